What follows belongs to an exercise in optimizing a design on an open flow for small area, a short achievable clock period and few clock cycles per item; a production flow would make more cautious choices. RTL that was checked went through simulation tests only; none was proved equivalent to the original. Order is by start time. A run may have started before the one above it ended, and the first run may already hold edits. The series may have gaps, and a smaller design here may also do less where the tests do not look. Function not checked in runs 7, 8, 10 to 12 and 14 to 16: the RTL went through the layout flow alone. No activity file was given, so power comes from the tool's default toggle rates.

$ cat design/flow/design.v
module host_regs (
   input  logic                  clk_in,
   input  logic                  rst_in,
   input  logic                  host_req,
   input  logic                  host_sel,      
   input  logic [(1 + $clog2(8) + $clog2(16))-1:0] host_addr,
   input  logic [(3 * 3)-1:0]  host_wdata,
   output logic                  host_ack,
   output logic                  pix_we,
   output logic [(1 + $clog2(8) + $clog2(16))-1:0] pix_addr,
   output logic [(3 * 3)-1:0]  pix_data,
   output logic                  ctrl_enable,
   output logic [8-1:0] ctrl_unit
);
   localparam logic H_IDLE = 1'b0;
   localparam logic H_ACK  = 1'b1;
   logic hstate;
   logic take;      
   assign take     = (hstate == H_IDLE) && host_req;
   assign host_ack = (hstate == H_ACK);    
   always_ff @(posedge clk_in) begin
      if (rst_in) begin
         hstate <= H_IDLE;
         pix_we <= 1'b0;
         ctrl_enable <= 1'b0;
         ctrl_unit   <= {{(8-1){1'b0}}, 1'b1};
      end else begin
         pix_we <= 1'b0;    
         case (hstate)
            H_IDLE: begin
               if (host_req) begin
                  hstate <= H_ACK;
                  if (host_sel == 1'b0) begin
                     ctrl_enable <= host_wdata[0];
                     ctrl_unit   <= host_wdata[(8 + 1)-1:1];
                  end else begin
                     pix_we <= 1'b1;    
                  end
               end
            end
            H_ACK: begin
               if (!host_req) begin
                  hstate <= H_IDLE;    
               end
            end
            default: begin
               hstate <= H_IDLE;
            end
         endcase
      end
   end
   always_ff @(posedge clk_in) begin
      if (take) begin
         pix_addr <= host_addr;
         pix_data <= host_wdata;
      end
   end
endmodule
module frame_memory (
   input  logic                  clk_in,
   input  logic                  pix_we,
   input  logic [(1 + $clog2(8) + $clog2(16))-1:0] pix_addr,
   input  logic [(3 * 3)-1:0]  pix_data,
   input  logic [$clog2(8)-1:0]  rd_row,
   output logic [(2 * (16 * (3 * 3)))-1:0] rd_data
);
   logic                 wr_half;
   logic [$clog2(8)-1:0] wr_row;
   logic [$clog2(16)-1:0] wr_col;
   assign {wr_half, wr_row, wr_col} = pix_addr;
   logic [(16 * (3 * 3))-1:0] bank0 [8];
   logic [(16 * (3 * 3))-1:0] bank1 [8];
   always_ff @(posedge clk_in) begin
      if (pix_we && !wr_half) begin
         bank0[wr_row][wr_col*(3 * 3) +: (3 * 3)] <= pix_data;
      end
      if (pix_we && wr_half) begin
         bank1[wr_row][wr_col*(3 * 3) +: (3 * 3)] <= pix_data;
      end
   end
   always_ff @(posedge clk_in) begin
      rd_data <= {bank1[rd_row], bank0[rd_row]};
   end
endmodule
module scan_sequencer (
   input  logic                  clk_in,
   input  logic                  rst_in,
   input  logic                  enable,
   input  logic [(2 * (16 * (3 * 3)))-1:0] rd_data,
   input  logic                  line_ready,
   output logic [$clog2(8)-1:0]  rd_row,
   output logic                  line_valid,
   output logic [(2 * (16 * (3 * 3)))-1:0] line_data,
   output logic [$clog2(8)-1:0]  line_row
);
   localparam logic [1:0] S_READ    = 2'd0;    
   localparam logic [1:0] S_PRESENT = 2'd1;    
   localparam logic [1:0] S_HOLD    = 2'd2;    
   logic [1:0]           sstate;
   logic [$clog2(8)-1:0] cur_row;
   logic [$clog2(8)-1:0] next_row;
   logic                 capture;
   assign rd_row   = cur_row;    
   assign next_row = (cur_row == $clog2(8)'(8 - 1)) ? '0 : cur_row + 1'b1;
   assign capture  = (sstate == S_PRESENT) && enable;
   always_ff @(posedge clk_in) begin
      if (rst_in) begin
         sstate     <= S_READ;
         cur_row    <= '0;
         line_valid <= 1'b0;
      end else begin
         case (sstate)
            S_READ: begin
               sstate <= S_PRESENT;
            end
            S_PRESENT: begin
               if (enable) begin
                  line_valid <= 1'b1;
                  sstate     <= S_HOLD;
               end
            end
            S_HOLD: begin
               if (line_ready) begin    
                  line_valid <= 1'b0;
                  cur_row    <= next_row;
                  sstate     <= S_READ;
               end
            end
            default: begin
               sstate <= S_READ;
            end
         endcase
      end
   end
   always_ff @(posedge clk_in) begin
      if (capture) begin
         line_data <= rd_data;
         line_row  <= cur_row;
      end
   end
endmodule
module hub75_output (
   input  logic                  clk_in,
   input  logic                  rst_in,
   input  logic                  line_valid,
   input  logic [(2 * (16 * (3 * 3)))-1:0] line_data,
   input  logic [$clog2(8)-1:0]  line_row,
   input  logic [8-1:0] unit,
   output logic                  line_ready,
   output logic [2:0]            rgb0,
   output logic [2:0]            rgb1,
   output logic                  led_clk,
   output logic                  led_latch,
   output logic                  led_output_enable,
   output logic [$clog2(8)-1:0]  hub75_address
);
   localparam logic [1:0] O_IDLE    = 2'd0;    
   localparam logic [1:0] O_SHIFT   = 2'd1;    
   localparam logic [1:0] O_LATCH   = 2'd2;    
   localparam logic [1:0] O_DISPLAY = 2'd3;    
   logic [1:0]                 ostate;
   logic [(2 * (16 * (3 * 3)))-1:0]      line_q;      
   logic [$clog2(8)-1:0]       row_q;
   logic [8-1:0]      unit_q;      
   logic [(8 + 3 - 1)-1:0]      unit_ext;
   logic [$clog2(16)-1:0]       col;
   logic [$clog2(3)-1:0] plane;
   logic [(8 + 3 - 1)-1:0]      disp_cnt;
   logic                       accept;
   logic [(3 * 3)-1:0]       top_pix;
   logic [(3 * 3)-1:0]       bot_pix;
   assign line_ready = (ostate == O_IDLE);
   assign accept     = line_ready && line_valid;
   assign unit_ext   = {{(3-1){1'b0}}, unit_q};
   assign top_pix = line_q[col*(3 * 3) +: (3 * 3)];
   assign bot_pix = line_q[(16 * (3 * 3)) + col*(3 * 3) +: (3 * 3)];
   assign rgb0 = {top_pix[2*3 + plane], top_pix[3 + plane], top_pix[plane]};
   assign rgb1 = {bot_pix[2*3 + plane], bot_pix[3 + plane], bot_pix[plane]};
   always_ff @(posedge clk_in) begin
      if (rst_in) begin
         ostate            <= O_IDLE;
         col               <= '0;
         plane             <= '0;
         disp_cnt          <= '0;
         led_clk           <= 1'b0;
         led_latch         <= 1'b0;
         led_output_enable <= 1'b1;    
         hub75_address     <= '0;
      end else begin
         case (ostate)
            O_IDLE: begin
               if (line_valid) begin
                  ostate  <= O_SHIFT;
                  col     <= '0;
                  plane   <= '0;
                  led_clk <= 1'b0;
               end
            end
            O_SHIFT: begin
               if (!led_clk) begin
                  led_clk <= 1'b1;    
               end else begin
                  led_clk <= 1'b0;
                  if (col == $clog2(16)'(16 - 1)) begin
                     ostate        <= O_LATCH;
                     led_latch     <= 1'b1;
                     hub75_address <= row_q;
                  end else begin
                     col <= col + 1'b1;
                  end
               end
            end
            O_LATCH: begin
               led_latch         <= 1'b0;
               led_output_enable <= 1'b0;                 
               disp_cnt          <= unit_ext << plane;    
               ostate            <= O_DISPLAY;
            end
            O_DISPLAY: begin
               if (disp_cnt == 1) begin    
                  led_output_enable <= 1'b1;
                  col               <= '0;
                  if (plane == 3 - 1) begin
                     ostate <= O_IDLE;    
                  end else begin
                     plane  <= plane + 1'b1;
                     ostate <= O_SHIFT;
                  end
               end else begin
                  disp_cnt <= disp_cnt - 1'b1;
               end
            end
            default: begin
               ostate <= O_IDLE;
            end
         endcase
      end
   end
   always_ff @(posedge clk_in) begin
      if (accept) begin
         line_q <= line_data;
         row_q  <= line_row;
         unit_q <= (unit == '0) ? {{(8-1){1'b0}}, 1'b1} : unit;
      end
   end
endmodule
module pov_panel_top (
   input  logic                  clk_in,
   input  logic                  rst_in,
   input  logic                  host_req,
   input  logic                  host_sel,      
   input  logic [(1 + $clog2(8) + $clog2(16))-1:0] host_addr,     
   input  logic [(3 * 3)-1:0]  host_wdata,
   output logic                  host_ack,
   output logic [2:0]            rgb0,
   output logic [2:0]            rgb1,
   output logic                  led_clk,
   output logic                  led_latch,
   output logic                  led_output_enable,
   output logic [$clog2(8)-1:0]  hub75_address
);
   logic                  pix_we;
   logic [(1 + $clog2(8) + $clog2(16))-1:0] pix_addr;
   logic [(3 * 3)-1:0]  pix_data;
   logic                  ctrl_enable;
   logic [8-1:0] ctrl_unit;
   logic [$clog2(8)-1:0]  rd_row;
   logic [(2 * (16 * (3 * 3)))-1:0] rd_data;
   logic                  line_valid;
   logic                  line_ready;
   logic [(2 * (16 * (3 * 3)))-1:0] line_data;
   logic [$clog2(8)-1:0]  line_row;
   host_regs u_host_regs (
      .clk_in      (clk_in),
      .rst_in      (rst_in),
      .host_req    (host_req),
      .host_sel    (host_sel),
      .host_addr   (host_addr),
      .host_wdata  (host_wdata),
      .host_ack    (host_ack),
      .pix_we      (pix_we),
      .pix_addr    (pix_addr),
      .pix_data    (pix_data),
      .ctrl_enable (ctrl_enable),
      .ctrl_unit   (ctrl_unit)
   );
   frame_memory u_frame_memory (
      .clk_in   (clk_in),
      .pix_we   (pix_we),
      .pix_addr (pix_addr),
      .pix_data (pix_data),
      .rd_row   (rd_row),
      .rd_data  (rd_data)
   );
   scan_sequencer u_scan_sequencer (
      .clk_in     (clk_in),
      .rst_in     (rst_in),
      .enable     (ctrl_enable),
      .rd_data    (rd_data),
      .line_ready (line_ready),
      .rd_row     (rd_row),
      .line_valid (line_valid),
      .line_data  (line_data),
      .line_row   (line_row)
   );
   hub75_output u_hub75_output (
      .clk_in            (clk_in),
      .rst_in            (rst_in),
      .line_valid        (line_valid),
      .line_data         (line_data),
      .line_row          (line_row),
      .unit              (ctrl_unit),
      .line_ready        (line_ready),
      .rgb0              (rgb0),
      .rgb1              (rgb1),
      .led_clk           (led_clk),
      .led_latch         (led_latch),
      .led_output_enable (led_output_enable),
      .hub75_address     (hub75_address)
   );
endmodule
$ cat design/flow/run.sh
#!/bin/bash
# synth_recipe.tcl (not shown) runs the flow's synth.tcl, then flattens the netlist and writes it again
# the make line also repeats each setting of config.mk as NAME=value (left out here)
make -C /OpenROAD-flow-scripts/flow DESIGN_CONFIG=/design/flow/config.mk WORK_HOME=/design/flow/orfs CLKGATE_MAP_FILE= SYNTH_SCRIPT=/design/flow/synth_recipe.tcl finish
$ cat design/flow/config.mk
export PLATFORM = sky130hd
export DESIGN_NAME = pov_panel_top
export DESIGN_NICKNAME = pov_panel_top
export VERILOG_FILES = /design/flow/design.v
export SDC_FILE = /design/flow/constraint.sdc
export NUM_CORES = 4
export LEC_CHECK = 0
export CAP_MARGIN = 20
export CORE_MARGIN = 2
export CORE_UTILIZATION = 30
export SLEW_MARGIN = 20
$ cat design/flow/constraint.sdc
create_clock -name core_clock -period 8.0 [get_ports {clk_in}]
set_input_delay 1.6000 -clock core_clock [delete_from_list [all_inputs] [get_ports {clk_in}]]
set_output_delay 1.6000 -clock core_clock [all_outputs]
set_load 0.01 [all_outputs]
==> results of run 1 <==
Yosys cell counts, drive strengths merged (4+ instances only):
master,number,area [sq um]
o221ai,6,52.6
inv,13,48.8
nor2b,29,181
edfxtp,2911,87400
ha,14,175
a221oi,8,70.1
and2,153,957
mux4,905,20400
o22ai,14,87.6
o2111ai,8,70.1
a211oi,24,180
and3,6,37.5
nand3,36,180
nand2b,21,131
a22o,5,43.8
a211o,8,70.1
a31oi,14,87.6
mux2i,161,1610
o211ai,16,120
a311oi,10,87.6
a2111oi,4,35.0
dfxtp,329,6590
clkbuf,197,739
a21oi,60,300
or3,11,68.8
nand4,17,106
nor4,11,68.8
buf,191,1150
nor3,30,155
nor2,382,1430
o21ai,40,200
nand3b,10,75.1
clkinv,4,15.0
a22oi,17,128
nand2,179,672
mux2,327,3680
routing by layer:
layer	part of all wire, %	routed length, um
met3	8.7	29000
met1	41	138000
met2	47	156000
met5	0.012	40
met4	3.0	9870
worst max-delay path, cell delays in order, from the launching register on:
cell and delay (ns):
dfxtp_1 0.30, buf_4 0.22, ha_4 0.20, ha_2 0.17
ha_1 0.34, ha_1 0.32, xor3_1 0.50, nor2_1 0.80
nand4_1 0.45, a41oi_1 0.39, a2bb2oi_1 0.20, o32a_1 0.50
clkdlybuf4s50_1 0.64
metrics by stage:
step | hold WS, ns | area [sq um]
after detailed placement | 0.389 | 135000
after global routing | 0.380 | 146000
after CTS | 0.373 | 145000
after global placement | 0.389 | 135000
final | 0.366 | 146000
after floorplan | 0.386 | 128000
power groups by stage:
stage / clock network [W] / logic (W) / registers [W]
final: 0.0151 / 0.00110 / 0.0185
after global routing: 0.0161 / 0.00115 / 0.0185
after CTS: 0.0154 / 0.00109 / 0.0185
after detailed placement: 0 / 0.00109 / 0.0188
after global placement: 0 / 0.00108 / 0.0188
after floorplan: 0 / 0.000681 / 0.0188
cell type report:
cell class | count | area [sq um] | area share (%)
inverter | 17 | 80.1 | 0.0550
clock inverter | 136 | 1440 | 0.991
sequential | 3240 | 94000 | 64.6
timing repair buffer | 140 | 1350 | 0.930
tap | 5663 | 7090 | 4.87
antenna | 33 | 82.6 | 0.0567
multi-input combinational | 2592 | 32200 | 22.1
clock buffer | 469 | 9360 | 6.43
final timing paths:
| path | from | endpoint | cells after the start |
|---|---|---|---|
| max | u_hub75_output.col[3]$_SDFFE_PP0P_ | rgb1[0] | 12 |
| min | u_frame_memory.rd_data[281]$_DFF_P_ | u_scan_sequencer.line_data[281]$_DFFE_PP_ | 0 |
| max reg2reg | u_host_regs.pix_addr[1]$_DFFE_PP_ | u_frame_memory.bank0[0][66]$_DFFE_PP_ | 4 |
| min reg2reg | u_frame_memory.rd_data[281]$_DFF_P_ | u_scan_sequencer.line_data[281]$_DFFE_PP_ | 0 |
layout by cell type, fill, tap and decap left out, types with 60 or more instances in the layout:
cell type,count
mux2_2,327
and2_1,151
mux4_2,899
nand2_1,178
nor2_1,368
a21oi_1,60
edfxtp_1,2911
clkbuf_1,89
mux2i_1,161
dfxtp_1,323
clkbuf_16,337
buf_4,89
logic make-up (layout without fill, tap and decap cells):
logic type / Yosys count / after routing / share of synthesized area, %
multiplexers: 1393 / 1393 / 20.1
AO/OA/AOI/OAI: 281 / 281 / 1.53
buffers and inverters: 405 / 762 / 1.52
XOR/XNOR: 3 / 3 / 0.0430
other: 0 / 33 / 0
flip-flops: 3240 / 3240 / 73.4
AND/OR/NAND/NOR: 901 / 901 / 3.28
adder cells (fa/ha/maj): 14 / 14 / 0.137
flip-flops by register name (all words and copies together) (netlist names), 4 cells and up:
| signal | count |
|---|---|
| u_host_regs.ctrl_unit | 8 |
| u_hub75_output.col | 4 |
| u_hub75_output.line_q | 288 |
| u_scan_sequencer.line_data | 288 |
| u_frame_memory.rd_data | 288 |
| u_frame_memory.bank0 | 1152 |
| u_host_regs.pix_addr | 8 |
| u_hub75_output.unit_q | 8 |
| u_host_regs.pix_data | 9 |
| u_hub75_output.disp_cnt | 10 |
| u_frame_memory.bank1 | 1152 |
==> impl_metrics.tcl, run 1 <==
set metrics [dict create \
    fin_skew_ns 0.0603 \
    power.density_nw_per_um2 238 \
    wl_per_cell_um 27.2 \
    cts.path.max_buffers 4 \
    placement.setup.worst_slack_ns 1.44 \
    unrepaired_setup_endpoints_after_global_routing "no" \
    via_count 63100 \
    final.period_utilization_pct 94.7 \
    path_clk_slew_ns 0.07 \
    static-leakage-power_nw 49.7 \
    element_type_at_the_critical_path_end "output pin" \
    synth.yosys.warnings 4 \
    netSwitchingPower_w 0.00724 \
    final_layout_size_suffix_gt1_share_pct 28.3 \
    min_period_ns 7.57 \
    power_frac_seq_pct 53.2 \
    full_die_area_sq_um 432000 \
    layout.nets 6355 \
    p_sw_share_pct 20.9 \
    globalRoute.busiestLayer "met2" \
    cts_made_buffers 329 \
    ys_seq_area_share_pct 73.4 \
    synth_edf_count 2911 \
    core.rowCount 239 \
    die_h_um 657 \
    worstSetupPathType "reg -> out" \
    finalSetupViolations 0 \
    detail_route.drc_violations 0 \
    layout.filler_cells 39000 \
    syn-num-nets 6272 \
    tritoncts "done" \
    layoutNonFillerInstCount 12300 \
    worstHoldPathType "reg -> reg" \
    drv_cap 0 \
    num_io_pins 34 \
    worst_skew_pair_latency_ns 0.92 \
    routed_via_density 5.13 \
    p_int_w 0.0275 \
    mappedNetlistArea_sq_um 128000 \
    grt_pass1_vias 62900 \
    portBuffers 33 \
    cts.hold.buffers_added 0 \
    gr-usage-met3_pct 2.86 \
    report.final.hold_viol_count 0 \
    cts.repair.resized 0 \
    synthFlopType "edfxtp_1" \
    worst_ep_required_time_ns 6.40 \
    die_w_um 657 \
    worst_slack_ns 0.426 \
    async_flop_share_pct 0 \
    globalRoute.totalOverflow 0 \
    total_power_w 0.0347 \
    grt_first_pass_wirelength_um 473000 \
    crit_path_max_fanout 24 \
    placed_cells 11600 \
    status "timing/DRC/antenna clean" \
    clock_power_share_pct 43.6 \
    detailed_place_hpwl_um 214000 \
    setup.worst_path.start_class "register" \
    drtPass1Iterations 6 \
    irDropWorstVdd_mv 0.172 \
    setup_buffers_after_cts 0 \
    setup-tns-final_ns 0 \
    synthesis.instances 6237 \
    numClockSinks 3240 \
    slew_headroom_pct 21.3 \
    cts_htree_levels 5 \
    synth_seq_cells 3240 \
    max_slew.worst_pin.slew_ns 1.18 \
    grt.met1_usage_pct 21.0 \
    synth_area_per_cell_sq_um 20.5 \
    post-route-util_pct 34.3 \
    start_util_pct 30.2 \
    routed_wl_um 334000 \
    grt_start_max_net_pins 158 \
    timing.critical_path.arrival_ns 5.97 \
    slew_viol_final 0 \
    timing.reg2reg.setup_slack_ns 3.91 \
    grt_usage_pct 15.0 \
    clock-root-buffer "clkbuf_16" \
    antenna_found_initial 41 \
    synthDistinctLibCells 81 \
    first_iter_violations 7511 \
    syn2layout_area_growth_pct 13.7 \
    design.core.area_sq_um 424000 \
    power.combinational.fraction_pct 3.2 \
    detail-route-antenna-nets 0 \
    timing.fmax_mhz 132 \
    grt.met2_usage_pct 23.7 \
    place_congestion 0.942 \
]
Testbench counts, summed over its fixed seeds: cycles 24,768, lines 192.
==> run 2, diff against run 1 <==
==> design/flow/design.v (replaced) <==
module host_regs (
   input  logic                  clk_in,
   input  logic                  rst_in,
   input  logic                  host_req,
   input  logic                  host_sel,      
   input  logic [(1 + $clog2(8) + $clog2(16))-1:0] host_addr,
   input  logic [(3 * 3)-1:0]  host_wdata,
   input  logic [$clog2(16)-1:0]  ph,            
   output logic                  host_ack,
   output logic                  wr_en,         
   output logic [$clog2(8):0]    wr_ring,       
   output logic [(3 * 3)-1:0]  wr_data,
   output logic                  pend_v,
   output logic                  ctrl_enable,
   output logic [8-1:0] ctrl_unit
);
   logic [$clog2(16)-1:0] pend_slot;    
   logic                 take_ctrl;
   logic                 take_pix;
   assign take_ctrl = !host_ack && host_req && !host_sel;
   assign take_pix  = !host_ack && host_req && host_sel && !pend_v;
   assign wr_en     = pend_v && (ph == pend_slot);
   always_ff @(posedge clk_in) begin
      if (rst_in) begin
         host_ack    <= 1'b0;
         ctrl_enable <= 1'b0;
         ctrl_unit   <= {{(8-1){1'b0}}, 1'b1};
      end else begin
         if (host_ack) begin
            host_ack <= host_req;
         end else if (take_ctrl || take_pix) begin
            host_ack <= 1'b1;
         end
         if (take_ctrl) begin
            ctrl_enable <= host_wdata[0];
            ctrl_unit   <= host_wdata[(8 + 1)-1:1];
         end
      end
   end
   always_ff @(posedge clk_in) begin
      pend_v <= take_pix || (pend_v && !wr_en);
      if (!host_ack && !pend_v) begin
         pend_slot <= {host_addr[$clog2(16)-2:0], host_addr[$clog2(16)-1]};
         wr_ring   <= host_addr[(1 + $clog2(8) + $clog2(16))-1:$clog2(16)];
         wr_data   <= host_wdata;
      end
   end
endmodule
module frame_memory (
   input  logic                  clk_in,
   input  logic                  wr_en,
   input  logic [$clog2(8):0]    wr_ring,
   input  logic [(3 * 3)-1:0]  wr_data,
   input  logic [$clog2(8)-1:0]  rd_row,
   input  logic [1:0]            rd_plane,
   output logic [2:0]            rd_top,
   output logic [2:0]            rd_bot
);
   localparam int NRING = 2 * 8;
   localparam int RBITS = 16 * (3 * 3);
   logic [(3 * 3)-1:0] tap [NRING];
   for (genvar g = 0; g < NRING; g++) begin : g_ring
      logic [RBITS-1:0] ring;
      always_ff @(posedge clk_in) begin
         ring <= {(wr_en && wr_ring == g) ? wr_data : ring[(3 * 3)-1:0],
                  ring[RBITS-1:(3 * 3)]};
      end
      assign tap[g] = ring[(3 * 3)-1:0];
   end
   logic [(3 * 3)-1:0] top_pix;
   logic [(3 * 3)-1:0] bot_pix;
   assign top_pix = tap[{1'b0, rd_row}];
   assign bot_pix = tap[{1'b1, rd_row}];
   always_comb begin
      case (rd_plane)
         2'd1:    begin
            rd_top = {top_pix[7], top_pix[4], top_pix[1]};
            rd_bot = {bot_pix[7], bot_pix[4], bot_pix[1]};
         end
         2'd2:    begin
            rd_top = {top_pix[8], top_pix[5], top_pix[2]};
            rd_bot = {bot_pix[8], bot_pix[5], bot_pix[2]};
         end
         default: begin
            rd_top = {top_pix[6], top_pix[3], top_pix[0]};
            rd_bot = {bot_pix[6], bot_pix[3], bot_pix[0]};
         end
      endcase
   end
endmodule
module scan_sequencer (
   input  logic                  clk_in,
   input  logic                  rst_in,
   input  logic                  enable,
   input  logic                  pend_v,       
   input  logic                  lit_free,     
   input  logic [2:0]            rd_top,
   input  logic [2:0]            rd_bot,
   output logic [$clog2(16)-1:0]  ph,
   output logic [$clog2(8)-1:0]  rd_row,
   output logic [1:0]            rd_plane,
   output logic [1:0]            lat_plane,    
   output logic [2:0]            rgb0,
   output logic [2:0]            rgb1,
   output logic                  led_clk,
   output logic                  led_latch,
   output logic [$clog2(8)-1:0]  hub75_address
);
   localparam logic [1:0] S_IDLE  = 2'd0;    
   localparam logic [1:0] S_SHIFT = 2'd1;    
   localparam logic [1:0] S_DONE  = 2'd2;    
   logic [1:0]           sstate;
   logic                 turn;       
   logic [$clog2(8)-1:0] sh_row;     
   logic [1:0]           sh_plane;
   logic [$clog2(8)-1:0] lat_row;    
   logic                 fresh;      
   logic                 allowed;
   logic                 latch_now;
   logic                 start;
   logic [5:0]           col_q;
   assign rd_row   = sh_row;
   assign rd_plane = sh_plane;
   assign allowed   = (sh_plane != 2'd0) || (enable && !fresh);
   assign latch_now = (sstate == S_DONE) && lit_free;
   assign start     = (ph == '0) && allowed && ((sstate == S_IDLE) || latch_now);
   always_ff @(posedge clk_in) begin
      ph <= ph + 1'b1;
   end
   always_ff @(posedge clk_in) begin
      if (rst_in) begin
         sstate    <= S_IDLE;
         turn      <= 1'b0;
         sh_row    <= '0;
         sh_plane  <= '0;
         led_clk   <= 1'b0;
         led_latch <= 1'b0;
         fresh     <= 1'b1;
      end else begin
         led_clk   <= (sstate == S_SHIFT) && ph[0];
         led_latch <= latch_now;
         if (!pend_v) fresh <= 1'b0;
         case (sstate)
            S_IDLE: begin
               if (start) begin
                  sstate <= S_SHIFT;
                  turn   <= 1'b0;
               end
            end
            S_SHIFT: begin
               if (ph == '1) begin
                  turn <= 1'b1;
                  if (turn) begin
                     sstate <= S_DONE;
                     if (sh_plane == 2'd2) begin
                        sh_plane <= '0;
                        sh_row   <= sh_row + 1'b1;
                     end else begin
                        sh_plane <= sh_plane + 1'b1;
                     end
                  end
               end
            end
            S_DONE: begin
               if (latch_now) begin
                  sstate <= start ? S_SHIFT : S_IDLE;
                  turn   <= 1'b0;
               end
            end
            default: begin
               sstate <= S_IDLE;
            end
         endcase
      end
   end
   always_ff @(posedge clk_in) begin
      if (sstate == S_SHIFT && ph == '1 && turn) begin
         lat_row   <= sh_row;
         lat_plane <= sh_plane;
      end
      if (latch_now) hub75_address <= lat_row;
   end
   always_ff @(posedge clk_in) begin
      col_q <= {rd_bot, rd_top};
      {rgb1, rgb0} <= turn ? {rd_bot, rd_top} : col_q;
   end
endmodule
module hub75_output (
   input  logic                  clk_in,
   input  logic                  rst_in,
   input  logic                  led_latch,
   input  logic [1:0]            lat_plane,
   input  logic [8-1:0] unit,
   output logic                  lit_free,
   output logic                  led_output_enable
);
   logic [(8 + 3 - 1)-1:0] disp_cnt;
   logic [8-1:0] unit_n;
   logic [8-1:0] unit_q;
   logic [8-1:0] unit_l;
   assign unit_n   = (unit == '0) ? {{(8-1){1'b0}}, 1'b1} : unit;
   assign unit_l   = (lat_plane == 2'd0) ? unit_n : unit_q;
   assign lit_free = led_output_enable || (disp_cnt == (8 + 3 - 1)'(1));
   always_ff @(posedge clk_in) begin
      if (rst_in) begin
         led_output_enable <= 1'b1;
      end else if (led_latch) begin
         led_output_enable <= 1'b0;
      end else if (disp_cnt == (8 + 3 - 1)'(1)) begin
         led_output_enable <= 1'b1;
      end
   end
   always_ff @(posedge clk_in) begin
      if (led_latch) begin
         disp_cnt <= {{(3-1){1'b0}}, unit_l} << lat_plane;
         if (lat_plane == 2'd0) unit_q <= unit_n;
      end else begin
         disp_cnt <= disp_cnt - 1'b1;
      end
   end
endmodule
module pov_panel_top (
   input  logic                  clk_in,
   input  logic                  rst_in,
   input  logic                  host_req,
   input  logic                  host_sel,      
   input  logic [(1 + $clog2(8) + $clog2(16))-1:0] host_addr,     
   input  logic [(3 * 3)-1:0]  host_wdata,
   output logic                  host_ack,
   output logic [2:0]            rgb0,
   output logic [2:0]            rgb1,
   output logic                  led_clk,
   output logic                  led_latch,
   output logic                  led_output_enable,
   output logic [$clog2(8)-1:0]  hub75_address
);
   logic                  wr_en;
   logic [$clog2(8):0]    wr_ring;
   logic [(3 * 3)-1:0]  wr_data;
   logic                  pend_v;
   logic                  ctrl_enable;
   logic [8-1:0] ctrl_unit;
   logic [$clog2(16)-1:0]  ph;
   logic [$clog2(8)-1:0]  rd_row;
   logic [1:0]            rd_plane;
   logic [2:0]            rd_top;
   logic [2:0]            rd_bot;
   logic [1:0]            lat_plane;
   logic                  lit_free;
   host_regs u_host_regs (
      .clk_in      (clk_in),
      .rst_in      (rst_in),
      .host_req    (host_req),
      .host_sel    (host_sel),
      .host_addr   (host_addr),
      .host_wdata  (host_wdata),
      .ph          (ph),
      .host_ack    (host_ack),
      .wr_en       (wr_en),
      .wr_ring     (wr_ring),
      .wr_data     (wr_data),
      .pend_v      (pend_v),
      .ctrl_enable (ctrl_enable),
      .ctrl_unit   (ctrl_unit)
   );
   frame_memory u_frame_memory (
      .clk_in   (clk_in),
      .wr_en    (wr_en),
      .wr_ring  (wr_ring),
      .wr_data  (wr_data),
      .rd_row   (rd_row),
      .rd_plane (rd_plane),
      .rd_top   (rd_top),
      .rd_bot   (rd_bot)
   );
   scan_sequencer u_scan_sequencer (
      .clk_in        (clk_in),
      .rst_in        (rst_in),
      .enable        (ctrl_enable),
      .pend_v        (pend_v),
      .lit_free      (lit_free),
      .rd_top        (rd_top),
      .rd_bot        (rd_bot),
      .ph            (ph),
      .rd_row        (rd_row),
      .rd_plane      (rd_plane),
      .lat_plane     (lat_plane),
      .rgb0          (rgb0),
      .rgb1          (rgb1),
      .led_clk       (led_clk),
      .led_latch     (led_latch),
      .hub75_address (hub75_address)
   );
   hub75_output u_hub75_output (
      .clk_in            (clk_in),
      .rst_in            (rst_in),
      .led_latch         (led_latch),
      .lat_plane         (lat_plane),
      .unit              (ctrl_unit),
      .lit_free          (lit_free),
      .led_output_enable (led_output_enable)
   );
endmodule
==> run 2 against run 1 <==
Register-to-register slack improved by 0.67 ns. Flip-flop and latch count down 854. Clock skew shrank 0.018 ns. Still clean on timing, DRC and antenna. Cell area down 57%. Critical path type unchanged. Largest cell class unchanged.
==> impl_metrics.tcl, run 2 <==
set metrics [dict create \
    timing.fmax_mhz 236 \
    final_layout_size_suffix_gt1_share_pct 15.4 \
    synthesis.instances 2918 \
    timing.critical_path.arrival_ns 2.65 \
    cp_cell_sequence "clkdlybuf4s50_1" \
    worst_skew_pair_latency_ns 0.78 \
    worst_ep_required_time_ns 6.40 \
    power.density_nw_per_um2 350 \
    p_sw_share_pct 19.6 \
    num_io_pins 34 \
    min_period_ns 4.25 \
    largest_reg_flops 2304 \
    slew_headroom_pct 19.8 \
    grt_first_pass_wirelength_um 114000 \
    core.rowCount 153 \
    synthFlopType "dfxtp_1" \
    synth_seq_cells 2386 \
    biggestRegsByFlops "u_frame_memory.g_ring.ring (2304), u_hub75_output.disp_cnt (10), u_host_regs.wr_data (9)" \
    synthDominantCellAreaShare_pct 89.9 \
    unrepaired_setup_endpoints_after_global_routing "no" \
    synthDistinctLibCells 61 \
    full_die_area_sq_um 178000 \
    timing.hold.worst.start "u_frame_memory.g_ring[1].ring[109]$_DFF_P_" \
    syn2layout_area_growth_pct 19.1 \
    synth_edf_count 33 \
    cts.path.max_buffers 3 \
    synth.yosys.warnings 5 \
    via_count 20100 \
    power.combinational.fraction_pct 0.6 \
    tritoncts "done" \
    p_int_w 0.0176 \
    drv_cap 0 \
    max_slew.worst_pin.slew_ns 1.20 \
    clock-root-buffer "clkbuf_16" \
    cts.repair.resized 0 \
    grt_start_max_net_pins 42 \
    synth.cells.most_frequent "2353 x dfxtp_1, 154 x mux2_2, 37 x nor2_1" \
    slew_viol_final 0 \
    irDropWorstVdd_mv 0.210 \
    synth.top_cells.by_area "dfxtp_1 90%, mux2_2 3.3%, edfxtp_1 1.9%" \
    final_common_cell "dfxtp_1" \
    cp_slowest_cell "dfxtp_1" \
    finalSetupViolations 0 \
    static-leakage-power_nw 24.4 \
    place_congestion 0.760 \
    drtPass1Iterations 5 \
    r2r_start "u_scan_sequencer.sh_row[2]$_SDFFE_PP0P_" \
    die_w_um 422 \
    setup.worst_path.start_class "register" \
    first_iter_violations 1092 \
    mappedNetlistArea_sq_um 52400 \
    status "timing/DRC/antenna clean" \
    element_type_at_the_critical_path_end "output pin" \
    die_h_um 422 \
    power_frac_seq_pct 55.6 \
    cts_made_buffers 203 \
    launch_point_of_the_worst_path "u_scan_sequencer.led_latch$_SDFF_PP0_" \
    detail-route-antenna-nets 0 \
    crit_path_max_incr_delay_ns 0.98 \
    syn-num-nets 2952 \
    setup-tns-final_ns 0 \
    design.core.area_sq_um 174000 \
    worstHoldPathType "reg -> reg" \
    synth_top_cell_by_area "dfxtp_1" \
    antenna_found_initial 2 \
    ys_seq_area_share_pct 91.8 \
    start_util_pct 30.2 \
    setup_buffers_after_cts 0 \
    final.period_utilization_pct 53.1 \
    worst_path_buf_inv 1 \
    grt_pass1_vias 19600 \
    finalHoldWorstSlack_ns 0.290 \
    portBuffers 33 \
    crit_path_max_fanout 30 \
    path_clk_slew_ns 0.06 \
    registers.top_by_ff_count "u_frame_memory.g_ring.ring" \
    worstSetupPathType "reg -> out" \
    synth_area_per_cell_sq_um 18.0 \
    routed_via_density 3.57 \
    yosysMostFrequentCell "dfxtp_1" \
    fin_skew_ns 0.0422 \
    cts.hold.buffers_added 0 \
    clock_power_share_pct 43.8 \
    detailed_place_hpwl_um 44900 \
    numClockSinks 2386 \
    report.final.hold_viol_count 0 \
    timing.critical_path.max_delay_family "flip-flops" \
    layout.nets 3156 \
    grt_usage_pct 8.44 \
    globalRoute.totalOverflow 0 \
    mostFrequentLayoutCells "2352 x dfxtp_1, 206 x clkbuf_16, 154 x mux2_2, 58 x clkbuf_1, 50 x clkbuf_8" \
    async_flop_share_pct 0 \
    wl_per_cell_um 13.4 \
    routed_wl_um 75400 \
    cts_htree_levels 4 \
    timing.reg2reg.setup_slack_ns 4.58 \
    detail_route.drc_violations 0 \
    netSwitchingPower_w 0.00427 \
    total_power_w 0.0218 \
]
run 2: cells by family after synthesis:
| group | after synthesis | synth area share, % |
|---|---|---|
| buffers and inverters | 60 | 0.437 |
| DFF | 2386 | 91.8 |
| muxes | 176 | 3.85 |
| AOI/OAI and AO/OA | 137 | 1.89 |
| and+or+nand+nor | 132 | 1.46 |
| xor gates and xnor gates | 14 | 0.234 |
| adders and majority gates | 13 | 0.310 |
run 2: power by group through the flow:
stage	Clock, W	Sequential, W	Combinational [W]
after floorplan	0	0.0124	0.0000804
after global placement	0	0.0124	0.000135
after detailed placement	0	0.0124	0.000140
after CTS	0.00983	0.0121	0.000140
after global routing	0.0103	0.0121	0.000147
final	0.00957	0.0121	0.000137
run 2: final timing paths:
path,endpoint,cells past startpoint
worst max-delay path,led_latch,1
worst min-delay path,u_frame_memory.g_ring[1].ring[100]$_DFF_P_,0
worst max register to register,u_scan_sequencer.rgb0[0]$_DFF_P_,7
worst min register to register,u_frame_memory.g_ring[1].ring[100]$_DFF_P_,0
run 2: through the flow:
step | cell area, sq um | setup WS (ns) | utilization (%) | instances
global placement | 55500 | 4.52 | 32.0 | 5242
CTS | 62400 | 3.61 | 35.9 | 5614
global route | 62400 | 3.53 | 35.9 | 5614
finish | 62400 | 3.75 | 35.9 | 5620
detailed placement | 55500 | 4.47 | 32.0 | 5242
floorplan | 52400 | 5.35 | - | 2918
run 2: final cells by class:
class                      count  area [sq um]
clock buffer                 314          6060
timing repair buffer          43           405
antenna                        6          15.0
multi-input combinational    472          4080
clock inverter                58           768
fill                       16000        111000
sequential                  2386         48100
inverter                      16          60.1
tap                         2325          2910
run 2: layer usage:
layer  up-vias  wire length, um  global-route usage [%]
met5         -                0                       0
met4         0             2490                    3.98
met2       365            31500                    12.2
met1      9641            38200                    11.7
li1       9909                -                       -
met3       163             3200                    2.16
Testbench counts for the RTL of run 2, summed over its fixed seeds: cycles 18,708, lines 192.
==> run 3, diff against run 2 <==
--- a/design/flow/config.mk
+++ b/design/flow/config.mk
@@ -8,4 +8,6 @@
 export CAP_MARGIN = 20
 export CORE_MARGIN = 2
 export CORE_UTILIZATION = 30
+export SETUP_SLACK_MARGIN = 5
 export SLEW_MARGIN = 20
+export TNS_END_PERCENT = 100
==> run 3 against run 2 <==
Via count grew 0.28%. Still clean. Critical endpoint is now rgb1[1]. Maximum frequency up 45%. Total power is essentially flat. Core utilization is essentially flat. Setup slack better by 1.3 ns. Hold slack lost 0.00053 ns. Die area is the same. Synthesized cell count did not move. Routed wire length rose by 0.30%. Count of clock-buffer cells in the layout is the same.
==> impl_metrics.tcl, run 3 <==
set metrics [dict create \
    total_power_w 0.0218 \
    timing.critical_path.max_delay_family "flip-flops" \
    gr-usage-met3_pct 2.16 \
    synth_edf_count 33 \
    synth_comb_area_leader "multiplexers" \
    synth.cells.most_frequent "2353 x dfxtp_1, 154 x mux2_2, 37 x nor2_1" \
    worst_ep_required_time_ns 6.40 \
    num_io_pins 34 \
    globalRoute.totalOverflow 0 \
    layout.filler_cells 16000 \
    power_frac_seq_pct 55.5 \
    synth.yosys.warnings 5 \
    static-leakage-power_nw 24.5 \
    tritoncts "done" \
    synthesis.instances 2918 \
    drtPass1Iterations 6 \
    power.density_nw_per_um2 350 \
    irDropWorstVdd_mv 0.209 \
    cp_slowest_cell "dfxtp_1" \
    globalRoute.busiestLayer "met2" \
    max_slew.worst_pin.slew_ns 1.02 \
    mostFrequentLayoutCells "2347 x dfxtp_1, 206 x clkbuf_16, 154 x mux2_2, 58 x clkbuf_1, 50 x clkbuf_8" \
    layout.nets 3159 \
    via_count 20100 \
    grt_first_pass_wirelength_um 114000 \
    worstHoldPathType "reg -> reg" \
    synthFlopType "dfxtp_1" \
    clock_power_share_pct 43.8 \
    routed_via_density 3.58 \
    biggestRegsByFlops "u_frame_memory.g_ring.ring (2304), u_hub75_output.disp_cnt (10), u_host_regs.wr_data (9)" \
    routed_wl_um 75600 \
    registers.top_by_ff_count "u_frame_memory.g_ring.ring" \
    grt.met2_usage_pct 12.2 \
    syn2layout_area_growth_pct 19.2 \
    final.period_utilization_pct 36.7 \
    cp_cell_sequence "buf_4" \
    worst_skew_pair_latency_ns 0.79 \
    crit_path_max_incr_delay_ns 0.38 \
    worstSetupPathType "reg -> out" \
    full_die_area_sq_um 178000 \
    detail_route.drc_violations 0 \
    netSwitchingPower_w 0.00428 \
    portBuffers 33 \
    die_w_um 422 \
    placed_cells 5242 \
    first_iter_violations 1115 \
    crit_path_max_fanout 1 \
    synth_simple_gate_area_share_pct 1.46 \
    finalSetupViolations 0 \
    largest_reg_flops 2304 \
    report.final.hold_viol_count 0 \
    detailed_place_hpwl_um 44900 \
    post-route-util_pct 36.0 \
    grt.met1_usage_pct 11.7 \
    wl_per_cell_um 13.4 \
    power.combinational.fraction_pct 0.6 \
    grt_pass1_vias 19700 \
    grt_usage_pct 8.46 \
    place_congestion 0.760 \
    synth.top_cells.by_area "dfxtp_1 90%, mux2_2 3.3%, edfxtp_1 1.9%" \
    layoutNonFillerInstCount 5625 \
    min_period_ns 2.94 \
    p_int_w 0.0176 \
    async_flop_share_pct 0 \
    cts.hold.buffers_added 0 \
    synthDistinctLibCells 61 \
    slew_headroom_pct 31.9 \
    core.rowCount 153 \
    start_util_pct 30.2 \
    die_h_um 422 \
    slew_viol_final 0 \
    drv_cap 0 \
    synth_compound_gate_area_share_pct 1.89 \
    synth_top_cell_by_area "dfxtp_1" \
    element_type_at_the_critical_path_end "output pin" \
    timing.reg2reg.setup_slack_ns 5.07 \
    unrepaired_setup_endpoints_after_global_routing "yes" \
    synth_fa_ha_area_share_pct 0.310 \
    status "timing/DRC/antenna clean" \
    synthDominantCellAreaShare_pct 89.9 \
    synth-xor-area-share_pct 0.234 \
    cts_htree_levels 4 \
    worst_path_buf_inv 1 \
    synth.area.mux_share_pct 3.85 \
    yosysMostFrequentCell "dfxtp_1" \
    numClockSinks 2386 \
    antenna_found_initial 2 \
    syn-num-nets 2952 \
    grt_start_max_net_pins 42 \
    final_common_cell "dfxtp_1" \
    timing.critical_path.arrival_ns 1.34 \
    synth_seq_cells 2386 \
    detail-route-antenna-nets 0 \
    design.core.area_sq_um 174000 \
    ys_seq_area_share_pct 91.8 \
    setup.worst_path.start_class "register" \
    cts_made_buffers 203 \
    clock-root-buffer "clkbuf_16" \
    path_clk_slew_ns 0.06 \
    fin_skew_ns 0.0438 \
    timing.fmax_mhz 341 \
    cts.path.max_buffers 3 \
    mappedNetlistArea_sq_um 52400 \
    final_layout_size_suffix_gt1_share_pct 16.1 \
    p_sw_share_pct 19.6 \
    setup-tns-final_ns 0 \
    synth_area_per_cell_sq_um 18.0 \
]
## run 3: cell counts after synthesis
No cell type changed its count.
## run 3: final cells by class
| class | instances | area (sq um) | share of cell area [%] |
|---|---|---|---|
| multi-input cells | 472 | 4110 | 6.58 |
| clock inverters | 58 | 768 | 1.23 |
| repair buffers | 46 | 400 | 0.641 |
| inverters | 16 | 63.8 | 0.102 |
| clock buffers | 314 | 6060 | 9.71 |
| diodes | 8 | 20.0 | 0.0321 |
| well taps | 2325 | 2910 | 4.66 |
| flip-flops and latches | 2386 | 48100 | 77.1 |
## run 3: metal layers
metal	up-vias	wire, um
li1	9920	-
met1	9688	38200
met2	363	31400
met3	163	3320
met4	0	2690
met5	-	0
## run 3: cell families (layout without fill, tap and decap cells)
kind of cell / after synthesis / after routing
other cells: 0 / 8
buf+inv: 60 / 434
xor+xnor: 14 / 14
compound gates: 137 / 137
simple gates: 132 / 132
mux: 176 / 176
flops: 2386 / 2386
fa+ha+maj: 13 / 13
## run 3: path summary, 6_finish.rpt
path / startpoint / to / cells past startpoint
min: u_frame_memory.g_ring[1].ring[109]$_DFF_P_ / u_frame_memory.g_ring[1].ring[100]$_DFF_P_ / 0
max: u_scan_sequencer.rgb1[1]$_DFF_P_ / rgb1[1] / 1
min reg2reg: u_frame_memory.g_ring[1].ring[109]$_DFF_P_ / u_frame_memory.g_ring[1].ring[100]$_DFF_P_ / 0
max reg2reg: u_scan_sequencer.ph[2]$_DFF_P_ / u_frame_memory.g_ring[14].ring[136]$_DFF_P_ / 5
## run 3: power groups by stage
| stage | logic [W] | clock network, W | registers (W) |
|---|---|---|---|
| 2_1_floorplan | 0.0000804 | 0 | 0.0124 |
| 3_3_place_gp | 0.000135 | 0 | 0.0124 |
| 3_5_place_dp | 0.000140 | 0 | 0.0124 |
| 4_1_cts | 0.000140 | 0.00983 | 0.0121 |
| 5_1_grt | 0.000148 | 0.0103 | 0.0121 |
| 6_report | 0.000138 | 0.00957 | 0.0121 |
## run 3: through the flow
step	hold WS [ns]	instance area [sq um]	setup WS [ns]
2_1_floorplan	0.310	52400	5.35
3_3_place_gp	0.310	55500	4.52
3_5_place_dp	0.312	55500	4.47
4_1_cts	0.286	62400	4.99
5_1_grt	0.297	62400	4.94
6_report	0.289	62400	5.06
## run 3: what timing repair did
action | in CTS | in global routing
setup endpoints to repair | 23 | 30
gates cloned | 0 | 0
resized for setup | 78 | 2
setup buffers | 3 | 0
==> run 4, diff against run 3 <==
--- a/design/flow/config.mk
+++ b/design/flow/config.mk
@@ -7,7 +7,10 @@
 export LEC_CHECK = 0
 export CAP_MARGIN = 20
 export CORE_MARGIN = 2
-export CORE_UTILIZATION = 30
+export CORE_UTILIZATION = 50
+export CTS_BUF_LIST = sky130_fd_sc_hd__clkbuf_16
+export CTS_CLUSTER_DIAMETER = 100
+export CTS_CLUSTER_SIZE = 30
 export SETUP_SLACK_MARGIN = 5
 export SLEW_MARGIN = 20
 export TNS_END_PERCENT = 100
==> run 4 against run 3 <==
Still clean. Clock power down 45%. Register-to-register slack better by 0.09 ns. Critical path depth unchanged. Maximum frequency up 0.14%. Count of clock-buffer cells in the layout down 225. Core utilization up 19 points.
==> impl_metrics.tcl, run 4 <==
set metrics [dict create \
    start_util_pct 50.5 \
    detail_route.drc_violations 0 \
    num_io_pins 34 \
    syn-num-nets 2952 \
    finalSetupViolations 0 \
    path_clk_slew_ns 0.11 \
    topRoutingLayerUsed "met4" \
    layout.filler_cells 7993 \
    numClockSinks 2386 \
    post-route-util_pct 54.7 \
    tritoncts "done" \
    setup.worst_path.end "led_clk" \
    cp_cell_sequence "dlygate4sd2_1" \
    die_w_um 328 \
    total_power_w 0.0176 \
    layoutNonFillerInstCount 4403 \
    crit_path_max_incr_delay_ns 0.35 \
    slew_headroom_pct 27.5 \
    largest_reg_flops 2304 \
    cts_htree_levels 3 \
    grt_pass1_vias 19500 \
    placed_cells 4295 \
    synth_seq_cells 2386 \
    worstHoldPathType "reg -> reg" \
    report.final.hold_viol_count 0 \
    design.core.area_sq_um 104000 \
    cts.path.max_buffers 3 \
    cts.hold.buffers_added 0 \
    grt_start_max_net_pins 42 \
    die_h_um 328 \
    timing.critical_path.max_delay_family "flip-flops" \
    setup-tns-final_ns 0 \
    element_type_at_the_critical_path_end "output pin" \
    multi_input_area_sq_um 4080 \
    detailed_place_hpwl_um 45400 \
    synthesis.instances 2918 \
    synthDistinctLibCells 61 \
    first_iter_violations 1152 \
    clock-root-buffer "clkbuf_16" \
    routed_via_density 4.39 \
    routedLengthMet1_um 37900 \
    layout.nets 3043 \
    synth_top_cell_by_area "dfxtp_1" \
    grt_usage_pct 14.0 \
    r2r_start "u_scan_sequencer.ph[2]$_DFF_P_" \
    status "timing/DRC/antenna clean" \
    detail-route-antenna-nets 0 \
    final_common_cell "dfxtp_1" \
    place_area_sq_um 54300 \
    launch_point_of_the_worst_path "u_scan_sequencer.led_clk$_SDFF_PP0_" \
    synth.yosys.warnings 5 \
    final_layout_size_suffix_gt1_share_pct 10.2 \
    path_depth 1 \
    drv_cap 0 \
    synthDominantCellAreaShare_pct 89.9 \
    static-leakage-power_nw 22.3 \
    timing.fmax_mhz 341 \
    place_congestion 0.847 \
    min_period_ns 2.93 \
    synth_edf_count 33 \
    registers.top_by_ff_count "u_frame_memory.g_ring.ring" \
    postLayoutCellArea_sq_um 56800 \
    grt_first_pass_wirelength_um 114000 \
    core.rowCount 118 \
    cp_slowest_cell "dfxtp_1" \
    power.density_nw_per_um2 309 \
    mostFrequentLayoutCells "2343 x dfxtp_1, 154 x mux2_2, 89 x clkbuf_16, 36 x nor2_1, 33 x edfxtp_1" \
    mappedNetlistArea_sq_um 52400 \
    biggestRegsByFlops "u_frame_memory.g_ring.ring (2304), u_hub75_output.disp_cnt (10), u_host_regs.wr_data (9)" \
    globalRoute.totalOverflow 0 \
    via_count 19300 \
    max_slew.worst_pin.slew_ns 1.09 \
    syn2layout_area_growth_pct 8.40 \
    worst_path_buf_inv 1 \
    yosysMostFrequentCell "dfxtp_1" \
    synth_area_per_cell_sq_um 18.0 \
    routed-wl-met3_um 3120 \
    cts_made_buffers 89 \
    rr_endpoint "u_frame_memory.g_ring[4].ring[142]$_DFF_P_" \
    antenna_found_initial 5 \
    synth.top_cells.by_area "dfxtp_1 90%, mux2_2 3.3%, edfxtp_1 1.9%" \
    wl_per_cell_um 17.0 \
    worstSetupPathType "reg -> out" \
    reg2regPathDepth 5 \
    ys_seq_area_share_pct 91.8 \
    timing.reg2reg.setup_slack_ns 5.16 \
    seqCellArea_sq_um 48100 \
    portBuffers 33 \
    worst_skew_pair_latency_ns 0.71 \
    unrepaired_setup_endpoints_after_global_routing "no" \
    drtPass1Iterations 5 \
    routed_wl_um 74700 \
    timing.critical_path.arrival_ns 1.33 \
    slew_viol_final 0 \
    crit_path_max_fanout 1 \
    async_flop_share_pct 0 \
    synth.cells.most_frequent "2353 x dfxtp_1, 154 x mux2_2, 37 x nor2_1" \
    final.period_utilization_pct 36.6 \
    worst_ep_required_time_ns 6.40 \
    synthFlopType "dfxtp_1" \
    fin_skew_ns 0.0363 \
    full_die_area_sq_um 107000 \
    wl_met2_um 31000 \
    irDropWorstVdd_mv 0.211 \
    setup.worst_path.start_class "register" \
]
-- run 4: cell counts after synthesis --
No cell type changed its count.
-- run 4: cells by family after synthesis --
logic type,count (synthesis),synth area share (%)
xor gates and xnor gates,14,0.234
DFF,2386,91.8
buffers and inverters,60,0.437
muxes,176,3.85
adders and majority gates,13,0.310
AOI/OAI and AO/OA,137,1.89
and+or+nand+nor,132,1.46
-- run 4: how the worst min path moves through the flow --
stage / endpoint / start / slack (ns) / cells after the start
6_report: u_frame_memory.g_ring[0].ring[33]$_DFF_P_ / u_frame_memory.g_ring[0].ring[42]$_DFF_P_ / 0.31 / 0
5_1_grt: u_frame_memory.g_ring[1].ring[61]$_DFF_P_ / u_frame_memory.g_ring[1].ring[70]$_DFF_P_ / 0.31 / 0
4_1_cts: u_frame_memory.g_ring[1].ring[61]$_DFF_P_ / u_frame_memory.g_ring[1].ring[70]$_DFF_P_ / 0.30 / 0
3_5_place_dp: u_frame_memory.g_ring[11].ring[83]$_DFF_P_ / u_frame_memory.g_ring[11].ring[92]$_DFF_P_ / 0.31 / 0
3_3_place_gp: u_frame_memory.g_ring[9].ring[122]$_DFF_P_ / u_frame_memory.g_ring[9].ring[131]$_DFF_P_ / 0.31 / 0
2_1_floorplan: u_frame_memory.g_ring[0].ring[0]$_DFF_P_ / u_frame_memory.g_ring[0].ring[9]$_DFF_P_ / 0.31 / 0
-- run 4: worst register-to-register path, delay by kind of cell (launching register included) --
kind                      cells  cell delay (ns)
DFF                           1             0.46
muxes                         1             0.41
and+or+nand+nor               3             1.70
xor gates and xnor gates      1             0.14
-- run 4: metal layers --
metal | GRT usage [%] | vias to the layer above
li1 | - | 9524
met1 | 20.7 | 9267
met2 | 20.5 | 353
met3 | 2.45 | 168
met4 | 5.67 | 0
met5 | 0 | -
-- run 4: repair_timing --
| action | CTS | global route |
|---|---|---|
| setup buffers | 2 | 0 |
| endpoints found under the setup margin | 22 | 10 |
| resized for setup | 43 | 5 |
-- run 4: through the flow --
stage	setup WS, ns	hold WS [ns]
2_1_floorplan	5.35	0.310
3_3_place_gp	4.79	0.310
3_5_place_dp	4.75	0.312
4_1_cts	4.75	0.302
5_1_grt	5.01	0.312
6_report	5.07	0.310
-- run 4: cell type report --
| type | instances | area share, % |
|---|---|---|
| timing repair buffer | 44 | 0.709 |
| sequential | 2386 | 84.7 |
| inverter | 16 | 0.108 |
| clock inverter | 15 | 0.300 |
| antenna | 1 | 0.00441 |
| multi-input combinational | 472 | 7.19 |
| tap | 1380 | 3.04 |
| clock buffer | 89 | 3.92 |
-- run 4: power breakdown --
group | switching [W] | internal, W | leakage (nW) | total (W)
logic | 0.0000576 | 0.0000517 | 1.87 | 0.000109
clock network | 0.00325 | 0.00205 | 1.20 | 0.00530
registers | 0.000104 | 0.0120 | 19.3 | 0.0121
total | 0.00341 | 0.0141 | 22.3 | 0.0176
==> run 5, diff against run 4 <==
--- a/design/flow/design.v
+++ b/design/flow/design.v
@@ -15,21 +15,28 @@
    output logic [8-1:0] ctrl_unit
 );
    logic [$clog2(16)-1:0] pend_slot;    
+   logic [$clog2(16)-1:0] host_slot;
+   logic [$clog2(16)-1:0] ph_next;
+   logic                 idle_q;       
    logic                 take_ctrl;
    logic                 take_pix;
-   assign take_ctrl = !host_ack && host_req && !host_sel;
-   assign take_pix  = !host_ack && host_req && host_sel && !pend_v;
-   assign wr_en     = pend_v && (ph == pend_slot);
+   assign host_slot = {host_addr[$clog2(16)-2:0], host_addr[$clog2(16)-1]};
+   assign ph_next   = ph + 1'b1;
+   assign take_ctrl = idle_q && host_req && !host_sel;
+   assign take_pix  = idle_q && host_req && host_sel && !pend_v;
    always_ff @(posedge clk_in) begin
       if (rst_in) begin
          host_ack    <= 1'b0;
+         idle_q      <= 1'b1;
          ctrl_enable <= 1'b0;
          ctrl_unit   <= {{(8-1){1'b0}}, 1'b1};
       end else begin
-         if (host_ack) begin
+         if (!idle_q) begin
             host_ack <= host_req;
+            idle_q   <= !host_req;
          end else if (take_ctrl || take_pix) begin
             host_ack <= 1'b1;
+            idle_q   <= 1'b0;
          end
          if (take_ctrl) begin
             ctrl_enable <= host_wdata[0];
@@ -39,8 +46,10 @@
    end
    always_ff @(posedge clk_in) begin
       pend_v <= take_pix || (pend_v && !wr_en);
-      if (!host_ack && !pend_v) begin
-         pend_slot <= {host_addr[$clog2(16)-2:0], host_addr[$clog2(16)-1]};
+      wr_en  <= take_pix ? (host_slot == ph_next)
+                         : (pend_v && !wr_en && (pend_slot == ph_next));
+      if (idle_q && !pend_v) begin
+         pend_slot <= host_slot;
          wr_ring   <= host_addr[(1 + $clog2(8) + $clog2(16))-1:$clog2(16)];
          wr_data   <= host_wdata;
       end
@@ -100,6 +109,7 @@
    output logic [$clog2(8)-1:0]  rd_row,
    output logic [1:0]            rd_plane,
    output logic [1:0]            lat_plane,    
+   output logic                  lat_load_n,   
    output logic [2:0]            rgb0,
    output logic [2:0]            rgb1,
    output logic                  led_clk,
@@ -121,6 +131,8 @@
    logic [5:0]           col_q;
    assign rd_row   = sh_row;
    assign rd_plane = sh_plane;
+   assign lat_plane = (sh_plane == 2'd0) ? 2'd2 : sh_plane - 1'b1;
+   assign lat_row   = (sh_plane == 2'd0) ? sh_row - 1'b1 : sh_row;
    assign allowed   = (sh_plane != 2'd0) || (enable && !fresh);
    assign latch_now = (sstate == S_DONE) && lit_free;
    assign start     = (ph == '0) && allowed && ((sstate == S_IDLE) || latch_now);
@@ -133,12 +145,14 @@
          turn      <= 1'b0;
          sh_row    <= '0;
          sh_plane  <= '0;
-         led_clk   <= 1'b0;
-         led_latch <= 1'b0;
-         fresh     <= 1'b1;
+         led_clk    <= 1'b0;
+         led_latch  <= 1'b0;
+         lat_load_n <= 1'b1;
+         fresh      <= 1'b1;
       end else begin
-         led_clk   <= (sstate == S_SHIFT) && ph[0];
-         led_latch <= latch_now;
+         led_clk    <= (sstate == S_SHIFT) && ph[0];
+         led_latch  <= latch_now;
+         lat_load_n <= !latch_now;
          if (!pend_v) fresh <= 1'b0;
          case (sstate)
             S_IDLE: begin
@@ -174,10 +188,6 @@
       end
    end
    always_ff @(posedge clk_in) begin
-      if (sstate == S_SHIFT && ph == '1 && turn) begin
-         lat_row   <= sh_row;
-         lat_plane <= sh_plane;
-      end
       if (latch_now) hub75_address <= lat_row;
    end
    always_ff @(posedge clk_in) begin
@@ -188,7 +198,7 @@
 module hub75_output (
    input  logic                  clk_in,
    input  logic                  rst_in,
-   input  logic                  led_latch,
+   input  logic                  lat_load_n,   
    input  logic [1:0]            lat_plane,
    input  logic [8-1:0] unit,
    output logic                  lit_free,
@@ -198,20 +208,24 @@
    logic [8-1:0] unit_n;
    logic [8-1:0] unit_q;
    logic [8-1:0] unit_l;
+   logic                  lit_n;       
    assign unit_n   = (unit == '0) ? {{(8-1){1'b0}}, 1'b1} : unit;
    assign unit_l   = (lat_plane == 2'd0) ? unit_n : unit_q;
-   assign lit_free = led_output_enable || (disp_cnt == (8 + 3 - 1)'(1));
+   assign lit_free = lit_n || (disp_cnt == (8 + 3 - 1)'(1));
    always_ff @(posedge clk_in) begin
       if (rst_in) begin
          led_output_enable <= 1'b1;
-      end else if (led_latch) begin
+         lit_n             <= 1'b1;
+      end else if (!lat_load_n) begin
          led_output_enable <= 1'b0;
+         lit_n             <= 1'b0;
       end else if (disp_cnt == (8 + 3 - 1)'(1)) begin
          led_output_enable <= 1'b1;
+         lit_n             <= 1'b1;
       end
    end
    always_ff @(posedge clk_in) begin
-      if (led_latch) begin
+      if (!lat_load_n) begin
          disp_cnt <= {{(3-1){1'b0}}, unit_l} << lat_plane;
          if (lat_plane == 2'd0) unit_q <= unit_n;
       end else begin
@@ -247,6 +261,7 @@
    logic [2:0]            rd_bot;
    logic [1:0]            lat_plane;
    logic                  lit_free;
+   logic                  lat_load_n;
    host_regs u_host_regs (
       .clk_in      (clk_in),
       .rst_in      (rst_in),
@@ -285,6 +300,7 @@
       .rd_row        (rd_row),
       .rd_plane      (rd_plane),
       .lat_plane     (lat_plane),
+      .lat_load_n    (lat_load_n),
       .rgb0          (rgb0),
       .rgb1          (rgb1),
       .led_clk       (led_clk),
@@ -294,7 +310,7 @@
    hub75_output u_hub75_output (
       .clk_in            (clk_in),
       .rst_in            (rst_in),
-      .led_latch         (led_latch),
+      .lat_load_n        (lat_load_n),
       .lat_plane         (lat_plane),
       .unit              (ctrl_unit),
       .lit_free          (lit_free),
==> run 5 against run 4 <==
Flip-flop and latch count is 2 lower. Core utilization hardly changed. Clock skew is 0.0079 ns lower. Register-to-register slack worse by 0.03 ns. Maximum frequency is 0.24% lower. Largest power group unchanged.
==> impl_metrics.tcl, run 5 <==
set metrics [dict create \
    synthDominantCellAreaShare_pct 90.0 \
    place_congestion 0.774 \
    syn-num-nets 2987 \
    cts.hold.buffers_added 0 \
    final_layout_size_suffix_gt1_share_pct 9.82 \
    irDropWorstVdd_mv 0.269 \
    cp_cell_sequence "clkdlybuf4s15_1" \
    async_flop_share_pct 0 \
    yosysMostFrequentCell "dfxtp_1" \
    slew_headroom_pct 26.1 \
    tritoncts "done" \
    drv_cap 0 \
    synth_edf_count 28 \
    timing.critical_path.max_delay_family "flip-flops" \
    cp_slowest_cell "dfxtp_2" \
    slew_viol_final 0 \
    layout.nets 3079 \
    wl_per_cell_um 16.6 \
    timing.critical_path.arrival_ns 1.34 \
    crit_path_max_incr_delay_ns 0.40 \
    synth.top_cells.by_area "dfxtp_1 90%, mux2_2 3.4%, edfxtp_1 1.6%" \
    report.final.hold_viol_count 0 \
    syn2layout_area_growth_pct 8.38 \
    num_io_pins 34 \
    synthFlopType "dfxtp_1" \
    largest_reg_flops 2304 \
    crit_path_max_fanout 1 \
    max_slew.worst_pin.slew_ns 1.11 \
    synthesis.instances 2950 \
    full_die_area_sq_um 107000 \
    min_period_ns 2.94 \
    grt_start_max_net_pins 45 \
    mappedNetlistArea_sq_um 52400 \
    setup-tns-final_ns 0 \
    gr-usage-met3_pct 2.53 \
    cts.repair.resized 29 \
    ys_seq_area_share_pct 91.6 \
    cts.path.max_buffers 3 \
    finalSetupViolations 0 \
    worst_ep_required_time_ns 6.40 \
    detailed_place_hpwl_um 45100 \
    clock-root-buffer "clkbuf_16" \
    die_h_um 328 \
    final_common_cell "dfxtp_1" \
    synth_top_cell_by_area "dfxtp_1" \
    grt.met1_usage_pct 20.7 \
    timing.reg2reg.setup_slack_ns 5.13 \
    mostFrequentLayoutCells "2347 x dfxtp_1, 157 x mux2_2, 91 x clkbuf_16, 42 x nor2_1, 31 x inv_1" \
    power.density_nw_per_um2 312 \
    synth_seq_cells 2384 \
    worstSetupPathType "reg -> out" \
    globalRoute.busiestLayer "met1" \
    antenna_found_initial 2 \
    unrepaired_setup_endpoints_after_global_routing "yes" \
    synthDistinctLibCells 59 \
    detail_route.drc_violations 0 \
    numClockSinks 2384 \
    total_power_w 0.0177 \
    portBuffers 33 \
    setup_buffers_after_cts 0 \
    biggestRegsByFlops "u_frame_memory.g_ring.ring (2304), u_hub75_output.disp_cnt (10), u_host_regs.wr_data (9)" \
    worstHoldPathType "reg -> reg" \
    setup.worst_path.start_class "register" \
    registers.top_by_ff_count "u_frame_memory.g_ring.ring" \
    layout.filler_cells 8030 \
    final.period_utilization_pct 36.7 \
    timing.fmax_mhz 340 \
    worst_path_buf_inv 1 \
    start_util_pct 50.5 \
    grt_pass1_vias 19500 \
    drtPass1Iterations 6 \
    routed_wl_um 73900 \
    core.rowCount 118 \
    fin_skew_ns 0.0284 \
    grt_first_pass_wirelength_um 114000 \
    cts_made_buffers 90 \
    routed_via_density 4.36 \
    grt_usage_pct 13.9 \
    via_count 19400 \
    path_clk_slew_ns 0.11 \
    synth_area_per_cell_sq_um 17.8 \
    detail-route-antenna-nets 0 \
    synth.cells.most_frequent "2356 x dfxtp_1, 157 x mux2_2, 46 x nor2_1" \
    grt.met2_usage_pct 20.6 \
    synth.yosys.warnings 5 \
    globalRoute.totalOverflow 0 \
    status "timing/DRC/antenna clean" \
    design.core.area_sq_um 104000 \
    die_w_um 328 \
    static-leakage-power_nw 22.3 \
    cts_htree_levels 3 \
    element_type_at_the_critical_path_end "output pin" \
    worst_skew_pair_latency_ns 0.68 \
    first_iter_violations 1281 \
]
run 5: cell types whose count changed after synthesis, sizes merged, moves of 5 or more:
cell    before  now
nand3       11   16
inv         15   22
edfxtp      33   28
mux4         5    0
mux2i       15   22
nor3        10   18
xor2         6   11
and2         6    1
a22oi       19   27
run 5: cells by family (layout without fill, tap and decap cells):
| group | after synthesis | count (layout) | share of synthesized area, % |
|---|---|---|---|
| fa+ha+maj | 16 | 16 | 0.382 |
| xor+xnor | 18 | 18 | 0.301 |
| compound gates | 136 | 136 | 1.87 |
| flops | 2384 | 2384 | 91.6 |
| buf+inv | 70 | 175 | 0.554 |
| other cells | 0 | 5 | 0 |
| mux | 179 | 179 | 3.79 |
| simple gates | 147 | 147 | 1.49 |
run 5: worst paths after layout:
check | endpoint | start | cells past startpoint
max | rgb1[0] | u_scan_sequencer.rgb1[0]$_DFF_P_ | 1
min | u_frame_memory.g_ring[2].ring[93]$_DFF_P_ | u_frame_memory.g_ring[2].ring[102]$_DFF_P_ | 0
max reg2reg | u_scan_sequencer.rgb0[2]$_DFF_P_ | u_scan_sequencer.sh_row[0]$_SDFFE_PP0P_ | 7
min reg2reg | u_frame_memory.g_ring[2].ring[93]$_DFF_P_ | u_frame_memory.g_ring[2].ring[102]$_DFF_P_ | 0
run 5: stage by stage:
step	area, sq um	hold WS [ns]	instances	setup slack (ns)	util [%]
after floorplan	52400	0.310	2950	5.46	-
after CTS	56800	0.302	4435	4.96	54.7
final	56800	0.302	4440	5.06	54.7
after global placement	54400	0.310	4330	4.56	52.4
after global routing	56800	0.302	4435	5.00	54.7
after detailed placement	54400	0.312	4330	4.66	52.4
run 5: per-layer routing:
metal	share of wire [%]	up-vias
met5	0	-
met1	52	9331
met2	42	279
met3	3.3	144
li1	-	9619
met4	2.8	0
run 5: area by class of cell:
type                    instances  area, sq um  share of cell area (%)
clock buffers                  91         2280                    4.01
well taps                    1380         1730                    3.04
inverters                      23         90.1                   0.159
clock inverters                14          110                   0.194
diodes                          5         12.5                  0.0220
flip-flops and latches       2384        48000                    84.6
repair buffers                 47          410                   0.723
multi-input cells             496         4150                    7.30
run 5: where the power goes:
part	internal (W)	switching (W)	total, W
registers	0.0121	0.000172	0.0123
logic	0.0000696	0.000101	0.000170
clock network	0.00208	0.00321	0.00529
Testbench counts for the RTL of run 5, summed over its fixed seeds: cycles 18,708, lines 192.
==> run 6, diff against run 5 <==
==> design/flow/flow/run.sh (new file) <==
#!/bin/bash
set -euo pipefail
bash standard.sh SETUP_SLACK_MARGIN=5.4 MATCH_CELL_FOOTPRINT=0 finish > standard_make.log 2>&1
==> design/flow/standard.sh (new file) <==
#!/bin/bash
# synth_recipe.tcl (not shown) runs the flow's synth.tcl, then flattens the netlist and writes it again
# the make line also repeats each setting of config.mk as NAME=value (left out here)
make -C /OpenROAD-flow-scripts/flow DESIGN_CONFIG=/design/flow/config.mk WORK_HOME=/design/flow/orfs CLKGATE_MAP_FILE= SYNTH_SCRIPT=/design/flow/synth_recipe.tcl "${@:-finish}"
removed: design/flow/run.sh
==> run 6 against run 5 <==
Critical endpoint is now hub75_address[0]. Still clean. Area after synthesis did not move. Largest cell class unchanged. Maximum frequency grew 4.4%. Cell count grew 0.27%.
==> impl_metrics.tcl, run 6 <==
set metrics [dict create \
    status "timing/DRC/antenna clean" \
    antenna_found_initial 1 \
    synthDistinctLibCells 59 \
    core.rowCount 118 \
    detail-route-antenna-nets 0 \
    routed_wl_um 74800 \
    routed_via_density 4.38 \
    timing.critical_path.arrival_ns 1.22 \
    detailed_place_hpwl_um 45100 \
    via_count 19500 \
    synth_area_per_cell_sq_um 17.8 \
    design.core.area_sq_um 104000 \
    die_w_um 328 \
    reg2regPathDepth 9 \
    final_common_cell "dfxtp_1" \
    final_layout_size_suffix_gt1_share_pct 11.1 \
    largest_reg_flops 2304 \
    grt_pass1_vias 19500 \
    cp_cell_sequence "clkbuf_2" \
    drv_cap 0 \
    worst_skew_pair_latency_ns 0.69 \
    synth.top_cells.by_area "dfxtp_1 90%, mux2_2 3.4%, edfxtp_1 1.6%" \
    ys_seq_area_share_pct 91.6 \
    synth.cells.most_frequent "2356 x dfxtp_1, 157 x mux2_2, 46 x nor2_1" \
    setup.worst_path.end "hub75_address[0]" \
    report.final.hold_viol_count 0 \
    timing.fmax_mhz 355 \
    worst_ep_required_time_ns 6.40 \
    cp_slowest_cell "edfxtp_1" \
    crit_path_max_fanout 1 \
    max_slew.worst_pin.slew_ns 1.07 \
    start_util_pct 50.5 \
    grt_usage_pct 14.0 \
    mappedNetlistArea_sq_um 52400 \
    portBuffers 33 \
    async_flop_share_pct 0 \
    min_period_ns 2.82 \
    timing.critical_path.max_delay_family "flip-flops" \
    crit_path_max_incr_delay_ns 0.40 \
    grt_start_max_net_pins 45 \
    irDropWorstVdd_mv 0.272 \
    place_congestion 0.774 \
    rr_endpoint "u_scan_sequencer.rgb0[1]$_DFF_P_" \
    num_io_pins 34 \
    registers.top_by_ff_count "u_frame_memory.g_ring.ring" \
    power.density_nw_per_um2 310 \
    cts_made_buffers 90 \
    layout.nets 3094 \
    full_die_area_sq_um 107000 \
    numClockSinks 2384 \
    mostFrequentLayoutCells "2344 x dfxtp_1, 155 x mux2_2, 92 x clkbuf_16, 41 x nor2_1, 31 x inv_1" \
    worstHoldPathType "reg -> reg" \
    globalRoute.totalOverflow 0 \
    finalSetupViolations 0 \
    cts_htree_levels 3 \
    element_type_at_the_critical_path_end "output pin" \
    cts.path.max_buffers 3 \
    drtPass1Iterations 5 \
    synthFlopType "dfxtp_1" \
    launch_point_of_the_worst_path "u_scan_sequencer.hub75_address[0]$_DFFE_PP_" \
    path_depth 1 \
    synth_edf_count 28 \
    biggestRegsByFlops "u_frame_memory.g_ring.ring (2304), u_hub75_output.disp_cnt (10), u_host_regs.wr_data (9)" \
    synth.yosys.warnings 5 \
    wl_per_cell_um 16.8 \
    static-leakage-power_nw 22.5 \
    detail_route.drc_violations 0 \
    path_clk_slew_ns 0.11 \
    worstSetupPathType "reg -> out" \
    finalHoldWorstSlack_ns 0.302 \
    fin_skew_ns 0.0296 \
    die_h_um 328 \
    syn-num-nets 2987 \
    synthesis.instances 2950 \
    first_iter_violations 1316 \
    synthDominantCellAreaShare_pct 90.0 \
    r2r_start "u_scan_sequencer.sh_row[1]$_SDFFE_PP0P_" \
    yosysMostFrequentCell "dfxtp_1" \
    unrepaired_setup_endpoints_after_global_routing "yes" \
    syn2layout_area_growth_pct 8.99 \
    slew_headroom_pct 28.7 \
    tritoncts "done" \
    final.period_utilization_pct 35.2 \
    grt_first_pass_wirelength_um 114000 \
    synth_top_cell_by_area "dfxtp_1" \
    clock-root-buffer "clkbuf_16" \
    setup-tns-final_ns 0 \
    worst_path_buf_inv 1 \
    slew_viol_final 0 \
    synth_seq_cells 2384 \
    timing.reg2reg.setup_slack_ns 5.47 \
    setup.worst_path.start_class "register" \
]
-- run 6: stage by stage --
stage	setup slack [ns]	total power (W)	cell area, sq um	util, %	instances
finish	5.18	0.0177	57100	55.0	4452
global route	5.11	0.0184	57100	55.0	4450
CTS	5.12	0.0179	56900	54.8	4442
detailed placement	4.66	0.0127	54400	52.4	4330
global placement	4.56	0.0127	54400	52.4	4330
floorplan	5.46	0.0125	52400	-	2950
-- run 6: area by class of cell --
type / instances / area, sq um
Sequential cell: 2384 / 48000
Fill cell: 7998 / 46700
Multi-Input combinational cell: 496 / 4260
Clock buffer: 91 / 2280
Tap cell: 1380 / 1730
Timing Repair Buffer: 62 / 602
Clock inverter: 14 / 110
Inverter: 23 / 90.1
Antenna cell: 2 / 5.00
-- run 6: how the worst min path moves through the flow --
stage | from | to | slack, ns | cells after the start
5_1_grt | u_frame_memory.g_ring[2].ring[102]$_DFF_P_ | u_frame_memory.g_ring[2].ring[93]$_DFF_P_ | 0.30 | 0
6_report | u_frame_memory.g_ring[2].ring[102]$_DFF_P_ | u_frame_memory.g_ring[2].ring[93]$_DFF_P_ | 0.30 | 0
3_5_place_dp | u_frame_memory.g_ring[10].ring[10]$_DFF_P_ | u_frame_memory.g_ring[10].ring[1]$_DFF_P_ | 0.31 | 0
2_1_floorplan | u_frame_memory.g_ring[0].ring[9]$_DFF_P_ | u_frame_memory.g_ring[0].ring[0]$_DFF_P_ | 0.31 | 0
3_3_place_gp | u_frame_memory.g_ring[2].ring[61]$_DFF_P_ | u_frame_memory.g_ring[2].ring[52]$_DFF_P_ | 0.31 | 0
4_1_cts | u_frame_memory.g_ring[2].ring[102]$_DFF_P_ | u_frame_memory.g_ring[2].ring[93]$_DFF_P_ | 0.30 | 0
-- run 6: repair_timing --
item                                    4_1_cts  5_1_grt
pin swaps                                     2        7
hold buffers                                  0        0
endpoints found under the setup margin       26       22
resized for setup                            77       25
cloned                                        0        1
setup buffers                                 7        7
-- run 6: per-layer routing --
layer | wire [um] | global-route usage [%] | up-vias
li1 | - | - | 9643
met1 | 38500 | 20.7 | 9413
met2 | 31500 | 20.7 | 289
met3 | 2700 | 2.55 | 144
met4 | 2200 | 4.74 | 0
met5 | 0 | 0 | -
-- run 6: kinds of logic after synthesis --
kind of cell / after synthesis / share of synthesized area [%]
compound gates: 136 / 1.87
xor+xnor: 18 / 0.301
fa+ha+maj: 16 / 0.382
buf+inv: 70 / 0.554
flops: 2384 / 91.6
mux: 179 / 3.79
simple gates: 147 / 1.49
-- run 6: report_power, final --
group          switching (W)  internal (W)
clock                0.00321       0.00208
combinational       0.000101     0.0000713
sequential          0.000173        0.0121
total                0.00349        0.0142
==> run 7, diff against run 6 <==
--- a/design/flow/design.v
+++ b/design/flow/design.v
@@ -31,12 +31,11 @@
          ctrl_enable <= 1'b0;
          ctrl_unit   <= {{(8-1){1'b0}}, 1'b1};
       end else begin
+         host_ack <= idle_q ? (take_ctrl || take_pix) : host_req;
          if (!idle_q) begin
-            host_ack <= host_req;
-            idle_q   <= !host_req;
+            idle_q <= !host_req;
          end else if (take_ctrl || take_pix) begin
-            host_ack <= 1'b1;
-            idle_q   <= 1'b0;
+            idle_q <= 1'b0;
          end
          if (take_ctrl) begin
             ctrl_enable <= host_wdata[0];
@@ -132,7 +131,8 @@
    assign rd_row   = sh_row;
    assign rd_plane = sh_plane;
    assign lat_plane = (sh_plane == 2'd0) ? 2'd2 : sh_plane - 1'b1;
-   assign lat_row   = (sh_plane == 2'd0) ? sh_row - 1'b1 : sh_row;
+   assign lat_row   = ((sh_plane == 2'd2) || (sh_plane == 2'd1 && sstate != S_DONE))
+                      ? sh_row : sh_row - 1'b1;
    assign allowed   = (sh_plane != 2'd0) || (enable && !fresh);
    assign latch_now = (sstate == S_DONE) && lit_free;
    assign start     = (ph == '0) && allowed && ((sstate == S_IDLE) || latch_now);
@@ -188,7 +188,7 @@
       end
    end
    always_ff @(posedge clk_in) begin
-      if (latch_now) hub75_address <= lat_row;
+      hub75_address <= lat_row;
    end
    always_ff @(posedge clk_in) begin
       col_q <= {rd_bot, rd_top};
==> design/flow/flow/run.sh (replaced) <==
#!/bin/bash
set -euo pipefail
KNOBS="SETUP_SLACK_MARGIN=5.3 MATCH_CELL_FOOTPRINT=0"
bash standard.sh $KNOBS BUFFER_PORTS_ARGS="-buffer_cell sky130_fd_sc_hd__buf_1" place > make_place.log 2>&1
PLACE_ODB=orfs/results/sky130hd/pov_panel_top/base/3_place.odb \
  openroad -no_init -exit flow/pin_flops.tcl > pin_flops.log 2>&1
bash standard.sh $KNOBS finish > make_finish.log 2>&1
==> design/flow/flow/pin_flops.tcl (new file) <==
# Move the flip-flop behind each output port's buffer next to that buffer,
# then legalise. Reads and rewrites the placed database named in PLACE_ODB.
read_db $::env(PLACE_ODB)
set block [ord::get_db_block]
set moved 0
foreach bterm [$block getBTerms] {
  if {[$bterm getIoType] ne "OUTPUT"} { continue }
  set net [$bterm getNet]
  set buf ""
  foreach it [$net getITerms] {
    if {[$it isOutputSignal]} { set buf [$it getInst] }
  }
  if {$buf eq ""} { continue }
  set in_net ""
  foreach it [$buf getITerms] {
    if {[$it isInputSignal] && [$it getNet] ne "NULL"} { set in_net [$it getNet] }
  }
  if {$in_net eq ""} { continue }
  set ff ""
  foreach it [$in_net getITerms] {
    if {[$it isOutputSignal]} { set ff [$it getInst] }
  }
  if {$ff eq ""} { continue }
  set mname [[$ff getMaster] getName]
  if {![string match "sky130_fd_sc_hd__*df*" $mname]} { continue }
  lassign [$buf getLocation] bx by
  $ff setLocation $bx $by
  $ff setPlacementStatus PLACED
  incr moved
  puts "moved [$ff getName] ($mname) to the buffer of [$bterm getName] at $bx $by"
}
puts "moved $moved flip-flops"
detailed_placement
check_placement -verbose
write_db $::env(PLACE_ODB)
--- a/design/flow/config.mk
+++ b/design/flow/config.mk
@@ -7,10 +7,11 @@
 export LEC_CHECK = 0
 export CAP_MARGIN = 20
 export CORE_MARGIN = 2
-export CORE_UTILIZATION = 50
+export CORE_UTILIZATION = 62
 export CTS_BUF_LIST = sky130_fd_sc_hd__clkbuf_16
 export CTS_CLUSTER_DIAMETER = 100
 export CTS_CLUSTER_SIZE = 30
+export PLACE_DENSITY = 0.72
 export SETUP_SLACK_MARGIN = 5
 export SLEW_MARGIN = 20
 export TNS_END_PERCENT = 100
==> run 7 against run 6 <==
Still clean on timing, DRC and antenna. Non-clock buffer count shrank 16. Total power is essentially flat. Core utilization grew 12 points. Clock power is essentially flat. Register-to-register slack lost 0.19 ns. Critical path type unchanged. Critical endpoint is now rgb0[0]. Largest cell class unchanged. Highest routed layer is now met5.
==> impl_metrics.tcl, run 7 <==
set metrics [dict create \
    placement.setup.worst_slack_ns 4.79 \
    globalRoute.totalOverflow 0 \
    grt_usage_pct 18.1 \
    cts.path.max_buffers 3 \
    final_common_cell "dfxtp_1" \
    path_clk_slew_ns 0.11 \
    cts.hold.buffers_added 0 \
    final_layout_size_suffix_gt1_share_pct 7.36 \
    crit_path_max_fanout 1 \
    grt_start_max_net_pins 46 \
    ys_seq_area_share_pct 91.6 \
    full_die_area_sq_um 86800 \
    syn2layout_area_growth_pct 7.70 \
    cp_slowest_cell "dfxtp_2" \
    worst_slack_ns 5.26 \
    clock-root-buffer "clkbuf_16" \
    status "timing/DRC/antenna clean" \
    finalSetupViolations 0 \
    power.density_nw_per_um2 314 \
    static-leakage-power_nw 22.5 \
    routed_via_density 4.73 \
    grt.met1_usage_pct 25.3 \
    setup.worst_path.start_class "register" \
    tritoncts "done" \
    worstHoldPathType "reg -> reg" \
    synthesis.instances 2950 \
    antenna_found_initial 7 \
    detail-route-antenna-nets 0 \
    slew_headroom_pct 21.2 \
    slew_viol_final 0 \
    globalRoute.busiestLayer "met2" \
    total_power_w 0.0177 \
    grt.met2_usage_pct 29.1 \
    synth.yosys.warnings 5 \
    synth_top_cell_by_area "dfxtp_1" \
    die_w_um 295 \
    synthDominantCellAreaShare_pct 90.2 \
    worst_path_buf_inv 1 \
    unrepaired_setup_endpoints_after_global_routing "yes" \
    reg2regPathDepth 8 \
    grt_first_pass_wirelength_um 118000 \
    design.core.area_sq_um 83700 \
    start_util_pct 62.6 \
    yosysMostFrequentCell "dfxtp_1" \
    synth.top_cells.by_area "dfxtp_1 90%, mux2_1 1.8%, mux2_2 1.6%" \
    synth.cells.most_frequent "2359 x dfxtp_1, 86 x mux2_1, 73 x mux2_2" \
    detail_route.drc_violations 0 \
    async_flop_share_pct 0 \
    place_congestion 0.866 \
    portBuffers 33 \
    timing.critical_path.max_delay_family "flip-flops" \
    min_period_ns 2.74 \
    cts_made_buffers 89 \
    largest_reg_flops 2304 \
    postLayoutCellArea_sq_um 56400 \
    crit_path_max_incr_delay_ns 0.35 \
    report.final.hold_viol_count 0 \
    min_delay_path_depth 0 \
    detailed_place_hpwl_um 47200 \
    irDropWorstVdd_mv 0.311 \
    grt_pass1_vias 20100 \
    wl_per_cell_um 18.6 \
    synth_seq_cells 2384 \
    element_type_at_the_critical_path_end "output pin" \
    biggestRegsByFlops "u_frame_memory.g_ring.ring (2304), u_hub75_output.disp_cnt (10), u_host_regs.wr_data (9)" \
    setup-tns-final_ns 0 \
    multi_input_area_sq_um 4190 \
    syn-num-nets 2987 \
    layout.nets 3078 \
    numClockSinks 2384 \
    place_area_sq_um 53800 \
    timing.fmax_mhz 365 \
    synthDistinctLibCells 59 \
    cp_cell_sequence "buf_6" \
    registers.top_by_ff_count "u_frame_memory.g_ring.ring" \
    mostFrequentLayoutCells "2349 x dfxtp_1, 91 x clkbuf_16, 86 x mux2_1, 73 x mux2_2, 49 x nor2_1" \
    routed_wl_um 78100 \
    path_depth 1 \
    mappedNetlistArea_sq_um 52400 \
    drv_cap 0 \
    gr-usage-met3_pct 2.94 \
    via_count 19800 \
    timing.critical_path.arrival_ns 1.14 \
    num_io_pins 34 \
    seqCellArea_sq_um 48000 \
    synth_area_per_cell_sq_um 17.8 \
    core.rowCount 106 \
    max_slew.worst_pin.slew_ns 1.18 \
    layout.filler_cells 5408 \
    fin_skew_ns 0.0209 \
    final.period_utilization_pct 34.3 \
    die_h_um 295 \
    worst_skew_pair_latency_ns 0.67 \
    drtPass1Iterations 6 \
    worst_ep_required_time_ns 6.40 \
    synth_edf_count 25 \
    worstSetupPathType "reg -> out" \
    cts_htree_levels 3 \
    synthFlopType "dfxtp_1" \
    first_iter_violations 1071 \
]
[run 7: cell types whose count changed after synthesis, moves of 4 or more]
| cell | before | now |
|---|---|---|
| o21ai_0 | 17 | 8 |
| mux2_1 | 0 | 86 |
| a22oi_1 | 27 | 21 |
| buf_2 | 4 | 8 |
| a22o_1 | 5 | 10 |
| mux2_2 | 157 | 73 |
[run 7: layer usage]
| metal | vias up | share of wire, % |
|---|---|---|
| met1 | 9590 | 47 |
| met3 | 189 | 4.0 |
| met2 | 412 | 45 |
| met5 | - | 0.045 |
| met4 | 6 | 3.5 |
| li1 | 9631 | - |
[run 7: cells by family after synthesis]
| kind of cell | Yosys count | share of synthesized area, % |
|---|---|---|
| buffers and inverters | 69 | 0.538 |
| AND/OR/NAND/NOR | 147 | 1.46 |
| multiplexers | 179 | 3.80 |
| XOR/XNOR | 18 | 0.301 |
| flip-flops | 2384 | 91.6 |
| adder cells (fa/ha/maj) | 16 | 0.382 |
| AO/OA/AOI/OAI | 137 | 1.91 |
[run 7: worst reg2reg max path, stage by stage, from the launching register on]
cell	delay, ns
dfxtp_2	0.34
buf_8	0.32
clkinvlp_4	0.22
ha_4	0.28
a22o_1	0.24
a221o_1	0.29
a211o_1	0.29
a22oi_1	0.31
a31oi_2	0.22
[run 7: layout make-up]
class / count / area share (%)
multi-input cells: 497 / 7.42
flip-flops and latches: 2384 / 85.1
well taps: 1134 / 2.52
clock inverters: 14 / 0.206
clock buffers: 91 / 4.04
repair buffers: 46 / 0.548
diodes: 6 / 0.0266
inverters: 23 / 0.160
[run 7: timing repair]
action | in CTS | in global routing
setup buffers | 2 | 0
setup endpoints to repair | 25 | 20
gates resized for setup | 53 | 12
[run 7: power breakdown]
group | switching, W | total, W | leakage [nW] | internal, W
Clock | 0.00318 | 0.00526 | 1.20 | 0.00208
Combinational | 0.000101 | 0.000175 | 2.03 | 0.0000739
Sequential | 0.000186 | 0.0123 | 19.2 | 0.0121
Total | 0.00347 | 0.0177 | 22.5 | 0.0143
[run 7: path summary, 6_finish.rpt]
path / from / to / slack [ns]
max: u_scan_sequencer.rgb0[0]$_DFF_P_ / rgb0[0] / 5.26
min: u_frame_memory.g_ring[4].ring[23]$_DFF_P_ / u_frame_memory.g_ring[4].ring[14]$_DFF_P_ / 0.32
max reg2reg: u_scan_sequencer.sh_row[2]$_SDFFE_PP0P_ / u_scan_sequencer.rgb1[2]$_DFF_P_ / 5.28
min reg2reg: u_frame_memory.g_ring[4].ring[23]$_DFF_P_ / u_frame_memory.g_ring[4].ring[14]$_DFF_P_ / 0.32
[run 7: through the flow]
stage	util [%]	cells	hold WS, ns
floorplan	-	2950	0.310
global placement	64.3	4081	0.310
detailed placement	64.3	4081	0.312
CTS	67.3	4188	0.325
global route	67.4	4189	0.327
finish	67.4	4195	0.321
==> run 8, diff against run 7 <==
--- a/design/flow/config.mk
+++ b/design/flow/config.mk
@@ -7,11 +7,10 @@
 export LEC_CHECK = 0
 export CAP_MARGIN = 20
 export CORE_MARGIN = 2
-export CORE_UTILIZATION = 62
+export CORE_UTILIZATION = 50
 export CTS_BUF_LIST = sky130_fd_sc_hd__clkbuf_16
 export CTS_CLUSTER_DIAMETER = 100
 export CTS_CLUSTER_SIZE = 30
-export PLACE_DENSITY = 0.72
 export SETUP_SLACK_MARGIN = 5
 export SLEW_MARGIN = 20
 export TNS_END_PERCENT = 100
==> run 8 against run 7 <==
Still clean on timing, DRC and antenna. Sequential share of layout area decreased by 0.57 points. Synthesized cell count unchanged. Cell area increased by 0.68%. Total power increased by 0.49%. Maximum frequency decreased by 0.28%. Hold slack got worse by 0.0073 ns. Flip-flop and latch count unchanged. Routed wire length decreased by 2.4%. Via count decreased by 1.6%. Register-to-register slack improved by 0.03 ns. Critical path type unchanged. Core utilization decreased by 13 points. Clock skew increased by 0.0055 ns.
==> impl_metrics.tcl, run 8 <==
set metrics [dict create \
    static-leakage-power_nw 22.5 \
    synthFlopType "dfxtp_1" \
    crit_path_max_fanout 1 \
    design.core.area_sq_um 104000 \
    ys_seq_area_share_pct 91.6 \
    die_h_um 328 \
    synthDominantCellAreaShare_pct 90.2 \
    antenna_found_initial 13 \
    yosysMostFrequentCell "dfxtp_1" \
    syn-num-nets 2987 \
    worstHoldPathType "reg -> reg" \
    min_period_ns 2.75 \
    layout.filler_cells 8092 \
    cts.path.max_buffers 3 \
    crit_path_max_incr_delay_ns 0.34 \
    worstSetupPathType "reg -> out" \
    postLayoutCellArea_sq_um 56800 \
    synthDistinctLibCells 59 \
    place_congestion 0.823 \
    mostFrequentLayoutCells "2348 x dfxtp_1, 94 x clkbuf_16, 86 x mux2_1, 73 x mux2_2, 49 x nor2_1" \
    synth.yosys.warnings 5 \
    fin_skew_ns 0.0263 \
    worst_path_buf_inv 1 \
    finalHoldWorstSlack_ns 0.314 \
    synth_edf_count 25 \
    mappedNetlistArea_sq_um 52400 \
    setup-tns-final_ns 0 \
    routed_via_density 4.39 \
    slew_headroom_pct 23.7 \
    timing.critical_path.arrival_ns 1.15 \
    irDropWorstVdd_mv 0.207 \
    core.rowCount 118 \
    synth_top_cell_by_area "dfxtp_1" \
    start_util_pct 50.5 \
    async_flop_share_pct 0 \
    globalRoute.totalOverflow 0 \
    biggestRegsByFlops "u_frame_memory.g_ring.ring (2304), u_hub75_output.disp_cnt (10), u_host_regs.wr_data (9)" \
    final.period_utilization_pct 34.4 \
    synth.top_cells.by_area "dfxtp_1 90%, mux2_1 1.8%, mux2_2 1.6%" \
    detail-route-antenna-nets 0 \
    grt_first_pass_wirelength_um 115000 \
    portBuffers 33 \
    worst_slack_ns 5.25 \
    routed_wl_um 76300 \
    detail_route.drc_violations 0 \
    final_common_cell "dfxtp_1" \
    unrepaired_setup_endpoints_after_global_routing "yes" \
    via_count 19500 \
    place_area_sq_um 54200 \
    finalSetupViolations 0 \
    cts.hold.buffers_added 0 \
    drv_cap 0 \
    cts_htree_levels 3 \
    cp_cell_sequence "buf_6" \
    registers.top_by_ff_count "u_frame_memory.g_ring.ring" \
    element_type_at_the_critical_path_end "output pin" \
    tritoncts "done" \
    num_io_pins 34 \
    synth_area_per_cell_sq_um 17.8 \
    grt_start_max_net_pins 45 \
    setup.worst_path.start_class "register" \
    synthesis.instances 2950 \
    worst_skew_pair_latency_ns 0.69 \
    grt_pass1_vias 19200 \
    layout.nets 3084 \
    full_die_area_sq_um 107000 \
    largest_reg_flops 2304 \
    power.density_nw_per_um2 314 \
    final_layout_size_suffix_gt1_share_pct 7.48 \
    grt_usage_pct 14.3 \
    cp_slowest_cell "dfxtp_2" \
    cts_made_buffers 89 \
    placement.setup.worst_slack_ns 5.06 \
    timing.fmax_mhz 364 \
    wl_per_cell_um 17.1 \
    timing.critical_path.max_delay_family "flip-flops" \
    detailed_place_hpwl_um 48300 \
    max_slew.worst_pin.slew_ns 1.15 \
    status "timing/DRC/antenna clean" \
    synth.cells.most_frequent "2359 x dfxtp_1, 86 x mux2_1, 73 x mux2_2" \
    first_iter_violations 1206 \
    worst_ep_required_time_ns 6.40 \
    numClockSinks 2384 \
    syn2layout_area_growth_pct 8.43 \
    synth_seq_cells 2384 \
    path_clk_slew_ns 0.11 \
    die_w_um 328 \
    clock-root-buffer "clkbuf_16" \
    slew_viol_final 0 \
    drtPass1Iterations 6 \
    report.final.hold_viol_count 0 \
    total_power_w 0.0178 \
]
[run 8: changes by cell type in the layout (fill, tap and decap cells not counted), sizes merged]
cell | previous run | this run
clkbuf | 91 | 94
inv | 33 | 31
bufinv | 0 | 1
clkinv | 3 | 2
buf | 46 | 52
diode | 6 | 7
[run 8: cells by family after synthesis]
kind of cell               after synthesis  synth area share [%]
and+or+nand+nor                        147                  1.46
buffers and inverters                   69                 0.538
adders and majority gates               16                 0.382
xor gates and xnor gates                18                 0.301
AOI/OAI and AO/OA                      137                  1.91
muxes                                  179                  3.80
DFF                                   2384                  91.6
[run 8: area by class of cell]
cell class | count | area, sq um | share of cell area, %
multi-input cells | 497 | 4160 | 7.32
well taps | 1380 | 1730 | 3.04
repair buffers | 52 | 360 | 0.635
clock buffers | 94 | 2350 | 4.14
clock inverters | 12 | 92.6 | 0.163
flip-flops and latches | 2384 | 48000 | 84.5
inverters | 23 | 86.3 | 0.152
diodes | 7 | 17.5 | 0.0308
[run 8: path summary, 6_finish.rpt]
path | start | end | slack (ns) | cells after the start
min reg2reg | u_frame_memory.g_ring[0].ring[42]$_DFF_P_ | u_frame_memory.g_ring[0].ring[33]$_DFF_P_ | 0.31 | 0
min | u_frame_memory.g_ring[0].ring[42]$_DFF_P_ | u_frame_memory.g_ring[0].ring[33]$_DFF_P_ | 0.31 | 0
max | u_scan_sequencer.rgb0[0]$_DFF_P_ | rgb0[0] | 5.25 | 1
max reg2reg | u_scan_sequencer.sh_row[0]$_SDFFE_PP0P_ | u_scan_sequencer.rgb1[2]$_DFF_P_ | 5.31 | 7
[run 8: what timing repair did]
item                       CTS  global route
setup endpoints to repair   16            17
setup buffers                1             0
gates resized for setup     49            12
cloned                       0             0
[run 8: routing by layer]
layer  track usage (%)  wire length (um)
met1              20.4             37400
met2              22.0             33000
met3              2.64              3340
met4              5.09              2480
met5                 0                 0
[run 8: power breakdown]
group          leakage (nW)  switching, W  internal (W)
clock network          1.23       0.00317       0.00216
logic                  2.05      0.000157     0.0000842
registers              19.2      0.000143        0.0121
[run 8: stage by stage]
step / utilization, % / cells
floorplan: - / 2950
global placement: 52.2 / 4333
detailed placement: 52.3 / 4335
CTS: 54.7 / 4442
global route: 54.8 / 4442
finish: 54.8 / 4449
==> run 9, diff against run 8 <==
--- a/design/flow/design.v
+++ b/design/flow/design.v
@@ -31,11 +31,12 @@
          ctrl_enable <= 1'b0;
          ctrl_unit   <= {{(8-1){1'b0}}, 1'b1};
       end else begin
-         host_ack <= idle_q ? (take_ctrl || take_pix) : host_req;
          if (!idle_q) begin
-            idle_q <= !host_req;
+            host_ack <= host_req;
+            idle_q   <= !host_req;
          end else if (take_ctrl || take_pix) begin
-            idle_q <= 1'b0;
+            host_ack <= 1'b1;
+            idle_q   <= 1'b0;
          end
          if (take_ctrl) begin
             ctrl_enable <= host_wdata[0];
==> design/flow/flow/run.sh (replaced) <==
#!/bin/bash
set -euo pipefail
KNOBS="SETUP_SLACK_MARGIN=5.4 MATCH_CELL_FOOTPRINT=0"
bash standard.sh $KNOBS place > make_place.log 2>&1
PLACE_ODB=orfs/results/sky130hd/pov_panel_top/base/3_place.odb \
  openroad -no_init -exit flow/pin_flops.tcl > pin_flops.log 2>&1
bash standard.sh $KNOBS finish > make_finish.log 2>&1
==> run 9 against run 8 <==
Synthesized cell count shrank 0.17%. Cell count fell by 0.13%. Count of clock-buffer cells in the layout shrank 4. Critical endpoint is now host_ack. Largest cell class unchanged.
==> impl_metrics.tcl, run 9 <==
set metrics [dict create \
    crit_path_max_fanout 2 \
    clock-root-buffer "clkbuf_16" \
    path_clk_slew_ns 0.10 \
    element_type_at_the_critical_path_end "output pin" \
    cts_htree_levels 3 \
    finalSetupViolations 0 \
    die_h_um 327 \
    synth_fa_ha_area_share_pct 0.383 \
    rr_endpoint "u_frame_memory.g_ring[8].ring[141]$_DFF_P_" \
    launch_point_of_the_worst_path "u_host_regs.host_ack$_SDFFE_PP0P_" \
    wl_per_cell_um 17.2 \
    tritoncts "done" \
    worst_ep_required_time_ns 6.40 \
    die_w_um 327 \
    worstHoldPathType "reg -> reg" \
    timing.critical_path.max_delay_family "flip-flops" \
    unrepaired_setup_endpoints_after_global_routing "yes" \
    num_io_pins 34 \
    timing.reg2reg.setup_slack_ns 5.40 \
    static-leakage-power_nw 22.5 \
    synth_comb_area_leader "multiplexers" \
    yosysMostFrequentCell "dfxtp_1" \
    core.rowCount 118 \
    via_count 19700 \
    synth_compound_gate_area_share_pct 2.02 \
    routed_wl_um 76200 \
    min_period_ns 2.72 \
    cts.hold.buffers_added 0 \
    synth.yosys.warnings 5 \
    max_slew.worst_pin.slew_ns 1.12 \
    synth.area.mux_share_pct 3.76 \
    full_die_area_sq_um 107000 \
    cp_slowest_cell "dfxtp_4" \
    crit_path_max_incr_delay_ns 0.35 \
    min_delay_path_depth 0 \
    async_flop_share_pct 0 \
    routed_via_density 4.42 \
    final_common_cell "dfxtp_1" \
    status "timing/DRC/antenna clean" \
    report.final.hold_viol_count 0 \
    grt_start_max_net_pins 33 \
    detail-route-antenna-nets 0 \
    synth.top_cells.by_area "dfxtp_1 90%, mux2_2 3.3%, edfxtp_1 1.4%" \
    setup-tns-final_ns 0 \
    synth-xor-area-share_pct 0.301 \
    place_congestion 0.880 \
    start_util_pct 50.5 \
    cts.path.max_buffers 3 \
    synthesis.instances 2945 \
    slew_headroom_pct 25.3 \
    mappedNetlistArea_sq_um 52300 \
    grt_pass1_vias 19500 \
    ys_seq_area_share_pct 91.7 \
    biggestRegsByFlops "u_frame_memory.g_ring.ring (2304), u_hub75_output.disp_cnt (10), u_host_regs.wr_data (9)" \
    worst_path_buf_inv 1 \
    detailed_place_hpwl_um 46200 \
    synth_edf_count 25 \
    reg2regPathDepth 3 \
    drv_cap 0 \
    setup.worst_path.end "host_ack" \
    setup.worst_path.start_class "register" \
    synthDominantCellAreaShare_pct 90.3 \
    synth_top_cell_by_area "dfxtp_1" \
    mostFrequentLayoutCells "2346 x dfxtp_1, 152 x mux2_2, 92 x clkbuf_16, 51 x nor2_1, 25 x edfxtp_1" \
    antenna_found_initial 9 \
    synth_seq_cells 2384 \
    first_iter_violations 1432 \
    synth_simple_gate_area_share_pct 1.30 \
    layout.nets 3088 \
    final.period_utilization_pct 34.0 \
    synthFlopType "dfxtp_1" \
    numClockSinks 2384 \
    irDropWorstVdd_mv 0.247 \
    timing.fmax_mhz 367 \
    fin_skew_ns 0.0329 \
    detail_route.drc_violations 0 \
    layout.filler_cells 8077 \
    synthDistinctLibCells 55 \
    timing.critical_path.arrival_ns 1.12 \
    cp_cell_sequence "buf_6" \
    largest_reg_flops 2304 \
    globalRoute.totalOverflow 0 \
    design.core.area_sq_um 104000 \
    placed_cells 4325 \
    syn2layout_area_growth_pct 8.95 \
    portBuffers 33 \
    layoutNonFillerInstCount 4443 \
    path_depth 1 \
    power.density_nw_per_um2 310 \
    grt_first_pass_wirelength_um 115000 \
    final_layout_size_suffix_gt1_share_pct 10.8 \
    drtPass1Iterations 7 \
    slew_viol_final 0 \
    synth.cells.most_frequent "2359 x dfxtp_1, 155 x mux2_2, 53 x nor2_1" \
    cts_made_buffers 89 \
    grt_usage_pct 14.2 \
    syn-num-nets 2982 \
    worstSetupPathType "reg -> out" \
    synth_area_per_cell_sq_um 17.8 \
    registers.top_by_ff_count "u_frame_memory.g_ring.ring" \
    r2r_start "u_host_regs.wr_en$_DFF_P_" \
    worst_skew_pair_latency_ns 0.67 \
]
[run 9: cell count changes in the layout (fill, tap and decap cells not counted), moves of 5 or more]
cell and change:
inv_1 -6, diode_2 -5, nor3_2 -5, buf_1 -20, mux2_1 -86, buf_12 +5, nand3_1 -7, clkdlybuf4s50_1 +20
mux2_2 +79
[run 9: area by class of cell]
| type | instances | area (sq um) | share of cell area (%) |
|---|---|---|---|
| clock inverters | 11 | 73.8 | 0.129 |
| diodes | 2 | 5.00 | 0.00878 |
| well taps | 1380 | 1730 | 3.03 |
| flip-flops and latches | 2384 | 48000 | 84.2 |
| repair buffers | 62 | 661 | 1.16 |
| multi-input cells | 494 | 4210 | 7.39 |
| clock buffers | 90 | 2250 | 3.95 |
| inverters | 20 | 75.1 | 0.132 |
[run 9: repair_timing]
item,CTS,global route
gates resized for setup,80,26
setup buffers,10,2
pin swaps,3,4
cloned,3,0
setup endpoints to repair,34,19
[run 9: worst min-delay path by stage]
stage                                                   to                                   startpoint  slack (ns)
4_1_cts         u_frame_memory.g_ring[14].ring[75]$_DFF_P_   u_frame_memory.g_ring[14].ring[84]$_DFF_P_        0.31
3_5_place_dp   u_frame_memory.g_ring[10].ring[120]$_DFF_P_  u_frame_memory.g_ring[10].ring[129]$_DFF_P_        0.31
2_1_floorplan     u_frame_memory.g_ring[0].ring[0]$_DFF_P_     u_frame_memory.g_ring[0].ring[9]$_DFF_P_        0.31
6_report        u_frame_memory.g_ring[14].ring[75]$_DFF_P_   u_frame_memory.g_ring[14].ring[84]$_DFF_P_        0.31
3_3_place_gp   u_frame_memory.g_ring[10].ring[100]$_DFF_P_  u_frame_memory.g_ring[10].ring[109]$_DFF_P_        0.31
5_1_grt         u_frame_memory.g_ring[14].ring[75]$_DFF_P_   u_frame_memory.g_ring[14].ring[84]$_DFF_P_        0.32
[run 9: cells by family after synthesis]
| family | after synthesis |
|---|---|
| flip-flops | 2384 |
| buffers and inverters | 68 |
| AO/OA/AOI/OAI | 144 |
| adder cells (fa/ha/maj) | 16 |
| AND/OR/NAND/NOR | 138 |
| multiplexers | 177 |
| XOR/XNOR | 18 |
[run 9: through the flow]
stage | total power [W] | setup WS (ns) | hold WS (ns) | util, % | cell area [sq um]
after detailed placement | 0.0127 | 4.39 | 0.312 | 52.4 | 54300
after CTS | 0.0178 | 5.21 | 0.312 | 54.9 | 56900
final | 0.0177 | 5.28 | 0.313 | 55.0 | 57000
after global placement | 0.0127 | 4.55 | 0.310 | 52.4 | 54300
after global routing | 0.0183 | 5.20 | 0.318 | 55.0 | 57000
after floorplan | 0.0126 | 5.46 | 0.310 | - | 52300
[run 9: layer usage]
layer  routed length [um]  global-route usage [%]  up-vias
met5                   13                       0        -
met2                32100                    21.4      389
met4                 2940                    5.25        2
met3                 3240                    2.63      160
met1                37900                    20.5     9472
li1                     -                       -     9637
[run 9: report_power, final]
part	total (W)	internal [W]	switching, W
clock network	0.00520	0.00205	0.00316
registers	0.0123	0.0121	0.000162
logic	0.000211	0.0000919	0.000119
Testbench counts for the RTL of run 9, summed over its fixed seeds: cycles 18,708, lines 192.
==> run 10, diff against run 9 <==
--- a/design/flow/design.v
+++ b/design/flow/design.v
@@ -31,12 +31,11 @@
          ctrl_enable <= 1'b0;
          ctrl_unit   <= {{(8-1){1'b0}}, 1'b1};
       end else begin
+         host_ack <= idle_q ? (take_ctrl || take_pix) : host_req;
          if (!idle_q) begin
-            host_ack <= host_req;
-            idle_q   <= !host_req;
+            idle_q <= !host_req;
          end else if (take_ctrl || take_pix) begin
-            host_ack <= 1'b1;
-            idle_q   <= 1'b0;
+            idle_q <= 1'b0;
          end
          if (take_ctrl) begin
             ctrl_enable <= host_wdata[0];
@@ -209,20 +208,17 @@
    logic [8-1:0] unit_n;
    logic [8-1:0] unit_q;
    logic [8-1:0] unit_l;
-   logic                  lit_n;       
+   logic                  lit_q;       
    assign unit_n   = (unit == '0) ? {{(8-1){1'b0}}, 1'b1} : unit;
    assign unit_l   = (lat_plane == 2'd0) ? unit_n : unit_q;
-   assign lit_free = lit_n || (disp_cnt == (8 + 3 - 1)'(1));
+   assign lit_free = !lit_q || (disp_cnt == (8 + 3 - 1)'(1));
    always_ff @(posedge clk_in) begin
       if (rst_in) begin
          led_output_enable <= 1'b1;
-         lit_n             <= 1'b1;
-      end else if (!lat_load_n) begin
-         led_output_enable <= 1'b0;
-         lit_n             <= 1'b0;
-      end else if (disp_cnt == (8 + 3 - 1)'(1)) begin
-         led_output_enable <= 1'b1;
-         lit_n             <= 1'b1;
+         lit_q             <= 1'b0;
+      end else begin
+         led_output_enable <= lat_load_n && (!lit_q || disp_cnt == (8 + 3 - 1)'(1));
+         lit_q             <= !lat_load_n || (lit_q && disp_cnt != (8 + 3 - 1)'(1));
       end
    end
    always_ff @(posedge clk_in) begin
==> run 10 against run 9 <==
Still clean on timing, DRC and antenna. Clock skew up 0.0033 ns. Flip-flop and latch count increased by 1. Setup slack worse by 0.030 ns. Maximum frequency decreased by 1.1%. Non-clock buffer count down 11. Core utilization hardly changed. Area after synthesis increased by 0.29%. Via count fell by 0.27%. Routed wire length grew 2.4%. Sequential power hardly changed. Total power increased by 0.46%. Critical endpoint unchanged. Largest cell class unchanged.
==> impl_metrics.tcl, run 10 <==
set metrics [dict create \
    synthDistinctLibCells 60 \
    globalRoute.totalOverflow 0 \
    syn-num-nets 2997 \
    grt_pass1_vias 19400 \
    layout.nets 3089 \
    cts.path.max_buffers 3 \
    synth.top_cells.by_area "dfxtp_1 90%, mux2_2 3.3%, edfxtp_1 1.4%" \
    power.density_nw_per_um2 311 \
    tritoncts "done" \
    detail-route-antenna-nets 0 \
    final_common_cell "dfxtp_1" \
    grt_start_max_net_pins 38 \
    cts_htree_levels 3 \
    detailed_place_hpwl_um 50900 \
    full_die_area_sq_um 108000 \
    r2r_start "u_scan_sequencer.sh_row[0]$_SDFFE_PP0P_" \
    timing.critical_path.max_delay_family "flip-flops" \
    grt_usage_pct 14.7 \
    synth.yosys.warnings 5 \
    path_clk_slew_ns 0.10 \
    timing.hold.worst.start "u_frame_memory.g_ring[4].ring[10]$_DFF_P_" \
    slew_headroom_pct 25.6 \
    first_iter_violations 1166 \
    slew_viol_final 0 \
    syn2layout_area_growth_pct 8.72 \
    start_util_pct 50.6 \
    detail_route.drc_violations 0 \
    place_area_sq_um 54400 \
    static-leakage-power_nw 22.5 \
    min_period_ns 2.75 \
    max_slew.worst_pin.slew_ns 1.12 \
    design.core.area_sq_um 104000 \
    final.period_utilization_pct 34.4 \
    worst_path_buf_inv 1 \
    synthesis.instances 2960 \
    worst_ep_required_time_ns 6.40 \
    seqCellArea_sq_um 48000 \
    worstSetupPathType "reg -> out" \
    synth_edf_count 25 \
    mostFrequentLayoutCells "2349 x dfxtp_1, 153 x mux2_2, 91 x clkbuf_16, 40 x nor2_1, 36 x inv_1" \
    routed_wl_um 78100 \
    cts_made_buffers 90 \
    synth.cells.most_frequent "2360 x dfxtp_1, 154 x mux2_2, 42 x nor2_1" \
    via_count 19600 \
    irDropWorstVdd_mv 0.201 \
    setup-tns-final_ns 0 \
    status "timing/DRC/antenna clean" \
    ys_seq_area_share_pct 91.5 \
    fin_skew_ns 0.0362 \
    place_congestion 0.865 \
    mappedNetlistArea_sq_um 52500 \
    synthFlopType "dfxtp_1" \
    worst_skew_pair_latency_ns 0.72 \
    crit_path_max_incr_delay_ns 0.34 \
    report.final.hold_viol_count 0 \
    postLayoutCellArea_sq_um 57100 \
    multi_input_area_sq_um 4310 \
    synth_top_cell_by_area "dfxtp_1" \
    element_type_at_the_critical_path_end "output pin" \
    core.rowCount 118 \
    async_flop_share_pct 0 \
    numClockSinks 2385 \
    clock-root-buffer "clkbuf_16" \
    cts.hold.buffers_added 0 \
    die_w_um 328 \
    wl_per_cell_um 17.6 \
    synthDominantCellAreaShare_pct 90.0 \
    crit_path_max_fanout 1 \
    setup.worst_path.start_class "register" \
    timing.critical_path.arrival_ns 1.15 \
    synth_seq_cells 2385 \
    timing.fmax_mhz 363 \
    launch_point_of_the_worst_path "u_host_regs.host_ack$_SDFF_PP0_" \
    cp_slowest_cell "dfxtp_2" \
    yosysMostFrequentCell "dfxtp_1" \
    worstHoldPathType "reg -> reg" \
    biggestRegsByFlops "u_frame_memory.g_ring.ring (2304), u_hub75_output.disp_cnt (10), u_host_regs.wr_data (9)" \
    routed_via_density 4.41 \
    synth_area_per_cell_sq_um 17.7 \
    unrepaired_setup_endpoints_after_global_routing "yes" \
    antenna_found_initial 7 \
    finalSetupViolations 0 \
    grt_first_pass_wirelength_um 117000 \
    final_layout_size_suffix_gt1_share_pct 10.7 \
    drtPass1Iterations 8 \
    num_io_pins 34 \
    cp_cell_sequence "buf_6" \
    largest_reg_flops 2304 \
    die_h_um 328 \
    registers.top_by_ff_count "u_frame_memory.g_ring.ring" \
    drv_cap 0 \
    portBuffers 33 \
    layout.filler_cells 8018 \
]
## run 10: cell types whose count changed after synthesis, sizes merged, moves of 4 or more
cell,change
inv,+12
a22o,-10
a22oi,+10
nor2,-9
a21oi,-7
nor3,+6
o221ai,+6
nand2b,+5
nor3b,-5
and3,+4
buf,+4
## run 10: cell type report
| cell class | instances | share of cell area (%) |
|---|---|---|
| Antenna cell | 4 | 0.0175 |
| Clock buffer | 91 | 3.99 |
| Inverter | 31 | 0.204 |
| Clock inverter | 14 | 0.254 |
| Multi-Input combinational cell | 493 | 7.56 |
| Tap cell | 1380 | 3.03 |
| Sequential cell | 2385 | 84.2 |
| Timing Repair Buffer | 51 | 0.800 |
## run 10: report_power, final
part	switching, W	internal, W	total, W	leakage (nW)
Sequential	0.000180	0.0121	0.0123	19.3
Combinational	0.0000950	0.0000746	0.000170	2.02
Clock	0.00321	0.00209	0.00530	1.21
## run 10: layer usage
layer / track usage, % / share of wire, %
met4: 5.59 / 3.6
met5: 0 / 0
met1: 21.7 / 52
met2: 21.5 / 42
met3: 2.68 / 3.3
## run 10: repair_timing
| item | in CTS | in global routing |
|---|---|---|
| endpoints found under the setup margin | 25 | 26 |
| hold endpoints to repair | 0 | 0 |
| setup buffers | 1 | 2 |
| pin swaps | 2 | 3 |
| resized for setup | 68 | 15 |
## run 10: final timing paths
check	end	slack, ns	cells past startpoint
hold reg to reg	u_frame_memory.g_ring[4].ring[1]$_DFF_P_	0.31	0
setup reg to reg	u_scan_sequencer.rgb1[1]$_DFF_P_	5.46	9
hold / removal	u_frame_memory.g_ring[4].ring[1]$_DFF_P_	0.31	0
setup / recovery	host_ack	5.25	1
## run 10: logic make-up (layout without fill, tap and decap cells)
family / Yosys count / after routing / synth area share [%]
multiplexers: 178 / 178 / 3.76
AND/OR/NAND/NOR: 139 / 139 / 1.40
flip-flops: 2385 / 2385 / 91.5
adder cells (fa/ha/maj): 16 / 16 / 0.382
AO/OA/AOI/OAI: 142 / 142 / 2.03
buffers and inverters: 82 / 187 / 0.663
XOR/XNOR: 18 / 18 / 0.300
other: 0 / 4 / 0
## run 10: through the flow
| step | util, % | instances | worst slack, ns | hold slack (ns) | power (W) |
|---|---|---|---|---|---|
| floorplan | - | 2960 | 5.46 | 0.310 | 0.0126 |
| global placement | 52.4 | 4336 | 4.90 | 0.310 | 0.0127 |
| detailed placement | 52.4 | 4336 | 4.86 | 0.312 | 0.0127 |
| CTS | 54.9 | 4442 | 5.18 | 0.308 | 0.0179 |
| global route | 55.0 | 4445 | 5.17 | 0.320 | 0.0184 |
| finish | 55.0 | 4449 | 5.25 | 0.315 | 0.0178 |
==> run 11, diff against run 10 <==
--- a/design/flow/design.v
+++ b/design/flow/design.v
@@ -10,20 +10,17 @@
    output logic                  wr_en,         
    output logic [$clog2(8):0]    wr_ring,       
    output logic [(3 * 3)-1:0]  wr_data,
-   output logic                  pend_v,
    output logic                  ctrl_enable,
    output logic [8-1:0] ctrl_unit
 );
-   logic [$clog2(16)-1:0] pend_slot;    
    logic [$clog2(16)-1:0] host_slot;
-   logic [$clog2(16)-1:0] ph_next;
    logic                 idle_q;       
    logic                 take_ctrl;
-   logic                 take_pix;
    assign host_slot = {host_addr[$clog2(16)-2:0], host_addr[$clog2(16)-1]};
-   assign ph_next   = ph + 1'b1;
    assign take_ctrl = idle_q && host_req && !host_sel;
-   assign take_pix  = idle_q && host_req && host_sel && !pend_v;
+   assign wr_en     = idle_q && host_req && host_sel && (host_slot == ph);
+   assign wr_ring   = host_addr[(1 + $clog2(8) + $clog2(16))-1:$clog2(16)];
+   assign wr_data   = host_wdata;
    always_ff @(posedge clk_in) begin
       if (rst_in) begin
          host_ack    <= 1'b0;
@@ -31,10 +28,10 @@
          ctrl_enable <= 1'b0;
          ctrl_unit   <= {{(8-1){1'b0}}, 1'b1};
       end else begin
-         host_ack <= idle_q ? (take_ctrl || take_pix) : host_req;
+         host_ack <= idle_q ? (take_ctrl || wr_en) : host_req;
          if (!idle_q) begin
             idle_q <= !host_req;
-         end else if (take_ctrl || take_pix) begin
+         end else if (take_ctrl || wr_en) begin
             idle_q <= 1'b0;
          end
          if (take_ctrl) begin
@@ -43,16 +40,6 @@
          end
       end
    end
-   always_ff @(posedge clk_in) begin
-      pend_v <= take_pix || (pend_v && !wr_en);
-      wr_en  <= take_pix ? (host_slot == ph_next)
-                         : (pend_v && !wr_en && (pend_slot == ph_next));
-      if (idle_q && !pend_v) begin
-         pend_slot <= host_slot;
-         wr_ring   <= host_addr[(1 + $clog2(8) + $clog2(16))-1:$clog2(16)];
-         wr_data   <= host_wdata;
-      end
-   end
 endmodule
 module frame_memory (
    input  logic                  clk_in,
@@ -100,7 +87,6 @@
    input  logic                  clk_in,
    input  logic                  rst_in,
    input  logic                  enable,
-   input  logic                  pend_v,       
    input  logic                  lit_free,     
    input  logic [2:0]            rd_top,
    input  logic [2:0]            rd_bot,
@@ -123,7 +109,6 @@
    logic [$clog2(8)-1:0] sh_row;     
    logic [1:0]           sh_plane;
    logic [$clog2(8)-1:0] lat_row;    
-   logic                 fresh;      
    logic                 allowed;
    logic                 latch_now;
    logic                 start;
@@ -133,7 +118,7 @@
    assign lat_plane = (sh_plane == 2'd0) ? 2'd2 : sh_plane - 1'b1;
    assign lat_row   = ((sh_plane == 2'd2) || (sh_plane == 2'd1 && sstate != S_DONE))
                       ? sh_row : sh_row - 1'b1;
-   assign allowed   = (sh_plane != 2'd0) || (enable && !fresh);
+   assign allowed   = (sh_plane != 2'd0) || enable;
    assign latch_now = (sstate == S_DONE) && lit_free;
    assign start     = (ph == '0) && allowed && ((sstate == S_IDLE) || latch_now);
    always_ff @(posedge clk_in) begin
@@ -148,12 +133,10 @@
          led_clk    <= 1'b0;
          led_latch  <= 1'b0;
          lat_load_n <= 1'b1;
-         fresh      <= 1'b1;
       end else begin
          led_clk    <= (sstate == S_SHIFT) && ph[0];
          led_latch  <= latch_now;
          lat_load_n <= !latch_now;
-         if (!pend_v) fresh <= 1'b0;
          case (sstate)
             S_IDLE: begin
                if (start) begin
@@ -248,7 +231,6 @@
    logic                  wr_en;
    logic [$clog2(8):0]    wr_ring;
    logic [(3 * 3)-1:0]  wr_data;
-   logic                  pend_v;
    logic                  ctrl_enable;
    logic [8-1:0] ctrl_unit;
    logic [$clog2(16)-1:0]  ph;
@@ -271,7 +253,6 @@
       .wr_en       (wr_en),
       .wr_ring     (wr_ring),
       .wr_data     (wr_data),
-      .pend_v      (pend_v),
       .ctrl_enable (ctrl_enable),
       .ctrl_unit   (ctrl_unit)
    );
@@ -289,7 +270,6 @@
       .clk_in        (clk_in),
       .rst_in        (rst_in),
       .enable        (ctrl_enable),
-      .pend_v        (pend_v),
       .lit_free      (lit_free),
       .rd_top        (rd_top),
       .rd_bot        (rd_bot),
==> run 11 against run 10 <==
Global-route usage shrank 0.25 points. Total power shrank 3.4%. Critical path type is now in -> reg. Non-clock buffer count grew 34. Still clean on timing, DRC and antenna. Largest power group unchanged.
==> impl_metrics.tcl, run 11 <==
set metrics [dict create \
    worstHoldPathType "reg -> reg" \
    num_io_pins 34 \
    final_common_cell "dfxtp_1" \
    static-leakage-power_nw 22.5 \
    detailed_place_hpwl_um 44900 \
    syn-num-nets 2970 \
    worst_path_buf_inv 2 \
    detail_route.drc_violations 0 \
    routed_wl_um 77800 \
    cts.hold.buffers_added 0 \
    routed_via_density 4.44 \
    place_congestion 0.774 \
    grt_first_pass_wirelength_um 116000 \
    timing.critical_path.max_delay_family "simple AND/OR/NAND/NOR gates" \
    drtPass1Iterations 6 \
    launch_point_of_the_worst_path "host_addr[2]" \
    syn2layout_area_growth_pct 10.6 \
    cts_made_buffers 88 \
    drv_cap 0 \
    finalSetupViolations 0 \
    core.rowCount 118 \
    synth_seq_cells 2365 \
    path_clk_slew_ns 0.10 \
    crit_path_max_incr_delay_ns 0.69 \
    setup-tns-final_ns 0 \
    synthDominantCellAreaShare_pct 91.2 \
    layout.nets 3094 \
    ys_seq_area_share_pct 91.7 \
    min_delay_path_depth 0 \
    fin_skew_ns 0.0238 \
    setup.worst_path.start_class "input pin" \
    setup.worst_path.end "u_frame_memory.g_ring[14].ring[136]$_DFF_P_" \
    die_w_um 326 \
    synthFlopType "dfxtp_1" \
    synth.top_cells.by_area "dfxtp_1 91%, mux2_2 3.4%, edfxtp_1 0.46%" \
    clock-root-buffer "clkbuf_16" \
    power.density_nw_per_um2 300 \
    status "timing/DRC/antenna clean" \
    first_iter_violations 1349 \
    slew_headroom_pct 36.9 \
    report.final.hold_viol_count 0 \
    largest_reg_flops 2304 \
    grt_usage_pct 14.4 \
    die_h_um 326 \
    path_depth 7 \
    portBuffers 33 \
    worst_ep_required_time_ns 8.56 \
    globalRoute.totalOverflow 0 \
    synth_edf_count 8 \
    timing.reg2reg.setup_slack_ns 5.31 \
    numClockSinks 2365 \
    layoutNonFillerInstCount 4447 \
    mappedNetlistArea_sq_um 51700 \
    grt_start_max_net_pins 32 \
    total_power_w 0.0172 \
    crit_path_max_fanout 4 \
    async_flop_share_pct 0 \
    irDropWorstVdd_mv 0.261 \
    yosysMostFrequentCell "dfxtp_1" \
    synthDistinctLibCells 55 \
    worst_skew_pair_latency_ns 0.69 \
    biggestRegsByFlops "u_frame_memory.g_ring.ring (2304), u_hub75_output.disp_cnt (10)" \
    min_period_ns 2.94 \
    synth_top_cell_by_area "dfxtp_1" \
    timing.fmax_mhz 340 \
    place_area_sq_um 53800 \
    unrepaired_setup_endpoints_after_global_routing "yes" \
    final.period_utilization_pct 36.8 \
    wl_per_cell_um 17.5 \
    start_util_pct 50.2 \
    max_slew.worst_pin.slew_ns 0.943 \
    synth_area_per_cell_sq_um 17.6 \
    element_type_at_the_critical_path_end "register" \
    synth.cells.most_frequent "2357 x dfxtp_1, 155 x mux2_2, 39 x clkbuf_1" \
    mostFrequentLayoutCells "2343 x dfxtp_1, 111 x mux2_2, 96 x clkbuf_16, 44 x mux2_4, 35 x nand2_1" \
    cp_cell_sequence "buf_8 -> xnor2_4 -> nand4_4 -> or4_4 -> nor3b_4 -> clkbuf_16 -> mux2_4" \
    reg2regPathDepth 8 \
    design.core.area_sq_um 103000 \
    worstSetupPathType "in -> reg" \
    grt_pass1_vias 19600 \
    final_layout_size_suffix_gt1_share_pct 13.2 \
    detail-route-antenna-nets 0 \
    cts.path.max_buffers 3 \
    via_count 19700 \
    slew_viol_final 0 \
    timing.critical_path.arrival_ns 3.51 \
    tritoncts "done" \
    postLayoutCellArea_sq_um 57200 \
    antenna_found_initial 6 \
    cp_slowest_cell "or4_4" \
    synth.yosys.warnings 5 \
    rr_endpoint "u_scan_sequencer.rgb0[1]$_DFF_P_" \
    full_die_area_sq_um 106000 \
    registers.top_by_ff_count "u_frame_memory.g_ring.ring" \
    placed_cells 4302 \
    r2r_start "u_scan_sequencer.sh_row[1]$_SDFFE_PP0P_" \
    synthesis.instances 2933 \
    cts_htree_levels 3 \
]
-- run 11: power breakdown --
group | leakage [nW] | internal, W | switching [W]
clock network | 1.13 | 0.00201 | 0.00316
logic | 2.35 | 0.0000569 | 0.0000843
registers | 19.1 | 0.0118 | 0.0000314
total | 22.5 | 0.0139 | 0.00327
-- run 11: worst min path at each step --
stage,end,from
after floorplan,u_frame_memory.g_ring[0].ring[0]$_DFF_P_,u_frame_memory.g_ring[0].ring[9]$_DFF_P_
after global placement,u_frame_memory.g_ring[15].ring[114]$_DFF_P_,u_frame_memory.g_ring[15].ring[123]$_DFF_P_
after detailed placement,u_frame_memory.g_ring[10].ring[129]$_DFF_P_,u_frame_memory.g_ring[10].ring[138]$_DFF_P_
after CTS,u_frame_memory.g_ring[9].ring[2]$_DFF_P_,u_frame_memory.g_ring[9].ring[11]$_DFF_P_
after global routing,u_frame_memory.g_ring[9].ring[2]$_DFF_P_,u_frame_memory.g_ring[9].ring[11]$_DFF_P_
final,u_frame_memory.g_ring[3].ring[18]$_DFF_P_,u_frame_memory.g_ring[3].ring[27]$_DFF_P_
-- run 11: cell type report --
cell class,count,area (sq um)
antenna,3,7.51
clock inverter,9,101
clock buffer,88,2200
timing repair buffer,85,1010
sequential,2365,47500
multi-input combinational,492,4650
tap,1380,1730
inverter,25,101
fill,8034,45800
-- run 11: logic make-up (layout without fill, tap and decap cells) --
family,count (synthesis),count (layout),synth area share (%)
flops,2365,2365,91.7
mux,167,167,3.61
compound gates,148,148,2.04
simple gates,143,145,1.41
buf+inv,78,207,0.609
fa+ha+maj,16,16,0.387
xor+xnor,16,16,0.285
other cells,0,3,0
-- run 11: what timing repair did --
item                                    CTS  global route
pin swaps                                20            20
gates cloned                              5             5
setup buffers                            24            11
resized for setup                       162            59
endpoints found under the setup margin  169           151
-- run 11: worst reg2reg max path: stages (launching register included) --
cell and delay [ns]:
dfxtp_4 0.38, clkinvlp_4 0.15, ha_4 0.21, buf_12 0.14, a222oi_1 0.75, o32ai_1 0.23
o21ai_1 0.27, a31oi_2 0.14, mux2_4 0.32
-- run 11: per-layer routing --
metal	share of wire, %	track usage, %	vias up	wire, um
met5	0	0	-	0
met4	3.7	5.50	0	2870
met3	4.1	2.62	170	3200
met2	43	21.9	382	33300
met1	49	20.7	9572	38500
li1	-	-	9608	-
-- run 11: per-stage QoR --
step	hold slack [ns]	util (%)	worst slack [ns]
6_report	0.323	55.5	5.06
5_1_grt	0.331	55.5	5.08
4_1_cts	0.323	55.1	5.08
3_5_place_dp	0.312	52.2	3.19
3_3_place_gp	0.310	52.2	3.23
2_1_floorplan	0.310	-	4.67
==> run 12, diff against run 11 <==
--- a/design/flow/config.mk
+++ b/design/flow/config.mk
@@ -5,6 +5,7 @@
 export SDC_FILE = /design/flow/constraint.sdc
 export NUM_CORES = 4
 export LEC_CHECK = 0
+export ABC_CLOCK_PERIOD_IN_PS = 2700
 export CAP_MARGIN = 20
 export CORE_MARGIN = 2
 export CORE_UTILIZATION = 50
==> run 12 against run 11 <==
Still clean. Clock power about the same. Count of clock-buffer cells in the layout is the same. Hold slack stayed put. Setup slack is the same. Cell area did not move. Global-route usage did not move. Register-to-register slack about the same. Clock skew is the same. Non-clock buffer count stayed put. Cell count is the same. Critical endpoint unchanged. Largest power group unchanged.
==> impl_metrics.tcl, run 12 <==
set metrics [dict create \
    synth.cells.most_frequent "2357 x dfxtp_1, 155 x mux2_2, 39 x clkbuf_1" \
    gr-usage-met3_pct 2.62 \
    setup.worst_path.start_class "input pin" \
    synth_simple_gate_area_share_pct 1.41 \
    portBuffers 33 \
    grt.met2_usage_pct 21.9 \
    slew_headroom_pct 36.9 \
    cts.path.max_buffers 3 \
    element_type_at_the_critical_path_end "register" \
    static-leakage-power_nw 22.5 \
    final_common_cell "dfxtp_1" \
    detailed_place_hpwl_um 44900 \
    syn-num-nets 2970 \
    layoutNonFillerInstCount 4447 \
    synth_fa_ha_area_share_pct 0.387 \
    synth_seq_cells 2365 \
    final.period_utilization_pct 36.8 \
    yosysMostFrequentCell "dfxtp_1" \
    mappedNetlistArea_sq_um 51700 \
    seqCellArea_sq_um 47500 \
    fin_skew_ns 0.0238 \
    layout.filler_cells 8034 \
    layout.nets 3094 \
    synth_comb_area_leader "multiplexers" \
    num_io_pins 34 \
    cts_made_buffers 88 \
    status "timing/DRC/antenna clean" \
    syn2layout_area_growth_pct 10.6 \
    globalRoute.totalOverflow 0 \
    cts_htree_levels 3 \
    placed_cells 4302 \
    clock-root-buffer "clkbuf_16" \
    biggestRegsByFlops "u_frame_memory.g_ring.ring (2304), u_hub75_output.disp_cnt (10)" \
    power.density_nw_per_um2 300 \
    routed_wl_um 77800 \
    numClockSinks 2365 \
    post-route-util_pct 55.5 \
    largest_reg_flops 2304 \
    grt_usage_pct 14.4 \
    routed_via_density 4.44 \
    synth_top_cell_by_area "dfxtp_1" \
    antenna_found_initial 6 \
    timing.critical_path.arrival_ns 3.51 \
    synth_compound_gate_area_share_pct 2.04 \
    irDropWorstVdd_mv 0.261 \
    worstHoldPathType "reg -> reg" \
    first_iter_violations 1349 \
    tritoncts "done" \
    finalSetupViolations 0 \
    launch_point_of_the_worst_path "host_addr[2]" \
    mostFrequentLayoutCells "2343 x dfxtp_1, 111 x mux2_2, 96 x clkbuf_16, 44 x mux2_4, 35 x nand2_1" \
    die_h_um 326 \
    grt.met1_usage_pct 20.7 \
    r2r_start "u_scan_sequencer.sh_row[1]$_SDFFE_PP0P_" \
    total_power_w 0.0172 \
    core.rowCount 118 \
    design.core.area_sq_um 103000 \
    grt_pass1_vias 19600 \
    synthDistinctLibCells 55 \
    report.final.hold_viol_count 0 \
    crit_path_max_fanout 4 \
    via_count 19700 \
    wl_per_cell_um 17.5 \
    full_die_area_sq_um 106000 \
    drtPass1Iterations 6 \
    grt_first_pass_wirelength_um 116000 \
    start_util_pct 50.2 \
    synthFlopType "dfxtp_1" \
    synth_edf_count 8 \
    grt_start_max_net_pins 32 \
    max_slew.worst_pin.slew_ns 0.943 \
    globalRoute.busiestLayer "met2" \
    synth-xor-area-share_pct 0.285 \
    die_w_um 326 \
    registers.top_by_ff_count "u_frame_memory.g_ring.ring" \
    timing.hold.worst.start "u_frame_memory.g_ring[3].ring[27]$_DFF_P_" \
    unrepaired_setup_endpoints_after_global_routing "yes" \
    place_congestion 0.774 \
    detail_route.drc_violations 0 \
    worst_skew_pair_latency_ns 0.69 \
    worst_ep_required_time_ns 8.56 \
    synth.yosys.warnings 5 \
    cts.hold.buffers_added 0 \
    slew_viol_final 0 \
    synth_area_per_cell_sq_um 17.6 \
    synthDominantCellAreaShare_pct 91.2 \
    ys_seq_area_share_pct 91.7 \
    drv_cap 0 \
    setup-tns-final_ns 0 \
    synthesis.instances 2933 \
    min_period_ns 2.94 \
    multi_input_area_sq_um 4650 \
    async_flop_share_pct 0 \
    timing.fmax_mhz 340 \
    path_clk_slew_ns 0.10 \
    synth.area.mux_share_pct 3.61 \
    synth.top_cells.by_area "dfxtp_1 91%, mux2_2 3.4%, edfxtp_1 0.46%" \
    final_layout_size_suffix_gt1_share_pct 13.2 \
    detail-route-antenna-nets 0 \
    worstSetupPathType "in -> reg" \
]
==> run 12: cell counts in the layout (fill, tap and decap cells not counted) <==
No cell type changed its count.
==> run 12: worst paths after layout <==
check | to | slack [ns] | cells after the start
worst max-delay path | u_frame_memory.g_ring[14].ring[136]$_DFF_P_ | 5.06 | 7
worst min-delay path | u_frame_memory.g_ring[3].ring[18]$_DFF_P_ | 0.32 | 0
worst max register to register | u_scan_sequencer.rgb0[1]$_DFF_P_ | 5.31 | 8
worst min register to register | u_frame_memory.g_ring[3].ring[18]$_DFF_P_ | 0.32 | 0
==> run 12: timing repair <==
action                     CTS  global route
setup buffers               24            11
setup endpoints to repair  169           151
pin swaps                   20            20
resized for setup          162            59
cloned                       5             5
==> run 12: power by group <==
part | switching [W] | internal, W | total [W]
Clock | 0.00316 | 0.00201 | 0.00517
Combinational | 0.0000843 | 0.0000569 | 0.000141
Sequential | 0.0000314 | 0.0118 | 0.0118
==> run 12: cell type report <==
class | count | share of cell area, %
antenna | 3 | 0.0131
clock buffer | 88 | 3.85
clock inverter | 9 | 0.177
inverter | 25 | 0.177
multi-input combinational | 492 | 8.12
sequential | 2365 | 82.9
tap | 1380 | 3.02
timing repair buffer | 85 | 1.76
==> run 12: logic make-up after synthesis <==
family | count (synthesis)
compound gates | 148
xor+xnor | 16
fa+ha+maj | 16
buf+inv | 78
flops | 2365
mux | 167
simple gates | 143
==> run 12: worst max-delay path, stage by stage <==
cell and delay (ns):
buf_8 0.10, xnor2_4 0.17, nand4_4 0.10, or4_4 0.69
nor3b_4 0.32, clkbuf_16 0.21, mux2_4 0.29
==> run 12: metrics by stage <==
| step | cell area [sq um] | hold slack, ns | worst slack (ns) |
|---|---|---|---|
| 6_report | 57200 | 0.323 | 5.06 |
| 3_5_place_dp | 53800 | 0.312 | 3.19 |
| 4_1_cts | 56800 | 0.323 | 5.08 |
| 2_1_floorplan | 51900 | 0.310 | 4.67 |
| 3_3_place_gp | 53800 | 0.310 | 3.23 |
| 5_1_grt | 57200 | 0.331 | 5.08 |
==> run 12: layer usage <==
metal / vias to the layer above / routed length [um]
li1: 9608 / -
met1: 9572 / 38500
met2: 382 / 33300
met3: 170 / 3200
met4: 0 / 2870
met5: - / 0
==> run 13, diff against run 12 <==
==> design/flow/design.v: back to that of run 9 <==
--- a/design/flow/config.mk
+++ b/design/flow/config.mk
@@ -5,7 +5,7 @@
 export SDC_FILE = /design/flow/constraint.sdc
 export NUM_CORES = 4
 export LEC_CHECK = 0
-export ABC_CLOCK_PERIOD_IN_PS = 2700
+export ABC_AREA = 1
 export CAP_MARGIN = 20
 export CORE_MARGIN = 2
 export CORE_UTILIZATION = 50
==> run 13 against run 12 <==
Cell count is 9.1% higher. Clock skew is 0.021 ns higher. Hold slack worse by 0.020 ns. Critical path depth is 6 lower. Flip-flop and latch count is 19 higher. Routed wire length is 0.89% lower. Setup slack better by 0.19 ns. Non-clock buffer count is 41 lower. Total power is 4.3% higher. Die area is 1.6% higher. Cell area is 0.68% lower. Via count is 5.9% higher.
==> impl_metrics.tcl, run 13 <==
set metrics [dict create \
    wl_per_cell_um 15.9 \
    ys_seq_area_share_pct 91.2 \
    syn2layout_area_growth_pct 8.13 \
    detail_route.drc_violations 0 \
    layout.nets 3494 \
    synthesis.instances 3367 \
    timing.critical_path.max_delay_family "flip-flops" \
    layoutNonFillerInstCount 4852 \
    synth.yosys.warnings 5 \
    finalSetupViolations 0 \
    multi_input_area_sq_um 3970 \
    syn-num-nets 3404 \
    globalRoute.totalOverflow 0 \
    first_iter_violations 1385 \
    largest_reg_flops 2304 \
    synth.cells.most_frequent "2359 x dfxtp_1, 295 x nand2_1, 165 x nor2_1" \
    slew_headroom_pct 35.6 \
    finalHoldWorstSlack_ns 0.304 \
    grt_usage_pct 14.4 \
    synth.area.mux_share_pct 0 \
    core.rowCount 118 \
    grt_first_pass_wirelength_um 116000 \
    setup.worst_path.start_class "register" \
    synthDistinctLibCells 37 \
    seqCellArea_sq_um 48000 \
    numClockSinks 2384 \
    biggestRegsByFlops "u_frame_memory.g_ring.ring (2304), u_hub75_output.disp_cnt (10), u_host_regs.wr_data (9)" \
    grt_start_max_net_pins 32 \
    worst_ep_required_time_ns 6.40 \
    crit_path_max_fanout 1 \
    worst_path_buf_inv 1 \
    irDropWorstVdd_mv 0.222 \
    mappedNetlistArea_sq_um 52600 \
    worst_slack_ns 5.25 \
    cp_cell_sequence "buf_6" \
    tritoncts "done" \
    async_flop_share_pct 0 \
    timing.fmax_mhz 363 \
    drv_cap 0 \
    placed_cells 4744 \
    cts_htree_levels 3 \
    die_w_um 328 \
    power.density_nw_per_um2 315 \
    full_die_area_sq_um 108000 \
    synth_comb_area_leader "simple AND/OR/NAND/NOR gates" \
    detail-route-antenna-nets 0 \
    static-leakage-power_nw 22.8 \
    final_common_cell "dfxtp_1" \
    synth_area_per_cell_sq_um 15.6 \
    synth_top_cell_by_area "dfxtp_1" \
    routed_via_density 4.31 \
    cts.hold.buffers_added 0 \
    final.period_utilization_pct 34.4 \
    place_congestion 0.826 \
    element_type_at_the_critical_path_end "output pin" \
    mostFrequentLayoutCells "2350 x dfxtp_1, 295 x nand2_1, 164 x nor2_1, 148 x o21ai_0, 106 x inv_1" \
    yosysMostFrequentCell "dfxtp_1" \
    drtPass1Iterations 4 \
    start_util_pct 50.6 \
    final_layout_size_suffix_gt1_share_pct 4.73 \
    detailed_place_hpwl_um 50200 \
    synth_compound_gate_area_share_pct 2.22 \
    design.core.area_sq_um 104000 \
    worst_skew_pair_latency_ns 0.71 \
    max_slew.worst_pin.slew_ns 0.965 \
    worstHoldPathType "reg -> reg" \
    die_h_um 328 \
    synth_fa_ha_area_share_pct 0.381 \
    worstSetupPathType "reg -> out" \
    clock-root-buffer "clkbuf_16" \
    via_count 20900 \
    routed_wl_um 77100 \
    cts_made_buffers 89 \
    status "timing/DRC/antenna clean" \
    timing.critical_path.arrival_ns 1.15 \
    num_io_pins 34 \
    grt_pass1_vias 19500 \
    path_clk_slew_ns 0.12 \
    synth_edf_count 25 \
    cp_slowest_cell "dfxtp_2" \
    portBuffers 33 \
    synth_simple_gate_area_share_pct 4.68 \
    crit_path_max_incr_delay_ns 0.34 \
    cts.path.max_buffers 3 \
    fin_skew_ns 0.0449 \
    registers.top_by_ff_count "u_frame_memory.g_ring.ring" \
    synth-xor-area-share_pct 0.200 \
    total_power_w 0.0179 \
    synth_seq_cells 2384 \
    antenna_found_initial 5 \
    synthDominantCellAreaShare_pct 89.8 \
    layout.filler_cells 8317 \
    report.final.hold_viol_count 0 \
    placement.setup.worst_slack_ns 4.72 \
    slew_viol_final 0 \
    min_period_ns 2.75 \
    synthFlopType "dfxtp_1" \
    synth.top_cells.by_area "dfxtp_1 90%, nand2_1 2.1%, edfxtp_1 1.4%" \
    setup-tns-final_ns 0 \
    unrepaired_setup_endpoints_after_global_routing "yes" \
]
[run 13: final timing paths]
| path | startpoint | end | slack, ns | cells after the start |
|---|---|---|---|---|
| min reg2reg | u_frame_memory.g_ring[6].ring[26]$_DFF_P_ | u_frame_memory.g_ring[6].ring[17]$_DFF_P_ | 0.30 | 0 |
| max reg2reg | u_host_regs.wr_en$_DFF_P_ | u_frame_memory.g_ring[14].ring[137]$_DFF_P_ | 5.49 | 5 |
| min | u_frame_memory.g_ring[6].ring[26]$_DFF_P_ | u_frame_memory.g_ring[6].ring[17]$_DFF_P_ | 0.30 | 0 |
| max | u_scan_sequencer.rgb0[2]$_DFF_P_ | rgb0[2] | 5.25 | 1 |
[run 13: kinds of logic (layout without fill, tap and decap cells)]
logic type | count (synthesis) | in the layout
flip-flops | 2384 | 2384
AND/OR/NAND/NOR | 581 | 581
AO/OA/AOI/OAI | 224 | 224
buffers and inverters | 150 | 253
adder cells (fa/ha/maj) | 16 | 16
XOR/XNOR | 12 | 12
other | 0 | 2
[run 13: layer usage]
metal / up-vias / wire length, um / global-route usage [%] / share of wire (%)
met4: 0 / 2240 / 5.06 / 2.9
met2: 314 / 30600 / 20.5 / 40
met5: - / 0 / 0 / 0
met3: 116 / 2810 / 2.32 / 3.6
li1: 10600 / - / - / -
met1: 9847 / 41500 / 22.3 / 54
[run 13: timing repair]
item | 4_1_cts | 5_1_grt
gates cloned | 0 | 0
setup buffers | 2 | 0
gates resized for setup | 60 | 12
setup endpoints to repair | 22 | 33
[run 13: power breakdown]
part	internal, W	switching [W]
clock	0.00206	0.00320
combinational	0.0000684	0.000199
sequential	0.0122	0.000133
[run 13: through the flow]
step	util [%]	instance area [sq um]
6_report	54.7	56900
5_1_grt	54.7	56900
4_1_cts	54.7	56800
3_5_place_dp	52.4	54400
3_3_place_gp	52.4	54400
2_1_floorplan	-	52600
[run 13: area by class of cell]
| class | instances | share of cell area, % |
|---|---|---|
| sequential | 2384 | 84.4 |
| multi-input combinational | 833 | 6.98 |
| clock buffer | 90 | 3.96 |
| tap | 1380 | 3.04 |
| timing repair buffer | 44 | 0.711 |
| inverter | 105 | 0.698 |
| clock inverter | 14 | 0.213 |
| antenna | 2 | 0.00880 |
Testbench counts for the RTL of run 13, summed over its fixed seeds: cycles 18,708, lines 192.
==> run 14, diff against run 13 <==
==> design/flow/design.v: back to that of run 11 <==
==> run 14 against run 13 <==
Critical path depth is the same. Routed wire length is 6.1% higher. Setup slack better by 0.015 ns. Still clean. Cell count increased by 2.5%. Hold slack gained 0.0040 ns. Core utilization grew 0.77 points. Largest power group unchanged. Sequential share of layout area decreased by 2.0 points. Count of clock-buffer cells in the layout stayed put. Largest cell class unchanged.
==> impl_metrics.tcl, run 14 <==
set metrics [dict create \
    static-leakage-power_nw 23.6 \
    synth_top_cell_by_area "dfxtp_1" \
    final_common_cell "dfxtp_1" \
    report.final.hold_viol_count 0 \
    worst_skew_pair_latency_ns 0.69 \
    synth.top_cells.by_area "dfxtp_1 90%, nand2_1 3.7%, nand3_1 2.2%" \
    synthDistinctLibCells 37 \
    drv_cap 0 \
    biggestRegsByFlops "u_frame_memory.g_ring.ring (2304), u_hub75_output.disp_cnt (10)" \
    synthFlopType "dfxtp_1" \
    synth_seq_cells 2365 \
    numClockSinks 2365 \
    worst_path_buf_inv 1 \
    antenna_found_initial 11 \
    registers.top_by_ff_count "u_frame_memory.g_ring.ring" \
    final.period_utilization_pct 34.3 \
    unrepaired_setup_endpoints_after_global_routing "yes" \
    syn-num-nets 3504 \
    setup.worst_path.start_class "register" \
    full_die_area_sq_um 107000 \
    routed_via_density 4.39 \
    timing.fmax_mhz 365 \
    first_iter_violations 1720 \
    clock-root-buffer "clkbuf_16" \
    final_layout_size_suffix_gt1_share_pct 6.91 \
    mostFrequentLayoutCells "2347 x dfxtp_1, 511 x nand2_1, 219 x nand3_1, 96 x clkbuf_16, 87 x nor2_1" \
    grt_start_max_net_pins 61 \
    yosysMostFrequentCell "dfxtp_1" \
    fin_skew_ns 0.0312 \
    drtPass1Iterations 5 \
    placed_cells 4828 \
    crit_path_max_fanout 1 \
    mappedNetlistArea_sq_um 52400 \
    layoutNonFillerInstCount 4974 \
    power.density_nw_per_um2 300 \
    globalRoute.totalOverflow 0 \
    min_period_ns 2.74 \
    crit_path_max_incr_delay_ns 0.34 \
    grt_first_pass_wirelength_um 120000 \
    worst_ep_required_time_ns 6.40 \
    place_congestion 0.802 \
    cp_cell_sequence "buf_6" \
    routed_wl_um 81900 \
    num_io_pins 34 \
    setup-tns-final_ns 0 \
    portBuffers 33 \
    syn2layout_area_growth_pct 9.89 \
    synthesis.instances 3467 \
    cts_htree_levels 3 \
    slew_headroom_pct 40.2 \
    timing.reg2reg.setup_slack_ns 5.56 \
    die_h_um 328 \
    via_count 21800 \
    slew_viol_final 0 \
    wl_per_cell_um 16.5 \
    ys_seq_area_share_pct 90.5 \
    cts.hold.buffers_added 0 \
    synthDominantCellAreaShare_pct 90.1 \
    path_clk_slew_ns 0.11 \
    element_type_at_the_critical_path_end "output pin" \
    cp_slowest_cell "dfxtp_2" \
    irDropWorstVdd_mv 0.211 \
    post-route-util_pct 55.5 \
    die_w_um 328 \
    worstHoldPathType "reg -> reg" \
    status "timing/DRC/antenna clean" \
    max_slew.worst_pin.slew_ns 0.896 \
    synth.cells.most_frequent "2357 x dfxtp_1, 521 x nand2_1, 229 x nand3_1" \
    synth.yosys.warnings 5 \
    synth_area_per_cell_sq_um 15.1 \
    timing.critical_path.arrival_ns 1.14 \
    detail-route-antenna-nets 0 \
    core.rowCount 118 \
    largest_reg_flops 2304 \
    synth_edf_count 8 \
    grt_pass1_vias 19900 \
    start_util_pct 50.5 \
    design.core.area_sq_um 104000 \
    finalSetupViolations 0 \
    detail_route.drc_violations 0 \
    tritoncts "done" \
    timing.critical_path.max_delay_family "flip-flops" \
    cts.path.max_buffers 3 \
    async_flop_share_pct 0 \
    worstSetupPathType "reg -> out" \
    detailed_place_hpwl_um 49200 \
    cts_made_buffers 88 \
    layout.nets 3617 \
    grt_usage_pct 15.0 \
]
[run 14: layer usage]
layer	wire length [um]	up-vias	GRT usage [%]
met5	0	-	0
met4	2410	0	5.50
met3	4480	127	2.75
met2	32000	496	20.5
met1	42900	10300	23.5
li1	-	10900	-
[run 14: worst reg2reg max path, delay by kind of cell (launching register included)]
| family | cells | cell delay [ns] |
|---|---|---|
| AOI/OAI and AO/OA | 1 | 0.11 |
| adders and majority gates | 1 | 0.39 |
| buffers and inverters | 2 | 0.37 |
| DFF | 1 | 0.34 |
| and+or+nand+nor | 8 | 1.19 |
[run 14: logic make-up (layout without fill, tap and decap cells)]
group / after synthesis / in the layout / share of synthesized area [%]
buffers and inverters: 121 / 243 / 1.13
adders and majority gates: 16 / 16 / 0.382
DFF: 2365 / 2365 / 90.5
muxes: 1 / 1 / 0.0191
and+or+nand+nor: 888 / 889 / 7.06
other: 0 / 4 / 0
xor gates and xnor gates: 12 / 12 / 0.201
AOI/OAI and AO/OA: 64 / 64 / 0.685
[run 14: final timing paths]
kind | start | endpoint | cells past startpoint
setup / recovery | u_host_regs.host_ack$_SDFF_PP0_ | host_ack | 1
hold / removal | u_frame_memory.g_ring[2].ring[84]$_DFF_P_ | u_frame_memory.g_ring[2].ring[75]$_DFF_P_ | 0
setup reg to reg | u_scan_sequencer.sh_row[0]$_SDFFE_PP0P_ | u_scan_sequencer.rgb1[0]$_DFF_P_ | 12
hold reg to reg | u_frame_memory.g_ring[2].ring[84]$_DFF_P_ | u_frame_memory.g_ring[2].ring[75]$_DFF_P_ | 0
[run 14: cell type report]
cell class	count	area (sq um)
repair buffers	82	966
diodes	4	10.0
fillers	8162	46200
flip-flops and latches	2365	47400
multi-input cells	982	4810
inverters	59	251
repair inverters	2	25.0
well taps	1380	1730
clock inverters	10	100
clock buffers	90	2250
[run 14: timing repair]
action / in CTS / in global routing
hold endpoints to repair: 0 / 0
setup buffers: 9 / 20
gates resized for setup: 114 / 63
gates cloned: 7 / 6
pin swaps: 1 / 19
setup endpoints to repair: 177 / 170
[run 14: report_power, final]
group | switching, W | internal (W) | total [W] | leakage [nW]
clock | 0.00318 | 0.00205 | 0.00523 | 1.16
combinational | 0.000120 | 0.0000579 | 0.000178 | 3.37
sequential | 0.0000231 | 0.0118 | 0.0118 | 19.1
total | 0.00332 | 0.0139 | 0.0173 | 23.6
[run 14: stage by stage]
stage | area (sq um) | power, W | worst slack, ns | hold slack [ns]
final | 57600 | 0.0173 | 5.26 | 0.307
after global routing | 57600 | 0.0179 | 5.20 | 0.310
after CTS | 56900 | 0.0174 | 5.19 | 0.307
after detailed placement | 54100 | 0.0123 | 3.89 | 0.312
after global placement | 54100 | 0.0123 | 3.93 | 0.310
after floorplan | 52400 | 0.0122 | 5.35 | 0.310
==> run 15, diff against run 14 <==
--- a/design/flow/design.v
+++ b/design/flow/design.v
@@ -10,17 +10,20 @@
    output logic                  wr_en,         
    output logic [$clog2(8):0]    wr_ring,       
    output logic [(3 * 3)-1:0]  wr_data,
+   output logic                  pend_v,
    output logic                  ctrl_enable,
    output logic [8-1:0] ctrl_unit
 );
+   logic [$clog2(16)-1:0] pend_slot;    
    logic [$clog2(16)-1:0] host_slot;
+   logic [$clog2(16)-1:0] ph_next;
    logic                 idle_q;       
    logic                 take_ctrl;
+   logic                 take_pix;
    assign host_slot = {host_addr[$clog2(16)-2:0], host_addr[$clog2(16)-1]};
+   assign ph_next   = ph + 1'b1;
    assign take_ctrl = idle_q && host_req && !host_sel;
-   assign wr_en     = idle_q && host_req && host_sel && (host_slot == ph);
-   assign wr_ring   = host_addr[(1 + $clog2(8) + $clog2(16))-1:$clog2(16)];
-   assign wr_data   = host_wdata;
+   assign take_pix  = idle_q && host_req && host_sel && !pend_v;
    always_ff @(posedge clk_in) begin
       if (rst_in) begin
          host_ack    <= 1'b0;
@@ -28,10 +31,10 @@
          ctrl_enable <= 1'b0;
          ctrl_unit   <= {{(8-1){1'b0}}, 1'b1};
       end else begin
-         host_ack <= idle_q ? (take_ctrl || wr_en) : host_req;
+         host_ack <= idle_q ? (take_ctrl || take_pix) : host_req;
          if (!idle_q) begin
             idle_q <= !host_req;
-         end else if (take_ctrl || wr_en) begin
+         end else if (take_ctrl || take_pix) begin
             idle_q <= 1'b0;
          end
          if (take_ctrl) begin
@@ -40,6 +43,16 @@
          end
       end
    end
+   always_ff @(posedge clk_in) begin
+      pend_v <= take_pix || (pend_v && !wr_en);
+      wr_en  <= take_pix ? (host_slot == ph_next)
+                         : (pend_v && !wr_en && (pend_slot == ph_next));
+      if (idle_q && !pend_v) begin
+         pend_slot <= host_slot;
+         wr_ring   <= host_addr[(1 + $clog2(8) + $clog2(16))-1:$clog2(16)];
+         wr_data   <= host_wdata;
+      end
+   end
 endmodule
 module frame_memory (
    input  logic                  clk_in,
@@ -87,6 +100,7 @@
    input  logic                  clk_in,
    input  logic                  rst_in,
    input  logic                  enable,
+   input  logic                  pend_v,       
    input  logic                  lit_free,     
    input  logic [2:0]            rd_top,
    input  logic [2:0]            rd_bot,
@@ -104,21 +118,26 @@
    localparam logic [1:0] S_IDLE  = 2'd0;    
    localparam logic [1:0] S_SHIFT = 2'd1;    
    localparam logic [1:0] S_DONE  = 2'd2;    
+   localparam logic [1:0] S_TURN2 = 2'd3;    
    logic [1:0]           sstate;
+   logic                 shifting;
    logic                 turn;       
    logic [$clog2(8)-1:0] sh_row;     
    logic [1:0]           sh_plane;
    logic [$clog2(8)-1:0] lat_row;    
+   logic                 fresh;      
    logic                 allowed;
    logic                 latch_now;
    logic                 start;
    logic [5:0]           col_q;
+   assign shifting = (sstate == S_SHIFT) || (sstate == S_TURN2);
+   assign turn     = (sstate == S_TURN2);
    assign rd_row   = sh_row;
    assign rd_plane = sh_plane;
    assign lat_plane = (sh_plane == 2'd0) ? 2'd2 : sh_plane - 1'b1;
    assign lat_row   = ((sh_plane == 2'd2) || (sh_plane == 2'd1 && sstate != S_DONE))
                       ? sh_row : sh_row - 1'b1;
-   assign allowed   = (sh_plane != 2'd0) || enable;
+   assign allowed   = (sh_plane != 2'd0) || (enable && !fresh);
    assign latch_now = (sstate == S_DONE) && lit_free;
    assign start     = (ph == '0) && allowed && ((sstate == S_IDLE) || latch_now);
    always_ff @(posedge clk_in) begin
@@ -127,42 +146,37 @@
    always_ff @(posedge clk_in) begin
       if (rst_in) begin
          sstate    <= S_IDLE;
-         turn      <= 1'b0;
          sh_row    <= '0;
          sh_plane  <= '0;
          led_clk    <= 1'b0;
          led_latch  <= 1'b0;
          lat_load_n <= 1'b1;
+         fresh      <= 1'b1;
       end else begin
-         led_clk    <= (sstate == S_SHIFT) && ph[0];
+         led_clk    <= shifting && ph[0];
          led_latch  <= latch_now;
          lat_load_n <= !latch_now;
+         if (!pend_v) fresh <= 1'b0;
          case (sstate)
             S_IDLE: begin
-               if (start) begin
-                  sstate <= S_SHIFT;
-                  turn   <= 1'b0;
-               end
+               if (start) sstate <= S_SHIFT;
             end
             S_SHIFT: begin
+               if (ph == '1) sstate <= S_TURN2;
+            end
+            S_TURN2: begin
                if (ph == '1) begin
-                  turn <= 1'b1;
-                  if (turn) begin
-                     sstate <= S_DONE;
-                     if (sh_plane == 2'd2) begin
-                        sh_plane <= '0;
-                        sh_row   <= sh_row + 1'b1;
-                     end else begin
-                        sh_plane <= sh_plane + 1'b1;
-                     end
+                  sstate <= S_DONE;
+                  if (sh_plane == 2'd2) begin
+                     sh_plane <= '0;
+                     sh_row   <= sh_row + 1'b1;
+                  end else begin
+                     sh_plane <= sh_plane + 1'b1;
                   end
                end
             end
             S_DONE: begin
-               if (latch_now) begin
-                  sstate <= start ? S_SHIFT : S_IDLE;
-                  turn   <= 1'b0;
-               end
+               if (latch_now) sstate <= start ? S_SHIFT : S_IDLE;
             end
             default: begin
                sstate <= S_IDLE;
@@ -231,6 +245,7 @@
    logic                  wr_en;
    logic [$clog2(8):0]    wr_ring;
    logic [(3 * 3)-1:0]  wr_data;
+   logic                  pend_v;
    logic                  ctrl_enable;
    logic [8-1:0] ctrl_unit;
    logic [$clog2(16)-1:0]  ph;
@@ -253,6 +268,7 @@
       .wr_en       (wr_en),
       .wr_ring     (wr_ring),
       .wr_data     (wr_data),
+      .pend_v      (pend_v),
       .ctrl_enable (ctrl_enable),
       .ctrl_unit   (ctrl_unit)
    );
@@ -270,6 +286,7 @@
       .clk_in        (clk_in),
       .rst_in        (rst_in),
       .enable        (ctrl_enable),
+      .pend_v        (pend_v),
       .lit_free      (lit_free),
       .rd_top        (rd_top),
       .rd_bot        (rd_bot),
==> design/flow/flow/run.sh (replaced) <==
#!/bin/bash
set -euo pipefail
KNOBS="SETUP_SLACK_MARGIN=5.4 MATCH_CELL_FOOTPRINT=0"
bash standard.sh $KNOBS BUFFER_PORTS_ARGS="-buffer_cell sky130_fd_sc_hd__buf_1" place > make_place.log 2>&1
PLACE_ODB=orfs/results/sky130hd/pov_panel_top/base/3_place.odb \
  openroad -no_init -exit flow/pin_flops.tcl > pin_flops.log 2>&1
bash standard.sh $KNOBS finish > make_finish.log 2>&1
--- a/design/flow/config.mk
+++ b/design/flow/config.mk
@@ -5,7 +5,6 @@
 export SDC_FILE = /design/flow/constraint.sdc
 export NUM_CORES = 4
 export LEC_CHECK = 0
-export ABC_AREA = 1
 export CAP_MARGIN = 20
 export CORE_MARGIN = 2
 export CORE_UTILIZATION = 50
==> run 15 against run 14 <==
Highest routed layer unchanged. Combinational power increased by 34%. First-iteration DRC count shrank 27%. Maximum frequency fell by 1.2%.
==> impl_metrics.tcl, run 15 <==
set metrics [dict create \
    status "timing/DRC/antenna clean" \
    grt_pass1_vias 19400 \
    path_clk_slew_ns 0.11 \
    slew_viol_final 0 \
    grt_usage_pct 14.7 \
    final_common_cell "dfxtp_1" \
    synth_compound_gate_area_share_pct 2.07 \
    synth_comb_area_leader "multiplexers" \
    worstHoldPathType "reg -> reg" \
    detailed_place_hpwl_um 49600 \
    largest_reg_flops 2304 \
    synthFlopType "dfxtp_1" \
    core.rowCount 118 \
    timing.fmax_mhz 361 \
    place_congestion 0.919 \
    detail_route.drc_violations 0 \
    cts_made_buffers 89 \
    synth_fa_ha_area_share_pct 0.383 \
    final_layout_size_suffix_gt1_share_pct 10.8 \
    slew_headroom_pct 20.7 \
    portBuffers 33 \
    design.core.area_sq_um 104000 \
    registers.top_by_ff_count "u_frame_memory.g_ring.ring" \
    via_count 19700 \
    power_frac_seq_pct 69.0 \
    globalRoute.totalOverflow 0 \
    synth_area_per_cell_sq_um 17.8 \
    drtPass1Iterations 8 \
    clock_power_share_pct 29.6 \
    cts_htree_levels 3 \
    routed_wl_um 78700 \
    syn2layout_area_growth_pct 8.61 \
    power.combinational.fraction_pct 1.3 \
    min_period_ns 2.77 \
    die_h_um 327 \
    p_int_w 0.0143 \
    worst_ep_required_time_ns 6.40 \
    first_iter_violations 1262 \
    die_w_um 327 \
    synth.area.mux_share_pct 3.71 \
    power.density_nw_per_um2 312 \
    grt_first_pass_wirelength_um 117000 \
    cp_slowest_cell "dfxtp_2" \
    synth.cells.most_frequent "2359 x dfxtp_1, 157 x mux2_2, 45 x nor2_1" \
    drv_cap 0 \
    synthDistinctLibCells 57 \
    crit_path_max_incr_delay_ns 0.34 \
    full_die_area_sq_um 107000 \
    synth.yosys.warnings 5 \
    element_type_at_the_critical_path_end "output pin" \
    synth-xor-area-share_pct 0.302 \
    routed_via_density 4.43 \
    setup-tns-final_ns 0 \
    yosysMostFrequentCell "dfxtp_1" \
    synth_edf_count 25 \
    cts.path.max_buffers 3 \
    synth_simple_gate_area_share_pct 1.18 \
    worst_skew_pair_latency_ns 0.71 \
    grt_start_max_net_pins 32 \
    worstSetupPathType "reg -> out" \
    timing.critical_path.max_delay_family "flip-flops" \
    postLayoutCellArea_sq_um 56800 \
    finalSetupViolations 0 \
    place_area_sq_um 54000 \
    irDropWorstVdd_mv 0.244 \
    static-leakage-power_nw 22.4 \
    max_slew.worst_pin.slew_ns 1.19 \
    async_flop_share_pct 0 \
    final.period_utilization_pct 34.7 \
    numClockSinks 2384 \
    synthDominantCellAreaShare_pct 90.3 \
    timing.critical_path.arrival_ns 1.17 \
    detail-route-antenna-nets 0 \
    antenna_found_initial 3 \
    synthesis.instances 2941 \
    layout.filler_cells 8070 \
    clock-root-buffer "clkbuf_16" \
    wl_per_cell_um 17.7 \
    mappedNetlistArea_sq_um 52300 \
    start_util_pct 50.4 \
    worst_path_buf_inv 1 \
    biggestRegsByFlops "u_frame_memory.g_ring.ring (2304), u_hub75_output.disp_cnt (10), u_host_regs.wr_data (9)" \
    ys_seq_area_share_pct 91.8 \
    syn-num-nets 2978 \
    num_io_pins 34 \
    netSwitchingPower_w 0.00346 \
    setup.worst_path.start_class "register" \
    crit_path_max_fanout 1 \
    finalHoldWorstSlack_ns 0.295 \
    tritoncts "done" \
    mostFrequentLayoutCells "2348 x dfxtp_1, 156 x mux2_2, 92 x clkbuf_16, 41 x nor2_1, 31 x inv_1" \
    synth_seq_cells 2384 \
    report.final.hold_viol_count 0 \
    synth_top_cell_by_area "dfxtp_1" \
    layout.nets 3083 \
    unrepaired_setup_endpoints_after_global_routing "yes" \
    synth.top_cells.by_area "dfxtp_1 90%, mux2_2 3.4%, edfxtp_1 1.4%" \
    fin_skew_ns 0.0450 \
    cp_cell_sequence "buf_6" \
    p_sw_share_pct 19.5 \
]
-- run 15: power by group through the flow --
| stage | Combinational (W) | Clock [W] | Sequential (W) |
|---|---|---|---|
| 3_5_place_dp | 0.000229 | 0 | 0.0125 |
| 5_1_grt | 0.000258 | 0.00583 | 0.0123 |
| 3_3_place_gp | 0.000206 | 0 | 0.0125 |
| 2_1_floorplan | 0.000131 | 0 | 0.0124 |
| 4_1_cts | 0.000231 | 0.00542 | 0.0123 |
| 6_report | 0.000239 | 0.00525 | 0.0122 |
-- run 15: logic make-up (layout without fill, tap and decap cells) --
| logic type | count (synthesis) | after routing |
|---|---|---|
| buffers and inverters | 75 | 192 |
| multiplexers | 174 | 174 |
| XOR/XNOR | 18 | 18 |
| adder cells (fa/ha/maj) | 16 | 16 |
| AND/OR/NAND/NOR | 126 | 126 |
| other | 0 | 6 |
| flip-flops | 2384 | 2384 |
| AO/OA/AOI/OAI | 148 | 148 |
-- run 15: per-stage QoR --
step / setup WS [ns] / total power, W / instances / util (%)
6_report: 5.23 / 0.0177 / 4444 / 54.8
5_1_grt: 5.17 / 0.0184 / 4438 / 54.8
4_1_cts: 5.17 / 0.0179 / 4424 / 54.6
3_5_place_dp: 4.31 / 0.0128 / 4318 / 52.1
3_3_place_gp: 4.56 / 0.0127 / 4317 / 52.1
2_1_floorplan: 5.45 / 0.0126 / 2941 / -
-- run 15: final timing paths --
kind,start,endpoint,slack [ns],cells past startpoint
setup / recovery,u_scan_sequencer.rgb0[0]$_DFF_P_,rgb0[0],5.23,1
hold / removal,u_frame_memory.g_ring[0].ring[52]$_DFF_P_,u_frame_memory.g_ring[0].ring[43]$_DFF_P_,0.30,0
setup reg to reg,u_scan_sequencer.sh_row[1]$_SDFFE_PP0P_,u_scan_sequencer.rgb1[0]$_DFF_P_,5.41,8
hold reg to reg,u_frame_memory.g_ring[0].ring[52]$_DFF_P_,u_frame_memory.g_ring[0].ring[43]$_DFF_P_,0.30,0
-- run 15: layout make-up --
cell class | count | area, sq um | share of cell area (%)
Sequential cell | 2384 | 48000 | 84.5
Multi-Input combinational cell | 482 | 4090 | 7.20
Clock buffer | 92 | 2300 | 4.06
Tap cell | 1380 | 1730 | 3.04
Timing Repair Buffer | 63 | 472 | 0.831
Inverter | 26 | 101 | 0.179
Clock inverter | 11 | 71.3 | 0.126
Antenna cell | 6 | 15.0 | 0.0264
-- run 15: layer usage --
metal	wire length, um	global-route usage, %
met1	38500	21.0
met2	33500	22.1
met3	3740	2.51
met4	2910	6.19
met5	0	0
-- run 15: repair_timing --
action                                  4_1_cts  5_1_grt
resized for setup                            59       20
pin swaps                                     1        5
endpoints found under the hold margin         0        0
endpoints found under the setup margin       25       21
gates cloned                                  0        0
setup buffers                                 3       13
hold buffers                                  0        0
==> run 16, diff against run 15 <==
==> design/flow/flow/run.sh (replaced) <==
#!/bin/bash
set -euo pipefail
KNOBS="SETUP_SLACK_MARGIN=5.4 MATCH_CELL_FOOTPRINT=0"
bash standard.sh $KNOBS place > make_place.log 2>&1
PLACE_ODB=orfs/results/sky130hd/pov_panel_top/base/3_place.odb \
  openroad -no_init -exit flow/pin_flops.tcl > pin_flops.log 2>&1
bash standard.sh $KNOBS finish > make_finish.log 2>&1
==> run 16 against run 15 <==
Still clean. Critical path type unchanged. Area after synthesis unchanged. Routed wire length shrank 0.35%. Non-clock buffer count grew 11. Cell area up 0.61%.
==> impl_metrics.tcl, run 16 <==
set metrics [dict create \
    full_die_area_sq_um 107000 \
    max_slew.worst_pin.slew_ns 1.12 \
    reg2regPathDepth 9 \
    crit_path_max_fanout 1 \
    slew_headroom_pct 25.1 \
    worst_skew_pair_latency_ns 0.69 \
    final_common_cell "dfxtp_1" \
    p_sw_share_pct 19.7 \
    biggestRegsByFlops "u_frame_memory.g_ring.ring (2304), u_hub75_output.disp_cnt (10), u_host_regs.wr_data (9)" \
    globalRoute.totalOverflow 0 \
    timing.critical_path.max_delay_family "flip-flops" \
    p_int_w 0.0142 \
    via_count 19800 \
    irDropWorstVdd_mv 0.182 \
    cts.hold.buffers_added 0 \
    setup.worst_path.start_class "register" \
    start_util_pct 50.4 \
    timing.reg2reg.setup_slack_ns 5.36 \
    clock_power_share_pct 29.6 \
    static-leakage-power_nw 22.5 \
    synth.cells.most_frequent "2359 x dfxtp_1, 157 x mux2_2, 45 x nor2_1" \
    worst_path_buf_inv 1 \
    synth_comb_area_leader "multiplexers" \
    synth_top_cell_by_area "dfxtp_1" \
    async_flop_share_pct 0 \
    drv_cap 0 \
    finalHoldWorstSlack_ns 0.320 \
    portBuffers 33 \
    synth_seq_cells 2384 \
    final_layout_size_suffix_gt1_share_pct 11.4 \
    antenna_found_initial 5 \
    synth_area_per_cell_sq_um 17.8 \
    die_w_um 327 \
    synthesis.instances 2941 \
    layout.nets 3094 \
    drtPass1Iterations 5 \
    routed_wl_um 78400 \
    synth-xor-area-share_pct 0.302 \
    crit_path_max_incr_delay_ns 0.32 \
    slew_viol_final 0 \
    worstSetupPathType "reg -> out" \
    status "timing/DRC/antenna clean" \
    timing.fmax_mhz 365 \
    synth.yosys.warnings 5 \
    total_power_w 0.0177 \
    grt_first_pass_wirelength_um 117000 \
    grt_start_max_net_pins 41 \
    unrepaired_setup_endpoints_after_global_routing "yes" \
    worstHoldPathType "reg -> reg" \
    worst_ep_required_time_ns 6.40 \
    synth_simple_gate_area_share_pct 1.18 \
    numClockSinks 2384 \
    cts_htree_levels 3 \
    min_period_ns 2.74 \
    registers.top_by_ff_count "u_frame_memory.g_ring.ring" \
    place_congestion 0.815 \
    r2r_start "u_scan_sequencer.sh_row[2]$_SDFFE_PP0P_" \
    mappedNetlistArea_sq_um 52300 \
    synth_compound_gate_area_share_pct 2.07 \
    synth_edf_count 25 \
    synthFlopType "dfxtp_1" \
    synthDominantCellAreaShare_pct 90.3 \
    cp_cell_sequence "buf_2" \
    power.combinational.fraction_pct 1.6 \
    fin_skew_ns 0.0241 \
    detail-route-antenna-nets 0 \
    synth.top_cells.by_area "dfxtp_1 90%, mux2_2 3.4%, edfxtp_1 1.4%" \
    yosysMostFrequentCell "dfxtp_1" \
    timing.critical_path.arrival_ns 1.14 \
    finalSetupViolations 0 \
    netSwitchingPower_w 0.00350 \
    rr_endpoint "u_scan_sequencer.rgb1[1]$_DFF_P_" \
    report.final.hold_viol_count 0 \
    detailed_place_hpwl_um 48800 \
    power_frac_seq_pct 68.8 \
    syn2layout_area_growth_pct 9.27 \
    setup-tns-final_ns 0 \
    power.density_nw_per_um2 311 \
    syn-num-nets 2978 \
    path_clk_slew_ns 0.10 \
    largest_reg_flops 2304 \
    core.rowCount 118 \
    synth.area.mux_share_pct 3.71 \
    cts.path.max_buffers 3 \
    first_iter_violations 1396 \
    worst_hold_path.endpoint "u_frame_memory.g_ring[7].ring[24]$_DFF_P_" \
    element_type_at_the_critical_path_end "output pin" \
    clock-root-buffer "clkbuf_16" \
    cts_made_buffers 89 \
    routed_via_density 4.44 \
    design.core.area_sq_um 104000 \
    grt_pass1_vias 19400 \
    ys_seq_area_share_pct 91.8 \
    synth_fa_ha_area_share_pct 0.383 \
    detail_route.drc_violations 0 \
    cp_slowest_cell "dfxtp_2" \
    min_delay_path_depth 0 \
    final.period_utilization_pct 34.2 \
    die_h_um 327 \
    num_io_pins 34 \
    grt_usage_pct 14.6 \
    mostFrequentLayoutCells "2351 x dfxtp_1, 155 x mux2_2, 92 x clkbuf_16, 40 x nor2_1, 30 x buf_4" \
    wl_per_cell_um 17.6 \
    synthDistinctLibCells 57 \
    tritoncts "done" \
    timing.hold.worst.start "u_frame_memory.g_ring[7].ring[33]$_DFF_P_" \
]
==> run 16: cell count changes in the layout (fill, tap and decap cells not counted), sizes merged <==
cell | previous run | this run
buf | 63 | 52
clkdlybuf4s50 | 0 | 20
diode | 6 | 4
clkinv | 2 | 3
==> run 16: cell families (layout without fill, tap and decap cells) <==
kind of cell | count (synthesis) | count (layout)
multiplexers | 174 | 174
other | 0 | 4
flip-flops | 2384 | 2384
buffers and inverters | 75 | 202
AO/OA/AOI/OAI | 148 | 148
adder cells (fa/ha/maj) | 16 | 16
XOR/XNOR | 18 | 18
AND/OR/NAND/NOR | 126 | 126
==> run 16: worst max-delay path by stage <==
stage / start / cells past startpoint / to
after global placement: host_sel / 5 / u_host_regs.wr_en$_DFF_P_
after detailed placement: host_sel / 5 / u_host_regs.wr_en$_DFF_P_
after CTS: u_scan_sequencer.rgb1[0]$_DFF_P_ / 1 / rgb1[0]
final: u_scan_sequencer.rgb1[0]$_DFF_P_ / 1 / rgb1[0]
after floorplan: u_scan_sequencer.sh_row[2]$_SDFFE_PP0P_ / 10 / u_scan_sequencer.rgb1[1]$_DFF_P_
after global routing: u_scan_sequencer.hub75_address[2]$_DFF_P_ / 1 / hub75_address[2]
==> run 16: final cells by class <==
class / count / area (sq um)
Inverter: 26 / 104
Fill cell: 7972 / 46500
Tap cell: 1380 / 1730
Antenna cell: 4 / 10.0
Sequential cell: 2384 / 48000
Timing Repair Buffer: 74 / 753
Multi-Input combinational cell: 482 / 4160
Clock inverter: 12 / 116
Clock buffer: 90 / 2250
==> run 16: metrics by stage <==
step	worst slack [ns]	util (%)	instance area [sq um]	std cells
floorplan	5.45	-	52300	2941
finish	5.26	55.1	57100	4452
CTS	5.20	54.8	56800	4433
global route	5.19	55.1	57100	4448
global placement	4.67	52.4	54300	4322
detailed placement	4.70	52.4	54300	4323
==> run 16: repair_timing <==
action                                  in CTS  in global routing
gates cloned                                 0                  2
setup buffers                                8                 13
endpoints found under the setup margin      25                 20
pin swaps                                    8                  6
resized for setup                           76                 25
==> run 16: power by group through the flow <==
stage	Sequential [W]	Combinational, W	Clock (W)
global route	0.0122	0.000297	0.00582
finish	0.0122	0.000281	0.00525
detailed placement	0.0125	0.000281	0
CTS	0.0122	0.000282	0.00541
global placement	0.0125	0.000260	0
floorplan	0.0124	0.000131	0
==> run 16: routing by layer <==
| metal | GRT usage [%] | part of all wire, % |
|---|---|---|
| met1 | 21.1 | 49 |
| met2 | 21.7 | 42 |
| met3 | 2.68 | 4.7 |
| met4 | 5.70 | 4.1 |
| met5 | 0 | 0.017 |
==> run 17, diff against run 16 <==
==> design/flow/design.v: back to that of run 9 <==
--- a/design/flow/config.mk
+++ b/design/flow/config.mk
@@ -8,9 +8,9 @@
 export CAP_MARGIN = 20
 export CORE_MARGIN = 2
 export CORE_UTILIZATION = 50
-export CTS_BUF_LIST = sky130_fd_sc_hd__clkbuf_16
-export CTS_CLUSTER_DIAMETER = 100
-export CTS_CLUSTER_SIZE = 30
+export CTS_BUF_LIST = sky130_fd_sc_hd__clkbuf_8
+export CTS_CLUSTER_DIAMETER = 60
+export CTS_CLUSTER_SIZE = 18
 export SETUP_SLACK_MARGIN = 5
 export SLEW_MARGIN = 20
 export TNS_END_PERCENT = 100
==> run 17 against run 16 <==
Still clean on timing, DRC and antenna. Die area up 0.10%. First-iteration DRC count down 9.7%. Core utilization about the same. Critical path type unchanged. Highest routed layer is now met4.
==> impl_metrics.tcl, run 17 <==
set metrics [dict create \
    worst_skew_pair_latency_ns 0.81 \
    synthFlopType "dfxtp_1" \
    via_count 20000 \
    topRoutingLayerUsed "met4" \
    setup-tns-final_ns 0 \
    finalSetupViolations 0 \
    wl_met2_um 32700 \
    detail_route.drc_violations 0 \
    routed_wl_um 77400 \
    detail-route-antenna-nets 0 \
    crit_path_max_fanout 1 \
    synth_seq_cells 2384 \
    slew_headroom_pct 23.8 \
    layout.nets 3149 \
    synthesis.instances 2945 \
    worstSetupPathType "reg -> out" \
    post-route-util_pct 55.1 \
    grt_pass1_vias 20100 \
    element_type_at_the_critical_path_end "output pin" \
    numClockSinks 2384 \
    status "timing/DRC/antenna clean" \
    synth.cells.most_frequent "2359 x dfxtp_1, 155 x mux2_2, 53 x nor2_1" \
    synthDistinctLibCells 55 \
    wl_per_cell_um 17.1 \
    antenna_found_initial 10 \
    clock-root-buffer "clkbuf_8" \
    max_slew.worst_pin.slew_ns 1.14 \
    setup.worst_path.start_class "register" \
    first_iter_violations 1260 \
    full_die_area_sq_um 107000 \
    synth_top_cell_by_area "dfxtp_1" \
    grt_start_max_net_pins 32 \
    mappedNetlistArea_sq_um 52300 \
    cts.path.max_buffers 3 \
    timing.critical_path.max_delay_family "flip-flops" \
    cts_htree_levels 4 \
    unrepaired_setup_endpoints_after_global_routing "yes" \
    die_w_um 327 \
    routed_via_density 4.42 \
    synth_edf_count 25 \
    syn2layout_area_growth_pct 9.14 \
    design.core.area_sq_um 104000 \
    timing.fmax_mhz 349 \
    ys_seq_area_share_pct 91.7 \
    biggestRegsByFlops "u_frame_memory.g_ring.ring (2304), u_hub75_output.disp_cnt (10), u_host_regs.wr_data (9)" \
    final_common_cell "dfxtp_1" \
    place_congestion 0.880 \
    tritoncts "done" \
    num_io_pins 34 \
    worst_path_buf_inv 1 \
    cp_cell_sequence "buf_2" \
    grt_first_pass_wirelength_um 117000 \
    cp_slowest_cell "dfxtp_2" \
    cts_made_buffers 153 \
    min_period_ns 2.86 \
    total_power_w 0.0176 \
    static-leakage-power_nw 22.6 \
    routedLengthMet1_um 38200 \
    mostFrequentLayoutCells "2346 x dfxtp_1, 161 x clkbuf_8, 151 x mux2_2, 52 x nor2_1, 26 x inv_1" \
    worstHoldPathType "reg -> reg" \
    yosysMostFrequentCell "dfxtp_1" \
    synth.top_cells.by_area "dfxtp_1 90%, mux2_2 3.3%, edfxtp_1 1.4%" \
    final_layout_size_suffix_gt1_share_pct 13.0 \
    core.rowCount 118 \
    report.final.hold_viol_count 0 \
    synth_area_per_cell_sq_um 17.8 \
    crit_path_max_incr_delay_ns 0.33 \
    timing.critical_path.arrival_ns 1.26 \
    path_clk_slew_ns 0.10 \
    drtPass1Iterations 5 \
    placed_cells 4325 \
    largest_reg_flops 2304 \
    detailed_place_hpwl_um 46200 \
    layoutNonFillerInstCount 4525 \
    registers.top_by_ff_count "u_frame_memory.g_ring.ring" \
    slew_viol_final 0 \
    routed-wl-met3_um 3730 \
    synthDominantCellAreaShare_pct 90.3 \
    final.period_utilization_pct 35.8 \
    portBuffers 33 \
    start_util_pct 50.5 \
    fin_skew_ns 0.0332 \
    syn-num-nets 2982 \
    globalRoute.totalOverflow 0 \
    power.density_nw_per_um2 308 \
    die_h_um 327 \
    synth.yosys.warnings 5 \
    async_flop_share_pct 0 \
    drv_cap 0 \
    grt_usage_pct 14.5 \
    worst_ep_required_time_ns 6.40 \
    irDropWorstVdd_mv 0.217 \
]
-- run 17: changes by cell type after synthesis, sizes merged, moves of 6 or more --
cell    before  now
o31ai        2    8
inv         25   19
a22oi       27   17
nor2        45   53
a22o         2   14
buf          8   16
nor2b        3   10
clkbuf      41   32
-- run 17: power breakdown --
group | internal (W) | total [W] | switching [W]
Combinational | 0.0000920 | 0.000212 | 0.000120
Clock | 0.00188 | 0.00513 | 0.00325
Sequential | 0.0121 | 0.0123 | 0.000162
-- run 17: layout make-up --
| class | count | area [sq um] |
|---|---|---|
| Clock buffer | 161 | 2220 |
| Antenna cell | 2 | 5.00 |
| Clock inverter | 25 | 196 |
| Fill cell | 8096 | 46500 |
| Multi-Input combinational cell | 493 | 4210 |
| Timing Repair Buffer | 60 | 672 |
| Sequential cell | 2384 | 48000 |
| Tap cell | 1380 | 1730 |
| Inverter | 20 | 75.1 |
-- run 17: stage by stage --
stage	setup slack [ns]	hold slack, ns	cell area [sq um]
2_1_floorplan	5.46	0.310	52300
3_3_place_gp	4.55	0.310	54300
3_5_place_dp	4.39	0.312	54300
4_1_cts	5.03	0.308	56900
5_1_grt	5.03	0.304	57100
6_report	5.14	0.309	57100
-- run 17: layer usage --
| metal | track usage (%) | vias up |
|---|---|---|
| li1 | - | 9738 |
| met1 | 20.5 | 9656 |
| met2 | 21.5 | 435 |
| met3 | 3.26 | 187 |
| met4 | 6.27 | 0 |
| met5 | 0 | - |
-- run 17: logic make-up (layout without fill, tap and decap cells) --
group	count (synthesis)	in the layout	share of synthesized area, %
flip-flops	2384	2384	91.7
multiplexers	177	177	3.76
AO/OA/AOI/OAI	144	144	2.02
AND/OR/NAND/NOR	138	138	1.30
buffers and inverters	68	266	0.548
XOR/XNOR	18	18	0.301
adder cells (fa/ha/maj)	16	16	0.383
other	0	2	0
-- run 17: repair_timing --
action / 4_1_cts / 5_1_grt
pin swaps: 3 / 5
gates resized for setup: 82 / 27
hold buffers: 0 / 0
setup buffers: 7 / 1
setup endpoints to repair: 25 / 23
cloned: 2 / 2
-- run 17: path summary, 6_finish.rpt --
path                                                  start                                         end  slack [ns]  cells after the start
setup / recovery           u_scan_sequencer.rgb0[2]$_DFF_P_                                     rgb0[2]        5.14                      1
hold / removal    u_frame_memory.g_ring[2].ring[29]$_DFF_P_   u_frame_memory.g_ring[2].ring[20]$_DFF_P_        0.31                      0
setup reg to reg                  u_host_regs.wr_en$_DFF_P_  u_frame_memory.g_ring[8].ring[141]$_DFF_P_        5.35                      3
hold reg to reg   u_frame_memory.g_ring[2].ring[29]$_DFF_P_   u_frame_memory.g_ring[2].ring[20]$_DFF_P_        0.31                      0
Testbench counts for the RTL of run 17, summed over its fixed seeds: cycles 18,708, lines 192.
==> run 18, diff against run 17 <==
==> design/flow/config.mk (replaced) <==
export PLATFORM = sky130hd
export DESIGN_NAME = pov_panel_top
export DESIGN_NICKNAME = pov_panel_top
export VERILOG_FILES = /design/flow/design.v
export SDC_FILE = /design/flow/constraint.sdc
export NUM_CORES = 4
export LEC_CHECK = 0
export CAP_MARGIN = 20
export CORE_MARGIN = 2
export CORE_UTILIZATION = 40
export CTS_BUF_LIST = sky130_fd_sc_hd__clkbuf_16
export CTS_CLUSTER_DIAMETER = 100
export CTS_CLUSTER_SIZE = 30
export SETUP_SLACK_MARGIN = 5
export SLEW_MARGIN = 20
export TNS_END_PERCENT = 100
==> run 18 against run 17 <==
Cell count rose by 6.1%. Clock power rose by 3%. Die area rose by 25%. Synthesized cell count did not move. Sequential share of layout area fell by 0.52 points.
==> impl_metrics.tcl, run 18 <==
set metrics [dict create \
    status "timing/DRC/antenna clean" \
    async_flop_share_pct 0 \
    syn2layout_area_growth_pct 9.82 \
    rr_endpoint "u_scan_sequencer.rgb1[0]$_DFF_P_" \
    wl_per_cell_um 15.5 \
    layout.nets 3080 \
    ys_seq_area_share_pct 91.7 \
    worst_hold_path.endpoint "u_frame_memory.g_ring[8].ring[121]$_DFF_P_" \
    die_w_um 366 \
    min_delay_path_depth 0 \
    portBuffers 33 \
    start_util_pct 40.4 \
    routed_wl_um 74400 \
    layout.filler_cells 11200 \
    detail-route-antenna-nets 0 \
    synth.cells.most_frequent "2359 x dfxtp_1, 155 x mux2_2, 53 x nor2_1" \
    power.density_nw_per_um2 309 \
    grt_start_max_net_pins 32 \
    core.rowCount 132 \
    worst_ep_required_time_ns 6.40 \
    synth_top_cell_by_area "dfxtp_1" \
    synth_seq_cells 2384 \
    place_congestion 0.806 \
    cp_cell_sequence "buf_6" \
    timing.hold.worst.start "u_frame_memory.g_ring[8].ring[130]$_DFF_P_" \
    die_h_um 366 \
    finalSetupViolations 0 \
    slew_headroom_pct 24.5 \
    synthesis.instances 2945 \
    grt_pass1_vias 18200 \
    timing.critical_path.max_delay_family "flip-flops" \
    path_clk_slew_ns 0.11 \
    element_type_at_the_critical_path_end "output pin" \
    cts_made_buffers 89 \
    globalRoute.totalOverflow 0 \
    grt_usage_pct 11.1 \
    drv_cap 0 \
    worstHoldPathType "reg -> reg" \
    mostFrequentLayoutCells "2344 x dfxtp_1, 155 x mux2_2, 93 x clkbuf_16, 50 x nor2_1, 27 x inv_1" \
    multi_input_area_sq_um 4190 \
    via_count 19400 \
    detailed_place_hpwl_um 45700 \
    synthFlopType "dfxtp_1" \
    timing.fmax_mhz 362 \
    synth.top_cells.by_area "dfxtp_1 90%, mux2_2 3.3%, edfxtp_1 1.4%" \
    worstSetupPathType "reg -> out" \
    tritoncts "done" \
    num_io_pins 34 \
    first_iter_violations 1320 \
    irDropWorstVdd_mv 0.191 \
    cp_slowest_cell "dfxtp_2" \
    max_slew.worst_pin.slew_ns 1.13 \
    timing.reg2reg.setup_slack_ns 5.41 \
    final_common_cell "dfxtp_1" \
    cts_htree_levels 3 \
    mappedNetlistArea_sq_um 52300 \
    setup-tns-final_ns 0 \
    worst_skew_pair_latency_ns 0.68 \
    synth.yosys.warnings 5 \
    yosysMostFrequentCell "dfxtp_1" \
    crit_path_max_incr_delay_ns 0.35 \
    slew_viol_final 0 \
    syn-num-nets 2982 \
    timing.critical_path.arrival_ns 1.16 \
    setup.worst_path.start_class "register" \
    finalHoldWorstSlack_ns 0.320 \
    final_layout_size_suffix_gt1_share_pct 10.6 \
    clock-root-buffer "clkbuf_16" \
    crit_path_max_fanout 1 \
    unrepaired_setup_endpoints_after_global_routing "yes" \
    min_period_ns 2.76 \
    synthDistinctLibCells 55 \
    report.final.hold_viol_count 0 \
    detail_route.drc_violations 0 \
    reg2regPathDepth 8 \
    synth_edf_count 25 \
    biggestRegsByFlops "u_frame_memory.g_ring.ring (2304), u_hub75_output.disp_cnt (10), u_host_regs.wr_data (9)" \
    worst_path_buf_inv 1 \
    grt_first_pass_wirelength_um 111000 \
    drtPass1Iterations 5 \
    full_die_area_sq_um 134000 \
    synth_area_per_cell_sq_um 17.8 \
    final.period_utilization_pct 34.5 \
    cts.hold.buffers_added 0 \
    largest_reg_flops 2304 \
    registers.top_by_ff_count "u_frame_memory.g_ring.ring" \
    routed_via_density 4.04 \
    static-leakage-power_nw 22.5 \
    cts.path.max_buffers 3 \
    synthDominantCellAreaShare_pct 90.3 \
    seqCellArea_sq_um 48000 \
    antenna_found_initial 5 \
    design.core.area_sq_um 130000 \
    numClockSinks 2384 \
    fin_skew_ns 0.0327 \
    r2r_start "u_scan_sequencer.sh_row[1]$_SDFFE_PP0P_" \
]
run 18: cell counts after synthesis:
Identical to the previous run, type by type.
run 18: final cells by class:
class | count | share of cell area (%)
antenna | 3 | 0.0131
clock buffer | 91 | 3.96
clock inverter | 15 | 0.220
inverter | 20 | 0.131
multi-input combinational | 493 | 7.30
sequential | 2384 | 83.5
tap | 1742 | 3.79
timing repair buffer | 55 | 1.05
run 18: cells by family (layout without fill, tap and decap cells):
| logic type | Yosys count | count (layout) | synth area share (%) |
|---|---|---|---|
| XOR/XNOR | 18 | 18 | 0.301 |
| AND/OR/NAND/NOR | 138 | 138 | 1.30 |
| buffers and inverters | 68 | 181 | 0.548 |
| other | 0 | 3 | 0 |
| AO/OA/AOI/OAI | 144 | 144 | 2.02 |
| flip-flops | 2384 | 2384 | 91.7 |
| multiplexers | 177 | 177 | 3.76 |
| adder cells (fa/ha/maj) | 16 | 16 | 0.383 |
run 18: metrics by stage:
stage | total power (W) | cell area [sq um] | utilization, % | instances | setup WS (ns)
floorplan | 0.0126 | 52300 | - | 2945 | 5.46
global placement | 0.0127 | 54700 | 42.2 | 4682 | 4.58
detailed placement | 0.0127 | 54700 | 42.2 | 4682 | 4.56
CTS | 0.0179 | 57300 | 44.2 | 4796 | 5.18
global route | 0.0184 | 57500 | 44.3 | 4800 | 5.17
finish | 0.0177 | 57500 | 44.3 | 4803 | 5.24
run 18: worst max path at each step:
stage | start | end | cells after the start
2_1_floorplan | host_sel | u_host_regs.ctrl_unit[0]$_SDFFE_PP1P_ | 4
6_report | u_scan_sequencer.rgb1[2]$_DFF_P_ | rgb1[2] | 1
3_5_place_dp | host_sel | u_host_regs.ctrl_unit[0]$_SDFFE_PP1P_ | 3
4_1_cts | u_scan_sequencer.rgb1[2]$_DFF_P_ | rgb1[2] | 1
3_3_place_gp | host_sel | u_host_regs.ctrl_unit[0]$_SDFFE_PP1P_ | 3
5_1_grt | u_scan_sequencer.rgb1[2]$_DFF_P_ | rgb1[2] | 1
run 18: what timing repair did:
action / CTS / global route
pin swaps: 3 / 2
setup buffers: 6 / 3
gates resized for setup: 87 / 21
endpoints found under the hold margin: 0 / 0
cloned: 2 / 0
setup endpoints to repair: 43 / 20
run 18: power breakdown:
part / total, W / switching (W) / internal (W)
sequential: 0.0123 / 0.000159 / 0.0121
combinational: 0.000192 / 0.000103 / 0.0000889
clock: 0.00529 / 0.00321 / 0.00208
total: 0.0177 / 0.00347 / 0.0143
run 18: per-layer routing:
metal  global-route usage, %  vias up  wire [um]
met3                    2.14      121       3510
met1                    16.7     9301      38600
met2                    16.0      336      30000
met5                       0        -          0
li1                        -     9624          -
met4                    3.80        0       2220
run 18: worst register-to-register path, delay by kind of cell (launching register included):
kind / cells / cell delay, ns
simple gates: 2 / 0.87
flops: 1 / 0.39
buf+inv: 2 / 0.27
compound gates: 3 / 0.69
fa+ha+maj: 1 / 0.22
==> run 19, diff against run 18 <==
==> design/flow/flow/run.sh (replaced) <==
#!/bin/bash
set -euo pipefail
KNOBS="SETUP_SLACK_MARGIN=5.8 MATCH_CELL_FOOTPRINT=0"
bash standard.sh $KNOBS place > make_place.log 2>&1
PLACE_ODB=orfs/results/sky130hd/pov_panel_top/base/3_place.odb \
  openroad -no_init -exit flow/pin_flops.tcl > pin_flops.log 2>&1
bash standard.sh $KNOBS finish > make_finish.log 2>&1
--- a/design/flow/config.mk
+++ b/design/flow/config.mk
@@ -7,7 +7,7 @@
 export LEC_CHECK = 0
 export CAP_MARGIN = 20
 export CORE_MARGIN = 2
-export CORE_UTILIZATION = 40
+export CORE_UTILIZATION = 50
 export CTS_BUF_LIST = sky130_fd_sc_hd__clkbuf_16
 export CTS_CLUSTER_DIAMETER = 100
 export CTS_CLUSTER_SIZE = 30
==> run 19 against run 18 <==
Clock skew up 0.0031 ns. Cell area up 0.25%. Hold slack worse by 0.0042 ns. Non-clock buffer count up 25. Total power about the same. Routed wire length up 4.6%. Synthesized cell count unchanged. Sequential power about the same. Area after synthesis unchanged. Largest power group unchanged.
==> impl_metrics.tcl, run 19 <==
set metrics [dict create \
    status "timing/DRC/antenna clean" \
    die_w_um 327 \
    routed_wl_um 77800 \
    layout.filler_cells 7978 \
    grt_start_max_net_pins 32 \
    core.rowCount 118 \
    synthDominantCellAreaShare_pct 90.3 \
    report.final.hold_viol_count 0 \
    slew_viol_final 0 \
    antenna_found_initial 5 \
    cp_cell_sequence "buf_6" \
    largest_reg_flops 2304 \
    clock-root-buffer "clkbuf_16" \
    die_h_um 327 \
    power.density_nw_per_um2 308 \
    design.core.area_sq_um 104000 \
    synthDistinctLibCells 55 \
    static-leakage-power_nw 22.7 \
    synth_area_per_cell_sq_um 17.8 \
    timing.critical_path.max_delay_family "flip-flops" \
    layoutNonFillerInstCount 4463 \
    crit_path_max_fanout 2 \
    grt_pass1_vias 19600 \
    synth_comb_area_leader "multiplexers" \
    synthesis.instances 2945 \
    numClockSinks 2384 \
    grt_usage_pct 14.4 \
    globalRoute.totalOverflow 0 \
    detail-route-antenna-nets 0 \
    setup-tns-final_ns 0 \
    tritoncts "done" \
    synth-xor-area-share_pct 0.301 \
    total_power_w 0.0177 \
    synth.cells.most_frequent "2359 x dfxtp_1, 155 x mux2_2, 53 x nor2_1" \
    finalHoldWorstSlack_ns 0.316 \
    synth_top_cell_by_area "dfxtp_1" \
    max_slew.worst_pin.slew_ns 1.18 \
    worst_ep_required_time_ns 6.40 \
    cts.path.max_buffers 3 \
    first_iter_violations 1405 \
    drv_cap 0 \
    routed_via_density 4.44 \
    drtPass1Iterations 8 \
    synth.area.mux_share_pct 3.76 \
    worst_path_buf_inv 1 \
    timing.critical_path.arrival_ns 1.16 \
    async_flop_share_pct 0 \
    finalSetupViolations 0 \
    wl_per_cell_um 17.4 \
    min_period_ns 2.76 \
    irDropWorstVdd_mv 0.201 \
    synth_edf_count 25 \
    final_layout_size_suffix_gt1_share_pct 12.8 \
    crit_path_max_incr_delay_ns 0.36 \
    detailed_place_hpwl_um 47300 \
    portBuffers 33 \
    synth_compound_gate_area_share_pct 2.02 \
    worstHoldPathType "reg -> reg" \
    final.period_utilization_pct 34.5 \
    synth_fa_ha_area_share_pct 0.383 \
    setup.worst_path.start_class "register" \
    registers.top_by_ff_count "u_frame_memory.g_ring.ring" \
    worst_skew_pair_latency_ns 0.69 \
    via_count 19800 \
    yosysMostFrequentCell "dfxtp_1" \
    synth_seq_cells 2384 \
    synth_simple_gate_area_share_pct 1.30 \
    post-route-util_pct 55.6 \
    biggestRegsByFlops "u_frame_memory.g_ring.ring (2304), u_hub75_output.disp_cnt (10), u_host_regs.wr_data (9)" \
    cp_slowest_cell "dfxtp_2" \
    element_type_at_the_critical_path_end "output pin" \
    detail_route.drc_violations 0 \
    timing.reg2reg.setup_slack_ns 5.46 \
    start_util_pct 50.5 \
    timing.fmax_mhz 362 \
    synthFlopType "dfxtp_1" \
    mostFrequentLayoutCells "2346 x dfxtp_1, 151 x mux2_2, 93 x clkbuf_16, 47 x nor2_1, 26 x buf_4" \
    slew_headroom_pct 21.3 \
    layout.nets 3105 \
    worstSetupPathType "reg -> out" \
    final_common_cell "dfxtp_1" \
    full_die_area_sq_um 107000 \
    mappedNetlistArea_sq_um 52300 \
    place_congestion 0.867 \
    ys_seq_area_share_pct 91.7 \
    fin_skew_ns 0.0358 \
    syn-num-nets 2982 \
    synth.yosys.warnings 5 \
    path_clk_slew_ns 0.11 \
    grt_first_pass_wirelength_um 117000 \
    num_io_pins 34 \
    synth.top_cells.by_area "dfxtp_1 90%, mux2_2 3.3%, edfxtp_1 1.4%" \
    placed_cells 4325 \
    cts_made_buffers 89 \
    unrepaired_setup_endpoints_after_global_routing "yes" \
    syn2layout_area_growth_pct 10.1 \
    cts_htree_levels 3 \
]
run 19: cell counts after synthesis:
No cell type changed its count.
run 19: through the flow:
stage | instance area, sq um | setup WS, ns
after floorplan | 52400 | 5.71
after global placement | 54400 | 4.65
after detailed placement | 54400 | 4.40
after CTS | 57400 | 5.18
after global routing | 57600 | 5.19
final | 57600 | 5.24
run 19: metal layers:
layer | vias up | global-route usage [%] | part of all wire (%) | routed length, um
li1 | 9650 | - | - | -
met1 | 9569 | 20.8 | 49 | 38500
met2 | 420 | 21.8 | 43 | 33400
met3 | 164 | 2.82 | 4.2 | 3290
met4 | 0 | 5.09 | 3.5 | 2720
met5 | - | 0 | 0 | 0
run 19: cell families (layout without fill, tap and decap cells):
family / count (synthesis) / after routing
and+or+nand+nor: 138 / 138
xor gates and xnor gates: 18 / 18
other: 0 / 2
buffers and inverters: 68 / 204
AOI/OAI and AO/OA: 144 / 144
muxes: 177 / 177
DFF: 2384 / 2384
adders and majority gates: 16 / 16
run 19: final timing paths:
path | start | endpoint | cells past startpoint
setup reg to reg | u_scan_sequencer.sh_row[1]$_SDFFE_PP0P_ | u_scan_sequencer.rgb0[1]$_DFF_P_ | 9
hold / removal | u_frame_memory.g_ring[4].ring[81]$_DFF_P_ | u_frame_memory.g_ring[4].ring[72]$_DFF_P_ | 0
hold reg to reg | u_frame_memory.g_ring[4].ring[81]$_DFF_P_ | u_frame_memory.g_ring[4].ring[72]$_DFF_P_ | 0
setup / recovery | u_host_regs.host_ack$_SDFFE_PP0P_ | host_ack | 1
run 19: area by class of cell:
type	instances	area, sq um	share of cell area [%]
Sequential cell	2384	48000	83.3
Multi-Input combinational cell	493	4550	7.89
Clock buffer	90	2250	3.91
Tap cell	1380	1730	3.00
Timing Repair Buffer	80	872	1.51
Clock inverter	14	119	0.206
Inverter	20	85.1	0.148
Antenna cell	2	5.00	0.00869
run 19: worst reg2reg max path, stage by stage (launching register included):
cell     delay [ns]
dfxtp_4        0.39
buf_6          0.13
ha_4           0.16
buf_12         0.12
buf_12         0.15
a22o_4         0.27
a221o_1        0.35
o31ai_1        0.32
a31oi_2        0.19
mux2_4         0.34
run 19: timing repair:
| action | in CTS | in global routing |
|---|---|---|
| hold buffers | 0 | 0 |
| setup buffers | 24 | 5 |
| resized for setup | 124 | 43 |
| gates cloned | 3 | 0 |
| pin swaps | 19 | 18 |
| hold endpoints to repair | 0 | 0 |
| endpoints found under the setup margin | 78 | 61 |
run 19: where the power goes:
group / leakage [nW] / switching [W] / internal (W) / total (W)
clock network: 1.19 / 0.00320 / 0.00206 / 0.00525
logic: 2.27 / 0.000146 / 0.0000921 / 0.000238
registers: 19.2 / 0.000154 / 0.0121 / 0.0122
==> run 20, diff against run 19 <==
==> design/flow/flow/run.sh (replaced) <==
#!/bin/bash
set -euo pipefail
KNOBS="SETUP_SLACK_MARGIN=5.6 MATCH_CELL_FOOTPRINT=0"
bash standard.sh $KNOBS place > make_place.log 2>&1
PLACE_ODB=orfs/results/sky130hd/pov_panel_top/base/3_place.odb \
  openroad -no_init -exit flow/pin_flops.tcl > pin_flops.log 2>&1
bash standard.sh $KNOBS finish > make_finish.log 2>&1
==> run 20 against run 19 <==
Still clean on timing, DRC and antenna. Via count shrank 0.20%. Die area is the same. Cell area decreased by 0.41%. Hold slack better by 0.0030 ns. Combinational power down 15%. Clock power up 2%. Global-route usage decreased by 0.18 points. Clock skew is 0.017 ns lower. Register-to-register slack better by 0.07 ns. Critical path type unchanged. Largest power group unchanged.
==> impl_metrics.tcl, run 20 <==
set metrics [dict create \
    synth_compound_gate_area_share_pct 2.02 \
    numClockSinks 2384 \
    synth_top_cell_by_area "dfxtp_1" \
    synth_comb_area_leader "multiplexers" \
    unrepaired_setup_endpoints_after_global_routing "yes" \
    antenna_found_initial 12 \
    largest_reg_flops 2304 \
    synth.yosys.warnings 5 \
    synthDistinctLibCells 55 \
    cts_made_buffers 89 \
    ys_seq_area_share_pct 91.7 \
    clock-root-buffer "clkbuf_16" \
    finalSetupViolations 0 \
    detail-route-antenna-nets 0 \
    cts_htree_levels 3 \
    tritoncts "done" \
    cp_cell_sequence "buf_6" \
    worst_slack_ns 5.26 \
    wl_per_cell_um 17.4 \
    place_area_sq_um 54300 \
    mostFrequentLayoutCells "2347 x dfxtp_1, 151 x mux2_2, 97 x clkbuf_16, 46 x nor2_1, 26 x inv_1" \
    detail_route.drc_violations 0 \
    core.rowCount 118 \
    timing.fmax_mhz 365 \
    grt_start_max_net_pins 50 \
    min_period_ns 2.74 \
    element_type_at_the_critical_path_end "output pin" \
    worst_skew_pair_latency_ns 0.68 \
    globalRoute.totalOverflow 0 \
    worst_path_buf_inv 1 \
    grt_pass1_vias 19500 \
    timing.critical_path.max_delay_family "flip-flops" \
    first_iter_violations 1187 \
    worstSetupPathType "reg -> out" \
    status "timing/DRC/antenna clean" \
    max_slew.worst_pin.slew_ns 1.15 \
    syn2layout_area_growth_pct 9.64 \
    power.density_nw_per_um2 310 \
    syn-num-nets 2982 \
    worstHoldPathType "reg -> reg" \
    via_count 19800 \
    diodes 0 \
    report.final.hold_viol_count 0 \
    timing.critical_path.arrival_ns 1.14 \
    synth_seq_cells 2384 \
    grt_first_pass_wirelength_um 116000 \
    drv_cap 0 \
    synth_area_per_cell_sq_um 17.8 \
    crit_path_max_fanout 2 \
    final_common_cell "dfxtp_1" \
    die_h_um 327 \
    placement.setup.worst_slack_ns 4.52 \
    synth.cells.most_frequent "2359 x dfxtp_1, 155 x mux2_2, 53 x nor2_1" \
    placed_cells 4321 \
    synthFlopType "dfxtp_1" \
    synthDominantCellAreaShare_pct 90.3 \
    detailed_place_hpwl_um 46400 \
    place_congestion 0.829 \
    setup-tns-final_ns 0 \
    synth.top_cells.by_area "dfxtp_1 90%, mux2_2 3.3%, edfxtp_1 1.4%" \
    cts.path.max_buffers 3 \
    registers.top_by_ff_count "u_frame_memory.g_ring.ring" \
    routed_via_density 4.44 \
    setup.worst_path.start_class "register" \
    post-route-util_pct 55.4 \
    die_w_um 327 \
    static-leakage-power_nw 22.6 \
    synth_fa_ha_area_share_pct 0.383 \
    layoutNonFillerInstCount 4450 \
    slew_headroom_pct 23.1 \
    synth-xor-area-share_pct 0.301 \
    async_flop_share_pct 0 \
    irDropWorstVdd_mv 0.202 \
    start_util_pct 50.5 \
    fin_skew_ns 0.0191 \
    worst_ep_required_time_ns 6.40 \
    crit_path_max_incr_delay_ns 0.34 \
    postLayoutCellArea_sq_um 57400 \
    mappedNetlistArea_sq_um 52300 \
    final_layout_size_suffix_gt1_share_pct 11.9 \
    biggestRegsByFlops "u_frame_memory.g_ring.ring (2304), u_hub75_output.disp_cnt (10), u_host_regs.wr_data (9)" \
    final.period_utilization_pct 34.3 \
    synth.area.mux_share_pct 3.76 \
    cp_slowest_cell "dfxtp_2" \
    full_die_area_sq_um 107000 \
    layout.nets 3092 \
    yosysMostFrequentCell "dfxtp_1" \
    synth_simple_gate_area_share_pct 1.30 \
    drtPass1Iterations 7 \
    portBuffers 33 \
    synthesis.instances 2945 \
    synth_edf_count 25 \
    routed_wl_um 77300 \
    grt_usage_pct 14.3 \
    design.core.area_sq_um 104000 \
    path_clk_slew_ns 0.11 \
    slew_viol_final 0 \
    cts.hold.buffers_added 0 \
    num_io_pins 34 \
]
run 20: area by class of cell:
class                           count  area [sq um]
Clock buffer                       94          2350
Sequential cell                  2384         48000
Clock inverter                     12          96.3
Inverter                           20          81.3
Timing Repair Buffer               67           727
Tap cell                         1380          1730
Multi-Input combinational cell    493          4390
Fill cell                        8033         46300
run 20: cell families after synthesis:
| group | after synthesis |
|---|---|
| and+or+nand+nor | 138 |
| DFF | 2384 |
| AOI/OAI and AO/OA | 144 |
| adders and majority gates | 16 |
| muxes | 177 |
| buffers and inverters | 68 |
| xor gates and xnor gates | 18 |
run 20: worst reg2reg max path, delay by kind of cell (launching register included):
kind	cells	cell delay, ns
multiplexers	1	0.30
flip-flops	1	0.41
AO/OA/AOI/OAI	3	0.50
adder cells (fa/ha/maj)	1	0.21
buffers and inverters	2	0.34
AND/OR/NAND/NOR	1	0.58
run 20: routing by layer:
metal / vias up / global-route usage, % / wire [um]
met5: - / 0 / 0
met4: 0 / 4.58 / 2290
met3: 152 / 2.65 / 3550
met2: 396 / 21.3 / 32800
met1: 9583 / 21.0 / 38600
li1: 9633 / - / -
run 20: path summary, 6_finish.rpt:
path	startpoint	endpoint	slack, ns	cells after the start
worst max-delay path	u_host_regs.host_ack$_SDFFE_PP0P_	host_ack	5.26	1
worst min register to register	u_frame_memory.g_ring[1].ring[23]$_DFF_P_	u_frame_memory.g_ring[1].ring[14]$_DFF_P_	0.32	0
worst max register to register	u_scan_sequencer.sh_row[1]$_SDFFE_PP0P_	u_scan_sequencer.rgb1[2]$_DFF_P_	5.53	8
worst min-delay path	u_frame_memory.g_ring[1].ring[23]$_DFF_P_	u_frame_memory.g_ring[1].ring[14]$_DFF_P_	0.32	0
run 20: timing repair:
| action | in CTS | in global routing |
|---|---|---|
| setup endpoints to repair | 57 | 29 |
| pin swaps | 10 | 9 |
| setup buffers | 15 | 5 |
| gates cloned | 1 | 2 |
| endpoints found under the hold margin | 0 | 0 |
| gates resized for setup | 101 | 42 |
run 20: report_power, final:
group          leakage (nW)  internal, W  switching (W)
Combinational          2.12    0.0000904       0.000112
Clock                  1.23      0.00216        0.00318
Sequential             19.2       0.0121       0.000168
run 20: stage by stage:
stage	hold slack [ns]	total power, W
CTS	0.326	0.0180
finish	0.319	0.0178
detailed placement	0.312	0.0127
global route	0.333	0.0184
global placement	0.309	0.0127
floorplan	0.310	0.0126

==> re-timing with driven ports <==
In the flow no input, the clock included, has a driving cell. The finished layouts below were timed again as built, in two steps.
Step 1, drivers: a clkbuf_16 drives clk_in and a buf_2 each remaining input, both assumed.
Step 2 moves the port delays by t, midway between the first and last clock arrival at a register: inputs arrive t later, outputs are due t later. That takes back most of the time a late clock gives input paths.
Slacks: no drivers / after step 1 / after step 2; pairs: no drivers / after step 1.
| run | t, ns | setup WS [ns] | cell pins on the clock port's net |
|---|---|---|---|
| run 1 | 1.007 | 0.426 / 0.309 / 1.316 | 1 |
| run 2 | 0.847 | 3.754 / 3.677 / 4.524 | 1 |
| run 3 | 0.851 | 5.065 / 4.987 / 4.611 | 1 |
| run 4 | 0.756 | 5.069 / 5.003 / 4.958 | 1 |
| run 5 | 0.734 | 5.062 / 4.993 / 4.686 | 1 |
| run 6 | 0.736 | 5.185 / 5.116 / 4.817 | 1 |
| run 7 | 0.726 | 5.257 / 5.192 / 5.115 | 1 |
| run 8 | 0.746 | 5.250 / 5.183 / 5.012 | 1 |
| run 9 | 0.722 | 5.276 / 5.212 / 4.966 | 1 |
| run 10 | 0.760 | 5.246 / 5.178 / 4.932 | 1 |
| run 11 | 0.738 | 5.056 / 5.080 / 4.342 | 1 |
| run 12 | 0.738 | 5.056 / 5.080 / 4.342 | 1 |
| run 13 | 0.750 | 5.245 / 5.177 / 4.901 | 1 |
| run 14 | 0.743 | 5.260 / 5.198 / 4.650 | 1 |
| run 15 | 0.752 | 5.227 / 5.159 / 5.044 | 1 |
| run 16 | 0.746 | 5.260 / 5.194 / 4.802 | 1 |
| run 17 | 0.857 | 5.138 / 5.076 / 5.000 | 1 |
| run 18 | 0.738 | 5.237 / 5.171 / 5.040 | 1 |
| run 19 | 0.744 | 5.241 / 5.174 / 5.110 | 1 |
| run 20 | 0.741 | 5.260 / 5.194 / 4.914 | 1 |
After both steps every run listed still meets setup and hold.
